What follows belongs to an exercise in optimizing a design on an open flow for small area, a short achievable clock period and few clock cycles per item; a production flow would make more cautious choices. At most, simulation tests tie the RTL to the original design; equivalence was not proved. Order is by start time. A run may have started before the one above it ended, and the first run may already hold edits. Some runs may be left out. An edit can pass the tests and still lose a function that they never use. For runs 3, 5, 6, 8, 13, 22 and 24, only the layout was checked, not whether the RTL still works. Power figures rest on the tool's default switching activity, not on a simulated workload.

===== config.mk =====
export PLATFORM = sky130hd
export DESIGN_NAME = gf_mul_top
export DESIGN_NICKNAME = gf_mul_top
export VERILOG_FILES = /design/flow/design.v
export SDC_FILE = /design/flow/constraint.sdc
export NUM_CORES = 4
export LEC_CHECK = 0
export CAP_MARGIN = 20
export CORE_MARGIN = 2
export CORE_UTILIZATION = 40
export SLEW_MARGIN = 20

===== constraint.sdc =====
create_clock -name core_clock -period 3.0 [get_ports {clk}]
set_input_delay 0.6000 -clock core_clock [delete_from_list [all_inputs] [get_ports {clk}]]
set_output_delay 0.6000 -clock core_clock [all_outputs]
set_load 0.01 [all_outputs]

===== design.v =====
`default_nettype none
package gf_field_pkg;
   localparam int GF_WIDTH  = 32;
   localparam int GF_HALF   = GF_WIDTH / 2;
   localparam int GF_PROD_W = 2 * GF_WIDTH - 1;
   localparam int GF_PART_W = 2 * GF_HALF - 1;
   localparam int GF_LANES  = 3;
   typedef logic [GF_HALF-1:0]   gf_half_t;
   typedef logic [GF_PART_W-1:0] gf_partial_t;
   typedef logic [GF_PROD_W-1:0] gf_product_t;
   typedef logic [GF_WIDTH-1:0]  gf_word_t;
endpackage
`default_nettype wire
`default_nettype none
package wb_bus_pkg;
   localparam int WB_ADR_W = 4;
   localparam int WB_DAT_W = 32;
   typedef struct packed {
      logic                cyc;
      logic                stb;
      logic                we;
      logic [WB_ADR_W-1:0] adr;
      logic [WB_DAT_W-1:0] dat_w;
   } wb_req_t;
   typedef struct packed {
      logic                ack;
      logic [WB_DAT_W-1:0] dat_r;
   } wb_rsp_t;
   localparam logic [WB_ADR_W-1:0] REG_OPA     = 4'd0;
   localparam logic [WB_ADR_W-1:0] REG_OPB     = 4'd1;
   localparam logic [WB_ADR_W-1:0] REG_PROD_LO = 4'd2;
   localparam logic [WB_ADR_W-1:0] REG_PROD_HI = 4'd3;
   localparam logic [WB_ADR_W-1:0] REG_RESULT  = 4'd4;
   localparam logic [WB_ADR_W-1:0] REG_STATUS  = 4'd5;
   localparam int STATUS_BUSY_BIT = 0;
endpackage
`default_nettype wire
`default_nettype none
`timescale 1ns/100ps
import gf_field_pkg::*;
module clmul_split
(
   input  logic [GF_WIDTH-1:0]    op_a,
   input  logic [GF_WIDTH-1:0]    op_b,
   input  logic        start,
   output logic [GF_LANES*GF_HALF-1:0] lane_a,
   output logic [GF_LANES*GF_HALF-1:0] lane_b,
   output logic        lane_valid
);
   assign lane_a[0*GF_HALF +: GF_HALF] = op_a[GF_HALF-1:0];
   assign lane_b[0*GF_HALF +: GF_HALF] = op_b[GF_HALF-1:0];
   assign lane_a[1*GF_HALF +: GF_HALF] = op_a[GF_HALF-1:0] ^ op_a[GF_WIDTH-1:GF_HALF];
   assign lane_b[1*GF_HALF +: GF_HALF] = op_b[GF_HALF-1:0] ^ op_b[GF_WIDTH-1:GF_HALF];
   assign lane_a[2*GF_HALF +: GF_HALF] = op_a[GF_WIDTH-1:GF_HALF];
   assign lane_b[2*GF_HALF +: GF_HALF] = op_b[GF_WIDTH-1:GF_HALF];
   assign lane_valid = start;
endmodule
`default_nettype wire
`default_nettype none
`timescale 1ns/100ps
import gf_field_pkg::*;
module clmul_16
(
   input  logic        clk,
   input  logic        rst,
   input  logic [GF_HALF-1:0] a,
   input  logic [GF_HALF-1:0] b,
   input  logic        valid,
   output logic [GF_PART_W-1:0] p,
   output logic        p_valid
);
   logic [GF_PART_W-1:0] prod_c;
   always_comb begin
      prod_c = '0;
      for (int i = 0; i < GF_HALF; i++) begin
         if (b[i]) begin
            prod_c = prod_c ^ ({{(GF_PART_W-GF_HALF){1'b0}}, a} << i);
         end
      end
   end
   always_ff @(posedge clk) begin
      if (rst) begin
         p       <= '0;
         p_valid <= 1'b0;
      end else begin
         p_valid <= valid;
         if (valid) begin
            p <= prod_c;
         end
      end
   end
endmodule
`default_nettype wire
`default_nettype none
`timescale 1ns/100ps
import gf_field_pkg::*;
module clmul_combine
(
   input  logic [GF_PART_W-1:0] z0,
   input  logic [GF_PART_W-1:0] z1,
   input  logic [GF_PART_W-1:0] z2,
   output logic [GF_PROD_W-1:0] product
);
   logic [GF_PART_W-1:0] mid;
   logic [GF_PROD_W-1:0] z0_ext;
   logic [GF_PROD_W-1:0] mid_ext;
   logic [GF_PROD_W-1:0] z2_ext;
   assign mid = z0 ^ z1 ^ z2;
   assign z0_ext  = {{(GF_PROD_W-GF_PART_W){1'b0}}, z0};
   assign mid_ext = {{(GF_PROD_W-GF_PART_W){1'b0}}, mid} << GF_HALF;
   assign z2_ext  = {{(GF_PROD_W-GF_PART_W){1'b0}}, z2} << GF_WIDTH;
   assign product = z0_ext ^ mid_ext ^ z2_ext;
endmodule
`default_nettype wire
`default_nettype none
`timescale 1ns/100ps
import gf_field_pkg::*;
module gf_reduce
#(
   parameter logic [GF_WIDTH-1:0] FIELD_POLY = 32'h0000_008D
) (
   input  logic        clk,
   input  logic        rst,
   input  logic [GF_PROD_W-1:0] product,
   input  logic        valid,
   output logic [GF_PROD_W-1:0] product_q,
   output logic [GF_WIDTH-1:0]    result,
   output logic        done
);
   logic [GF_PROD_W-1:0] rem;
   always_comb begin
      rem = product;
      for (int i = GF_PROD_W - 1; i >= GF_WIDTH; i--) begin
         if (rem[i]) begin
            rem = rem ^ ({{(GF_PROD_W-1){1'b0}}, 1'b1} << i)
                      ^ ({{(GF_PROD_W-GF_WIDTH){1'b0}}, FIELD_POLY} << (i - GF_WIDTH));
         end
      end
   end
   always_ff @(posedge clk) begin
      if (rst) begin
         product_q <= '0;
         result    <= '0;
         done      <= 1'b0;
      end else begin
         done <= valid;
         if (valid) begin
            product_q <= product;
            result    <= rem[GF_WIDTH-1:0];
         end
      end
   end
endmodule
`default_nettype wire
`default_nettype none
`timescale 1ns/100ps
import gf_field_pkg::*;
import wb_bus_pkg::*;
module gf_mul_regs
(
   input  logic        clk,
   input  logic        rst,
   input  logic        wb_cyc,
   input  logic        wb_stb,
   input  logic        wb_we,
   input  logic [WB_ADR_W-1:0] wb_adr,
   input  logic [WB_DAT_W-1:0] wb_dat_w,
   output logic        wb_ack,
   output logic [WB_DAT_W-1:0] wb_dat_r,
   output logic [GF_WIDTH-1:0]    op_a,
   output logic [GF_WIDTH-1:0]    op_b,
   output logic        start,
   input  logic        done,
   input  logic [GF_PROD_W-1:0] product,
   input  logic [GF_WIDTH-1:0]    result
);
   logic                ack_q;
   logic [WB_DAT_W-1:0] dat_q;
   logic [WB_DAT_W-1:0] rd_data;
   logic [1:0]          pending;
   logic                busy;
   logic                req_new;
   logic                result_rd;
   logic                can_ack;
   logic                issue;
   logic [GF_PROD_W-1:0]         prod_q;
   logic [GF_WIDTH-1:0]            result_q;
   assign busy = (pending != 2'd0);
   assign req_new = wb_cyc && wb_stb && !ack_q;
   assign result_rd = !wb_we && (wb_adr == REG_PROD_LO ||
                                     wb_adr == REG_PROD_HI ||
                                     wb_adr == REG_RESULT);
   assign can_ack = req_new && !(result_rd && busy);
   assign issue   = can_ack && wb_we && (wb_adr == REG_OPB);
   always_comb begin
      rd_data = '0;
      case (wb_adr)
         REG_OPA:     rd_data = op_a;
         REG_OPB:     rd_data = op_b;
         REG_PROD_LO: rd_data = prod_q[WB_DAT_W-1:0];
         REG_PROD_HI: rd_data = {1'b0, prod_q[GF_PROD_W-1:WB_DAT_W]};
         REG_RESULT:  rd_data = result_q;
         REG_STATUS:  rd_data[STATUS_BUSY_BIT] = busy;
         default:     rd_data = '0;
      endcase
   end
   always_ff @(posedge clk) begin
      if (rst) begin
         ack_q    <= 1'b0;
         dat_q    <= '0;
         op_a     <= '0;
         op_b     <= '0;
         start    <= 1'b0;
         pending  <= 2'd0;
         prod_q   <= '0;
         result_q <= '0;
      end else begin
         ack_q <= can_ack;
         start <= issue;
         if (can_ack && !wb_we) begin
            dat_q <= rd_data;
         end
         if (can_ack && wb_we && wb_adr == REG_OPA) begin
            op_a <= wb_dat_w;
         end
         if (issue) begin
            op_b <= wb_dat_w;
         end
         if (done) begin
            prod_q   <= product;
            result_q <= result;
         end
         case ({issue, done})
            2'b10:   pending <= pending + 2'd1;
            2'b01:   pending <= pending - 2'd1;
            default: pending <= pending;
         endcase
      end
   end
   assign wb_ack = ack_q;
   assign wb_dat_r = dat_q;
endmodule
`default_nettype wire
`default_nettype none
`timescale 1ns/100ps
import gf_field_pkg::*;
import wb_bus_pkg::*;
module gf_mul_top
#(
   parameter logic [GF_WIDTH-1:0] FIELD_POLY = 32'h0000_008D
) (
   input  logic    clk,
   input  logic    rst,
   input  logic        wb_cyc_i,
   input  logic        wb_stb_i,
   input  logic        wb_we_i,
   input  logic [3:0]  wb_adr_i,
   input  logic [31:0] wb_dat_i,
   output logic        wb_ack_o,
   output logic [31:0] wb_dat_o
);
   logic [GF_WIDTH-1:0]      op_a;
   logic [GF_WIDTH-1:0]      op_b;
   logic          start;
   logic [GF_LANES*GF_HALF-1:0] lane_a;
   logic [GF_LANES*GF_HALF-1:0] lane_b;
   logic          lane_valid;
   logic [GF_LANES*GF_PART_W-1:0] z;
   logic [GF_LANES-1:0] z_valid;
   logic [GF_PROD_W-1:0]   product_raw;
   logic [GF_PROD_W-1:0]   product_q;
   logic [GF_WIDTH-1:0]      result;
   logic          done;
   gf_mul_regs u_gf_mul_regs (
      .clk     (clk),
      .rst     (rst),
      .wb_cyc   (wb_cyc_i),
      .wb_stb   (wb_stb_i),
      .wb_we    (wb_we_i),
      .wb_adr   (wb_adr_i),
      .wb_dat_w (wb_dat_i),
      .wb_ack   (wb_ack_o),
      .wb_dat_r (wb_dat_o),
      .op_a    (op_a),
      .op_b    (op_b),
      .start   (start),
      .done    (done),
      .product (product_q),
      .result  (result)
   );
   clmul_split u_clmul_split (
      .op_a       (op_a),
      .op_b       (op_b),
      .start      (start),
      .lane_a     (lane_a),
      .lane_b     (lane_b),
      .lane_valid (lane_valid)
   );
   for (genvar i = 0; i < GF_LANES; i++) begin : g_lane
      clmul_16 u_clmul_16 (
         .clk     (clk),
         .rst     (rst),
         .a       (lane_a[i*GF_HALF +: GF_HALF]),
         .b       (lane_b[i*GF_HALF +: GF_HALF]),
         .valid   (lane_valid),
         .p       (z[i*GF_PART_W +: GF_PART_W]),
         .p_valid (z_valid[i])
      );
   end
   clmul_combine u_clmul_combine (
      .z0      (z[0*GF_PART_W +: GF_PART_W]),
      .z1      (z[1*GF_PART_W +: GF_PART_W]),
      .z2      (z[2*GF_PART_W +: GF_PART_W]),
      .product (product_raw)
   );
   gf_reduce #(
      .FIELD_POLY (FIELD_POLY)
   ) u_gf_reduce (
      .clk       (clk),
      .rst       (rst),
      .product   (product_raw),
      .valid     (&z_valid),
      .product_q (product_q),
      .result    (result),
      .done      (done)
   );
endmodule
`default_nettype wire

===== run.sh =====
#!/bin/bash
# synth_recipe.tcl (not shown) runs the flow's synth.tcl, then flattens the netlist and writes it again
# the make line also repeats each setting of config.mk as NAME=value (left out here)
make -C /OpenROAD-flow-scripts/flow DESIGN_CONFIG=/design/flow/config.mk WORK_HOME=/design/flow/orfs CLKGATE_MAP_FILE= SYNTH_SCRIPT=/design/flow/synth_recipe.tcl finish

==> results.txt, run 1 <==
most frequent CP cell xnor2_1; cts hold-fix bufs 0; Min Clock Period, post-route between 2 and 2.5 ns; WS Path Type reg -> reg; DRC 0; Via density 5.13; CTS tree built; post-DP HPWL 55,200 um; critical path's slowest cell xnor2_4; Routed Antenna Nets 0; startpoint types flop; clk latency of the worst-skew pair 0.60 ns; period utilization between 70 and 80%; status complete, no violations; port bufs 73; leak pwr 8.56 nW; Setup Viol. Count Final 0; max incr delay on CP approximately 0.6 ns; WP data arrival 2.77 ns; initial antenna violation count 1; vias approximately 21,000; GRT Total Usage a little under a quarter; Slew @ Worst Pin 0.818 ns; Post-Syn Nets 3,381; RSZ-0062 raised after global routing false; Crit. End Element flop; Overflow after GRT 0; max cap viols 0; routed length on met2 38,000 um; critical-path cell list xnor2_4, nor2_1, xnor2_1, xnor2_1, xnor2_1, xnor2_1, a211oi_2; vias in the first global route 19,900; clk buf depth 3; Yosys cell types 39; Final Skew roughly 0.022 ns; Max IR drop VDD 435 uV; Post-synth EDFFs 0; share of post-route cells with drive strength above 1 approximately 7.5%; XOR/XNOR Fraction of Synth Area 32.5%; ys async rst share 0%; Initial DRC Count 1,895; placed inst area ~28,000 um^2; Crit. path cell count 7; root buf cell clkbuf_16; Final nets 3,318; Seq/Total Area, Yosys 28.7%; DRT Pass-1 Iters 5; Setup TNS Final 0 ns; worst path required time 3.44 ns; Area Growth Syn to Fin 10.2%; core area 66,100 um^2; worst path bufs/invs 0; min-delay worst type in -> reg; cell count after synthesis ~3,300; Max Freq 430 MHz; routed wl met3 5410 um; fin area 29,500 um^2; final slew viol count 0; ant diodes 0; Max FO, Critical Path 16; Worst Reg2Reg Path Length in Cells 7; total die area slightly below 70,000 um^2; Simple-Gate Fraction of Synth Area 18.0%; top layer in use met5; worst hold stages 2; first-pass GRT wire length 128,000 um; Die H 263 um; DR WL/cell about 20 um; io pins 74; gpl congestion ~0.9; Mapped Avg Cell Area 8.03 um^2; Num CTS Buffers 45; Setup Fix Bufs, Post-CTS 0; Sink Count 385; yosys warns 3; # resized after CTS 0; Mapped Area 26,800 um^2; pwr/cell area between 300 and 400 nW/um^2; pin count of the biggest net entering global routing 133; mux contribution to synthesized area 8.21%; CTS H-tree depth 2; Die X roughly 260 um; CP delay by family, top XOR/XNOR gates; Yosys reg bits 385; post-synthesis adder-cell area fraction less than 1%; Starting Density around two fifths; met1 WL around 38,000 um; main combinational cell family by area after synthesis XOR/XNOR gates; Most used DFF post-synth dfxtp_1; worst rel slew slack between 40% and 50%; clock slew at reported path FFs around 0.060 ns; Hold Vio Cnt, Final 0; WL final 83,300 um; Compound-Gate Fraction of Synth Area 6.39%; FP Rows between 90 and 100
-- synthesized netlist by cell type (all sizes together) (3+ instances only) --
cell type	number	area share (%)
a221oi	32	1.0
nand3	5	0.093
buf	190	4.6
clkbuf	107	1.5
xnor2	735	27
a21oi	72	1.3
xor2	170	5.6
nor3	4	0.093
nor2	567	8.0
a211oi	114	3.2
dfxtp	385	29
o21ai	36	0.67
mux2i	220	8.2
nand2	682	9.5
o22ai	3	0.070
-- final timing paths --
path	startpoint	end	slack, ns
max	u_gf_mul_regs.op_a[7]$_SDFFE_PP0P_	g_lane[1].u_clmul_16.p[11]$_SDFFE_PP0P_	0.67
min	rst	u_gf_mul_regs.prod_q[50]$_SDFFE_PP0P_	0.40
max reg2reg	u_gf_mul_regs.op_a[7]$_SDFFE_PP0P_	g_lane[1].u_clmul_16.p[11]$_SDFFE_PP0P_	0.67
min reg2reg	g_lane[1].u_clmul_16.p[16]$_SDFFE_PP0P_	g_lane[1].u_clmul_16.p[16]$_SDFFE_PP0P_	0.46
-- metal layers --
| metal | track usage [%] | vias up |
|---|---|---|
| met5 | 0 | - |
| met4 | 6.81 | 2 |
| met3 | 2.82 | 108 |
| met2 | 38.1 | 743 |
| met1 | 33.2 | 10200 |
| li1 | - | 10400 |
-- state kept, by name (all words and copies together), names as in the netlist --
name,flops
u_gf_reduce.result,32
u_gf_mul_regs.op_b,32
g_lane.u_clmul_16.p_valid,1
u_gf_mul_regs.op_a,32
g_lane.u_clmul_16.p,93
u_gf_mul_regs.pending,2
u_gf_mul_regs.dat_q,32
u_gf_reduce.done,1
u_gf_mul_regs.start,1
u_gf_reduce.product_q,63
u_gf_mul_regs.prod_q,63
u_gf_mul_regs.ack_q,1
u_gf_mul_regs.result_q,32
-- stage by stage --
| step | cells | setup slack (ns) | hold slack, ns | util (%) | power (mW) |
|---|---|---|---|---|---|
| finish | 4175 | 0.674 | 0.399 | 44.7 | 11.2 |
| global route | 4175 | 0.529 | 0.427 | 44.7 | 11.5 |
| CTS | 4175 | 0.706 | 0.389 | 44.7 | 11.3 |
| detailed placement | 4093 | 0.218 | 0.452 | 42.4 | 5.72 |
| global placement | 4093 | 0.226 | 0.449 | 42.4 | 5.73 |
| floorplan | 3339 | 0.374 | 0.437 | - | 5.51 |
-- kinds of logic (layout without fill, tap and decap cells) --
| group | count (synthesis) | in the layout |
|---|---|---|
| AOI/OAI and AO/OA | 258 | 258 |
| xor gates and xnor gates | 907 | 907 |
| adders and majority gates | 1 | 1 |
| buffers and inverters | 301 | 273 |
| DFF | 385 | 385 |
| muxes | 220 | 220 |
| and+or+nand+nor | 1267 | 1267 |
-- cell type report --
| class | count | area [um^2] |
|---|---|---|
| fill | 6539 | 36600 |
| multi-input combinational | 2653 | 17500 |
| sequential | 385 | 7720 |
| timing repair buffer | 187 | 1750 |
| clock buffer | 68 | 1310 |
| tap | 864 | 1080 |
| clock inverter | 14 | 184 |
| inverter | 4 | 15.0 |
-- placed cells by master (no fill, tap or decap), types with 71 or more instances in the layout --
cell,count
buf_4,101
nand2_1,682
clkdlybuf4s50_1,71
xnor2_1,686
nor2_1,563
xor2_1,168
a21oi_1,72
mux2i_1,220
a211oi_1,112
dfxtp_1,382
-- power breakdown --
| part | internal (mW) | leakage, nW | switching, mW |
|---|---|---|---|
| clock | 3.22 | 0.726 | 2.34 |
| combinational | 0.169 | 4.73 | 0.271 |
| sequential | 5.14 | 3.11 | 0.0380 |
| total | 8.53 | 8.56 | 2.65 |
Testbench counts, summed over its fixed seeds: cycles 28,704, items 3,200.
==> run 2: changes to the inputs <==
==> design.v (replaced) <==
`default_nettype none
package gf_field_pkg;
   localparam int GF_WIDTH  = 32;
   localparam int GF_HALF   = GF_WIDTH / 2;
   localparam int GF_PROD_W = 2 * GF_WIDTH - 1;
   localparam int GF_PART_W = 2 * GF_HALF - 1;
   localparam int GF_LANES  = 3;
   typedef logic [GF_HALF-1:0]   gf_half_t;
   typedef logic [GF_PART_W-1:0] gf_partial_t;
   typedef logic [GF_PROD_W-1:0] gf_product_t;
   typedef logic [GF_WIDTH-1:0]  gf_word_t;
endpackage
`default_nettype wire
`default_nettype none
package wb_bus_pkg;
   localparam int WB_ADR_W = 4;
   localparam int WB_DAT_W = 32;
   typedef struct packed {
      logic                cyc;
      logic                stb;
      logic                we;
      logic [WB_ADR_W-1:0] adr;
      logic [WB_DAT_W-1:0] dat_w;
   } wb_req_t;
   typedef struct packed {
      logic                ack;
      logic [WB_DAT_W-1:0] dat_r;
   } wb_rsp_t;
   localparam logic [WB_ADR_W-1:0] REG_OPA     = 4'd0;
   localparam logic [WB_ADR_W-1:0] REG_OPB     = 4'd1;
   localparam logic [WB_ADR_W-1:0] REG_PROD_LO = 4'd2;
   localparam logic [WB_ADR_W-1:0] REG_PROD_HI = 4'd3;
   localparam logic [WB_ADR_W-1:0] REG_RESULT  = 4'd4;
   localparam logic [WB_ADR_W-1:0] REG_STATUS  = 4'd5;
   localparam int STATUS_BUSY_BIT = 0;
endpackage
`default_nettype wire
`default_nettype none
module clmul_kara
#(
   parameter int N   = 32,
   parameter int LEV = 1
) (
   input  logic [N-1:0]   a,
   input  logic [N-1:0]   b,
   output logic [2*N-2:0] p
);
   if (LEV == 0 || N < 4) begin : g_sb
      always_comb begin
         p = '0;
         for (int i = 0; i < N; i++) begin
            for (int j = 0; j < N; j++) begin
               p[i+j] = p[i+j] ^ (a[i] & b[j]);
            end
         end
      end
   end else begin : g_k
      localparam int H = N / 2;
      logic [2*H-2:0] z0, z1, z2, mid;
      clmul_kara #(.N(H), .LEV(LEV-1)) u_lo  (.a(a[H-1:0]),            .b(b[H-1:0]),            .p(z0));
      clmul_kara #(.N(H), .LEV(LEV-1)) u_mid (.a(a[H-1:0] ^ a[N-1:H]), .b(b[H-1:0] ^ b[N-1:H]), .p(z1));
      clmul_kara #(.N(H), .LEV(LEV-1)) u_hi  (.a(a[N-1:H]),            .b(b[N-1:H]),            .p(z2));
      assign mid = z0 ^ z1 ^ z2;
      always_comb begin
         p = '0;
         p[2*H-2:0]   = z0;
         p[2*N-2:N]   = z2;
         p[H +: 2*H-1] = p[H +: 2*H-1] ^ mid;
      end
   end
endmodule
module clmul_32x16
(
   input  logic [31:0] a,
   input  logic [15:0] b,
   output logic [46:0] p
);
   logic [30:0] lo, hi;
   clmul_kara #(.N(16), .LEV(0)) u_lo (.a(a[15:0]),  .b(b), .p(lo));
   clmul_kara #(.N(16), .LEV(0)) u_hi (.a(a[31:16]), .b(b), .p(hi));
   assign p = {16'd0, lo} ^ {hi, 16'd0};
endmodule
`default_nettype wire
`default_nettype none
module gf_reduce
#(
   parameter logic [31:0] FIELD_POLY = 32'h0000_008D
) (
   input  logic [62:0] product,
   output logic [31:0] result
);
   logic [62:0] rem;
   always_comb begin
      rem = product;
      for (int i = 62; i >= 32; i--) begin
         if (rem[i]) begin
            rem = rem ^ (63'd1 << i) ^ ({31'd0, FIELD_POLY} << (i - 32));
         end
      end
   end
   assign result = rem[31:0];
endmodule
`default_nettype wire
`default_nettype none
module gf_mul_top
#(
   parameter logic [31:0] FIELD_POLY = 32'h0000_008D
) (
   input  logic        clk,
   input  logic        rst,
   input  logic        wb_cyc_i,
   input  logic        wb_stb_i,
   input  logic        wb_we_i,
   input  logic [3:0]  wb_adr_i,
   input  logic [31:0] wb_dat_i,
   output logic        wb_ack_o,
   output logic [31:0] wb_dat_o
);
   logic [31:0] op_a;
   logic [31:0] op_b;
   logic [62:0] prod_q;
   logic        busy;       
   logic [15:0] mul_b;
   logic [46:0] part;
   logic [31:0] result;
   logic        req;
   logic        wr;
   logic        hold;
   assign req  = wb_cyc_i && wb_stb_i;
   assign wr   = req && wb_we_i;
   assign hold = busy && (wb_we_i ? (wb_adr_i == 4'd1)
                                  : (wb_adr_i == 4'd2 || wb_adr_i == 4'd3 || wb_adr_i == 4'd4));
   assign wb_ack_o = req && !hold;
   assign mul_b = busy ? op_b[15:0] : wb_dat_i[31:16];
   clmul_32x16 u_clmul (.a(op_a), .b(mul_b), .p(part));
   gf_reduce #(.FIELD_POLY(FIELD_POLY)) u_reduce (.product(prod_q), .result(result));
   always_ff @(posedge clk) begin
      if (rst) begin
         op_a   <= '0;
         op_b   <= '0;
         prod_q <= '0;
         busy   <= 1'b0;
      end else begin
         busy <= 1'b0;
         if (busy) begin
            prod_q <= {prod_q[46:0], 16'd0} ^ {16'd0, part};
         end else if (wr && wb_adr_i == 4'd1) begin
            op_b   <= wb_dat_i;
            prod_q <= {16'd0, part};
            busy   <= 1'b1;
         end
         if (wr && wb_adr_i == 4'd0) op_a <= wb_dat_i;
      end
   end
   always_comb begin
      case (wb_adr_i)
         4'd0:    wb_dat_o = op_a;
         4'd1:    wb_dat_o = op_b;
         4'd2:    wb_dat_o = prod_q[31:0];
         4'd3:    wb_dat_o = {1'b0, prod_q[62:32]};
         4'd4:    wb_dat_o = result;
         4'd5:    wb_dat_o = {31'd0, busy};
         default: wb_dat_o = '0;
      endcase
   end
endmodule
`default_nettype wire
==> run 2 against run 1 <==
Via count decreased by 34%. First-iteration DRC count shrank 5.2%. Global-route usage grew 10 points. Clock skew fell by 0.0044 ns. Synthesized cell count shrank 41%. Critical path depth increased by 2. Synthesized area fell by 48%. Critical path type is now reg -> out. Critical endpoint is now wb_dat_o[4]. Largest cell class unchanged. Largest power group unchanged. Highest routed layer unchanged.
==> results.txt, run 2 <==
mux contribution to synthesized area 1.60% (-6.6 points); Post-Syn Nets 2,022 (-40%); Mapped Avg Cell Area 6.97 um^2 (-13%); io pins 74 (unchanged); Worst Reg2Reg Path Length in Cells 9 (+2); main combinational cell family by area after synthesis XOR/XNOR gates; Placed Cells 2,525 (-38%); root buf cell clkbuf_16; FF-to-FF setup slack 0.17 ns (-0.50 ns); Starting Density 40.3% (-0.28 points); Min Clock Period, post-route 2.94 ns (+0.609 ns); min-delay src op_b[16]$_SDFFE_PP0P_; vias in the first global route 13,600 (-32%); Routed Antenna Nets 0 (unchanged); Tot Pwr 4.53 mW (-60%); Setup Viol. Count Final 0 (unchanged); worst path required time 2.40 ns (-1.04 ns); Mapped Area 13,800 um^2 (-48%); core area 34,300 um^2 (-48%); pre-CTS setup slack -0.386 ns (-0.604 ns); Seq/Total Area, Yosys 18.6% (-10 points); final core occ 49.0% (+4.3 points); Largest Register prod_q; Final nets 2,133 (-36%); Die X 190 um (-28%); most frequent cells in the layout nand2_1 (715), xnor2_1 (447), buf_4 (203); placed inst area 16,100 um^2 (-43%); Final Worst Setup Slack 0.0645 ns (-0.609 ns); cts hold-fix bufs 0 (unchanged); Yosys top cell by area xnor2_1; post-synthesis adder-cell area fraction 0% (-0.047 points); CTS H-tree depth 4 (+2); met1 usage in global routing 44.8% (+12 points); ys async rst share 0% (unchanged); Fin Hold WS 0.471 ns (+0.0718 ns); port bufs 73 (unchanged); startpoint types flop; yosys warns 3 (unchanged); crit path from prod_q[62]$_SDFFE_PP0P_; CP Capture Point wb_dat_o[4]; clk buf depth 2 (-1); max cap viols 0 (unchanged); DRT Pass-1 Iters 8 (+3); Yosys reg bits 128 (-67%); Initial DRC Count 1,796 (-5.2%); CTS tree built; Sink Count 128 (-67%); clk latency of the worst-skew pair 0.43 ns (-0.17 ns); gpl congestion 0.967 (+7.7%); Setup TNS Final 0 ns (unchanged); Slew @ Worst Pin 0.895 ns (+0.0763 ns); M3 GR Usage 6.51% (+3.7 points); Crit. End Element primary output; Compound-Gate Fraction of Synth Area 12.6% (+6.2 points); period utilization 97.8% (+20 points); post-DP HPWL 44,300 um (-20%); Top Usage Layer GRT met2; Post-synth EDFFs 0 (unchanged); largest registers prod_q x63, op_a x32, op_b x32; total die area 36,000 um^2 (-48%); final slew viol count 0 (unchanged); Via density 5.55 (+8.2%); Post-synth top cells nand2_1 (715), xnor2_1 (453), clkbuf_1 (129), dfxtp_1 (128), xor2_1 (111); fin area 16,800 um^2 (-43%); Area Growth Syn to Fin 21.7%; clock slew at reported path FFs 0.07 ns (about the same); share of post-route cells with drive strength above 1 14.8% (+7.3 points); pin count of the biggest net entering global routing 65 (-51%); Die H 190 um (-28%); XOR/XNOR Fraction of Synth Area 38.6% (+6.2 points); GRT Total Usage 33.8% (+10 points); WP data arrival 2.34 ns (-0.43 ns); max FFs per register 63 (-32%); worst rel slew slack 40.3% (-4.8 points); Max FO, Critical Path 4 (-12); leak pwr 5.61 nW (-34%); ant diodes 0 (unchanged); most frequent cell after synthesis nand2_1; Num CTS Buffers 17 (-62%); RSZ-0062 raised after global routing true; met2 usage 52.6% (+14 points); cell count after synthesis 1,981 (-41%); Layout Cells excl Fill 2,560 (-39%); Final Skew 0.0179 ns (-0.00443 ns); Overflow after GRT 0 (unchanged); FF-to-FF Start busy$_SDFF_PP0_; Yosys cell types 43 (+10%); Simple-Gate Fraction of Synth Area 21.9% (+3.9 points); FP Rows 68 (-28%); vias 14,200 (-34%); Most used DFF post-synth dfxtp_1; Hold Vio Cnt, Final 0 (unchanged); min-delay worst type reg -> reg; initial antenna violation count 1 (unchanged); top cell type's share of synthesized area 28.7% (about the same); WS Path Type reg -> out; pwr/cell area 269 nW/um^2 (-29%); status complete, no violations; Max Freq 341 MHz (-21%); commonest non-fill, non-tap cell in the layout nand2_1; largest cells by area after synthesis xnor2_1 (29%), nand2_1 (19%), dfxtp_1 (19%); first-pass GRT wire length 90,500 um (-29%); R2R Path End prod_q[28]$_SDFFE_PP0P_; DR WL/cell 23.9 um (+20%); DRC 0 (unchanged); Max IR drop VDD 333 uV (-23%); WL final 61,100 um (-27%)
[run 2: cell count changes after synthesis, moves of 66 or more]
cell      before  now
mux2i_1      220    0
nor2_1       564   47
dfxtp_1      385  128
buf_4         73    7
xnor2_1      686  453
a211oi_1     112   19
[run 2: timing repair]
action	CTS	global route
pin swaps	3	6
gates resized for setup	50	17
setup buffers	1	2
endpoints found under the setup margin	33	8
[run 2: report_power, final]
| group | total, mW | leakage [nW] | internal (mW) | switching (mW) |
|---|---|---|---|---|
| registers | 1.72 | 1.03 | 1.70 | 0.0126 |
| clock network | 2.22 | 0.302 | 1.28 | 0.941 |
| logic | 0.592 | 4.27 | 0.232 | 0.360 |
[run 2: how the worst min path moves through the flow]
stage / depth (start not counted) / to
after global routing: 2 / op_b[22]$_SDFFE_PP0P_
final: 2 / op_b[16]$_SDFFE_PP0P_
after global placement: 2 / op_b[18]$_SDFFE_PP0P_
after floorplan: 2 / op_b[31]$_SDFFE_PP0P_
after detailed placement: 2 / op_b[20]$_SDFFE_PP0P_
after CTS: 2 / op_b[22]$_SDFFE_PP0P_
[run 2: worst max-delay path, cell delays in order, from the launching register on]
cell	delay, ns
dfxtp_4	0.37
buf_4	0.13
xor2_1	0.16
xnor2_1	0.13
buf_4	0.17
xnor2_2	0.14
xnor2_1	0.14
a222oi_1	0.28
nand2_1	0.10
dlygate4sd2_1	0.30
[run 2: area by class of cell]
class / instances / area (um^2)
Fill cell: 3419 / 17500
Sequential cell: 128 / 2570
Tap cell: 455 / 569
Clock inverter: 14 / 169
Timing Repair Buffer: 294 / 2570
Clock buffer: 18 / 439
Multi-Input combinational cell: 1649 / 10500
Inverter: 2 / 7.51
[run 2: kinds of logic after synthesis]
kind of cell / count (synthesis)
compound gates: 263
xor+xnor: 583
buf+inv: 204
flops: 128
mux: 16
simple gates: 787
[run 2: per-layer routing]
| layer | up-vias | share of wire (%) |
|---|---|---|
| li1 | 6480 | - |
| met1 | 6689 | 40 |
| met2 | 860 | 44 |
| met3 | 179 | 10 |
| met4 | 2 | 5.5 |
| met5 | - | 0.018 |
Testbench counts for the RTL of run 2, summed over its fixed seeds: cycles 14,352, items 3,200.
==> run 3: changes to the inputs <==
--- a/design.v
+++ b/design.v
@@ -71,13 +71,2 @@
 endmodule
-module clmul_32x16
-(
-   input  logic [31:0] a,
-   input  logic [15:0] b,
-   output logic [46:0] p
-);
-   logic [30:0] lo, hi;
-   clmul_kara #(.N(16), .LEV(0)) u_lo (.a(a[15:0]),  .b(b), .p(lo));
-   clmul_kara #(.N(16), .LEV(0)) u_hi (.a(a[31:16]), .b(b), .p(hi));
-   assign p = {16'd0, lo} ^ {hi, 16'd0};
-endmodule
 `default_nettype wire
@@ -121,16 +110,8 @@
    logic [62:0] prod_q;
-   logic        busy;       
-   logic [15:0] mul_b;
-   logic [46:0] part;
+   logic [62:0] prod_c;
    logic [31:0] result;
    logic        req;
-   logic        wr;
-   logic        hold;
-   assign req  = wb_cyc_i && wb_stb_i;
-   assign wr   = req && wb_we_i;
-   assign hold = busy && (wb_we_i ? (wb_adr_i == 4'd1)
-                                  : (wb_adr_i == 4'd2 || wb_adr_i == 4'd3 || wb_adr_i == 4'd4));
-   assign wb_ack_o = req && !hold;
-   assign mul_b = busy ? op_b[15:0] : wb_dat_i[31:16];
-   clmul_32x16 u_clmul (.a(op_a), .b(mul_b), .p(part));
+   assign req      = wb_cyc_i && wb_stb_i;
+   assign wb_ack_o = req;
+   clmul_kara #(.N(32), .LEV(0)) u_clmul (.a(op_a), .b(wb_dat_i), .p(prod_c));
    gf_reduce #(.FIELD_POLY(FIELD_POLY)) u_reduce (.product(prod_q), .result(result));
@@ -141,13 +122,8 @@
          prod_q <= '0;
-         busy   <= 1'b0;
-      end else begin
-         busy <= 1'b0;
-         if (busy) begin
-            prod_q <= {prod_q[46:0], 16'd0} ^ {16'd0, part};
-         end else if (wr && wb_adr_i == 4'd1) begin
+      end else if (req && wb_we_i) begin
+         if (wb_adr_i == 4'd0) op_a <= wb_dat_i;
+         if (wb_adr_i == 4'd1) begin
             op_b   <= wb_dat_i;
-            prod_q <= {16'd0, part};
-            busy   <= 1'b1;
+            prod_q <= prod_c;
          end
-         if (wr && wb_adr_i == 4'd0) op_a <= wb_dat_i;
       end
@@ -161,3 +137,2 @@
          4'd4:    wb_dat_o = result;
-         4'd5:    wb_dat_o = {31'd0, busy};
          default: wb_dat_o = '0;
==> run 3 against run 2 <==
Still clean on timing, DRC and antenna. Synthesized area is 44% higher. Fmax grew 1.9%. Global-route usage down 2.0 points. Final cell count up 44%. First-iteration DRC count rose by 42%. Synthesized cell count increased by 53%. Worst setup slack improved by 0.054 ns. Flip-flop and latch count fell by 1. Combinational power is 62% higher. Cell area increased by 35%. Clock power is 7% lower. Critical endpoint is now wb_dat_o[18].
==> results.txt, run 3 <==
worst hold stages 2 (unchanged); Sw Share 32.6% (+3.6 points); Setup Viol. Count Final 0 (unchanged); top cell type's share of synthesized area 35.7% (+6.9 points); Post-synth EDFFs 0 (unchanged); Num CTS Buffers 17 (unchanged); io pins 74 (unchanged); WL final 81,700 um (+34%); Hold Path Sink op_b[4]$_SDFFE_PP0P_; initial antenna violation count 0 (-1); ant diodes 0 (unchanged); cell count after synthesis 3,033 (+53%); period utilization 96.1% (-1.8 points); fillers 4,989 (+46%); pre-CTS setup slack -0.527 ns (-0.140 ns); GRT Total Usage 31.8% (-2.0 points); Logic pwr share 20.3% (+7.2 points); gpl congestion 0.916 (-5.2%); Largest Register prod_q; Area Growth Syn to Fin 14.1%; most frequent cell after synthesis nand2_1; status complete, no violations; WP data arrival 2.28 ns (-0.06 ns); Max IR drop VDD 374 uV (+12%); CTS tree built; FF-to-FF Start op_a[19]$_SDFFE_PP0P_; Hold Vio Cnt, Final 0 (unchanged); share of post-route cells with drive strength above 1 9.88% (-4.9 points); Slew @ Worst Pin 0.655 ns (-0.240 ns); Initial DRC Count 2,548 (+42%); Worst Reg2Reg Path Length in Cells 8 (-1); largest cells by area after synthesis xnor2_1 (36%), nand2_1 (23%), dfxtp_1 (13%); vias in the first global route 20,000 (+47%); Seq/Total Area, Yosys 12.8% (-5.8 points); Post-synth top cells nand2_1 (1,232), xnor2_1 (811), xor2_1 (213), buf_2 (212), dfxtp_1 (127); largest registers prod_q x63, op_a x32, op_b x32; RSZ-0062 raised after global routing false; pwr/cell area 208 nW/um^2 (-23%); first-pass GRT wire length 124,000 um (+37%); final core occ 46.3% (-2.7 points); total die area 51,600 um^2 (+43%); Yosys top cell by area xnor2_1; max FFs per register 63 (unchanged); DRT Pass-1 Iters 8 (unchanged); R2R Path End prod_q[38]$_SDFFE_PP0P_; startpoint types primary input; FP Rows 81 (+19%); Internal Power 3.18 mW (-1.1%); root buf cell clkbuf_16; Min Clock Period, post-route 2.88 ns (-0.0538 ns); Yosys reg bits 127 (-0.78%); min-delay src op_b[4]$_SDFFE_PP0P_; CTS H-tree depth 4 (unchanged); Via density 5.56 (+0.21%); DRC 0 (unchanged); vias 20,500 (+44%); Routed Antenna Nets 0 (unchanged); Seq pwr share 36.1% (-1.8 points); worst rel slew slack 56.3% (+16 points); Final nets 3,045 (+43%); Mapped Area 19,900 um^2 (+44%); Most used DFF post-synth dfxtp_1; DR WL/cell 22.2 um (-6.9%); clock slew at reported path FFs 0.05 ns (-0.02 ns); most frequent cells in the layout nand2_1 (1,232), xnor2_1 (811), xor2_1 (213); max cap viols 0 (unchanged); Mapped Avg Cell Area 6.57 um^2 (-5.8%); cts hold-fix bufs 0 (unchanged); Yosys cell types 28 (-35%); Starting Density 40.6% (+0.33 points); yosys warns 3 (unchanged); Psw 1.54 mW (+17%); Final Skew 0.0146 ns (-0.00333 ns); Clock power frac 43.6% (-5.5 points); FF-to-FF setup slack 0.35 ns (+0.18 ns); Post-Syn Nets 3,074 (+52%); port bufs 73 (unchanged); Sink Count 127 (-0.78%); Overflow after GRT 0 (unchanged); core area 49,100 um^2 (+43%); pin count of the biggest net entering global routing 54 (-17%); Crit. End Element primary output; leak pwr 6.82 nW (+22%); Final Worst Setup Slack 0.118 ns (+0.0538 ns); commonest non-fill, non-tap cell in the layout nand2_1; clk buf depth 2 (unchanged); Die H 227 um (+20%); final slew viol count 0 (unchanged); Die X 227 um (+20%); Max FO, Critical Path 5 (+1); clk latency of the worst-skew pair 0.45 ns (+0.02 ns); Max Freq 347 MHz (+1.9%); min-delay worst type reg -> reg; WS Path Type in -> out; crit path from wb_adr_i[1]; post-DP HPWL 51,500 um (+16%); ys async rst share 0% (unchanged); worst path required time 2.40 ns (about the same)
-- run 3: changes by cell type after synthesis, sizes merged, moves of 19 or more --
cell    before   now
o21ai       42    22
xor2       116   213
nand2      722  1233
a22o        25     6
buf         73   228
a221oi      24     0
xnor2      453   811
a222oi       6    29
-- run 3: final cells by class --
class / instances / area (um^2) / share of cell area, %
clock buffer: 18 / 439 / 1.93
multi-input combinational: 2565 / 15900 / 69.8
tap: 664 / 831 / 3.66
clock inverter: 12 / 114 / 0.501
sequential: 127 / 2540 / 11.2
timing repair buffer: 293 / 2950 / 13.0
-- run 3: kinds of logic after synthesis --
| logic type | count (synthesis) | share of synthesized area (%) |
|---|---|---|
| AO/OA/AOI/OAI | 214 | 7.04 |
| XOR/XNOR | 1044 | 47.3 |
| AND/OR/NAND/NOR | 1307 | 24.9 |
| flip-flops | 127 | 12.8 |
| buffers and inverters | 341 | 8.03 |
-- run 3: timing repair --
action	in CTS	in global routing
setup buffers	10	0
setup endpoints to repair	32	3
endpoints found under the hold margin	0	0
gates resized for setup	135	1
pin swaps	13	1
cloned	3	0
-- run 3: power by group through the flow --
stage	clock network [mW]	registers (mW)	logic (mW)
after detailed placement	0	1.74	0.895
after global routing	2.14	1.70	0.973
final	2.06	1.70	0.957
after CTS	2.07	1.70	0.920
after floorplan	0	1.73	0.457
after global placement	0	1.74	0.891
-- run 3: how the worst max path moves through the flow --
stage              endpoint
2_1_floorplan   wb_dat_o[0]
3_3_place_gp   wb_dat_o[13]
3_5_place_dp   wb_dat_o[23]
4_1_cts         wb_dat_o[4]
5_1_grt         wb_dat_o[8]
6_report       wb_dat_o[18]
-- run 3: worst max-delay path, stage by stage --
cell and delay (ns):
dlygate4sd2_1 0.24, or4b_4 0.61, buf_4 0.17, buf_6 0.11, buf_16 0.12, o21ai_1 0.12
a22oi_1 0.10, nand2_1 0.09, buf_2 0.12
-- run 3: metal layers --
metal	vias up	global-route usage, %	share of wire [%]
li1	9157	-	-
met1	9675	40.7	40
met2	1326	50.2	44
met3	307	6.96	11
met4	0	16.4	5.2
met5	-	0	0
-- run 3: through the flow --
step	instances	hold WS [ns]	area (um^2)	total power [mW]	setup TNS, ns
finish	3679	0.463	22700	4.72	0
global route	3679	0.475	22700	4.82	0
CTS	3679	0.458	22700	4.69	0
detailed placement	3636	0.449	22000	2.64	-12.93
global placement	3636	0.445	22000	2.63	-11.77
floorplan	3033	0.436	19900	2.19	0
==> run 4: changes to the inputs <==
--- a/design.v
+++ b/design.v
@@ -71,2 +71,13 @@
 endmodule
+module clmul_32x16
+(
+   input  logic [31:0] a,
+   input  logic [15:0] b,
+   output logic [46:0] p
+);
+   logic [30:0] lo, hi;
+   clmul_kara #(.N(16), .LEV(0)) u_lo (.a(a[15:0]),  .b(b), .p(lo));
+   clmul_kara #(.N(16), .LEV(0)) u_hi (.a(a[31:16]), .b(b), .p(hi));
+   assign p = {16'd0, lo} ^ {hi, 16'd0};
+endmodule
 `default_nettype wire
@@ -110,8 +121,16 @@
    logic [62:0] prod_q;
-   logic [62:0] prod_c;
+   logic        busy;       
+   logic [15:0] mul_b;
+   logic [46:0] part;
    logic [31:0] result;
    logic        req;
-   assign req      = wb_cyc_i && wb_stb_i;
-   assign wb_ack_o = req;
-   clmul_kara #(.N(32), .LEV(0)) u_clmul (.a(op_a), .b(wb_dat_i), .p(prod_c));
+   logic        wr;
+   logic        hold;
+   assign req  = wb_cyc_i && wb_stb_i;
+   assign wr   = req && wb_we_i;
+   assign hold = busy && (wb_we_i ? (wb_adr_i == 4'd1)
+                                  : (wb_adr_i == 4'd2 || wb_adr_i == 4'd3 || wb_adr_i == 4'd4));
+   assign wb_ack_o = req && !hold;
+   assign mul_b = busy ? op_b[15:0] : wb_dat_i[31:16];
+   clmul_32x16 u_clmul (.a(op_a), .b(mul_b), .p(part));
    gf_reduce #(.FIELD_POLY(FIELD_POLY)) u_reduce (.product(prod_q), .result(result));
@@ -122,8 +141,13 @@
          prod_q <= '0;
-      end else if (req && wb_we_i) begin
-         if (wb_adr_i == 4'd0) op_a <= wb_dat_i;
-         if (wb_adr_i == 4'd1) begin
+         busy   <= 1'b0;
+      end else begin
+         busy <= 1'b0;
+         if (busy) begin
+            prod_q <= {prod_q[46:0], 16'd0} ^ {16'd0, part};
+         end else if (wr && wb_adr_i == 4'd1) begin
             op_b   <= wb_dat_i;
-            prod_q <= prod_c;
+            prod_q <= {16'd0, part};
+            busy   <= 1'b1;
          end
+         if (wr && wb_adr_i == 4'd0) op_a <= wb_dat_i;
       end
@@ -137,2 +161,3 @@
          4'd4:    wb_dat_o = result;
+         4'd5:    wb_dat_o = {31'd0, busy};
          default: wb_dat_o = '0;
--- a/config.mk
+++ b/config.mk
@@ -10,2 +10,3 @@
 export CORE_UTILIZATION = 40
+export SETUP_SLACK_MARGIN = 0.7
 export SLEW_MARGIN = 20
==> run 4 against run 3 <==
Still clean on timing, DRC and antenna. Highest routed layer unchanged. Utilization increased by 15 points. Cell area decreased by 7.9%. Sequential share of layout area increased by 1.2 points. Synthesized area decreased by 31%. Register-to-register slack about the same.
==> results.txt, run 4 <==
root buf cell clkbuf_16; Max IR drop VDD 380 uV (+1.6%); Psw 1.41 mW (-8.5%); Final Skew 0.0109 ns (-0.00371 ns); clk latency of the worst-skew pair 0.44 ns (about the same); startpoint types flop; Layout Cells excl Fill 2,728 (-26%); total die area 36,000 um^2 (-30%); Area Growth Syn to Fin 51.6%; WL final 67,200 um (-18%); fin area 20,900 um^2 (-7.9%); Yosys reg bits 128 (+0.79%); Mapped Avg Cell Area 6.97 um^2 (+6.2%); Mapped Area 13,800 um^2 (-31%); Yosys top cell by area xnor2_1; Setup Viol. Count Final 0 (unchanged); commonest non-fill, non-tap cell in the layout nand2_1; top cell type's share of synthesized area 28.7% (-6.9 points); largest registers prod_q x63, op_a x32, op_b x32; cell count after synthesis 1,981 (-35%); placed inst area 16,100 um^2 (-27%); Max FO, Critical Path 3 (-2); Initial DRC Count 2,015 (-21%); Min Clock Period, post-route 2.78 ns (-0.106 ns); max FFs per register 63 (unchanged); Post-synth EDFFs 0 (unchanged); initial antenna violation count 0 (unchanged); yosys warns 3 (unchanged); clk buf depth 2 (unchanged); Final nets 2,301 (-24%); Post-synth top cells nand2_1 (715), xnor2_1 (453), clkbuf_1 (129), dfxtp_1 (128), xor2_1 (111); Seq pwr share 36.3% (+0.2 points); ys async rst share 0% (unchanged); fillers 2,747 (-45%); WP data arrival 2.18 ns (-0.10 ns); most frequent cell after synthesis nand2_1; ant diodes 0 (unchanged); Crit. End Element primary output; final core occ 61.1% (+15 points); Hold Vio Cnt, Final 0 (unchanged); share of post-route cells with drive strength above 1 35.9% (+26 points); Die X 190 um (-16%); Slew @ Worst Pin 0.944 ns (+0.290 ns); vias 16,000 (-22%); Placed Cells 2,523 (-31%); DR WL/cell 24.6 um (+11%); max cap viols 0 (unchanged); Starting Density 40.3% (-0.33 points); GRT Total Usage 34.8% (+3.0 points); period utilization 92.5% (-3.5 points); worst rel slew slack 37.0% (-19 points); pin count of the biggest net entering global routing 53 (-1.9%); Num CTS Buffers 17 (unchanged); Via density 5.86 (+5.3%); Seq/Total Area, Yosys 18.6% (+5.8 points); Overflow after GRT 0 (unchanged); vias in the first global route 14,700 (-26%); Tot Pwr 4.73 mW (+0.31%); CTS H-tree depth 4 (unchanged); io pins 74 (unchanged); CTS tree built; WS Path Type reg -> out; final slew viol count 0 (unchanged); most frequent cells in the layout nand2_1 (588), xnor2_1 (361), buf_4 (222); clock slew at reported path FFs 0.06 ns (about the same); port bufs 73 (unchanged); DRC 0 (unchanged); Clock power frac 43.1% (-0.5 points); Sw Share 29.7% (-2.9 points); core area 34,300 um^2 (-30%); leak pwr 7.92 nW (+16%); Largest Register prod_q; pre-CTS setup slack -0.351 ns (+0.176 ns); worst path required time 2.40 ns (about the same); Internal Power 3.33 mW (+4.6%); Logic pwr share 20.7% (+0.4 points); FP Rows 68 (-16%); Max Freq 360 MHz (+3.8%); DRT Pass-1 Iters 8 (unchanged); gpl congestion 0.974 (+6.3%); Yosys cell types 43 (+54%); status complete, no violations; RSZ-0062 raised after global routing true; pwr/cell area 226 nW/um^2 (+8.9%); Post-Syn Nets 2,022 (-34%); Die H 190 um (-16%); min-delay worst type reg -> reg; Routed Antenna Nets 0 (unchanged); Sink Count 128 (+0.79%); largest cells by area after synthesis xnor2_1 (29%), nand2_1 (19%), dfxtp_1 (19%); Final Worst Setup Slack 0.224 ns (+0.106 ns); Most used DFF post-synth dfxtp_1; first-pass GRT wire length 94,000 um (-24%); post-DP HPWL 41,400 um (-20%)
run 4: changes by cell type in the layout (fill, tap and decap cells not counted), moves of 34 or more:
| cell | before | now |
|---|---|---|
| nand2_1 | 1232 | 588 |
| xnor2_1 | 811 | 361 |
| xor2_1 | 213 | 79 |
| xnor2_2 | 0 | 85 |
| buf_6 | 6 | 89 |
| nand2_2 | 1 | 70 |
| nand2_4 | 0 | 63 |
| buf_4 | 162 | 222 |
| xor2_2 | 0 | 34 |
run 4: kinds of logic (layout without fill, tap and decap cells):
kind of cell,Yosys count,in the layout,share of synthesized area (%)
buffers and inverters,204,493,6.77
xor gates and xnor gates,583,583,38.6
AOI/OAI and AO/OA,263,263,12.6
and+or+nand+nor,787,787,21.9
DFF,128,128,18.6
muxes,16,19,1.60
run 4: what timing repair did:
item	4_1_cts	5_1_grt
cloned	19	4
hold buffers	0	0
pin swaps	233	240
resized for setup	468	288
setup buffers	96	54
setup endpoints to repair	84	70
run 4: final cells by class:
class	instances	area (um^2)	area share, %
timing repair buffer	459	4790	22.9
multi-input combinational	1652	12400	59.3
tap	455	569	2.72
clock inverter	14	131	0.627
sequential	128	2590	12.4
inverter	2	12.5	0.0597
clock buffer	18	429	2.05
run 4: path summary, 6_finish.rpt:
kind | slack, ns | start | depth (start not counted) | end
hold reg to reg | 0.48 | op_b[25]$_SDFFE_PP0P_ | 2 | op_b[25]$_SDFFE_PP0P_
hold / removal | 0.48 | op_b[25]$_SDFFE_PP0P_ | 2 | op_b[25]$_SDFFE_PP0P_
setup reg to reg | 0.34 | busy$_SDFF_PP0_ | 13 | prod_q[29]$_SDFFE_PP0P_
setup / recovery | 0.22 | prod_q[61]$_SDFFE_PP0P_ | 8 | wb_dat_o[7]
run 4: critical path: stages (launching register included):
cell and delay [ns]:
dfxtp_4 0.38, xnor2_2 0.15, xnor2_2 0.25, buf_4 0.16, buf_6 0.12, xnor2_2 0.07
a222oi_1 0.34, nand2_1 0.11, buf_2 0.15
run 4: power by group through the flow:
stage	clock network (mW)	logic (mW)	registers (mW)
floorplan	0	0.283	1.75
global placement	0	0.585	1.76
detailed placement	0	0.584	1.76
CTS	2.03	0.790	1.71
global route	2.11	0.995	1.72
finish	2.04	0.979	1.72
run 4: routing by layer:
metal	share of wire (%)	vias up	track usage [%]
li1	-	6821	-
met1	37	7654	45.3
met2	44	1164	54.0
met3	11	343	5.74
met4	8.0	0	21.1
met5	0	-	0
run 4: per-stage QoR:
step	setup TNS (ns)	hold slack [ns]
after global placement	-8.59	0.446
after floorplan	0	0.436
final	0	0.485
after detailed placement	-9.71	0.455
after global routing	0	0.504
after CTS	0	0.466
Testbench counts for the RTL of run 4, summed over its fixed seeds: cycles 14,352, items 3,200.
==> run 5: changes to the inputs <==
--- a/design.v
+++ b/design.v
@@ -118,20 +118,63 @@
 );
-   logic [31:0] op_a;
-   logic [31:0] op_b;
-   logic [62:0] prod_q;
-   logic        busy;       
+   localparam logic [3:0] A_OPA     = 4'd0;
+   localparam logic [3:0] A_OPB     = 4'd1;
+   localparam logic [3:0] A_PROD_LO = 4'd2;
+   localparam logic [3:0] A_PROD_HI = 4'd3;
+   localparam logic [3:0] A_RESULT  = 4'd4;
+   localparam logic [3:0] A_STATUS  = 4'd5;
+   logic [31:0] op_a, op_a_d;
+   logic [31:0] op_b, op_b_d;
+   logic [62:0] prod_q, prod_d;
+   logic [62:0] prod_h;      
+   logic        busy, busy_d;
+   logic [31:0] dat_q, dat_d;
+   logic [3:0]  rd_adr, rd_adr_d;
    logic [15:0] mul_b;
    logic [46:0] part;
-   logic [31:0] result;
+   logic [31:0] result_d;
    logic        req;
-   logic        wr;
-   logic        hold;
-   assign req  = wb_cyc_i && wb_stb_i;
-   assign wr   = req && wb_we_i;
-   assign hold = busy && (wb_we_i ? (wb_adr_i == 4'd1)
-                                  : (wb_adr_i == 4'd2 || wb_adr_i == 4'd3 || wb_adr_i == 4'd4));
-   assign wb_ack_o = req && !hold;
+   logic        ack;
+   logic        start;
+   assign req = wb_cyc_i && wb_stb_i;
+   assign ack = req && !busy && (wb_we_i || wb_adr_i == rd_adr);
+   assign start = ack && wb_we_i && wb_adr_i == A_OPB;
+   assign wb_ack_o = ack;
+   assign wb_dat_o = dat_q;
    assign mul_b = busy ? op_b[15:0] : wb_dat_i[31:16];
    clmul_32x16 u_clmul (.a(op_a), .b(mul_b), .p(part));
-   gf_reduce #(.FIELD_POLY(FIELD_POLY)) u_reduce (.product(prod_q), .result(result));
+   always_comb begin
+      op_a_d = op_a;
+      op_b_d = op_b;
+      prod_h = busy ? ({prod_q[46:0], 16'd0} ^ {16'd0, part}) : prod_q;
+      prod_d = prod_h;
+      busy_d = 1'b0;
+      if (start) begin
+         op_b_d = wb_dat_i;
+         prod_d = {16'd0, part};
+         busy_d = 1'b1;
+      end
+      if (ack && wb_we_i && wb_adr_i == A_OPA) op_a_d = wb_dat_i;
+   end
+   gf_reduce #(.FIELD_POLY(FIELD_POLY)) u_reduce (.product(prod_h), .result(result_d));
+   always_comb begin
+      rd_adr_d = rd_adr;
+      if (busy || start) begin
+         rd_adr_d = A_RESULT;
+      end else if (req && !wb_we_i) begin
+         if (!ack)                          rd_adr_d = wb_adr_i;
+         else if (wb_adr_i == A_RESULT)     rd_adr_d = A_PROD_LO;
+         else if (wb_adr_i == A_PROD_LO)    rd_adr_d = A_PROD_HI;
+      end
+   end
+   always_comb begin
+      case (rd_adr_d)
+         A_OPA:     dat_d = op_a_d;
+         A_OPB:     dat_d = op_b_d;
+         A_PROD_LO: dat_d = prod_h[31:0];
+         A_PROD_HI: dat_d = {1'b0, prod_h[62:32]};
+         A_RESULT:  dat_d = result_d;
+         A_STATUS:  dat_d = {31'd0, busy_d};
+         default:   dat_d = '0;
+      endcase
+   end
    always_ff @(posedge clk) begin
@@ -142,24 +185,12 @@
          busy   <= 1'b0;
+         dat_q  <= '0;
+         rd_adr <= A_RESULT;
       end else begin
-         busy <= 1'b0;
-         if (busy) begin
-            prod_q <= {prod_q[46:0], 16'd0} ^ {16'd0, part};
-         end else if (wr && wb_adr_i == 4'd1) begin
-            op_b   <= wb_dat_i;
-            prod_q <= {16'd0, part};
-            busy   <= 1'b1;
-         end
-         if (wr && wb_adr_i == 4'd0) op_a <= wb_dat_i;
+         op_a   <= op_a_d;
+         op_b   <= op_b_d;
+         prod_q <= prod_d;
+         busy   <= busy_d;
+         dat_q  <= dat_d;
+         rd_adr <= rd_adr_d;
       end
-   end
-   always_comb begin
-      case (wb_adr_i)
-         4'd0:    wb_dat_o = op_a;
-         4'd1:    wb_dat_o = op_b;
-         4'd2:    wb_dat_o = prod_q[31:0];
-         4'd3:    wb_dat_o = {1'b0, prod_q[62:32]};
-         4'd4:    wb_dat_o = result;
-         4'd5:    wb_dat_o = {31'd0, busy};
-         default: wb_dat_o = '0;
-      endcase
    end
==> flow/run.sh (new file) <==
#!/bin/bash
# The standard layout, with the input and output port buffers made from plain buf cells
set -euo pipefail
bash standard.sh "BUFFER_PORTS_ARGS=-buffer_cell sky130_fd_sc_hd__buf_4" finish > make_finish.log 2>&1
==> standard.sh (new file) <==
#!/bin/bash
# synth_recipe.tcl (not shown) runs the flow's synth.tcl, then flattens the netlist and writes it again
# the make line also repeats each setting of config.mk as NAME=value (left out here)
make -C /OpenROAD-flow-scripts/flow DESIGN_CONFIG=/design/flow/config.mk WORK_HOME=/design/flow/orfs CLKGATE_MAP_FILE= SYNTH_SCRIPT=/design/flow/synth_recipe.tcl "${@:-finish}"
--- a/config.mk
+++ b/config.mk
@@ -10,3 +10,2 @@
 export CORE_UTILIZATION = 40
-export SETUP_SLACK_MARGIN = 0.7
 export SLEW_MARGIN = 20
removed: run.sh
==> run 5 against run 4 <==
The layout now fails its checks (negative setup slack). First-iteration DRC count is 8.0% lower. Largest cell class unchanged. Combinational power is 12% higher. Register-to-register slack got worse by 0.59 ns. Die area is 13% higher. Sequential power grew 28%. Synthesized area is 13% higher. Synthesized cell count increased by 7.3%. Clock power rose by 9%. Final cell count grew 9.4%. Worst setup slack lost 0.47 ns. Worst hold slack got worse by 0.049 ns. Cell area increased by 3.5%.
==> results.txt, run 5 <==
DRT Pass-1 Iters 5 (-3); yosys warns 3 (unchanged); status complete, but fails checks; pre-CTS setup slack -0.642 ns (-0.291 ns); Starting Density 40.4% (+0.14 points); Most used DFF post-synth dfxtp_1; cell count after synthesis 2,125 (+7.3%); Mapped Area 15,600 um^2 (+13%); Die X 201 um (+6.1%); Crit. End Element flop; Yosys cell types 51 (+19%); initial antenna violation count 0 (unchanged); top cell type's share of synthesized area 24.6% (-4.1 points); commonest non-fill, non-tap cell in the layout nand2_1; WL final 65,200 um (-3.0%); max cap viols 0 (unchanged); pwr/cell area 255 nW/um^2 (+13%); Initial DRC Count 1,854 (-8.0%); Routed Antenna Nets 0 (unchanged); crit path from busy$_SDFF_PP0_; Slew @ Worst Pin 0.981 ns (+0.0370 ns); WS Path Type reg -> reg; CTS H-tree depth 4 (unchanged); Sink Count 164 (+28%); io pins 74 (unchanged); min-delay worst type in -> reg; worst path required time 3.34 ns (+0.94 ns); most frequent cell after synthesis nand2_1; max FFs per register 63 (unchanged); root buf cell clkbuf_16; Placed Cells 2,897 (+15%); CTS tree built; FF-to-FF Start busy$_SDFF_PP0_; Layout Cells excl Fill 2,985 (+9.4%); clk buf depth 2 (unchanged); violated checks negative setup slack; port bufs 73 (unchanged); vias 16,200 (+1.3%); first-pass GRT wire length 97,200 um (+3.4%); Max Freq 308 MHz (-15%); FF-to-FF setup slack -0.25 ns (-0.59 ns); Max FO, Critical Path 7 (+4); RSZ-0062 raised after global routing true; startpoint types flop; share of post-route cells with drive strength above 1 30.9% (-5.0 points); Max IR drop VDD 458 uV (+20%); Post-synth top cells nand2_1 (640), xnor2_1 (438), dfxtp_1 (164), nor2_1 (158), xor2_1 (147); Yosys top cell by area xnor2_1; Final nets 2,496 (+8.5%); WP data arrival 3.59 ns (+1.41 ns); fin area 21,700 um^2 (+3.5%); vias in the first global route 15,800 (+7.0%); Via density 5.42 (-7.4%); Min Clock Period, post-route 3.25 ns (+0.474 ns); Area Growth Syn to Fin 39.2%; ys async rst share 0% (unchanged); Largest Register prod_q; Post-Syn Nets 2,166 (+7.1%); Overflow after GRT 0 (unchanged); ant diodes 0 (unchanged); Worst Reg2Reg Path Length in Cells 15 (+2); leak pwr 8.02 nW (+1.3%); period utilization 108% (+16 points); Setup Viol. Count Final 38 (+38); Post-synth EDFFs 0 (unchanged); CP Capture Point dat_q[3]$_SDFF_PP0_; total die area 40,600 um^2 (+13%); Final Skew 0.0114 ns (+0.000492 ns); Num CTS Buffers 17 (unchanged); core area 38,600 um^2 (+12%); Mapped Avg Cell Area 7.33 um^2 (+5.2%); final slew viol count 0 (unchanged); DR WL/cell 21.8 um (-11%); fillers 3,515 (+28%); Final Worst Setup Slack -0.249 ns (-0.474 ns); DRC 0 (unchanged); Yosys reg bits 164 (+28%); Hold Vio Cnt, Final 0 (unchanged); worst rel slew slack 34.6% (-2.4 points); placed inst area 19,100 um^2 (+19%); R2R Path End dat_q[3]$_SDFF_PP0_; largest cells by area after synthesis xnor2_1 (25%), dfxtp_1 (21%), nand2_1 (15%); clock slew at reported path FFs 0.07 ns (about the same); Die H 201 um (+6.1%); FP Rows 72 (+5.9%); pin count of the biggest net entering global routing 89 (+68%); post-DP HPWL 47,200 um (+14%); GRT Total Usage 31.3% (-3.5 points); Seq/Total Area, Yosys 21.1% (+2.5 points); clk latency of the worst-skew pair 0.44 ns (about the same); gpl congestion 0.960 (-1.4%); most frequent cells in the layout nand2_1 (598), buf_4 (423), xnor2_1 (364)
run 5: changes by cell type in the layout (fill, tap and decap cells not counted), sizes merged, moves of 15 or more:
| cell | previous run | this run |
|---|---|---|
| clkdlybuf4s50 | 18 | 0 |
| a221oi | 24 | 1 |
| mux2i | 0 | 81 |
| dfxtp | 128 | 164 |
| buf | 419 | 497 |
| dlygate4sd2 | 15 | 0 |
| a22o | 25 | 1 |
| nor2 | 47 | 158 |
| nand2 | 722 | 640 |
| a32oi | 16 | 0 |
| a21oi | 99 | 84 |
| xor2 | 116 | 148 |
run 5: area by class of cell:
| cell class | instances | area, um^2 | share of cell area (%) |
|---|---|---|---|
| multi-input cells | 1769 | 12800 | 59.0 |
| repair buffers | 497 | 4350 | 20.0 |
| flip-flops and latches | 164 | 3290 | 15.2 |
| well taps | 518 | 648 | 2.99 |
| clock buffers | 20 | 447 | 2.06 |
| clock inverters | 11 | 130 | 0.600 |
| inverters | 6 | 22.5 | 0.104 |
run 5: kinds of logic after synthesis:
group | synth area share [%]
AOI/OAI and AO/OA | 8.59
and+or+nand+nor | 20.7
muxes | 8.16
buffers and inverters | 5.54
xor gates and xnor gates | 35.9
DFF | 21.1
run 5: metal layers:
| layer | part of all wire, % | GRT usage (%) | vias to the layer above | routed length, um |
|---|---|---|---|---|
| li1 | - | - | 7356 | - |
| met1 | 41 | 42.3 | 7747 | 26700 |
| met2 | 44 | 48.7 | 896 | 28600 |
| met3 | 8.5 | 3.90 | 187 | 5530 |
| met4 | 6.6 | 17.0 | 0 | 4280 |
| met5 | 0 | 0 | - | 0 |
run 5: what timing repair did:
item / CTS / global route
pin swaps: 161 / 120
setup endpoints to repair: 43 / 47
cloned: 3 / 1
gates resized for setup: 162 / 137
setup buffers: 36 / 23
hold buffers: 0 / 0
run 5: worst max-delay path, cell delays in order (launching register included):
cell and delay [ns]:
dfxtp_4 0.43, buf_6 0.16, mux2_4 0.34, buf_6 0.14, nand2_4 0.08, xor2_4 0.17
xnor2_2 0.11, xnor2_2 0.26, buf_4 0.17, xnor3_1 0.35, mux2i_1 0.19, xnor2_1 0.14
buf_4 0.20, xnor2_2 0.13, xnor2_1 0.09, o21ai_1 0.20
run 5: per-stage QoR:
stage	utilization [%]	power, mW	setup TNS, ns	hold WS (ns)
after detailed placement	49.6	3.19	-10.80	0.444
after global placement	49.6	3.19	-9.91	0.441
final	56.2	5.52	-4.17	0.435
after CTS	53.8	5.45	-3.27	0.435
after floorplan	-	2.67	0	0.433
after global routing	56.2	5.65	-8.68	0.439
run 5: worst min-delay path by stage:
| stage | from | endpoint | slack, ns | cells after the start |
|---|---|---|---|---|
| after floorplan | op_b[16]$_SDFF_PP0_ | op_b[16]$_SDFF_PP0_ | 0.43 | 2 |
| after global routing | wb_dat_i[3] | op_b[3]$_SDFF_PP0_ | 0.44 | 3 |
| after CTS | wb_dat_i[14] | op_b[14]$_SDFF_PP0_ | 0.44 | 3 |
| after detailed placement | op_b[25]$_SDFF_PP0_ | op_b[25]$_SDFF_PP0_ | 0.44 | 2 |
| after global placement | op_b[30]$_SDFF_PP0_ | op_b[30]$_SDFF_PP0_ | 0.44 | 2 |
| final | wb_dat_i[15] | op_b[15]$_SDFF_PP0_ | 0.44 | 3 |
run 5: power breakdown:
group / leakage, nW / switching, mW / internal (mW)
combinational: 6.43 / 0.617 / 0.479
sequential: 1.32 / 0.0156 / 2.19
clock: 0.269 / 0.975 / 1.25
==> run 6: changes to the inputs <==
--- a/design.v
+++ b/design.v
@@ -127,4 +127,4 @@
    logic [62:0] prod_q, prod_d;
-   logic [62:0] prod_h;      
-   logic        busy, busy_d;
+   logic        busy, busy_d;    
+   logic        red, red_d;      
    logic [31:0] dat_q, dat_d;
@@ -138,3 +138,3 @@
    assign req = wb_cyc_i && wb_stb_i;
-   assign ack = req && !busy && (wb_we_i || wb_adr_i == rd_adr);
+   assign ack = req && !busy && !red && (wb_we_i || wb_adr_i == rd_adr);
    assign start = ack && wb_we_i && wb_adr_i == A_OPB;
@@ -147,5 +147,5 @@
       op_b_d = op_b;
-      prod_h = busy ? ({prod_q[46:0], 16'd0} ^ {16'd0, part}) : prod_q;
-      prod_d = prod_h;
+      prod_d = busy ? ({prod_q[46:0], 16'd0} ^ {16'd0, part}) : prod_q;
       busy_d = 1'b0;
+      red_d  = busy;
       if (start) begin
@@ -157,6 +157,6 @@
    end
-   gf_reduce #(.FIELD_POLY(FIELD_POLY)) u_reduce (.product(prod_h), .result(result_d));
+   gf_reduce #(.FIELD_POLY(FIELD_POLY)) u_reduce (.product(prod_q), .result(result_d));
    always_comb begin
       rd_adr_d = rd_adr;
-      if (busy || start) begin
+      if (busy || red || start) begin
          rd_adr_d = A_RESULT;
@@ -172,6 +172,6 @@
          A_OPB:     dat_d = op_b_d;
-         A_PROD_LO: dat_d = prod_h[31:0];
-         A_PROD_HI: dat_d = {1'b0, prod_h[62:32]};
+         A_PROD_LO: dat_d = prod_d[31:0];
+         A_PROD_HI: dat_d = {1'b0, prod_d[62:32]};
          A_RESULT:  dat_d = result_d;
-         A_STATUS:  dat_d = {31'd0, busy_d};
+         A_STATUS:  dat_d = {31'd0, busy_d | red_d};
          default:   dat_d = '0;
@@ -185,2 +185,3 @@
          busy   <= 1'b0;
+         red    <= 1'b0;
          dat_q  <= '0;
@@ -192,2 +193,3 @@
          busy   <= busy_d;
+         red    <= red_d;
          dat_q  <= dat_d;
==> run 6 against run 5 <==
The layout still fails its checks (negative setup slack). Combinational power decreased by 24%. Sequential share of layout area is 2.5 points higher. First-iteration DRC count fell by 15%. Largest cell class unchanged. Highest routed layer unchanged. Critical path type unchanged. Utilization fell by 6.7 points. Critical endpoint is now dat_q[1]$_SDFF_PP0_.
==> results.txt, run 6 <==
worst hold stages 3 (unchanged); status complete, but fails checks; R2R Path End dat_q[1]$_SDFF_PP0_; period utilization 101% (-7.7 points); Placed Cells 2,715 (-6.3%); CP Capture Point dat_q[1]$_SDFF_PP0_; Die H 200 um (-0.73%); io pins 74 (unchanged); routed length on met2 27,100 um (-5.3%); post-DP HPWL 44,600 um (-5.7%); leak pwr 6.21 nW (-23%); Slew @ Worst Pin 0.827 ns (-0.154 ns); Max FO, Critical Path 9 (+2); share of post-route cells with drive strength above 1 20.7% (-10 points); CTS tree built; worst path required time 3.32 ns (-0.02 ns); yosys warns 3 (unchanged); largest cells by area after synthesis xnor2_1 (26%), dfxtp_1 (22%), nand2_1 (15%); top layer in use met4; Max Freq 331 MHz (+7.7%); Num CTS Buffers 17 (unchanged); critical path's slowest cell xnor3_2; Sink Count 165 (+0.61%); worst rel slew slack 44.7% (+10 points); pin count of the biggest net entering global routing 64 (-28%); gpl congestion 0.948 (-1.3%); Initial DRC Count 1,583 (-15%); top cell type's share of synthesized area 26.1% (+1.5 points); Most used DFF post-synth dfxtp_1; Layout Cells excl Fill 2,770 (-7.2%); FP Rows 71 (-1.4%); clk buf depth 2 (unchanged); Starting Density 40.7% (+0.25 points); pwr/cell area 275 nW/um^2 (+7.8%); crit path from busy$_SDFF_PP0_; max incr delay on CP 0.46 ns (+0.03 ns); ys async rst share 0% (unchanged); Hold Vio Cnt, Final 0 (unchanged); Largest Register prod_q; clk latency of the worst-skew pair 0.45 ns (about the same); Die X 200 um (-0.73%); initial antenna violation count 0 (unchanged); Crit. End Element flop; total die area 40,000 um^2 (-1.4%); min-delay worst type in -> reg; final core occ 49.6% (-6.7 points); vias in the first global route 14,500 (-8.3%); FF-to-FF Start busy$_SDFF_PP0_; ant diodes 0 (unchanged); Max IR drop VDD 380 uV (-17%); WL final 59,900 um (-8.0%); CTS H-tree depth 4 (unchanged); vias 15,100 (-6.8%); Yosys top cell by area xnor2_1; DRT Pass-1 Iters 6 (+1); Yosys cell types 68 (+33%); Final Worst Setup Slack -0.0182 ns (+0.231 ns); DRC 0 (unchanged); Mapped Area 15,400 um^2 (-1.5%); Tot Pwr 5.14 mW (-7.0%); pre-CTS setup slack -0.318 ns (+0.324 ns); max FFs per register 63 (unchanged); commonest non-fill, non-tap cell in the layout nand2_1; Mapped Avg Cell Area 7.37 um^2 (+0.47%); root buf cell clkbuf_16; startpoint types flop; Setup Viol. Count Final 1 (-97%); RSZ-0062 raised after global routing true; critical-path cell list buf_8, mux2_4, buf_4, nand2_1, xnor2_1, xnor3_1, xnor3_2, xnor2_2, a221oi_4, or2_4, a31oi_4; Post-synth EDFFs 0 (unchanged); Final nets 2,287 (-8.4%); FF-to-FF setup slack -0.02 ns (+0.23 ns); Post-synth top cells nand2_1 (597), xnor2_1 (457), dfxtp_1 (165), nor2_1 (153), xor2_1 (139); Post-Syn Nets 2,125 (-1.9%); GRT Total Usage 29.9% (-1.5 points); Via density 5.44 (+0.38%); met1 WL 24,600 um (-8.0%); Seq/Total Area, Yosys 21.5% (+0.44 points); Area Growth Syn to Fin 21.9%; Final Skew 0.0152 ns (+0.00386 ns); final slew viol count 0 (unchanged); core area 37,800 um^2 (-2.1%); Yosys reg bits 165 (+0.61%); most frequent cells in the layout nand2_1 (597), xnor2_1 (452), buf_4 (316); routed wl met3 5130 um (-7.2%); WP data arrival 3.34 ns (-0.25 ns); WS Path Type reg -> reg; Routed Antenna Nets 0 (unchanged); Min Clock Period, post-route 3.02 ns (-0.231 ns); first-pass GRT wire length 89,200 um (-8.2%); max cap viols 0 (unchanged); clock slew at reported path FFs 0.08 ns (about the same); cell count after synthesis 2,084 (-1.9%); DR WL/cell 21.6 um (-0.91%); Overflow after GRT 0 (unchanged); most frequent cell after synthesis nand2_1; port bufs 73 (unchanged); violated checks negative setup slack; Worst Reg2Reg Path Length in Cells 11 (-4)
[run 6: cell count changes after synthesis, moves of 14 or more]
cell      delta
a221oi_2    +15
nand2_1     -43
o311ai_0    -14
xnor2_1     +19
[run 6: power breakdown]
group | switching [mW] | internal, mW | leakage, nW
sequential | 0.0129 | 2.20 | 1.33
clock | 0.997 | 1.09 | 0.252
combinational | 0.497 | 0.342 | 4.63
[run 6: logic make-up after synthesis]
group	share of synthesized area, %
compound gates	9.88
mux	5.28
buf+inv	6.41
flops	21.5
xor+xnor	36.3
simple gates	20.6
[run 6: worst min path at each step]
stage	from	endpoint	slack (ns)
floorplan	op_b[16]$_SDFF_PP0_	op_b[16]$_SDFF_PP0_	0.43
global route	wb_dat_i[1]	op_b[1]$_SDFF_PP0_	0.42
detailed placement	op_b[25]$_SDFF_PP0_	op_b[25]$_SDFF_PP0_	0.45
CTS	wb_dat_i[31]	op_b[31]$_SDFF_PP0_	0.41
global placement	op_b[25]$_SDFF_PP0_	op_b[25]$_SDFF_PP0_	0.44
finish	wb_dat_i[31]	op_b[31]$_SDFF_PP0_	0.41
[run 6: repair_timing]
| item | 4_1_cts | 5_1_grt |
|---|---|---|
| pin swaps | 2 | 13 |
| setup buffers | 1 | 21 |
| cloned | 0 | 1 |
| gates resized for setup | 14 | 45 |
| hold buffers | 0 | 0 |
| hold endpoints to repair | 0 | 0 |
| setup endpoints to repair | 11 | 29 |
[run 6: worst max-delay path: cells and delay by family (launching register included)]
kind,cells,cell delay [ns]
multiplexers,1,0.33
flip-flops,1,0.38
AO/OA/AOI/OAI,2,0.40
AND/OR/NAND/NOR,2,0.28
XOR/XNOR,4,1.16
buffers and inverters,2,0.34
[run 6: metrics by stage]
step	hold WS [ns]	TNS, ns	area, um^2
after global routing	0.420	-0.356	18700
after global placement	0.442	-2.42	17700
final	0.410	-0.0182	18700
after floorplan	0.433	0	15400
after detailed placement	0.450	-2.83	17700
after CTS	0.409	-0.215	18300
[run 6: cell type report]
cell class | count | area, um^2
Timing Repair Buffer | 346 | 2920
Inverter | 2 | 7.51
Fill cell | 3672 | 19000
Clock buffer | 20 | 447
Tap cell | 511 | 639
Multi-Input combinational cell | 1714 | 11300
Sequential cell | 165 | 3310
Clock inverter | 12 | 93.8
[run 6: layer usage]
layer,vias up,track usage (%)
li1,6927,-
met5,-,0
met3,166,4.77
met1,7213,39.2
met4,0,14.1
met2,772,48.1
==> run 7: changes to the inputs <==
==> design.v: back to that of run 2 <==
==> run 7 against run 6 <==
Now clean on timing, DRC and antenna. Total power decreased by 15%. Clock skew increased by 0.00075 ns. Fmax is 3.2% higher. Non-clock buffer count shrank 162. First-iteration DRC count grew 9.2%. Global-route usage increased by 1.1 points. Synthesized area decreased by 10%. Final cell count decreased by 11%.
==> results.txt, run 7 <==
Seq/Total Area, Yosys 18.6% (-3.0 points); clk buf depth 2 (unchanged); Post-synth EDFFs 0 (unchanged); Yosys reg bits 128 (-22%); post-DP HPWL 38,600 um (-13%); Routed Antenna Nets 0 (unchanged); DRT Pass-1 Iters 6 (unchanged); worst path required time 2.40 ns (-0.92 ns); GRT Total Usage 31.0% (+1.1 points); yosys warns 3 (unchanged); leak pwr 4.93 nW (-21%); min-delay worst type in -> reg; Largest Register prod_q; Die X 190 um (-5.1%); pin count of the biggest net entering global routing 60 (-6.3%); vias in the first global route 13,100 (-9.6%); Area Growth Syn to Fin 13.1%; max cap viols 0 (unchanged); most frequent cells in the layout nand2_1 (715), xnor2_1 (451), buf_4 (174); Post-Syn Nets 2,022 (-4.8%); Crit. End Element primary output; Hold Path Sink op_a[7]$_SDFFE_PP0P_; Die H 190 um (-5.1%); clk latency of the worst-skew pair 0.45 ns (about the same); root buf cell clkbuf_16; max FFs per register 63 (unchanged); clock slew at reported path FFs 0.07 ns (about the same); total die area 36,000 um^2 (-9.8%); Hold Vio Cnt, Final 0 (unchanged); pwr/cell area 281 nW/um^2 (+2.5%); top cell type's share of synthesized area 28.7% (+2.7 points); Max Freq 342 MHz (+3.2%); port bufs 73 (unchanged); cell count after synthesis 1,981 (-4.9%); Mapped Avg Cell Area 6.97 um^2 (-5.4%); Via density 5.71 (+4.9%); CTS tree built; Min Clock Period, post-route 2.93 ns (-0.0923 ns); Fin Hold WS 0.404 ns (-0.00517 ns); largest registers prod_q x63, op_a x32, op_b x32; Max IR drop VDD 429 uV (+13%); FF-to-FF setup slack 0.23 ns (+0.25 ns); Yosys top cell by area xnor2_1; CTS H-tree depth 4 (unchanged); worst hold stages 3 (unchanged); ys async rst share 0% (unchanged); Final Worst Setup Slack 0.0741 ns (+0.0923 ns); initial antenna violation count 2 (+2); Starting Density 40.3% (-0.39 points); DR WL/cell 22.9 um (+5.8%); WS Path Type reg -> out; Most used DFF post-synth dfxtp_1; worst rel slew slack 35.3% (-9.4 points); WL final 56,100 um (-6.3%); startpoint types flop; status complete, no violations; core area 34,300 um^2 (-9.2%); R2R Path End prod_q[35]$_SDFFE_PP0P_; vias 14,000 (-7.1%); io pins 74 (unchanged); WP data arrival 2.33 ns (-1.01 ns); period utilization 97.5% (-3.1 points); pre-CTS setup slack 0.159 ns (+0.477 ns); commonest non-fill, non-tap cell in the layout nand2_1; Final nets 2,023 (-12%); Mapped Area 13,800 um^2 (-10%); DRC 0 (unchanged); Overflow after GRT 0 (unchanged); gpl congestion 0.953 (+0.51%); Yosys cell types 43 (-37%); FF-to-FF Start busy$_SDFF_PP0_; Setup Viol. Count Final 0 (-1); RSZ-0062 raised after global routing false; Initial DRC Count 1,729 (+9.2%); FP Rows 68 (-4.2%); Max FO, Critical Path 6 (-3); Setup TNS Final 0 ns (+0.0182 ns); fillers 3,459 (-5.8%); Setup Fix Bufs, Post-CTS 0 (-1); largest cells by area after synthesis xnor2_1 (29%), nand2_1 (19%), dfxtp_1 (19%); min-delay src wb_dat_i[7]; share of post-route cells with drive strength above 1 12.8% (-7.8 points); Worst Reg2Reg Path Length in Cells 8 (-3); most frequent cell after synthesis nand2_1; Slew @ Worst Pin 0.969 ns (+0.141 ns); Final Skew 0.0160 ns (+0.000751 ns); Sink Count 128 (-22%); Post-synth top cells nand2_1 (715), xnor2_1 (453), clkbuf_1 (129), dfxtp_1 (128), xor2_1 (111); Num CTS Buffers 17 (unchanged); first-pass GRT wire length 84,000 um (-5.8%); final slew viol count 0 (unchanged)
## run 7: changes by cell type in the layout (fill, tap and decap cells not counted), moves of 19 or more
| cell | delta |
|---|---|
| buf_4 | -142 |
| nand2_1 | +118 |
| nor2_1 | -107 |
| mux2i_1 | -58 |
| dfxtp_1 | -39 |
| a21oi_1 | +27 |
| xor2_1 | -27 |
| a22o_1 | +25 |
| o22ai_1 | -24 |
| a221oi_1 | +19 |
| a221oi_2 | -19 |
## run 7: metrics by stage
stage,cells,utilization [%],power (mW),cell area (um^2)
6_report,2452,45.5,4.39,15600
5_1_grt,2450,45.5,4.49,15600
4_1_cts,2450,45.5,4.38,15600
3_5_place_dp,2418,43.7,2.22,15000
3_3_place_gp,2417,43.7,2.22,15000
2_1_floorplan,1981,-,2.02,13800
## run 7: what timing repair did
item | 4_1_cts | 5_1_grt
setup endpoints to repair | 2 | 4
hold buffers | 0 | 0
resized for setup | 2 | 2
## run 7: layout make-up
class | instances | area, um^2 | area share, %
diodes | 2 | 5.00 | 0.0321
clock buffers | 19 | 443 | 2.84
clock inverters | 13 | 153 | 0.978
inverters | 2 | 7.51 | 0.0481
multi-input cells | 1649 | 10400 | 66.4
flip-flops and latches | 128 | 2570 | 16.4
well taps | 455 | 569 | 3.65
repair buffers | 184 | 1510 | 9.65
## run 7: critical path: stages, from the launching register on
cell and delay (ns):
dfxtp_1 0.55, xor2_1 0.28, xnor2_1 0.17, xnor2_1 0.16
xnor2_1 0.08, a222oi_1 0.35, nand2_1 0.13, buf_4 0.17
## run 7: kinds of logic (layout without fill, tap and decap cells)
logic type / after synthesis / in the layout / share of synthesized area [%]
AND/OR/NAND/NOR: 787 / 787 / 21.9
flip-flops: 128 / 128 / 18.6
buffers and inverters: 204 / 218 / 6.77
other: 0 / 2 / 0
XOR/XNOR: 583 / 583 / 38.6
AO/OA/AOI/OAI: 263 / 263 / 12.6
multiplexers: 16 / 16 / 1.60
## run 7: routing by layer
layer / up-vias / GRT usage, % / wire, um
li1: 6262 / - / -
met4: 2 / 13.7 / 2440
met2: 872 / 47.5 / 24300
met1: 6707 / 42.0 / 23100
met5: - / 0 / 16
met3: 158 / 6.49 / 6290
## run 7: worst max-delay path by stage
stage / start / to / slack (ns) / depth (start not counted)
after CTS: prod_q[62]$_SDFFE_PP0P_ / wb_dat_o[2] / 0.04 / 8
final: prod_q[59]$_SDFFE_PP0P_ / wb_dat_o[4] / 0.07 / 7
after detailed placement: wb_adr_i[1] / wb_dat_o[1] / 0.16 / 6
after global routing: prod_q[62]$_SDFFE_PP0P_ / wb_dat_o[2] / 0.01 / 8
after floorplan: wb_adr_i[0] / wb_dat_o[31] / 0.32 / 6
after global placement: wb_adr_i[1] / wb_dat_o[1] / 0.22 / 6
## run 7: power by group
group          total [mW]  internal, mW  switching [mW]
combinational       0.480         0.154           0.326
sequential           1.72          1.70          0.0154
clock                2.19          1.26           0.929
total                4.39          3.12            1.27
Testbench counts for the RTL of run 7, summed over its fixed seeds: cycles 14,352, items 3,200.
==> run 8: changes to the inputs <==
--- a/design.v
+++ b/design.v
@@ -71,13 +71,2 @@
 endmodule
-module clmul_32x16
-(
-   input  logic [31:0] a,
-   input  logic [15:0] b,
-   output logic [46:0] p
-);
-   logic [30:0] lo, hi;
-   clmul_kara #(.N(16), .LEV(0)) u_lo (.a(a[15:0]),  .b(b), .p(lo));
-   clmul_kara #(.N(16), .LEV(0)) u_hi (.a(a[31:16]), .b(b), .p(hi));
-   assign p = {16'd0, lo} ^ {hi, 16'd0};
-endmodule
 `default_nettype wire
@@ -118,20 +107,47 @@
 );
-   logic [31:0] op_a;
-   logic [31:0] op_b;
-   logic [62:0] prod_q;
-   logic        busy;       
-   logic [15:0] mul_b;
-   logic [46:0] part;
-   logic [31:0] result;
+   localparam logic [3:0] A_OPA     = 4'd0;
+   localparam logic [3:0] A_OPB     = 4'd1;
+   localparam logic [3:0] A_PROD_LO = 4'd2;
+   localparam logic [3:0] A_PROD_HI = 4'd3;
+   localparam logic [3:0] A_RESULT  = 4'd4;
+   logic [31:0] op_a, op_a_d;
+   logic [31:0] op_b, op_b_d;
+   logic [62:0] prod_q, prod_d;
+   logic [62:0] prod_c;
+   logic [31:0] dat_q, dat_d;
+   logic [3:0]  rd_adr, rd_adr_d;
+   logic [31:0] result_d;
    logic        req;
-   logic        wr;
-   logic        hold;
-   assign req  = wb_cyc_i && wb_stb_i;
-   assign wr   = req && wb_we_i;
-   assign hold = busy && (wb_we_i ? (wb_adr_i == 4'd1)
-                                  : (wb_adr_i == 4'd2 || wb_adr_i == 4'd3 || wb_adr_i == 4'd4));
-   assign wb_ack_o = req && !hold;
-   assign mul_b = busy ? op_b[15:0] : wb_dat_i[31:16];
-   clmul_32x16 u_clmul (.a(op_a), .b(mul_b), .p(part));
-   gf_reduce #(.FIELD_POLY(FIELD_POLY)) u_reduce (.product(prod_q), .result(result));
+   logic        ack;
+   logic        start;
+   assign req   = wb_cyc_i && wb_stb_i;
+   assign ack   = req && (wb_we_i || wb_adr_i == rd_adr);
+   assign start = req && wb_we_i && wb_adr_i == A_OPB;
+   assign wb_ack_o = ack;
+   assign wb_dat_o = dat_q;
+   clmul_kara #(.N(32), .LEV(0)) u_clmul (.a(op_a), .b(wb_dat_i), .p(prod_c));
+   assign op_a_d = (req && wb_we_i && wb_adr_i == A_OPA) ? wb_dat_i : op_a;
+   assign op_b_d = start ? wb_dat_i : op_b;
+   assign prod_d = start ? prod_c : prod_q;
+   gf_reduce #(.FIELD_POLY(FIELD_POLY)) u_reduce (.product(prod_d), .result(result_d));
+   always_comb begin
+      rd_adr_d = rd_adr;
+      if (start) begin
+         rd_adr_d = A_RESULT;
+      end else if (req && !wb_we_i) begin
+         if (!ack)                          rd_adr_d = wb_adr_i;
+         else if (wb_adr_i == A_RESULT)     rd_adr_d = A_PROD_LO;
+         else if (wb_adr_i == A_PROD_LO)    rd_adr_d = A_PROD_HI;
+      end
+   end
+   always_comb begin
+      case (rd_adr_d)
+         A_OPA:     dat_d = op_a_d;
+         A_OPB:     dat_d = op_b;
+         A_PROD_LO: dat_d = prod_q[31:0];
+         A_PROD_HI: dat_d = {1'b0, prod_q[62:32]};
+         A_RESULT:  dat_d = result_d;
+         default:   dat_d = '0;    
+      endcase
+   end
    always_ff @(posedge clk) begin
@@ -141,25 +157,11 @@
          prod_q <= '0;
-         busy   <= 1'b0;
+         dat_q  <= '0;
+         rd_adr <= A_RESULT;
       end else begin
-         busy <= 1'b0;
-         if (busy) begin
-            prod_q <= {prod_q[46:0], 16'd0} ^ {16'd0, part};
-         end else if (wr && wb_adr_i == 4'd1) begin
-            op_b   <= wb_dat_i;
-            prod_q <= {16'd0, part};
-            busy   <= 1'b1;
-         end
-         if (wr && wb_adr_i == 4'd0) op_a <= wb_dat_i;
+         op_a   <= op_a_d;
+         op_b   <= op_b_d;
+         prod_q <= prod_d;
+         dat_q  <= dat_d;
+         rd_adr <= rd_adr_d;
       end
-   end
-   always_comb begin
-      case (wb_adr_i)
-         4'd0:    wb_dat_o = op_a;
-         4'd1:    wb_dat_o = op_b;
-         4'd2:    wb_dat_o = prod_q[31:0];
-         4'd3:    wb_dat_o = {1'b0, prod_q[62:32]};
-         4'd4:    wb_dat_o = result;
-         4'd5:    wb_dat_o = {31'd0, busy};
-         default: wb_dat_o = '0;
-      endcase
    end
==> run 8 against run 7 <==
The layout now fails its checks (negative setup slack). Clock skew increased by 0.0040 ns. Final cell count increased by 67%. Clock power increased by 3%. Critical path depth increased by 7. Via count increased by 57%. Combinational power increased to 2.8 times the previous value. Synthesized area increased by 56%. Utilization increased by 7.5 points. Worst hold slack improved by 0.055 ns. Synthesized cell count increased by 53%. Critical endpoint is now dat_q[9]$_SDFF_PP0_. Largest power group unchanged.
==> results.txt, run 8 <==
status complete, but fails checks; violated checks negative setup slack; WL final 88,400 um (+58%); Mapped Area 21,600 um^2 (+56%); pin count of the biggest net entering global routing 132 (+120%); DRC 0 (unchanged); most frequent cell after synthesis nand2_1; Max Freq 326 MHz (-4.7%); Largest Register prod_q; Logic pwr share 23.5% (+13 points); root buf cell clkbuf_16; Internal Power 3.92 mW (+26%); Final nets 3,428 (+69%); Area Growth Syn to Fin 31.7%; top cell type's share of synthesized area 29.6% (+0.82 points); cell count after synthesis 3,033 (+53%); Post-Syn Nets 3,074 (+52%); CTS H-tree depth 4 (unchanged); clk buf depth 2 (unchanged); Clock power frac 38.9% (-11 points); Mapped Avg Cell Area 7.11 um^2 (+2.0%); pwr/cell area 204 nW/um^2 (-28%); gpl congestion 0.974 (+2.3%); Min Clock Period, post-route 3.07 ns (+0.143 ns); commonest non-fill, non-tap cell in the layout nand2_1; Max IR drop VDD 364 uV (-15%); Die H 236 um (+24%); Setup Viol. Count Final 6 (+6); Seq pwr share 37.5% (-1.6 points); Fin Hold WS 0.460 ns (+0.0551 ns); clock slew at reported path FFs 0.07 ns (about the same); Slew @ Worst Pin 0.653 ns (-0.316 ns); Sink Count 163 (+27%); vias 22,000 (+57%); Hold Path Sink op_b[4]$_SDFFE_PP0P_; Yosys top cell by area xnor2_1; Worst Reg2Reg Path Length in Cells 14 (+6); ys async rst share 0% (unchanged); Sw Share 32.2% (+3.3 points); worst path required time 3.34 ns (+0.94 ns); ant diodes 0 (-2); worst rel slew slack 56.5% (+21 points); worst hold stages 2 (-1); CTS tree built; Max FO, Critical Path 6 (unchanged); Crit. End Element flop; max FFs per register 63 (unchanged); R2R Path End dat_q[9]$_SDFF_PP0_; Routed Antenna Nets 0 (unchanged); core area 53,600 um^2 (+56%); FF-to-FF setup slack -0.07 ns (-0.30 ns); Die X 236 um (+24%); GRT Total Usage 30.5% (-0.53 points); Yosys cell types 47 (+9.3%); final slew viol count 0 (unchanged); RSZ-0062 raised after global routing true; DRT Pass-1 Iters 6 (unchanged); min-delay worst type reg -> reg; port bufs 73 (unchanged); Num CTS Buffers 17 (unchanged); Hold Vio Cnt, Final 0 (unchanged); Final Skew 0.0199 ns (+0.00397 ns); fin area 28,400 um^2 (+82%); FF-to-FF Start op_a[27]$_SDFF_PP0_; cts hold-fix bufs 0 (unchanged); Starting Density 40.3% (about the same); largest cells by area after synthesis xnor2_1 (30%), nand2_1 (19%), dfxtp_1 (15%); io pins 74 (unchanged); total die area 55,800 um^2 (+55%); Final Worst Setup Slack -0.0693 ns (-0.143 ns); vias in the first global route 20,600 (+57%); Via density 5.37 (-6.0%); Seq/Total Area, Yosys 15.1% (-3.4 points); clk latency of the worst-skew pair 0.44 ns (about the same); Post-synth EDFFs 0 (unchanged); Yosys reg bits 163 (+27%); final core occ 53.0% (+7.5 points); FP Rows 85 (+25%); period utilization 102% (+4.8 points); startpoint types flop; Most used DFF post-synth dfxtp_1; DR WL/cell 21.6 um (-5.7%); most frequent cells in the layout nand2_1 (1,098), xnor2_1 (691), buf_4 (503); WP data arrival 3.41 ns (+1.08 ns); share of post-route cells with drive strength above 1 24.0% (+11 points); Tot Pwr 5.78 mW (+32%); Psw 1.86 mW (+46%); min-delay src op_b[4]$_SDFFE_PP0P_; yosys warns 3 (unchanged); max cap viols 0 (unchanged); WS Path Type reg -> reg; leak pwr 10.3 nW (+110%); Post-synth top cells nand2_1 (1,117), xnor2_1 (728), xor2_1 (222), dfxtp_1 (163), nor2_1 (153); first-pass GRT wire length 130,000 um (+55%); pre-CTS setup slack -0.417 ns (-0.576 ns); post-DP HPWL 62,400 um (+62%); Overflow after GRT 0 (unchanged); initial antenna violation count 0 (-2); placed inst area 26,000 um^2 (+74%); Initial DRC Count 2,954 (+71%)
run 8: logic make-up (layout without fill, tap and decap cells):
logic type / after synthesis / in the layout / share of synthesized area [%]
buffers and inverters: 286 / 653 / 6.18
multiplexers: 109 / 109 / 5.60
flip-flops: 163 / 163 / 15.1
AO/OA/AOI/OAI: 156 / 156 / 4.23
AND/OR/NAND/NOR: 1297 / 1297 / 22.9
XOR/XNOR: 1022 / 1022 / 46.0
run 8: final cells by class:
cell class | count | area [um^2]
fillers | 5044 | 25200
clock buffers | 18 | 439
clock inverters | 14 | 159
inverters | 4 | 15.0
flip-flops and latches | 163 | 3320
multi-input cells | 2584 | 17800
repair buffers | 617 | 5810
well taps | 696 | 871
run 8: worst max-delay path by stage:
stage | end | from | depth (start not counted) | slack, ns
finish | dat_q[9]$_SDFF_PP0_ | op_a[27]$_SDFF_PP0_ | 14 | -0.07
global placement | dat_q[9]$_SDFF_PP0_ | wb_dat_i[31] | 13 | -0.40
floorplan | dat_q[8]$_SDFF_PP0_ | wb_dat_i[20] | 12 | -0.03
detailed placement | dat_q[9]$_SDFF_PP0_ | wb_dat_i[31] | 13 | -0.42
global route | dat_q[14]$_SDFF_PP0_ | op_a[31]$_SDFF_PP0_ | 14 | -0.21
CTS | dat_q[3]$_SDFF_PP0_ | op_a[30]$_SDFF_PP0_ | 12 | -0.03
run 8: through the flow:
stage | instances | setup TNS, ns
detailed placement | 3988 | -8.56
global route | 4096 | -1.22
global placement | 3988 | -8.00
finish | 4096 | -0.217
floorplan | 3033 | -0.0268
CTS | 4055 | -0.0290
run 8: worst max-delay path: stages, from the launching register on:
cell and delay [ns]:
dfxtp_4 0.36, buf_12 0.14, buf_12 0.11, buf_8 0.11
nand2_4 0.05, xnor2_2 0.13, xnor2_1 0.14, xnor2_1 0.31
xnor3_2 0.52, mux2i_4 0.27, buf_6 0.16, xor2_2 0.16
xnor2_1 0.16, xnor2_1 0.11, o22ai_2 0.23
run 8: power groups by stage:
stage / Combinational, mW / Sequential (mW) / Clock [mW]
detailed placement: 1.27 / 2.23 / 0
global placement: 1.27 / 2.23 / 0
floorplan: 0.579 / 2.23 / 0
global route: 1.39 / 2.17 / 2.35
finish: 1.36 / 2.17 / 2.25
CTS: 1.28 / 2.18 / 2.26
run 8: timing repair:
action / in CTS / in global routing
setup endpoints to repair: 23 / 32
setup buffers: 33 / 42
pin swaps: 13 / 94
gates cloned: 2 / 2
resized for setup: 59 / 166
run 8: routing by layer:
metal / global-route usage [%] / vias up / part of all wire [%]
met3: 4.60 / 281 / 11
li1: - / 10000 / -
met2: 46.8 / 1314 / 43
met4: 14.4 / 0 / 5.7
met1: 41.9 / 10400 / 41
met5: 0 / - / 0
==> run 9: changes to the inputs <==
==> design.v: back to that of run 2 <==
--- a/config.mk
+++ b/config.mk
@@ -10,2 +10,3 @@
 export CORE_UTILIZATION = 40
+export SETUP_SLACK_MARGIN = 0.3
 export SLEW_MARGIN = 20
==> run 9 against run 8 <==
The run now finishes clean. Non-clock buffer count down 412. Routed wire length down 36%. Flip-flop and latch count down 35. Count of clock-buffer cells in the layout up 1. Worst setup slack better by 0.27 ns. Critical path type is now reg -> out. Highest routed layer unchanged.
==> results.txt, run 9 <==
Max Freq 357 MHz (+9.5%); fin area 16,000 um^2 (-44%); Yosys reg bits 128 (-21%); Post-synth EDFFs 0 (unchanged); Die X 190 um (-20%); Post-Syn Nets 2,022 (-34%); clock slew at reported path FFs 0.07 ns (about the same); Yosys cell types 43 (-8.5%); Routed Antenna Nets 0 (unchanged); Placed Cells 2,418 (-39%); worst rel slew slack 34.1% (-22 points); most frequent CP cell xnor2_1; critical path's slowest cell dfxtp_4; Overflow after GRT 0 (unchanged); max incr delay on CP 0.36 ns (-0.16 ns); Psw 1.27 mW (-31%); Area Growth Syn to Fin 16.1%; Max IR drop VDD 430 uV (+18%); DRC 0 (unchanged); WP data arrival 2.20 ns (-1.21 ns); Final Worst Setup Slack 0.197 ns (+0.266 ns); top cell type's share of synthesized area 28.7% (-0.82 points); final slew viol count 0 (unchanged); placed inst area 15,000 um^2 (-42%); FP Rows 68 (-20%); share of post-route cells with drive strength above 1 15.1% (-8.9 points); min-delay worst type in -> reg; CTS tree built; largest cells by area after synthesis xnor2_1 (29%), nand2_1 (19%), dfxtp_1 (19%); Clock power frac 49.8% (+11 points); Setup TNS Final 0 ns (+0.217 ns); Max FO, Critical Path 4 (-2); period utilization 93.4% (-8.9 points); Crit. End Element primary output; Sw Share 28.9% (-3.2 points); Die H 190 um (-20%); io pins 74 (unchanged); Mapped Area 13,800 um^2 (-36%); clk buf depth 2 (unchanged); port bufs 73 (unchanged); commonest non-fill, non-tap cell in the layout nand2_1; critical-path cell list xor2_1, buf_4, xnor2_2, xnor2_1, xnor2_1, a222oi_1, nand2_1, buf_6; WS Path Type reg -> out; yosys warns 3 (unchanged); leak pwr 5.10 nW (-51%); gpl congestion 0.953 (-2.2%); pwr/cell area 275 nW/um^2 (+35%); most frequent cell after synthesis nand2_1; WL final 56,600 um (-36%); Logic pwr share 11.2% (-12 points); total die area 36,000 um^2 (-35%); Mapped Avg Cell Area 6.97 um^2 (-2.0%); Num CTS Buffers 17 (unchanged); clk latency of the worst-skew pair 0.44 ns (about the same); Initial DRC Count 1,808 (-39%); Seq pwr share 39.0% (+1.5 points); Setup Viol. Count Final 0 (-6); Min Clock Period, post-route 2.80 ns (-0.266 ns); ys async rst share 0% (unchanged); Post-synth top cells nand2_1 (715), xnor2_1 (453), clkbuf_1 (129), dfxtp_1 (128), xor2_1 (111); pin count of the biggest net entering global routing 60 (-55%); Starting Density 40.3% (about the same); startpoint types flop; DRT Pass-1 Iters 9 (+3); Sink Count 128 (-21%); core area 34,300 um^2 (-36%); max FFs per register 63 (unchanged); status complete, no violations; GRT Total Usage 31.0% (+0.53 points); cell count after synthesis 1,981 (-35%); Largest Register prod_q; initial antenna violation count 0 (unchanged); Via density 5.70 (+6.2%); Slew @ Worst Pin 0.986 ns (+0.334 ns); worst path required time 2.40 ns (-0.94 ns); DR WL/cell 22.9 um (+6.0%); Final Skew 0.0133 ns (-0.00663 ns); Yosys top cell by area xnor2_1; Internal Power 3.13 mW (-20%); RSZ-0062 raised after global routing true; Hold Vio Cnt, Final 0 (unchanged); Final nets 2,044 (-40%); post-DP HPWL 38,600 um (-38%); vias 14,100 (-36%); ant diodes 0 (unchanged); largest registers prod_q x63, op_a x32, op_b x32; vias in the first global route 13,100 (-36%); most frequent cells in the layout nand2_1 (715), xnor2_1 (443), buf_4 (187); cts hold-fix bufs 0 (unchanged); Seq/Total Area, Yosys 18.6% (+3.4 points); pre-CTS setup slack 0.159 ns (+0.576 ns); first-pass GRT wire length 84,000 um (-36%); fillers 3,412 (-32%); max cap viols 0 (unchanged); Layout Cells excl Fill 2,471 (-40%); CTS H-tree depth 4 (unchanged); root buf cell clkbuf_16; final core occ 46.8% (-6.2 points); Most used DFF post-synth dfxtp_1
[run 9: cell types whose count changed after synthesis, moves of 54 or more]
cell / change
xnor2_1: -275
nor2_1: -106
xnor3_1: -54
nand2_1: -402
buf_2: -102
mux2i_1: -91
xor2_1: -111
[run 9: layout make-up]
cell class	count	area, um^2	area share [%]
clock buffer	19	443	2.76
clock inverter	13	153	0.952
inverter	2	7.51	0.0468
multi-input combinational	1649	10600	65.9
sequential	128	2590	16.1
tap	455	569	3.55
timing repair buffer	205	1700	10.6
[run 9: metal layers]
layer,GRT usage (%),routed length [um],vias to the layer above
li1,-,-,6296
met3,5.96,6720,154
met4,13.0,2260,0
met5,0,0,-
met2,48.0,24800,936
met1,42.3,22800,6695
[run 9: per-stage QoR]
| stage | total power [mW] | hold WS, ns |
|---|---|---|
| floorplan | 2.02 | 0.436 |
| global placement | 2.22 | 0.445 |
| detailed placement | 2.22 | 0.456 |
| CTS | 4.38 | 0.405 |
| global route | 4.50 | 0.417 |
| finish | 4.40 | 0.408 |
[run 9: worst max-delay path: cells and delay by family, from the launching register on]
kind	cells	cell delay (ns)
AO/OA/AOI/OAI	1	0.31
XOR/XNOR	4	0.60
buffers and inverters	2	0.34
flip-flops	1	0.36
AND/OR/NAND/NOR	1	0.15
[run 9: path summary, 6_finish.rpt]
check	startpoint	end	slack, ns	depth (start not counted)
setup / recovery	prod_q[61]$_SDFFE_PP0P_	wb_dat_o[7]	0.20	8
hold / removal	wb_dat_i[7]	op_a[7]$_SDFFE_PP0P_	0.41	3
setup reg to reg	busy$_SDFF_PP0_	prod_q[20]$_SDFFE_PP0P_	0.37	9
hold reg to reg	op_a[8]$_SDFFE_PP0P_	op_a[8]$_SDFFE_PP0P_	0.46	2
[run 9: kinds of logic after synthesis]
kind of cell / share of synthesized area (%)
simple gates: 21.9
xor+xnor: 38.6
compound gates: 12.6
mux: 1.60
buf+inv: 6.77
flops: 18.6
[run 9: power by group through the flow]
stage               registers, mW  clock network (mW)  logic (mW)
floorplan                    1.75                   0       0.275
global placement             1.76                   0       0.463
detailed placement           1.76                   0       0.466
CTS                          1.72                2.19       0.469
global route                 1.72                2.28       0.513
finish                       1.72                2.19       0.494
[run 9: what timing repair did]
action | 4_1_cts | 5_1_grt
pin swaps | 9 | 19
hold endpoints to repair | 0 | 0
gates cloned | 0 | 0
setup buffers | 6 | 15
gates resized for setup | 22 | 35
setup endpoints to repair | 9 | 56
Testbench counts for the RTL of run 9, summed over its fixed seeds: cycles 14,352, items 3,200.
==> run 10: changes to the inputs <==
--- a/config.mk
+++ b/config.mk
@@ -9,4 +9,3 @@
 export CORE_MARGIN = 2
-export CORE_UTILIZATION = 40
-export SETUP_SLACK_MARGIN = 0.3
+export CORE_UTILIZATION = 60
 export SLEW_MARGIN = 20
==> run 10 against run 9 <==
Utilization up 21 points. Worst setup slack got worse by 0.080 ns. Fmax decreased by 2.8%. Critical path depth is 1 lower. Critical path type unchanged. Largest cell class unchanged.
==> results.txt, run 10 <==
status complete, no violations; pin count of the biggest net entering global routing 129 (+110%); Sink Count 128 (unchanged); Starting Density 61.0% (+21 points); worst path required time 2.40 ns (about the same); final slew viol count 0 (unchanged); WP data arrival 2.28 ns (+0.08 ns); FF-to-FF setup slack 0.17 ns (-0.20 ns); Yosys reg bits 128 (unchanged); pwr/cell area 286 nW/um^2 (+4.0%); DRT Pass-1 Iters 10 (+1); most frequent cells in the layout nand2_1 (715), xnor2_1 (452), buf_4 (164); io pins 74 (unchanged); GRT Total Usage 44.0% (+13 points); FF-to-FF Start busy$_SDFF_PP0_; worst rel slew slack 33.2% (-0.92 points); M3 GR Usage 9.53% (+3.6 points); Crit. End Element primary output; Setup Fix Bufs, Post-CTS 0 (-6); Min Clock Period, post-route 2.88 ns (+0.0796 ns); DR WL/cell 23.7 um (+3.7%); Routed Antenna Nets 0 (unchanged); Yosys top cell by area xnor2_1; met1 usage in global routing 57.9% (+16 points); Most used DFF post-synth dfxtp_1; largest registers prod_q x63, op_a x32, op_b x32; Hold Vio Cnt, Final 0 (unchanged); first-pass GRT wire length 80,300 um (-4.4%); met2 usage 67.4% (+19 points); Slew @ Worst Pin 1.00 ns (+0.0137 ns); clk buf depth 2 (unchanged); Via density 6.13 (+7.6%); Post-Syn Nets 2,022 (unchanged); Die X 156 um (-18%); final core occ 67.8% (+21 points); leak pwr 4.88 nW (-4.2%); RSZ-0062 raised after global routing false; Area Growth Syn to Fin 11.1%; period utilization 96.1% (+2.7 points); top cell type's share of synthesized area 28.7% (unchanged); core area 22,600 um^2 (-34%); min-delay worst type in -> reg; max FFs per register 63 (unchanged); Largest Register prod_q; fillers 2,071 (-39%); post-DP HPWL 36,700 um (-4.9%); largest cells by area after synthesis xnor2_1 (29%), nand2_1 (19%), dfxtp_1 (19%); Mapped Area 13,800 um^2 (unchanged); DRC 0 (unchanged); ant diodes 0 (unchanged); vias in the first global route 12,900 (-1.4%); FP Rows 55 (-19%); Setup Viol. Count Final 0 (unchanged); WL final 53,900 um (-4.8%); Overflow after GRT 0 (unchanged); ys async rst share 0% (unchanged); Multi-input gate area 10,400 um^2 (-1.9%); initial antenna violation count 0 (unchanged); commonest non-fill, non-tap cell in the layout nand2_1; cell count after synthesis 1,981 (unchanged); total die area 24,200 um^2 (-33%); worst hold stages 3 (unchanged); clock slew at reported path FFs 0.08 ns (about the same); Top Usage Layer GRT met2; port bufs 73 (unchanged); Sequential cell area 2570 um^2 (-0.73%); WS Path Type reg -> out; Post-synth top cells nand2_1 (715), xnor2_1 (453), clkbuf_1 (129), dfxtp_1 (128), xor2_1 (111); CTS tree built; CTS H-tree depth 4 (unchanged); max cap viols 0 (unchanged); Yosys cell types 43 (unchanged); Num CTS Buffers 17 (unchanged); Mapped Avg Cell Area 6.97 um^2 (unchanged); vias 13,900 (-1.2%); Max IR drop VDD 339 uV (-21%); Fin Hold WS 0.417 ns (+0.00952 ns); Max Freq 347 MHz (-2.8%); Hold Path Sink op_b[8]$_SDFFE_PP0P_; yosys warns 3 (unchanged); Final Skew 0.0151 ns (+0.00183 ns); clk latency of the worst-skew pair 0.43 ns (about the same); Die H 156 um (-18%); Worst Reg2Reg Path Length in Cells 10 (+1); startpoint types flop; Initial DRC Count 1,834 (+1.4%); Final nets 2,013 (-1.5%); gpl congestion 1.01 (+6.5%); R2R Path End prod_q[18]$_SDFFE_PP0P_; Max FO, Critical Path 2 (-2); Seq/Total Area, Yosys 18.6% (unchanged); Setup TNS Final 0 ns (unchanged); root buf cell clkbuf_16; share of post-route cells with drive strength above 1 12.4% (-2.6 points); most frequent cell after synthesis nand2_1; min-delay src wb_dat_i[8]; Post-synth EDFFs 0 (unchanged)
[run 10: cell type report]
class / count / area share (%)
Clock buffer: 17 / 2.77
Clock inverter: 15 / 1.19
Inverter: 2 / 0.0489
Multi-Input combinational cell: 1649 / 67.6
Sequential cell: 128 / 16.7
Tap cell: 285 / 2.32
Timing Repair Buffer: 174 / 9.38
[run 10: worst max path at each step]
stage / startpoint / to / slack [ns] / depth (start not counted)
after floorplan: wb_adr_i[0] / wb_dat_o[31] / 0.32 / 6
after global placement: busy$_SDFF_PP0_ / prod_q[18]$_SDFFE_PP0P_ / 0.31 / 10
after detailed placement: busy$_SDFF_PP0_ / prod_q[21]$_SDFFE_PP0P_ / 0.26 / 9
after CTS: prod_q[62]$_SDFFE_PP0P_ / wb_dat_o[8] / 0.04 / 7
after global routing: prod_q[60]$_SDFFE_PP0P_ / wb_dat_o[3] / 0.005 / 7
final: prod_q[60]$_SDFFE_PP0P_ / wb_dat_o[3] / 0.12 / 7
[run 10: cells by family (layout without fill, tap and decap cells)]
| kind of cell | after synthesis | count (layout) | synth area share, % |
|---|---|---|---|
| AOI/OAI and AO/OA | 263 | 263 | 12.6 |
| xor gates and xnor gates | 583 | 583 | 38.6 |
| buffers and inverters | 204 | 208 | 6.77 |
| DFF | 128 | 128 | 18.6 |
| muxes | 16 | 16 | 1.60 |
| and+or+nand+nor | 787 | 787 | 21.9 |
[run 10: what timing repair did]
| action | in CTS | in global routing |
|---|---|---|
| setup endpoints to repair | 0 | 5 |
| gates resized for setup | 0 | 5 |
| hold buffers | 0 | 0 |
[run 10: layer usage]
layer / vias to the layer above / wire, um
met5: - / 0
met4: 0 / 3400
met3: 204 / 6880
met2: 979 / 23200
met1: 6481 / 20400
li1: 6252 / -
[run 10: metrics by stage]
stage / instances / worst slack (ns) / cell area (um^2) / power [mW]
2_1_floorplan: 1981 / 0.322 / 13800 / 2.02
3_3_place_gp: 2237 / 0.314 / 14700 / 2.20
3_5_place_dp: 2238 / 0.262 / 14700 / 2.20
4_1_cts: 2270 / 0.0382 / 15300 / 4.36
5_1_grt: 2270 / 0.00497 / 15300 / 4.48
6_report: 2270 / 0.117 / 15300 / 4.38
[run 10: critical path, cell delays in order, from the launching register on]
cell and delay (ns):
dfxtp_1 0.39, xor2_1 0.35, xnor2_1 0.15, xnor2_1 0.25, xnor2_1 0.10, a222oi_1 0.34
nand2_1 0.10, buf_4 0.17
[run 10: power breakdown]
group	switching (mW)	internal [mW]	total, mW	leakage [nW]
Clock	0.997	1.21	2.20	0.302
Sequential	0.0162	1.70	1.72	1.03
Combinational	0.314	0.145	0.460	3.55
Total	1.33	3.06	4.38	4.88
==> run 11: changes to the inputs <==
--- a/config.mk
+++ b/config.mk
@@ -9,3 +9,4 @@
 export CORE_MARGIN = 2
-export CORE_UTILIZATION = 60
+export CORE_UTILIZATION = 40
+export SETUP_SLACK_MARGIN = 0.6
 export SLEW_MARGIN = 20
==> run 11 against run 10 <==
Routed wire length is 28% higher. Worst hold slack got worse by 0.013 ns. Cell area grew 26%. Final cell count rose by 16%. Synthesized cell count is the same. First-iteration DRC count rose by 37%. Flip-flop and latch count is the same. Sequential power hardly changed. Largest cell class unchanged. Largest power group unchanged. Highest routed layer is now met5.
==> results.txt, run 11 <==
Clock power frac 46.8% (-3.5 points); R2R Path End prod_q[20]$_SDFFE_PP0P_; Internal Power 3.40 mW (+11%); worst rel slew slack 34.1% (+0.84 points); status complete, no violations; root buf cell clkbuf_16; clock slew at reported path FFs 0.07 ns (about the same); most frequent cells in the layout nand2_1 (660), xnor2_1 (411), buf_4 (238); pre-CTS setup slack 0.224 ns (-0.0380 ns); top cell type's share of synthesized area 28.7% (unchanged); ant diodes 0 (unchanged); Yosys reg bits 128 (unchanged); Crit. End Element primary output; met2 usage 51.6% (-16 points); gpl congestion 0.945 (-6.8%); startpoint types flop; FF-to-FF setup slack 0.25 ns (+0.08 ns); clk buf depth 2 (unchanged); Fin Hold WS 0.404 ns (-0.0132 ns); final slew viol count 0 (unchanged); worst path required time 2.40 ns (about the same); Final nets 2,208 (+9.7%); vias in the first global route 13,800 (+6.8%); Sink Count 128 (unchanged); largest registers prod_q x63, op_a x32, op_b x32; vias 15,900 (+14%); Yosys cell types 43 (unchanged); Logic pwr share 17.3% (+6.8 points); max cap viols 0 (unchanged); total die area 36,000 um^2 (+49%); pin count of the biggest net entering global routing 57 (-56%); FP Rows 68 (+24%); Top Usage Layer GRT met2; first-pass GRT wire length 92,600 um (+15%); Setup TNS Final 0 ns (unchanged); port bufs 73 (unchanged); core area 34,300 um^2 (+51%); WL final 68,900 um (+28%); max FFs per register 63 (unchanged); Setup Viol. Count Final 0 (unchanged); Die H 190 um (+22%); Initial DRC Count 2,504 (+37%); placed inst area 15,000 um^2 (+2.1%); leak pwr 6.78 nW (+39%); fin area 19,400 um^2 (+26%); Min Clock Period, post-route 2.76 ns (-0.118 ns); fillers 3,045 (+47%); Final Worst Setup Slack 0.235 ns (+0.118 ns); Mapped Area 13,800 um^2 (unchanged); clk latency of the worst-skew pair 0.45 ns (+0.02 ns); largest cells by area after synthesis xnor2_1 (29%), nand2_1 (19%), dfxtp_1 (19%); GRT Total Usage 34.9% (-9.2 points); WP data arrival 2.16 ns (-0.12 ns); Seq/Total Area, Yosys 18.6% (unchanged); DR WL/cell 26.2 um (+10%); Most used DFF post-synth dfxtp_1; Max Freq 362 MHz (+4.3%); cts hold-fix bufs 0 (unchanged); yosys warns 3 (unchanged); Seq pwr share 35.9% (-3.3 points); Multi-input gate area 12,000 um^2 (+15%); Num CTS Buffers 17 (unchanged); Psw 1.39 mW (+4.4%); initial antenna violation count 2 (+2); Overflow after GRT 0 (unchanged); Sw Share 29.0% (-1.3 points); worst hold stages 3 (unchanged); period utilization 92.2% (-3.9 points); Largest Register prod_q; Via density 6.05 (-1.3%); Sequential cell area 2610 um^2 (+1.7%); Post-synth EDFFs 0 (unchanged); most frequent cell after synthesis nand2_1; share of post-route cells with drive strength above 1 29.5% (+17 points); DRT Pass-1 Iters 8 (-2); met1 usage in global routing 46.3% (-12 points); Max IR drop VDD 433 uV (+28%); io pins 74 (unchanged); commonest non-fill, non-tap cell in the layout nand2_1; Routed Antenna Nets 0 (unchanged); WS Path Type reg -> out; CTS H-tree depth 4 (unchanged); M3 GR Usage 7.58% (-1.9 points); Post-synth top cells nand2_1 (715), xnor2_1 (453), clkbuf_1 (129), dfxtp_1 (128), xor2_1 (111); post-DP HPWL 39,000 um (+6.3%); Area Growth Syn to Fin 40.1%; Hold Path Sink op_b[8]$_SDFFE_PP0P_; CTS tree built; FF-to-FF Start busy$_SDFF_PP0_; ys async rst share 0% (unchanged); min-delay worst type in -> reg; Post-Syn Nets 2,022 (unchanged); crit path from prod_q[61]$_SDFFE_PP0P_; Worst Reg2Reg Path Length in Cells 12 (+2); DRC 0 (unchanged); cell count after synthesis 1,981 (unchanged); pwr/cell area 247 nW/um^2 (-14%); min-delay src wb_dat_i[8]; RSZ-0062 raised after global routing true; Final Skew 0.0107 ns (-0.00449 ns); Max FO, Critical Path 3 (+1); Slew @ Worst Pin 0.988 ns (-0.0126 ns); Yosys top cell by area xnor2_1; Mapped Avg Cell Area 6.97 um^2 (unchanged); Hold Vio Cnt, Final 0 (unchanged); Die X 190 um (+22%); Starting Density 40.3% (-21 points)
==> run 11: cell count changes in the layout (fill, tap and decap cells not counted), sizes merged <==
cell,change
buf,+169
mux2,+19
clkbuf,+11
inv,-10
clkinv,+3
bufinv,+2
==> run 11: what timing repair did <==
action                                  CTS  global route
cloned                                   19            15
gates resized for setup                 150           262
endpoints found under the setup margin   73            64
pin swaps                                52           204
setup buffers                            67            82
==> run 11: layout make-up <==
cell class / count / area share (%)
flip-flops and latches: 128 / 13.5
inverters: 2 / 0.0517
clock buffers: 21 / 2.38
clock inverters: 10 / 0.705
repair buffers: 350 / 18.6
well taps: 455 / 2.94
multi-input cells: 1668 / 61.8
==> run 11: power by group through the flow <==
| stage | Sequential (mW) | Clock (mW) | Combinational, mW |
|---|---|---|---|
| 4_1_cts | 1.72 | 2.22 | 0.603 |
| 3_5_place_dp | 1.76 | 0 | 0.465 |
| 6_report | 1.72 | 2.24 | 0.826 |
| 2_1_floorplan | 1.75 | 0 | 0.277 |
| 3_3_place_gp | 1.76 | 0 | 0.465 |
| 5_1_grt | 1.72 | 2.30 | 0.828 |
==> run 11: cells by family after synthesis <==
family          synth area share [%]
flops                           18.6
compound gates                  12.6
buf+inv                         6.77
xor+xnor                        38.6
simple gates                    21.9
mux                             1.60
==> run 11: worst max-delay path: stages, from the launching register on <==
cell and delay, ns:
dfxtp_4 0.37, xor2_1 0.15, buf_4 0.16, xnor2_2 0.13, xnor2_1 0.21, xnor2_1 0.10, a222oi_1 0.30, nand2_1 0.13
buf_6 0.18
==> run 11: worst max-delay path by stage <==
stage                   end  slack (ns)  cells past startpoint
2_1_floorplan  wb_dat_o[27]        0.56                      7
3_3_place_gp   wb_dat_o[10]        0.27                      8
3_5_place_dp   wb_dat_o[10]        0.22                      8
4_1_cts         wb_dat_o[4]        0.30                      8
5_1_grt         wb_dat_o[4]        0.11                      8
6_report        wb_dat_o[7]        0.24                      8
==> run 11: layer usage <==
metal	part of all wire [%]	vias to the layer above
li1	-	6669
met1	36	7542
met2	41	1320
met4	8.2	2
met3	15	399
met5	0.013	-
==> run 11: through the flow <==
| stage | instances | total power [mW] | utilization, % |
|---|---|---|---|
| after floorplan | 1981 | 2.02 | - |
| after global placement | 2420 | 2.22 | 43.8 |
| after detailed placement | 2420 | 2.22 | 43.8 |
| after CTS | 2537 | 4.53 | 49.9 |
| after global routing | 2634 | 4.85 | 56.4 |
| final | 2634 | 4.78 | 56.4 |
==> run 12: changes to the inputs <==
--- a/config.mk
+++ b/config.mk
@@ -10,3 +10,4 @@
 export CORE_UTILIZATION = 40
-export SETUP_SLACK_MARGIN = 0.6
+export CTS_CLUSTER_DIAMETER = 150
+export CTS_CLUSTER_SIZE = 40
 export SLEW_MARGIN = 20
==> run 12 against run 11 <==
Synthesized area unchanged. Synthesized cell count unchanged. Routed wire length decreased by 19%. Register-to-register slack got worse by 0.02 ns. Worst setup slack got worse by 0.16 ns. Sequential power about the same. Largest cell class unchanged. Largest power group unchanged.
==> results.txt, run 12 <==
Setup TNS Final 0 ns (unchanged); share of post-route cells with drive strength above 1 12.8% (-17 points); CTS tree built; most frequent CP cell xnor2_1; cell count after synthesis 1,981 (unchanged); startpoint types flop; core area 34,300 um^2 (unchanged); Max Freq 342 MHz (-5.5%); pwr/cell area 281 nW/um^2 (+14%); clock slew at reported path FFs 0.07 ns (about the same); Worst Reg2Reg Path Length in Cells 8 (-4); Post-synth top cells nand2_1 (715), xnor2_1 (453), clkbuf_1 (129), dfxtp_1 (128), xor2_1 (111); Most used DFF post-synth dfxtp_1; critical-path cell list xor2_1, xnor2_1, xnor2_1, xnor2_1, a222oi_1, nand2_1, buf_4; post-DP HPWL 38,600 um (-1.0%); Slew @ Worst Pin 0.969 ns (-0.0191 ns); Min Clock Period, post-route 2.93 ns (+0.161 ns); DRC 0 (unchanged); Setup Viol. Count Final 0 (unchanged); cts hold-fix bufs 0 (unchanged); pin count of the biggest net entering global routing 60 (+5.3%); clk latency of the worst-skew pair 0.45 ns (about the same); Seq/Total Area, Yosys 18.6% (unchanged); RSZ-0062 raised after global routing false; Yosys top cell by area xnor2_1; WL final 56,100 um (-19%); GRT Total Usage 31.0% (-3.9 points); Final nets 2,023 (-8.4%); Initial DRC Count 1,729 (-31%); Overflow after GRT 0 (unchanged); yosys warns 3 (unchanged); status complete, no violations; FF-to-FF Start busy$_SDFF_PP0_; vias in the first global route 13,100 (-5.0%); root buf cell clkbuf_16; io pins 74 (unchanged); critical path's slowest cell dfxtp_1; Die X 190 um (unchanged); final core occ 45.5% (-11 points); max cap viols 0 (unchanged); CP delay by family, top XOR/XNOR gates; commonest non-fill, non-tap cell in the layout nand2_1; Routed Antenna Nets 0 (unchanged); Die H 190 um (unchanged); worst rel slew slack 35.3% (+1.3 points); worst path bufs/invs 1 (-1); port bufs 73 (unchanged); DRT Pass-1 Iters 6 (-2); Max FO, Critical Path 6 (+3); final slew viol count 0 (unchanged); Largest Register prod_q; largest registers prod_q x63, op_a x32, op_b x32; min-delay src wb_dat_i[7]; ys async rst share 0% (unchanged); top cell type's share of synthesized area 28.7% (unchanged); WS Path Type reg -> out; initial antenna violation count 2 (unchanged); period utilization 97.5% (+5.4 points); Hold Path Sink op_a[7]$_SDFFE_PP0P_; WP data arrival 2.33 ns (+0.17 ns); largest cells by area after synthesis xnor2_1 (29%), nand2_1 (19%), dfxtp_1 (19%); fillers 3,459 (+14%); DR WL/cell 22.9 um (-13%); max incr delay on CP 0.55 ns (+0.18 ns); Sink Count 128 (unchanged); Post-Syn Nets 2,022 (unchanged); CTS H-tree depth 4 (unchanged); clk buf depth 2 (unchanged); FP Rows 68 (unchanged); first-pass GRT wire length 84,000 um (-9.3%); most frequent cells in the layout nand2_1 (715), xnor2_1 (451), buf_4 (174); min-delay worst type in -> reg; Num CTS Buffers 17 (unchanged); vias 14,000 (-12%); Max IR drop VDD 429 uV (-0.97%); R2R Path End prod_q[35]$_SDFFE_PP0P_; most frequent cell after synthesis nand2_1; Setup Fix Bufs, Post-CTS 0 (-100%); Mapped Avg Cell Area 6.97 um^2 (unchanged); worst hold stages 3 (unchanged); Final Skew 0.0160 ns (+0.00532 ns); gpl congestion 0.953 (+0.77%); Area Growth Syn to Fin 13.1%; Crit. End Element primary output; Yosys cell types 43 (unchanged); leak pwr 4.93 nW (-27%); Tot Pwr 4.39 mW (-8.1%); FF-to-FF setup slack 0.23 ns (-0.02 ns); total die area 36,000 um^2 (unchanged); Starting Density 40.3% (unchanged); Hold Vio Cnt, Final 0 (unchanged); worst path required time 2.40 ns (about the same); max FFs per register 63 (unchanged); Layout Cells excl Fill 2,452 (-6.9%); Mapped Area 13,800 um^2 (unchanged); Via density 5.71 (-5.6%); Placed Cells 2,418 (-0.083%); Post-synth EDFFs 0 (unchanged); Yosys reg bits 128 (unchanged)
run 12: cell counts after synthesis:
No cell type changed its count.
run 12: final cells by class:
cell class | instances | area, um^2 | area share [%]
Clock inverter | 13 | 153 | 0.978
Inverter | 2 | 7.51 | 0.0481
Timing Repair Buffer | 184 | 1510 | 9.65
Antenna cell | 2 | 5.00 | 0.0321
Sequential cell | 128 | 2570 | 16.4
Multi-Input combinational cell | 1649 | 10400 | 66.4
Clock buffer | 19 | 443 | 2.84
Tap cell | 455 | 569 | 3.65
run 12: metal layers:
| metal | part of all wire [%] | track usage, % |
|---|---|---|
| met1 | 41 | 42.0 |
| met3 | 11 | 6.49 |
| met4 | 4.3 | 13.7 |
| met2 | 43 | 47.5 |
| met5 | 0.029 | 0 |
run 12: kinds of logic (layout without fill, tap and decap cells):
group           Yosys count  after routing  synth area share, %
compound gates          263            263                 12.6
flops                   128            128                 18.6
xor+xnor                583            583                 38.6
other cells               0              2                    0
buf+inv                 204            218                 6.77
simple gates            787            787                 21.9
mux                      16             16                 1.60
run 12: report_power, final:
part | internal (mW) | total, mW | switching [mW]
Sequential | 1.70 | 1.72 | 0.0154
Combinational | 0.154 | 0.480 | 0.326
Clock | 1.26 | 2.19 | 0.929
run 12: worst max-delay path by stage:
stage                       startpoint      endpoint  cells after the start
3_5_place_dp               wb_adr_i[1]   wb_dat_o[1]                      6
3_3_place_gp               wb_adr_i[1]   wb_dat_o[1]                      6
4_1_cts        prod_q[62]$_SDFFE_PP0P_   wb_dat_o[2]                      8
5_1_grt        prod_q[62]$_SDFFE_PP0P_   wb_dat_o[2]                      8
2_1_floorplan              wb_adr_i[0]  wb_dat_o[31]                      6
6_report       prod_q[59]$_SDFFE_PP0P_   wb_dat_o[4]                      7
run 12: repair_timing:
action,4_1_cts,5_1_grt
setup endpoints to repair,2,4
gates resized for setup,2,2
pin swaps,0,0
endpoints found under the hold margin,0,0
run 12: tightest hold or removal path, delay by kind of cell:
kind | cells | cell delay [ns]
buffers and inverters | 1 | 0.11
and+or+nand+nor | 1 | 0.05
AOI/OAI and AO/OA | 1 | 0.05
run 12: metrics by stage:
stage	instance area [um^2]	hold slack, ns	setup WS (ns)
floorplan	13800	0.436	0.322
global placement	15000	0.445	0.223
detailed placement	15000	0.456	0.159
CTS	15600	0.405	0.0371
global route	15600	0.418	0.00965
finish	15600	0.404	0.0741
==> run 13: changes to the inputs <==
--- a/design.v
+++ b/design.v
@@ -71,13 +71,2 @@
 endmodule
-module clmul_32x16
-(
-   input  logic [31:0] a,
-   input  logic [15:0] b,
-   output logic [46:0] p
-);
-   logic [30:0] lo, hi;
-   clmul_kara #(.N(16), .LEV(0)) u_lo (.a(a[15:0]),  .b(b), .p(lo));
-   clmul_kara #(.N(16), .LEV(0)) u_hi (.a(a[31:16]), .b(b), .p(hi));
-   assign p = {16'd0, lo} ^ {hi, 16'd0};
-endmodule
 `default_nettype wire
@@ -121,16 +110,8 @@
    logic [62:0] prod_q;
-   logic        busy;       
-   logic [15:0] mul_b;
-   logic [46:0] part;
+   logic [62:0] prod_c;
    logic [31:0] result;
    logic        req;
-   logic        wr;
-   logic        hold;
-   assign req  = wb_cyc_i && wb_stb_i;
-   assign wr   = req && wb_we_i;
-   assign hold = busy && (wb_we_i ? (wb_adr_i == 4'd1)
-                                  : (wb_adr_i == 4'd2 || wb_adr_i == 4'd3 || wb_adr_i == 4'd4));
-   assign wb_ack_o = req && !hold;
-   assign mul_b = busy ? op_b[15:0] : wb_dat_i[31:16];
-   clmul_32x16 u_clmul (.a(op_a), .b(mul_b), .p(part));
+   assign req      = wb_cyc_i && wb_stb_i;
+   assign wb_ack_o = req;
+   clmul_kara #(.N(32), .LEV(1)) u_clmul (.a(op_a), .b(wb_dat_i), .p(prod_c));
    gf_reduce #(.FIELD_POLY(FIELD_POLY)) u_reduce (.product(prod_q), .result(result));
@@ -141,26 +122,19 @@
          prod_q <= '0;
-         busy   <= 1'b0;
-      end else begin
-         busy <= 1'b0;
-         if (busy) begin
-            prod_q <= {prod_q[46:0], 16'd0} ^ {16'd0, part};
-         end else if (wr && wb_adr_i == 4'd1) begin
+      end else if (req && wb_we_i) begin
+         if (wb_adr_i == 4'd0) op_a <= wb_dat_i;
+         if (wb_adr_i == 4'd1) begin
             op_b   <= wb_dat_i;
-            prod_q <= {16'd0, part};
-            busy   <= 1'b1;
+            prod_q <= prod_c;
          end
-         if (wr && wb_adr_i == 4'd0) op_a <= wb_dat_i;
       end
    end
+   logic [4:0] sel;
    always_comb begin
-      case (wb_adr_i)
-         4'd0:    wb_dat_o = op_a;
-         4'd1:    wb_dat_o = op_b;
-         4'd2:    wb_dat_o = prod_q[31:0];
-         4'd3:    wb_dat_o = {1'b0, prod_q[62:32]};
-         4'd4:    wb_dat_o = result;
-         4'd5:    wb_dat_o = {31'd0, busy};
-         default: wb_dat_o = '0;
-      endcase
+      for (int i = 0; i < 5; i++) sel[i] = (wb_adr_i == 4'(i));
    end
+   assign wb_dat_o = ({32{sel[0]}} & op_a)
+                   | ({32{sel[1]}} & op_b)
+                   | ({32{sel[2]}} & prod_q[31:0])
+                   | ({32{sel[3]}} & {1'b0, prod_q[62:32]})
+                   | ({32{sel[4]}} & result);
 endmodule
--- a/config.mk
+++ b/config.mk
@@ -10,4 +10,2 @@
 export CORE_UTILIZATION = 40
-export CTS_CLUSTER_DIAMETER = 150
-export CTS_CLUSTER_SIZE = 40
 export SLEW_MARGIN = 20
==> run 13 against run 12 <==
Total power up 8.0%. Utilization up 0.70 points. Count of clock-buffer cells in the layout unchanged. Sequential share of layout area down 3.3 points. Synthesized cell count up 27%. Register-to-register slack worse by 0.04 ns. First-iteration DRC count up 12%.
==> results.txt, run 13 <==
Seq/Total Area, Yosys 15.1% (-3.5 points); Hold Vio Cnt, Final 0 (unchanged); Crit. End Element primary output; Routed Antenna Nets 0 (unchanged); CTS H-tree depth 4 (unchanged); Multi-input gate area 13,300 um^2 (+28%); Setup Viol. Count Final 0 (unchanged); period utilization 95.7% (-1.9 points); clk latency of the worst-skew pair 0.45 ns (about the same); Via density 5.41 (-5.3%); met2 usage 45.5% (-2.0 points); Worst Reg2Reg Path Length in Cells 9 (+1); pin count of the biggest net entering global routing 68 (+13%); most frequent cells in the layout nand2_1 (690), xnor2_1 (676), nor2_1 (345); status complete, no violations; Final Worst Setup Slack 0.130 ns (+0.0559 ns); startpoint types flop; worst hold stages 3 (unchanged); Post-synth EDFFs 0 (unchanged); Final Skew 0.00845 ns (-0.00752 ns); Overflow after GRT 0 (unchanged); Mapped Avg Cell Area 6.72 um^2 (-3.6%); fin area 19,300 um^2 (+24%); port bufs 73 (unchanged); Min Clock Period, post-route 2.87 ns (-0.0559 ns); clk buf depth 2 (unchanged); DR WL/cell 20.6 um (-10%); critical path's slowest cell dfxtp_1; placed inst area 18,700 um^2 (+25%); Starting Density 40.4% (+0.13 points); Max Freq 348 MHz (+1.9%); min-delay worst type in -> reg; Area Growth Syn to Fin 14.4%; XOR/XNOR Fraction of Synth Area 46.5% (+7.9 points); FF-to-FF Start op_a[14]$_SDFFE_PP0P_; Sequential cell area 2540 um^2 (-0.93%); clock slew at reported path FFs 0.06 ns (about the same); Top Usage Layer GRT met2; initial antenna violation count 1 (-1); max FFs per register 63 (unchanged); Compound-Gate Fraction of Synth Area 8.22% (-4.3 points); vias in the first global route 16,200 (+24%); max cap viols 0 (unchanged); min-delay src wb_dat_i[21]; DRC 0 (unchanged); pwr/cell area 246 nW/um^2 (-13%); WS Path Type reg -> out; FP Rows 75 (+10%); Post-Syn Nets 2,552 (+26%); CP delay by family, top flip-flops; first-pass GRT wire length 97,700 um (+16%); Final nets 2,591 (+28%); most frequent CP cell buf_4; WL final 64,000 um (+14%); Simple-Gate Fraction of Synth Area 23.9% (+2.0 points); M3 GR Usage 4.35% (-2.1 points); io pins 74 (unchanged); yosys warns 4 (+1); commonest non-fill, non-tap cell in the layout nand2_1; WP data arrival 2.27 ns (-0.06 ns); Largest Register prod_q; Slew @ Worst Pin 0.960 ns (-0.00820 ns); Mapped Area 16,900 um^2 (+22%); cell count after synthesis 2,511 (+27%); post-synthesis adder-cell area fraction 0% (unchanged); DRT Pass-1 Iters 9 (+3); pre-CTS setup slack 0.0737 ns (-0.0849 ns); Yosys reg bits 127 (-0.78%); Initial DRC Count 1,933 (+12%); root buf cell clkbuf_16; main combinational cell family by area after synthesis XOR/XNOR gates; Post-synth top cells nand2_1 (690), xnor2_1 (677), nor2_1 (347), xor2_1 (175), dfxtp_1 (127); total die area 43,800 um^2 (+22%); ys async rst share 0% (unchanged); largest registers prod_q x63, op_a x32, op_b x32; worst path required time 2.40 ns (about the same); max incr delay on CP 0.62 ns (+0.07 ns); Sink Count 127 (-0.78%); most frequent cell after synthesis nand2_1; Setup TNS Final 0 ns (unchanged); Most used DFF post-synth dfxtp_1; Num CTS Buffers 17 (unchanged); worst rel slew slack 35.5% (+0.18 points); met1 usage in global routing 39.5% (-2.5 points); top cell type's share of synthesized area 35.1% (+6.4 points); gpl congestion 0.946 (-0.73%); share of post-route cells with drive strength above 1 12.1% (-0.78 points); FF-to-FF setup slack 0.19 ns (-0.04 ns); R2R Path End prod_q[30]$_SDFFE_PP0P_; Yosys cell types 31 (-28%); worst path bufs/invs 2 (+1); final core occ 46.2% (+0.70 points); Setup Fix Bufs, Post-CTS 0 (unchanged); RSZ-0062 raised after global routing false; vias 16,800 (+20%); Hold Path Sink op_a[21]$_SDFFE_PP0P_; Max FO, Critical Path 17 (+11); CTS tree built; final slew viol count 0 (unchanged); Yosys top cell by area xnor2_1; fillers 4,227 (+22%); core area 41,800 um^2 (+22%); largest cells by area after synthesis xnor2_1 (35%), nand2_1 (15%), dfxtp_1 (15%); leak pwr 6.40 nW (+30%); mux contribution to synthesized area 0% (-1.6 points); Max IR drop VDD 272 uV (-36%); GRT Total Usage 28.9% (-2.1 points); critical-path cell list buf_4, a222oi_1, nand2_1, buf_4; Die H 209 um (+10%); Die X 209 um (+10%); post-DP HPWL 46,400 um (+20%)
## run 13: cell count changes after synthesis, moves of 22 or more
cell,delta
nor2_1,+300
xnor2_1,+224
buf_2,+71
xor2_1,+64
nand2_1,-25
a221oi_1,-24
a222oi_1,+22
## run 13: how the worst max path moves through the flow
stage / start / to / slack [ns] / cells after the start
floorplan: wb_adr_i[1] / wb_dat_o[0] / 0.09 / 5
global placement: wb_dat_i[25] / prod_q[32]$_SDFFE_PP0P_ / 0.03 / 9
detailed placement: wb_dat_i[15] / prod_q[34]$_SDFFE_PP0P_ / 0.07 / 10
CTS: prod_q[59]$_SDFFE_PP0P_ / wb_dat_o[5] / 0.04 / 7
global route: prod_q[62]$_SDFFE_PP0P_ / wb_dat_o[8] / 0.02 / 6
finish: op_a[14]$_SDFFE_PP0P_ / wb_dat_o[14] / 0.13 / 4
## run 13: through the flow
stage	power, mW	hold slack (ns)	instances
floorplan	2.25	0.436	2511
global placement	2.67	0.442	3070
detailed placement	2.67	0.449	3070
CTS	4.73	0.436	3102
global route	4.87	0.459	3103
finish	4.75	0.447	3103
## run 13: cells by family after synthesis
family / Yosys count
flip-flops: 127
buffers and inverters: 244
AO/OA/AOI/OAI: 211
XOR/XNOR: 870
AND/OR/NAND/NOR: 1059
## run 13: timing repair
| action | in CTS | in global routing |
|---|---|---|
| hold buffers | 0 | 0 |
| resized for setup | 0 | 2 |
| setup endpoints to repair | 0 | 3 |
## run 13: area by class of cell
| cell class | instances | share of cell area (%) |
|---|---|---|
| antenna | 1 | 0.0130 |
| tap | 539 | 3.49 |
| sequential | 127 | 13.2 |
| clock buffer | 19 | 2.35 |
| clock inverter | 13 | 0.655 |
| timing repair buffer | 264 | 11.4 |
| multi-input combinational | 2140 | 68.9 |
## run 13: layer usage
metal  part of all wire, %  up-vias
li1                      -     7816
met1                    43     7957
met2                    44      872
met3                   8.8      141
met4                   3.7        0
met5                     0        -
## run 13: report_power, final
part / switching (mW) / leakage (nW) / internal [mW]
Clock: 0.894 / 0.273 / 1.20
Combinational: 0.610 / 5.11 / 0.341
Sequential: 0.0129 / 1.02 / 1.69
## run 13: worst reg2reg max path, stage by stage (launching register included)
cell	delay (ns)
dfxtp_1	0.94
xnor2_1	0.26
buf_12	0.20
nor2_1	0.07
xor2_1	0.17
xnor2_1	0.29
xnor2_1	0.12
xnor2_1	0.29
nor2_1	0.09
o31a_1	0.29
==> run 14: changes to the inputs <==
--- a/design.v
+++ b/design.v
@@ -130,11 +130,12 @@
    end
-   logic [4:0] sel;
    always_comb begin
-      for (int i = 0; i < 5; i++) sel[i] = (wb_adr_i == 4'(i));
+      case (wb_adr_i)
+         4'd0:    wb_dat_o = op_a;
+         4'd1:    wb_dat_o = op_b;
+         4'd2:    wb_dat_o = prod_q[31:0];
+         4'd3:    wb_dat_o = {1'b0, prod_q[62:32]};
+         4'd4:    wb_dat_o = result;
+         default: wb_dat_o = '0;
+      endcase
    end
-   assign wb_dat_o = ({32{sel[0]}} & op_a)
-                   | ({32{sel[1]}} & op_b)
-                   | ({32{sel[2]}} & prod_q[31:0])
-                   | ({32{sel[3]}} & {1'b0, prod_q[62:32]})
-                   | ({32{sel[4]}} & result);
 endmodule
==> run 14 against run 13 <==
Still clean. Global-route usage increased by 0.95 points. Sequential share of layout area decreased by 0.059 points. Via count increased by 1.0%. Worst hold slack better by 0.0093 ns. Clock skew grew 0.0019 ns. Final cell count shrank 0.68%.
==> results.txt, run 14 <==
status complete, no violations; Post-synth EDFFs 0 (unchanged); Layout Cells excl Fill 3,082 (-0.68%); clk latency of the worst-skew pair 0.44 ns (about the same); yosys warns 4 (unchanged); gpl congestion 0.931 (-1.5%); share of post-route cells with drive strength above 1 12.7% (+0.61 points); final core occ 46.0% (-0.26 points); GRT Total Usage 29.9% (+0.95 points); core area 42,200 um^2 (+1.1%); largest registers prod_q x63, op_a x32, op_b x32; Hold Vio Cnt, Final 0 (unchanged); root buf cell clkbuf_16; cts hold-fix bufs 0 (unchanged); Yosys top cell by area xnor2_1; most frequent cell after synthesis nand2_1; most frequent cells in the layout nand2_1 (691), xnor2_1 (663), nor2_1 (338); Die H 211 um (+0.95%); Mapped Avg Cell Area 6.86 um^2 (+2.1%); Max FO, Critical Path 4 (-13); Setup TNS Final 0 ns (unchanged); clk buf depth 2 (unchanged); post-DP HPWL 47,400 um (+2.1%); Yosys reg bits 127 (unchanged); min-delay worst type reg -> reg; Most used DFF post-synth dfxtp_1; initial antenna violation count 0 (-1); total die area 44,700 um^2 (+1.9%); CTS H-tree depth 4 (unchanged); pin count of the biggest net entering global routing 64 (-5.9%); Tot Pwr 4.83 mW (+1.8%); port bufs 73 (unchanged); largest cells by area after synthesis xnor2_1 (34%), nand2_1 (15%), dfxtp_1 (15%); Via density 5.50 (+1.7%); Die X 211 um (+0.95%); Seq/Total Area, Yosys 14.8% (-0.29 points); pre-CTS setup slack 0.134 ns (+0.0603 ns); Routed Antenna Nets 0 (unchanged); Post-Syn Nets 2,548 (-0.16%); Area Growth Syn to Fin 12.9%; Overflow after GRT 0 (unchanged); ys async rst share 0% (unchanged); Placed Cells 3,050 (-0.65%); Post-synth top cells nand2_1 (691), xnor2_1 (663), nor2_1 (340), xor2_1 (173), dfxtp_1 (127); CTS tree built; DRT Pass-1 Iters 8 (-1); Max IR drop VDD 416 uV (+53%); Min Clock Period, post-route 2.86 ns (-0.0111 ns); Mapped Area 17,200 um^2 (+1.9%); Starting Density 40.7% (+0.32 points); worst path required time 2.40 ns (about the same); vias in the first global route 15,900 (-2.1%); max FFs per register 63 (unchanged); Slew @ Worst Pin 0.974 ns (+0.0136 ns); Yosys cell types 29 (-6.5%); Sink Count 127 (unchanged); FP Rows 75 (unchanged); startpoint types flop; Final Worst Setup Slack 0.141 ns (+0.0111 ns); period utilization 95.3% (-0.37 points); WP data arrival 2.26 ns (about the same); DRC 0 (unchanged); max cap viols 0 (unchanged); leak pwr 6.39 nW (-0.25%); vias 17,000 (+1.0%); Max Freq 350 MHz (+0.39%); Largest Register prod_q; worst rel slew slack 34.8% (-0.77 points); WL final 66,700 um (+4.3%); DR WL/cell 21.6 um (+5.0%); Final Skew 0.0104 ns (+0.00194 ns); Initial DRC Count 2,144 (+11%); Crit. End Element primary output; top cell type's share of synthesized area 33.8% (-1.4 points); first-pass GRT wire length 101,000 um (+3.3%); fillers 4,285 (+1.4%); Num CTS Buffers 17 (unchanged); final slew viol count 0 (unchanged); pwr/cell area 249 nW/um^2 (+1.3%); io pins 74 (unchanged); Setup Viol. Count Final 0 (unchanged); Setup Fix Bufs, Post-CTS 0 (unchanged); clock slew at reported path FFs 0.07 ns (about the same); Final nets 2,571 (-0.77%); cell count after synthesis 2,507 (-0.16%); WS Path Type reg -> out; ant diodes 0 (-1); RSZ-0062 raised after global routing false; commonest non-fill, non-tap cell in the layout nand2_1
-- run 14: cell count changes in the layout (fill, tap and decap cells not counted), sizes merged, moves of 3 or more --
cell | previous run | this run
buf | 264 | 249
xnor2 | 680 | 691
nor2 | 347 | 342
a211oi | 37 | 41
a21oi | 87 | 83
a222oi | 28 | 32
a22o | 4 | 0
xnor3 | 15 | 11
clkinv | 3 | 6
nor3 | 6 | 3
-- run 14: timing repair --
| action | in CTS | in global routing |
|---|---|---|
| gates cloned | 0 | 0 |
| setup endpoints to repair | 1 | 7 |
| resized for setup | 1 | 4 |
-- run 14: report_power, final --
group	total, mW	switching [mW]	internal, mW
logic	0.977	0.630	0.347
clock network	2.15	0.916	1.23
registers	1.71	0.0128	1.69
-- run 14: cell type report --
class                           instances  area [um^2]  area share [%]
Tap cell                              539          674            3.47
Clock buffer                           17          425            2.19
Timing Repair Buffer                  249         2070            10.7
Sequential cell                       127         2540            13.1
Multi-Input combinational cell       2135        13500            69.7
Clock inverter                         15          159           0.819
-- run 14: cell families (layout without fill, tap and decap cells) --
family / Yosys count / in the layout / share of synthesized area, %
AO/OA/AOI/OAI: 210 / 210 / 8.13
XOR/XNOR: 875 / 875 / 47.2
buffers and inverters: 245 / 281 / 6.74
flip-flops: 127 / 127 / 14.8
AND/OR/NAND/NOR: 1050 / 1050 / 23.2
-- run 14: final timing paths --
kind                                               from                       to  slack [ns]  cells after the start
worst max register to register     op_a[8]$_SDFFE_PP0P_  prod_q[36]$_SDFFE_PP0P_        0.25                     10
worst min-delay path               op_b[4]$_SDFFE_PP0P_     op_b[4]$_SDFFE_PP0P_        0.46                      2
worst min register to register     op_b[4]$_SDFFE_PP0P_     op_b[4]$_SDFFE_PP0P_        0.46                      2
worst max-delay path            prod_q[32]$_SDFFE_PP0P_              wb_dat_o[2]        0.14                      8
-- run 14: metal layers --
| layer | track usage [%] | up-vias | wire, um |
|---|---|---|---|
| li1 | - | 7780 | - |
| met1 | 41.5 | 8050 | 27600 |
| met2 | 45.9 | 982 | 29000 |
| met3 | 5.24 | 149 | 7450 |
| met4 | 11.4 | 0 | 2620 |
| met5 | 0 | - | 0 |
-- run 14: per-stage QoR --
stage          area [um^2]  hold WS (ns)
6_report             19400         0.457
5_1_grt              19400         0.474
4_1_cts              19400         0.455
3_5_place_dp         18800         0.446
3_3_place_gp         18800         0.441
2_1_floorplan        17200         0.436
-- run 14: worst max-delay path, stage by stage, from the launching register on --
cell and delay, ns:
dfxtp_1 0.52, xnor2_1 0.14, xnor2_1 0.31, buf_4 0.22, xnor2_1 0.15, nor2_1 0.06, o21ai_0 0.14, o211ai_1 0.11
buf_4 0.17
Testbench counts for the RTL of run 14, summed over its fixed seeds: cycles 11,152, items 3,200.
==> run 15: changes to the inputs <==
--- a/config.mk
+++ b/config.mk
@@ -7,5 +7,5 @@
 export LEC_CHECK = 0
-export CAP_MARGIN = 20
+export CAP_MARGIN = 0
 export CORE_MARGIN = 2
-export CORE_UTILIZATION = 40
-export SLEW_MARGIN = 20
+export CORE_UTILIZATION = 55
+export SLEW_MARGIN = 0
==> run 15 against run 14 <==
Routed wire length shrank 1.0%. Critical path type is now in -> out. Synthesized area is the same. Non-clock buffer count down 5. Sequential power about the same. Cell area down 0.45%. Critical endpoint is now wb_dat_o[12]. Register-to-register slack better by 0.06 ns. Largest cell class unchanged. Worst setup slack better by 0.036 ns.
==> results.txt, run 15 <==
Min Clock Period, post-route 2.82 ns (-0.0361 ns); Final Skew 0.0143 ns (+0.00387 ns); Layout Cells excl Fill 2,934 (-4.8%); leak pwr 6.40 nW (+0.20%); critical path's slowest cell a222oi_1; Sink Count 127 (unchanged); Mapped Area 17,200 um^2 (unchanged); Yosys cell types 29 (unchanged); FP Rows 64 (-15%); Max Freq 354 MHz (+1.3%); placed inst area 18,700 um^2 (-0.62%); Yosys top cell by area xnor2_1; Hold Vio Cnt, Final 0 (unchanged); min-delay worst type reg -> reg; worst rel slew slack 35.7% (+0.96 points); status complete, no violations; final core occ 63.0% (+17 points); gpl congestion 0.950 (+2.0%); pin count of the biggest net entering global routing 64 (unchanged); most frequent CP cell buf_4; # resized after CTS 0 (-1); critical-path cell list buf_4, nor2_1, and3_1, a222oi_1, nand2_1, buf_4; io pins 74 (unchanged); fin area 19,300 um^2 (-0.45%); Mapped Avg Cell Area 6.86 um^2 (unchanged); total die area 32,700 um^2 (-27%); largest registers prod_q x63, op_a x32, op_b x32; first-pass GRT wire length 99,800 um (-1.1%); worst path required time 2.40 ns (about the same); Die X 181 um (-14%); vias in the first global route 16,100 (+1.4%); Max FO, Critical Path 13 (+9); largest cells by area after synthesis xnor2_1 (34%), nand2_1 (15%), dfxtp_1 (15%); yosys warns 4 (unchanged); ant diodes 0 (unchanged); max cap viols 0 (unchanged); root buf cell clkbuf_16; DRT Pass-1 Iters 7 (-1); Via density 5.82 (+5.8%); Seq/Total Area, Yosys 14.8% (unchanged); top cell type's share of synthesized area 33.8% (unchanged); Yosys reg bits 127 (unchanged); Setup TNS Final 0 ns (unchanged); CTS tree built; Overflow after GRT 0 (unchanged); clk buf depth 2 (unchanged); post-DP HPWL 46,600 um (-1.8%); Setup Fix Bufs, Post-CTS 0 (unchanged); final slew viol count 0 (unchanged); Area Growth Syn to Fin 12.3%; Post-Syn Nets 2,548 (unchanged); Post-synth EDFFs 0 (unchanged); port bufs 73 (unchanged); Post-synth top cells nand2_1 (691), xnor2_1 (663), nor2_1 (340), xor2_1 (173), dfxtp_1 (127); cell count after synthesis 2,507 (unchanged); clk latency of the worst-skew pair 0.44 ns (about the same); clock slew at reported path FFs 0.06 ns (about the same); worst path bufs/invs 2 (unchanged); ys async rst share 0% (unchanged); pwr/cell area 256 nW/um^2 (+2.8%); Max IR drop VDD 407 uV (-2.2%); max FFs per register 63 (unchanged); most frequent cells in the layout nand2_1 (691), xnor2_1 (662), nor2_1 (338); Starting Density 56.1% (+15 points); WS Path Type in -> out; WP data arrival 2.22 ns (-0.04 ns); Routed Antenna Nets 0 (unchanged); Num CTS Buffers 17 (unchanged); vias 17,100 (+0.76%); Most used DFF post-synth dfxtp_1; Final nets 2,566 (-0.19%); Crit. End Element primary output; cts hold-fix bufs 0 (unchanged); max incr delay on CP 0.72 ns (+0.20 ns); startpoint types primary input; WL final 66,000 um (-1.0%); CTS H-tree depth 4 (unchanged); GRT Total Usage 39.9% (+10 points); Slew @ Worst Pin 0.960 ns (-0.0143 ns); Setup Viol. Count Final 0 (unchanged); most frequent cell after synthesis nand2_1; core area 30,700 um^2 (-27%); Initial DRC Count 2,297 (+7.1%); Placed Cells 2,902 (-4.9%); FF-to-FF setup slack 0.31 ns (+0.06 ns); CP delay by family, top compound AO/OA/AOI/OAI gates; DRC 0 (unchanged); RSZ-0062 raised after global routing false; share of post-route cells with drive strength above 1 12.4% (-0.25 points); DR WL/cell 22.5 um (+4.0%); commonest non-fill, non-tap cell in the layout nand2_1; initial antenna violation count 0 (unchanged); Die H 181 um (-14%); Largest Register prod_q; period utilization 94.1% (-1.2 points)
[run 15: path summary, 6_finish.rpt]
check        depth (start not counted)                 endpoint                  start
max                                  6             wb_dat_o[12]            wb_adr_i[3]
min                                  2     op_b[5]$_SDFFE_PP0P_   op_b[5]$_SDFFE_PP0P_
min reg2reg                          2     op_b[5]$_SDFFE_PP0P_   op_b[5]$_SDFFE_PP0P_
max reg2reg                          8  prod_q[28]$_SDFFE_PP0P_  op_a[12]$_SDFFE_PP0P_
[run 15: layout make-up]
type | count | area, um^2
multi-input combinational | 2135 | 13500
timing repair buffer | 244 | 2130
tap | 396 | 495
fill | 2864 | 11300
clock inverter | 14 | 179
sequential | 127 | 2540
clock buffer | 18 | 429
[run 15: cell families (layout without fill, tap and decap cells)]
family                 count (synthesis)  count (layout)  share of synthesized area, %
flip-flops                           127             127                          14.8
AND/OR/NAND/NOR                     1050            1050                          23.2
XOR/XNOR                             875             875                          47.2
buffers and inverters                245             276                          6.74
AO/OA/AOI/OAI                        210             210                          8.13
[run 15: report_power, final]
group / switching (mW) / leakage [nW] / internal (mW)
combinational: 0.634 / 5.09 / 0.363
sequential: 0.0127 / 1.02 / 1.69
clock: 0.920 / 0.288 / 1.32
total: 1.57 / 6.40 / 3.38
[run 15: worst min-delay path: stages, from the launching register on]
cell and delay [ns]:
dfxtp_1 0.31, nand2_1 0.05, a21oi_1 0.05
[run 15: per-stage QoR]
| step | power (mW) | hold slack [ns] | setup slack, ns |
|---|---|---|---|
| global placement | 2.70 | 0.441 | 0.170 |
| detailed placement | 2.71 | 0.446 | 0.127 |
| finish | 4.94 | 0.454 | 0.177 |
| global route | 5.05 | 0.470 | 0.0457 |
| floorplan | 2.28 | 0.436 | 0.0900 |
| CTS | 4.93 | 0.454 | 0.00522 |
[run 15: routing by layer]
metal  vias up  track usage (%)  part of all wire, %
met3       179             9.27                   11
met1      8138             52.4                   40
li1       7766                -                    -
met5         -                0                    0
met2      1007             61.7                   44
met4         0             18.9                  5.1
==> run 16: changes to the inputs <==
--- a/config.mk
+++ b/config.mk
@@ -7,5 +7,6 @@
 export LEC_CHECK = 0
-export CAP_MARGIN = 0
+export CAP_MARGIN = 20
 export CORE_MARGIN = 2
-export CORE_UTILIZATION = 55
-export SLEW_MARGIN = 0
+export CORE_UTILIZATION = 40
+export SETUP_SLACK_MARGIN = 0.3
+export SLEW_MARGIN = 20
==> run 16 against run 15 <==
Worst hold slack better by 0.00075 ns. Sequential power is essentially flat. Worst setup slack better by 0.099 ns. Cell area grew 3.0%. Fmax grew 3.6%. Non-clock buffer count grew 41. Utilization fell by 16 points. Register-to-register slack gained 0.06 ns. Combinational power about the same. Global-route usage fell by 9.0 points. Critical endpoint is now wb_dat_o[19].
==> results.txt, run 16 <==
ys async rst share 0% (unchanged); Post-synth top cells nand2_1 (691), xnor2_1 (663), nor2_1 (340), xor2_1 (173), dfxtp_1 (127); cts hold-fix bufs 0 (unchanged); GRT Total Usage 30.9% (-9.0 points); most frequent CP cell buf_4; critical path's slowest cell a222oi_1; Routed Antenna Nets 0 (unchanged); largest registers prod_q x63, op_a x32, op_b x32; core area 42,200 um^2 (+38%); max incr delay on CP 0.58 ns (-0.14 ns); leak pwr 6.65 nW (+3.9%); status complete, no violations; port bufs 73 (unchanged); Min Clock Period, post-route 2.72 ns (-0.0994 ns); max cap viols 0 (unchanged); min-delay worst type reg -> reg; Max FO, Critical Path 7 (-6); ant diodes 0 (unchanged); final slew viol count 0 (unchanged); Final Worst Setup Slack 0.277 ns (+0.0994 ns); clk latency of the worst-skew pair 0.45 ns (about the same); Area Growth Syn to Fin 15.8%; initial antenna violation count 1 (+1); Seq/Total Area, Yosys 14.8% (unchanged); DRT Pass-1 Iters 9 (+2); Largest Register prod_q; Sink Count 127 (unchanged); Yosys top cell by area xnor2_1; Via density 5.53 (-5.1%); yosys warns 4 (unchanged); Post-synth EDFFs 0 (unchanged); period utilization 90.8% (-3.3 points); io pins 74 (unchanged); Most used DFF post-synth dfxtp_1; pwr/cell area 239 nW/um^2 (-6.5%); top cell type's share of synthesized area 33.8% (unchanged); Crit. End Element primary output; Setup TNS Final 0 ns (unchanged); vias in the first global route 16,500 (+2.4%); CTS H-tree depth 4 (unchanged); commonest non-fill, non-tap cell in the layout nand2_1; Yosys cell types 29 (unchanged); share of post-route cells with drive strength above 1 14.9% (+2.4 points); FP Rows 75 (+17%); Mapped Avg Cell Area 6.86 um^2 (unchanged); critical-path cell list buf_4, a222oi_1, buf_4, nand2_1, buf_4; vias 17,200 (+0.90%); CTS tree built; Initial DRC Count 2,237 (-2.6%); Placed Cells 3,058 (+5.4%); startpoint types flop; pre-CTS setup slack 0.193 ns (+0.0659 ns); placed inst area 18,900 um^2 (+0.96%); post-DP HPWL 48,800 um (+4.9%); FF-to-FF Start op_a[18]$_SDFFE_PP0P_; clk buf depth 2 (unchanged); total die area 44,700 um^2 (+37%); first-pass GRT wire length 104,000 um (+3.8%); worst path required time 2.40 ns (about the same); most frequent cells in the layout nand2_1 (688), xnor2_1 (657), nor2_1 (337); WL final 69,400 um (+5.1%); RSZ-0062 raised after global routing true; Yosys reg bits 127 (unchanged); fin area 19,900 um^2 (+3.0%); gpl congestion 0.992 (+4.4%); WP data arrival 2.12 ns (-0.10 ns); Max Freq 367 MHz (+3.6%); pin count of the biggest net entering global routing 64 (unchanged); DR WL/cell 22.3 um (-1.1%); Num CTS Buffers 17 (unchanged); Slew @ Worst Pin 0.777 ns (-0.182 ns); cell count after synthesis 2,507 (unchanged); Die H 211 um (+17%); WS Path Type reg -> out; root buf cell clkbuf_16; Max IR drop VDD 345 uV (-15%); most frequent cell after synthesis nand2_1; Die X 211 um (+17%); crit path from op_a[19]$_SDFFE_PP0P_; DRC 0 (unchanged); Post-Syn Nets 2,548 (unchanged); Layout Cells excl Fill 3,118 (+6.3%); Setup Viol. Count Final 0 (unchanged); Starting Density 40.7% (-15 points); min-delay src op_b[7]$_SDFFE_PP0P_; clock slew at reported path FFs 0.06 ns (about the same); largest cells by area after synthesis xnor2_1 (34%), nand2_1 (15%), dfxtp_1 (15%); Final nets 2,607 (+1.6%); Mapped Area 17,200 um^2 (unchanged); fillers 4,217 (+47%); Final Skew 0.00902 ns (-0.00525 ns); Overflow after GRT 0 (unchanged); max FFs per register 63 (unchanged); Hold Vio Cnt, Final 0 (unchanged); worst rel slew slack 48.2% (+12 points)
==> run 16: repair_timing <==
action                     4_1_cts  5_1_grt
gates cloned                     1        2
hold endpoints to repair         0        0
setup endpoints to repair       27       31
setup buffers                    2       23
gates resized for setup         10       40
pin swaps                        3       13
==> run 16: metrics by stage <==
step                util, %  total power, mW  hold WS (ns)
global route           47.2             4.88         0.477
CTS                    46.2             4.72         0.450
global placement       44.7             2.68         0.442
floorplan                 -             2.28         0.436
finish                 47.2             4.77         0.455
detailed placement     44.7             2.69         0.448
==> run 16: per-layer routing <==
metal	global-route usage (%)	vias to the layer above	share of wire, %
li1	-	7844	-
met5	0	-	0.0058
met3	6.87	195	11
met4	14.4	2	4.9
met1	40.5	8139	40
met2	48.1	1063	44
==> run 16: worst max-delay path: cells and delay by family, from the launching register on <==
kind	cells	cell delay (ns)
AOI/OAI and AO/OA	1	0.58
buffers and inverters	3	0.60
and+or+nand+nor	1	0.05
DFF	1	0.44
==> run 16: worst paths after layout <==
path / depth (start not counted) / to / slack (ns)
setup reg to reg: 9 / prod_q[28]$_SDFFE_PP0P_ / 0.37
hold reg to reg: 2 / op_b[7]$_SDFFE_PP0P_ / 0.45
setup / recovery: 5 / wb_dat_o[19] / 0.28
hold / removal: 2 / op_b[7]$_SDFFE_PP0P_ / 0.45
==> run 16: cell type report <==
type,count,area (um^2),area share [%]
Sequential cell,127,2560,12.9
Multi-Input combinational cell,2135,13700,68.7
Tap cell,539,674,3.39
Clock inverter,12,113,0.565
Timing Repair Buffer,285,2440,12.3
Clock buffer,20,447,2.24
==> run 16: power by group <==
group / total (mW) / leakage [nW] / internal (mW) / switching (mW)
Clock: 2.06 / 0.259 / 1.16 / 0.892
Sequential: 1.71 / 1.03 / 1.69 / 0.0131
Combinational: 1.01 / 5.36 / 0.362 / 0.643
==> run 16: cell families (layout without fill, tap and decap cells) <==
logic type             Yosys count  in the layout  share of synthesized area, %
XOR/XNOR                       875            875                          47.2
AND/OR/NAND/NOR               1050           1050                          23.2
buffers and inverters          245            317                          6.74
flip-flops                     127            127                          14.8
AO/OA/AOI/OAI                  210            210                          8.13
==> run 17: changes to the inputs <==
--- a/config.mk
+++ b/config.mk
@@ -10,3 +10,3 @@
 export CORE_UTILIZATION = 40
-export SETUP_SLACK_MARGIN = 0.3
+export SETUP_SLACK_MARGIN = 0.15
 export SLEW_MARGIN = 20
==> run 17 against run 16 <==
Total power increased by 1.5%. Register-to-register slack worse by 0.11 ns. Worst hold slack about the same. Synthesized area is the same. Worst setup slack got worse by 0.020 ns. Sequential power barely moved. Global-route usage shrank 1.0 points. Combinational power hardly changed. Routed wire length down 3.7%. Via count decreased by 1.9%. Final cell count down 1.1%. Highest routed layer is now met4.
==> results.txt, run 17 <==
most frequent cell after synthesis nand2_1; Post-synth EDFFs 0 (unchanged); GRT Total Usage 29.9% (-1.0 points); Tot Pwr 4.84 mW (+1.5%); io pins 74 (unchanged); RSZ-0062 raised after global routing false; CTS tree built; Compound-Gate Fraction of Synth Area 8.13% (unchanged); R2R Path End prod_q[28]$_SDFFE_PP0P_; min-delay worst type reg -> reg; Seq pwr share 35.3% (-0.5 points); Mapped Area 17,200 um^2 (unchanged); Worst Reg2Reg Path Length in Cells 8 (-1); Hold Vio Cnt, Final 0 (unchanged); largest registers prod_q x63, op_a x32, op_b x32; top cell type's share of synthesized area 33.8% (unchanged); cell count after synthesis 2,507 (unchanged); cts hold-fix bufs 0 (unchanged); DRT Pass-1 Iters 10 (+1); min-delay src op_b[4]$_SDFFE_PP0P_; root buf cell clkbuf_16; main combinational cell family by area after synthesis XOR/XNOR gates; critical path's slowest cell xnor2_4; Overflow after GRT 0 (unchanged); max incr delay on CP 0.58 ns (about the same); pin count of the biggest net entering global routing 64 (unchanged); Starting Density 40.7% (unchanged); Most used DFF post-synth dfxtp_1; Via density 5.48 (-0.86%); status complete, no violations; max FFs per register 63 (unchanged); XOR/XNOR Fraction of Synth Area 47.2% (unchanged); most frequent cells in the layout nand2_1 (691), xnor2_1 (662), nor2_1 (338); Die H 211 um (unchanged); Post-synth top cells nand2_1 (691), xnor2_1 (663), nor2_1 (340), xor2_1 (173), dfxtp_1 (127); clk latency of the worst-skew pair 0.45 ns (about the same); ys async rst share 0% (unchanged); initial antenna violation count 0 (-1); max cap viols 0 (unchanged); yosys warns 4 (unchanged); Area Growth Syn to Fin 13.2%; final slew viol count 0 (unchanged); first-pass GRT wire length 101,000 um (-2.6%); largest cells by area after synthesis xnor2_1 (34%), nand2_1 (15%), dfxtp_1 (15%); worst hold stages 2 (unchanged); Max Freq 365 MHz (-0.72%); Mapped Avg Cell Area 6.86 um^2 (unchanged); clk buf depth 2 (unchanged); Num CTS Buffers 17 (unchanged); Routed Antenna Nets 0 (unchanged); Clock power frac 44.5% (+1.4 points); critical-path cell list xnor2_4, nor2_1, xnor2_1, xnor3_1, xnor3_1, xnor3_1, nor2_1, nor3_1; vias 16,900 (-1.9%); vias in the first global route 15,900 (-3.7%); share of post-route cells with drive strength above 1 12.9% (-1.9 points); Max FO, Critical Path 16 (+9); mux contribution to synthesized area 0% (unchanged); Yosys cell types 29 (unchanged); Largest Register prod_q; Internal Power 3.28 mW (+1.8%); Psw 1.56 mW (+1.0%); clock slew at reported path FFs 0.07 ns (about the same); total die area 44,700 um^2 (unchanged); period utilization 91.4% (+0.66 points); Seq/Total Area, Yosys 14.8% (unchanged); most frequent CP cell xnor3_1; FP Rows 75 (unchanged); Simple-Gate Fraction of Synth Area 23.2% (unchanged); Crit. End Element flop; worst rel slew slack 48.0% (-0.17 points); Logic pwr share 20.2% (-0.9 points); ant diodes 0 (unchanged); WL final 66,800 um (-3.7%); Initial DRC Count 2,129 (-4.8%); Slew @ Worst Pin 0.780 ns (+0.00249 ns); Fin Hold WS 0.455 ns (+0.00000300 ns); startpoint types flop; gpl congestion 0.931 (-6.1%); Die X 211 um (unchanged); Sink Count 127 (unchanged); FF-to-FF setup slack 0.26 ns (-0.11 ns); Yosys reg bits 127 (unchanged); Post-Syn Nets 2,548 (unchanged); core area 42,200 um^2 (unchanged); Sw Share 32.3% (-0.16 points); WS Path Type reg -> reg; DR WL/cell 21.7 um (-2.6%); leak pwr 6.41 nW (-3.6%); DRC 0 (unchanged); port bufs 73 (unchanged); commonest non-fill, non-tap cell in the layout nand2_1; Max IR drop VDD 419 uV (+22%); FF-to-FF Start op_a[9]$_SDFFE_PP0P_; Hold Path Sink op_b[4]$_SDFFE_PP0P_; Final nets 2,574 (-1.3%); post-DP HPWL 47,400 um (-2.9%); worst path required time 3.32 ns (+0.92 ns); CTS H-tree depth 4 (unchanged); post-synthesis adder-cell area fraction 0% (unchanged); Yosys top cell by area xnor2_1; Min Clock Period, post-route 2.74 ns (+0.0197 ns); Setup TNS Final 0 ns (unchanged); pwr/cell area 248 nW/um^2 (+3.8%); Setup Viol. Count Final 0 (unchanged); WP data arrival 3.07 ns (+0.95 ns); Final Skew 0.00966 ns (+0.000644 ns)
==> run 17: cell counts after synthesis <==
No cell type changed its count.
==> run 17: final cells by class <==
type / instances / area (um^2)
Clock buffer: 17 / 425
Fill cell: 4275 / 22800
Timing Repair Buffer: 252 / 2090
Sequential cell: 127 / 2550
Tap cell: 539 / 674
Multi-Input combinational cell: 2135 / 13600
Clock inverter: 15 / 159
==> run 17: power groups by stage <==
stage	Combinational, mW	Sequential [mW]	Clock, mW
after floorplan	0.546	1.73	0
after CTS	0.952	1.71	2.16
final	0.978	1.71	2.15
after global routing	1.01	1.71	2.24
after detailed placement	0.949	1.74	0
after global placement	0.946	1.74	0
==> run 17: how the worst max path moves through the flow <==
| stage | start | endpoint | slack (ns) | depth (start not counted) |
|---|---|---|---|---|
| floorplan | wb_adr_i[1] | wb_dat_o[0] | 0.09 | 5 |
| global placement | wb_adr_i[1] | wb_dat_o[17] | 0.15 | 7 |
| detailed placement | wb_adr_i[1] | wb_dat_o[17] | 0.13 | 7 |
| CTS | prod_q[60]$_SDFFE_PP0P_ | wb_dat_o[5] | 0.20 | 8 |
| global route | prod_q[59]$_SDFFE_PP0P_ | wb_dat_o[5] | 0.15 | 7 |
| finish | op_a[9]$_SDFFE_PP0P_ | prod_q[28]$_SDFFE_PP0P_ | 0.26 | 8 |
==> run 17: routing by layer <==
| layer | GRT usage (%) | part of all wire, % |
|---|---|---|
| met2 | 45.9 | 43 |
| met4 | 11.4 | 4.0 |
| met5 | 0 | 0 |
| met1 | 41.6 | 41 |
| met3 | 5.24 | 11 |
==> run 17: stage by stage <==
| stage | cell area, um^2 | util, % | instances | worst slack [ns] |
|---|---|---|---|---|
| finish | 19500 | 46.1 | 3085 | 0.257 |
| global placement | 18800 | 44.5 | 3050 | 0.153 |
| detailed placement | 18800 | 44.5 | 3050 | 0.134 |
| global route | 19500 | 46.1 | 3085 | 0.146 |
| CTS | 19400 | 46.0 | 3082 | 0.196 |
| floorplan | 17200 | - | 2507 | 0.0900 |
==> run 17: critical path: cells and delay by family (launching register included) <==
family           cells  cell delay [ns]
AND/OR/NAND/NOR      3             0.30
XOR/XNOR             5             1.93
flip-flops           1             0.39
==> run 17: logic make-up (layout without fill, tap and decap cells) <==
group,count (synthesis),count (layout)
buffers and inverters,245,284
AND/OR/NAND/NOR,1050,1050
AO/OA/AOI/OAI,210,210
XOR/XNOR,875,875
flip-flops,127,127
==> run 17: repair_timing <==
action | in CTS | in global routing
resized for setup | 6 | 6
pin swaps | 0 | 2
setup endpoints to repair | 10 | 8
setup buffers | 0 | 3
==> run 18: changes to the inputs <==
--- a/config.mk
+++ b/config.mk
@@ -10,3 +10,3 @@
 export CORE_UTILIZATION = 40
-export SETUP_SLACK_MARGIN = 0.15
+export SETUP_SLACK_MARGIN = 0.45
 export SLEW_MARGIN = 20
==> run 18 against run 17 <==
Final cell count grew 1.1%. Synthesized area is the same. Critical endpoint is now wb_dat_o[20]. Sequential power is essentially flat. Utilization grew 2.3 points. Worst setup slack gained 0.045 ns. Clock skew grew 0.0087 ns. Clock power grew 6%. Die area is the same. Synthesized cell count is the same. Via count grew 2.4%. Combinational power grew 4%. Fmax grew 1.6%.
==> results.txt, run 18 <==
Post-synth top cells nand2_1 (691), xnor2_1 (663), nor2_1 (340), xor2_1 (173), dfxtp_1 (127); Largest Register prod_q; Placed Cells 3,048 (-0.066%); final slew viol count 0 (unchanged); Mapped Area 17,200 um^2 (unchanged); startpoint types primary input; largest cells by area after synthesis xnor2_1 (34%), nand2_1 (15%), dfxtp_1 (15%); Crit. End Element primary output; pin count of the biggest net entering global routing 69 (+7.8%); Max Freq 371 MHz (+1.6%); initial antenna violation count 0 (unchanged); period utilization 90.0% (-1.5 points); port bufs 73 (unchanged); clk buf depth 2 (unchanged); Seq/Total Area, Yosys 14.8% (unchanged); status complete, no violations; most frequent CP cell buf_6; Area Growth Syn to Fin 18.8%; Starting Density 40.7% (unchanged); RSZ-0062 raised after global routing true; Most used DFF post-synth dfxtp_1; pre-CTS setup slack 0.0393 ns (-0.0947 ns); gpl congestion 0.959 (+3.0%); Hold Vio Cnt, Final 0 (unchanged); XOR/XNOR Fraction of Synth Area 47.2% (unchanged); ys async rst share 0% (unchanged); yosys warns 4 (unchanged); Final nets 2,608 (+1.3%); leak pwr 6.82 nW (+6.4%); Max FO, Critical Path 10 (-6); Yosys reg bits 127 (unchanged); Sink Count 127 (unchanged); Final Worst Setup Slack 0.301 ns (+0.0445 ns); clock slew at reported path FFs 0.07 ns (about the same); worst path bufs/invs 3 (+3); fillers 4,136 (-3.3%); top cell type's share of synthesized area 33.8% (unchanged); ant diodes 0 (unchanged); Simple-Gate Fraction of Synth Area 23.2% (unchanged); Via density 5.55 (+1.2%); Routed Antenna Nets 0 (unchanged); WL final 69,700 um (+4.3%); clk latency of the worst-skew pair 0.45 ns (about the same); Yosys cell types 29 (unchanged); DRC 0 (unchanged); vias 17,300 (+2.4%); critical-path cell list buf_6, nand2_4, nor2_4, buf_12, a222oi_1, nand2_1, buf_6; Die H 211 um (unchanged); Compound-Gate Fraction of Synth Area 8.13% (unchanged); min-delay worst type reg -> reg; DR WL/cell 22.4 um (+3.2%); Die X 211 um (unchanged); WS Path Type in -> out; first-pass GRT wire length 104,000 um (+3.1%); max FFs per register 63 (unchanged); Initial DRC Count 2,461 (+16%); CTS tree built; Slew @ Worst Pin 0.851 ns (+0.0713 ns); post-synthesis adder-cell area fraction 0% (unchanged); vias in the first global route 16,300 (+2.6%); io pins 74 (unchanged); Setup Viol. Count Final 0 (unchanged); Setup TNS Final 0 ns (unchanged); Mapped Avg Cell Area 6.86 um^2 (unchanged); core area 42,200 um^2 (unchanged); Final Skew 0.0184 ns (+0.00875 ns); critical path's slowest cell a222oi_1; largest registers prod_q x63, op_a x32, op_b x32; Num CTS Buffers 17 (unchanged); max cap viols 0 (unchanged); worst rel slew slack 43.3% (-4.8 points); pwr/cell area 244 nW/um^2 (-1.6%); share of post-route cells with drive strength above 1 16.6% (+3.6 points); CP delay by family, top compound AO/OA/AOI/OAI gates; main combinational cell family by area after synthesis XOR/XNOR gates; most frequent cells in the layout nand2_1 (687), xnor2_1 (640), nor2_1 (337); WP data arrival 2.10 ns (-0.97 ns); Layout Cells excl Fill 3,119 (+1.1%); Min Clock Period, post-route 2.70 ns (-0.0445 ns); total die area 44,700 um^2 (unchanged); root buf cell clkbuf_16; Yosys top cell by area xnor2_1; Max IR drop VDD 384 uV (-8.4%); GRT Total Usage 30.9% (+1.0 points); cell count after synthesis 2,507 (unchanged); Post-synth EDFFs 0 (unchanged); FP Rows 75 (unchanged); commonest non-fill, non-tap cell in the layout nand2_1; post-DP HPWL 47,600 um (+0.27%); DRT Pass-1 Iters 6 (-4); Overflow after GRT 0 (unchanged); most frequent cell after synthesis nand2_1; CTS H-tree depth 4 (unchanged); worst path required time 2.40 ns (-0.92 ns); max incr delay on CP 0.76 ns (+0.18 ns); Post-Syn Nets 2,548 (unchanged); mux contribution to synthesized area 0% (unchanged)
==> run 18: cell types whose count changed in the layout (fill, tap and decap cells not counted), sizes merged <==
| cell | change |
|---|---|
| clkinv | -4 |
| bufbuf | +2 |
| or4b | +3 |
| buf | +28 |
| clkbuf | +2 |
| inv | +3 |
==> run 18: area by class of cell <==
class                   instances  area, um^2  area share, %
multi-input cells            2138       14000           68.3
flip-flops and latches        127        2600           12.7
repair buffers                283        2580           12.6
well taps                     539         674           3.30
clock buffers                  18         439           2.15
clock inverters                14         170          0.833
==> run 18: routing by layer <==
metal / vias up / GRT usage (%) / wire (um)
li1: 7868 / - / -
met1: 8213 / 42.8 / 28500
met2: 1065 / 48.2 / 31000
met3: 165 / 4.23 / 7300
met4: 0 / 12.7 / 3010
met5: - / 0 / 0
==> run 18: timing repair <==
item | CTS | global route
gates cloned | 4 | 3
pin swaps | 24 | 35
setup buffers | 25 | 7
setup endpoints to repair | 44 | 42
hold buffers | 0 | 0
gates resized for setup | 59 | 90
==> run 18: where the power goes <==
| part | total, mW | switching [mW] | internal (mW) |
|---|---|---|---|
| clock network | 2.27 | 0.991 | 1.28 |
| logic | 1.02 | 0.652 | 0.372 |
| registers | 1.70 | 0.0132 | 1.69 |
| total | 5.00 | 1.66 | 3.34 |
==> run 18: final timing paths <==
path | from | endpoint | slack [ns] | depth (start not counted)
worst min-delay path | op_b[28]$_SDFFE_PP0P_ | op_b[28]$_SDFFE_PP0P_ | 0.46 | 2
worst max register to register | op_a[15]$_SDFFE_PP0P_ | prod_q[36]$_SDFFE_PP0P_ | 0.45 | 10
worst min register to register | op_b[28]$_SDFFE_PP0P_ | op_b[28]$_SDFFE_PP0P_ | 0.46 | 2
worst max-delay path | wb_adr_i[1] | wb_dat_o[20] | 0.30 | 7
==> run 18: stage by stage <==
stage | total power [mW] | hold WS [ns] | utilization [%] | area (um^2)
finish | 5.00 | 0.457 | 48.4 | 20400
detailed placement | 2.68 | 0.447 | 44.5 | 18800
floorplan | 2.29 | 0.436 | - | 17300
global route | 5.10 | 0.468 | 48.4 | 20400
CTS | 4.95 | 0.457 | 47.3 | 20000
global placement | 2.68 | 0.442 | 44.5 | 18800
==> run 18: worst reg2reg max path: stages, from the launching register on <==
cell and delay, ns:
dfxtp_1 0.58, xnor2_1 0.19, buf_4 0.28, nor2_1 0.10, xor2_1 0.18, xnor2_1 0.21
xnor2_1 0.16, xnor2_1 0.10, buf_4 0.16, xnor2_1 0.34, a211oi_1 0.13
==> run 18: cells by family (layout without fill, tap and decap cells) <==
group	after synthesis	count (layout)
simple gates	1050	1053
xor+xnor	875	875
buf+inv	245	315
compound gates	210	210
flops	127	127
==> run 19: changes to the inputs <==
==> flow/run.sh (replaced) <==
#!/bin/bash
# The standard layout, with two changes: the input and output port buffers are made from
# plain buf cells, and a222oi (which the library has in one drive strength only, so timing
# repair cannot size it up) is added to the platform's don't-use list.
set -euo pipefail
DONT_USE="sky130_fd_sc_hd__probe_p_8 sky130_fd_sc_hd__probec_p_8 sky130_fd_sc_hd__lpflow_bleeder_1 sky130_fd_sc_hd__lpflow_clkbufkapwr_1 sky130_fd_sc_hd__lpflow_clkbufkapwr_16 sky130_fd_sc_hd__lpflow_clkbufkapwr_2 sky130_fd_sc_hd__lpflow_clkbufkapwr_4 sky130_fd_sc_hd__lpflow_clkbufkapwr_8 sky130_fd_sc_hd__lpflow_clkinvkapwr_1 sky130_fd_sc_hd__lpflow_clkinvkapwr_16 sky130_fd_sc_hd__lpflow_clkinvkapwr_2 sky130_fd_sc_hd__lpflow_clkinvkapwr_4 sky130_fd_sc_hd__lpflow_clkinvkapwr_8 sky130_fd_sc_hd__lpflow_decapkapwr_12 sky130_fd_sc_hd__lpflow_decapkapwr_3 sky130_fd_sc_hd__lpflow_decapkapwr_4 sky130_fd_sc_hd__lpflow_decapkapwr_6 sky130_fd_sc_hd__lpflow_decapkapwr_8 sky130_fd_sc_hd__lpflow_inputiso0n_1 sky130_fd_sc_hd__lpflow_inputiso0p_1 sky130_fd_sc_hd__lpflow_inputiso1n_1 sky130_fd_sc_hd__lpflow_inputiso1p_1 sky130_fd_sc_hd__lpflow_inputisolatch_1 sky130_fd_sc_hd__lpflow_isobufsrc_1 sky130_fd_sc_hd__lpflow_isobufsrc_16 sky130_fd_sc_hd__lpflow_isobufsrc_2 sky130_fd_sc_hd__lpflow_isobufsrc_4 sky130_fd_sc_hd__lpflow_isobufsrc_8 sky130_fd_sc_hd__lpflow_isobufsrckapwr_16 sky130_fd_sc_hd__lpflow_lsbuf_lh_hl_isowell_tap_1 sky130_fd_sc_hd__lpflow_lsbuf_lh_hl_isowell_tap_2 sky130_fd_sc_hd__lpflow_lsbuf_lh_hl_isowell_tap_4 sky130_fd_sc_hd__lpflow_lsbuf_lh_isowell_4 sky130_fd_sc_hd__lpflow_lsbuf_lh_isowell_tap_1 sky130_fd_sc_hd__lpflow_lsbuf_lh_isowell_tap_2 sky130_fd_sc_hd__lpflow_lsbuf_lh_isowell_tap_4 sky130_fd_sc_hd__a222oi_1"
bash standard.sh "BUFFER_PORTS_ARGS=-buffer_cell sky130_fd_sc_hd__buf_4" "DONT_USE_CELLS=$DONT_USE" finish > make_finish.log 2>&1
--- a/config.mk
+++ b/config.mk
@@ -10,3 +10,3 @@
 export CORE_UTILIZATION = 40
-export SETUP_SLACK_MARGIN = 0.45
+export SETUP_SLACK_MARGIN = 0.6
 export SLEW_MARGIN = 20
==> run 19 against run 18 <==
Sequential power about the same. Global-route usage up 0.28 points. Critical path depth unchanged. Sequential share of layout area down 0.50 points. Total power down 2.3%. Register-to-register slack better by 0.16 ns. Synthesized cell count up 1.4%. Synthesized area up 0.53%. Die area up 0.52%. Via count up 1.7%. Fmax up 1.5%. Critical path type is now reg -> out. Critical endpoint is now wb_dat_o[4]. Largest power group unchanged. Highest routed layer unchanged.
==> results.txt, run 19 <==
max FFs per register 63 (unchanged); clock slew at reported path FFs 0.06 ns (about the same); Max FO, Critical Path 3 (-7); startpoint types flop; Slew @ Worst Pin 0.647 ns (-0.204 ns); Via density 5.40 (-2.6%); worst hold stages 3 (+1); Post-synth EDFFs 0 (unchanged); critical-path cell list buf_12, xor2_4, xor2_2, xnor2_1, xnor2_1, o21ai_1, buf_4; Post-synth top cells nand2_1 (695), xnor2_1 (663), nor2_1 (340), xor2_1 (173), dfxtp_1 (127); top cell type's share of synthesized area 33.6% (-0.18 points); leak pwr 7.43 nW (+8.9%); largest cells by area after synthesis xnor2_1 (34%), nand2_1 (15%), dfxtp_1 (15%); Seq/Total Area, Yosys 14.7% (-0.078 points); Yosys reg bits 127 (unchanged); critical path's slowest cell dfxtp_4; ys async rst share 0% (unchanged); pin count of the biggest net entering global routing 56 (-19%); most frequent CP cell xnor2_1; Crit. End Element primary output; worst path required time 2.40 ns (about the same); io pins 74 (unchanged); period utilization 88.6% (-1.3 points); Final Skew 0.0148 ns (-0.00361 ns); max incr delay on CP 0.41 ns (-0.35 ns); CTS tree built; status complete, no violations; Die H 212 um (+0.26%); Max IR drop VDD 327 uV (-15%); largest registers prod_q x63, op_a x32, op_b x32; Mapped Area 17,300 um^2 (+0.53%); Overflow after GRT 0 (unchanged); ant diodes 0 (unchanged); vias in the first global route 16,900 (+3.9%); GRT Total Usage 31.2% (+0.28 points); gpl congestion 0.928 (-3.2%); Most used DFF post-synth dfxtp_1; Max Freq 376 MHz (+1.5%); WP data arrival 2.06 ns (-0.04 ns); clk latency of the worst-skew pair 0.46 ns (about the same); Sink Count 127 (unchanged); Routed Antenna Nets 0 (unchanged); Post-Syn Nets 2,584 (+1.4%); worst rel slew slack 56.9% (+14 points); Initial DRC Count 2,028 (-18%); min-delay worst type in -> reg; yosys warns 4 (unchanged); pre-CTS setup slack 0.0364 ns (-0.00288 ns); Worst Reg2Reg Path Length in Cells 10 (unchanged); Die X 212 um (+0.26%); fin area 22,200 um^2 (+8.4%); Num CTS Buffers 17 (unchanged); final slew viol count 0 (unchanged); Setup TNS Final 0 ns (unchanged); Mapped Avg Cell Area 6.80 um^2 (-0.89%); WL final 71,200 um (+2.1%); Area Growth Syn to Fin 28.1%; Final Worst Setup Slack 0.341 ns (+0.0401 ns); FF-to-FF setup slack 0.61 ns (+0.16 ns); total die area 44,900 um^2 (+0.52%); commonest non-fill, non-tap cell in the layout nand2_1; WS Path Type reg -> out; Setup Viol. Count Final 0 (unchanged); first-pass GRT wire length 105,000 um (+1.1%); CTS H-tree depth 4 (unchanged); RSZ-0062 raised after global routing true; port bufs 73 (unchanged); FP Rows 76 (+1.3%); initial antenna violation count 0 (unchanged); Starting Density 40.3% (-0.41 points); DR WL/cell 21.9 um (-2.3%); most frequent cells in the layout nand2_1 (693), xnor2_1 (621), nor2_1 (331); Yosys cell types 29 (unchanged); final core occ 51.7% (+3.3 points); fillers 4,077 (-1.4%); clk buf depth 2 (unchanged); share of post-route cells with drive strength above 1 22.5% (+5.9 points); Final nets 2,701 (+3.6%); core area 42,900 um^2 (+1.6%); placed inst area 19,100 um^2 (+1.6%); root buf cell clkbuf_16; Min Clock Period, post-route 2.66 ns (-0.0401 ns); cts hold-fix bufs 0 (unchanged); max cap viols 0 (unchanged); DRT Pass-1 Iters 6 (unchanged); DRC 0 (unchanged); Yosys top cell by area xnor2_1; cell count after synthesis 2,543 (+1.4%); post-DP HPWL 48,500 um (+2.0%); pwr/cell area 220 nW/um^2 (-9.9%); most frequent cell after synthesis nand2_1; vias 17,600 (+1.7%); Hold Vio Cnt, Final 0 (unchanged); Largest Register prod_q
-- run 19: where the power goes --
part / leakage [nW] / total (mW) / internal [mW] / switching, mW
clock: 0.266 / 2.10 / 1.15 / 0.952
sequential: 1.06 / 1.68 / 1.66 / 0.0159
combinational: 6.10 / 1.10 / 0.428 / 0.670
-- run 19: path summary, 6_finish.rpt --
kind                           start                       to
max          prod_q[61]$_SDFFE_PP0P_              wb_dat_o[4]
min                      wb_dat_i[7]     op_a[7]$_SDFFE_PP0P_
max reg2reg    op_a[13]$_SDFFE_PP0P_  prod_q[24]$_SDFFE_PP0P_
min reg2reg    op_b[17]$_SDFFE_PP0P_    op_b[17]$_SDFFE_PP0P_
-- run 19: through the flow --
| stage | power (mW) | hold slack [ns] | cells |
|---|---|---|---|
| 2_1_floorplan | 2.31 | 0.437 | 2543 |
| 3_3_place_gp | 2.69 | 0.442 | 3134 |
| 3_5_place_dp | 2.70 | 0.449 | 3134 |
| 4_1_cts | 4.80 | 0.446 | 3206 |
| 5_1_grt | 4.99 | 0.449 | 3258 |
| 6_report | 4.88 | 0.458 | 3258 |
-- run 19: cell type report --
class	instances	area (um^2)	area share, %
Multi-Input combinational cell	2177	14900	67.1
Clock inverter	14	134	0.604
Tap cell	585	732	3.30
Clock buffer	18	429	1.94
Sequential cell	127	2710	12.2
Timing Repair Buffer	337	3280	14.8
-- run 19: kinds of logic after synthesis --
family | count (synthesis) | synth area share [%]
AOI/OAI and AO/OA | 219 | 7.86
xor gates and xnor gates | 875 | 46.9
buffers and inverters | 245 | 6.71
DFF | 127 | 14.7
and+or+nand+nor | 1077 | 23.8
-- run 19: worst max-delay path: cells and delay by family, from the launching register on --
kind / cells / cell delay, ns
AO/OA/AOI/OAI: 1 / 0.21
buffers and inverters: 2 / 0.28
flip-flops: 1 / 0.41
XOR/XNOR: 4 / 0.69
-- run 19: timing repair --
action                     4_1_cts  5_1_grt
gates resized for setup        183      176
hold endpoints to repair         0        0
setup endpoints to repair       49       52
setup buffers                   32       50
cloned                           8        2
pin swaps                       58       86
-- run 19: metal layers --
metal / part of all wire (%) / wire (um) / track usage (%)
met1: 41 / 29500 / 41.7
met3: 8.6 / 6120 / 4.82
met4: 3.7 / 2600 / 12.2
met5: 0 / 0 / 0
met2: 46 / 33000 / 50.3
==> run 20: changes to the inputs <==
--- a/config.mk
+++ b/config.mk
@@ -10,3 +10,3 @@
 export CORE_UTILIZATION = 40
-export SETUP_SLACK_MARGIN = 0.6
+export SETUP_SLACK_MARGIN = 0.45
 export SLEW_MARGIN = 20
==> run 20 against run 19 <==
Routed wire length fell by 0.31%. Register-to-register slack got worse by 0.10 ns. Sequential power is essentially flat. Final cell count down 1.6%. Critical path depth fell by 1. Highest routed layer unchanged. Flip-flop and latch count unchanged. Count of clock-buffer cells in the layout unchanged.
==> results.txt, run 20 <==
Post-synth EDFFs 0 (unchanged); min-delay src wb_dat_i[26]; Yosys reg bits 127 (unchanged); pre-CTS setup slack 0.0156 ns (-0.0208 ns); Routed Antenna Nets 0 (unchanged); WS Path Type reg -> out; Placed Cells 3,139 (+0.16%); clk buf depth 2 (unchanged); ant diodes 0 (unchanged); FF-to-FF Start op_a[3]$_SDFFE_PP0P_; Crit. End Element primary output; share of post-route cells with drive strength above 1 17.2% (-5.3 points); Post-synth top cells nand2_1 (695), xnor2_1 (663), nor2_1 (340), xor2_1 (173), dfxtp_1 (127); Yosys top cell by area xnor2_1; Num CTS Buffers 17 (unchanged); period utilization 88.3% (-0.29 points); startpoint types flop; Setup TNS Final 0 ns (unchanged); Worst Reg2Reg Path Length in Cells 9 (-1); Slew @ Worst Pin 0.768 ns (+0.121 ns); Via density 5.43 (+0.52%); vias 17,400 (-1.1%); Layout Cells excl Fill 3,207 (-1.6%); port bufs 73 (unchanged); most frequent cell after synthesis nand2_1; ys async rst share 0% (unchanged); largest registers prod_q x63, op_a x32, op_b x32; Die H 212 um (unchanged); Max Freq 377 MHz (+0.33%); initial antenna violation count 0 (unchanged); Most used DFF post-synth dfxtp_1; Hold Path Sink op_a[26]$_SDFFE_PP0P_; cell count after synthesis 2,543 (unchanged); first-pass GRT wire length 105,000 um (+0.28%); max FFs per register 63 (unchanged); Largest Register prod_q; WP data arrival 2.05 ns (about the same); DRT Pass-1 Iters 6 (unchanged); CTS H-tree depth 4 (unchanged); worst rel slew slack 48.8% (-8.1 points); max cap viols 0 (unchanged); core area 42,900 um^2 (unchanged); FP Rows 76 (unchanged); io pins 74 (unchanged); Seq/Total Area, Yosys 14.7% (unchanged); Final Worst Setup Slack 0.350 ns (+0.00867 ns); Area Growth Syn to Fin 20.1%; Hold Vio Cnt, Final 0 (unchanged); Yosys cell types 29 (unchanged); Setup Viol. Count Final 0 (unchanged); min-delay worst type in -> reg; Starting Density 40.3% (unchanged); Max IR drop VDD 452 uV (+38%); leak pwr 6.90 nW (-7.1%); worst path required time 2.40 ns (about the same); DR WL/cell 22.1 um (+1.3%); Sink Count 127 (unchanged); total die area 44,900 um^2 (unchanged); Max FO, Critical Path 4 (+1); Die X 212 um (unchanged); GRT Total Usage 31.4% (+0.19 points); CTS tree built; Final Skew 0.0107 ns (-0.00407 ns); largest cells by area after synthesis xnor2_1 (34%), nand2_1 (15%), dfxtp_1 (15%); fillers 4,221 (+3.5%); commonest non-fill, non-tap cell in the layout nand2_1; RSZ-0062 raised after global routing true; clk latency of the worst-skew pair 0.45 ns (about the same); most frequent cells in the layout nand2_1 (694), xnor2_1 (634), nor2_1 (337); post-DP HPWL 49,100 um (+1.2%); yosys warns 4 (unchanged); DRC 0 (unchanged); Min Clock Period, post-route 2.65 ns (-0.00867 ns); Mapped Avg Cell Area 6.80 um^2 (unchanged); status complete, no violations; top cell type's share of synthesized area 33.6% (unchanged); clock slew at reported path FFs 0.06 ns (about the same); Post-Syn Nets 2,584 (unchanged); WL final 71,000 um (-0.31%); FF-to-FF setup slack 0.51 ns (-0.10 ns); Final nets 2,650 (-1.9%); final slew viol count 0 (unchanged); Overflow after GRT 0 (unchanged); vias in the first global route 16,600 (-2.0%); pwr/cell area 246 nW/um^2 (+12%); gpl congestion 0.934 (+0.64%); worst hold stages 3 (unchanged); Initial DRC Count 2,002 (-1.3%); Mapped Area 17,300 um^2 (unchanged); Tot Pwr 5.11 mW (+4.6%); R2R Path End prod_q[32]$_SDFFE_PP0P_; root buf cell clkbuf_16; pin count of the biggest net entering global routing 64 (+14%)
run 20: stage by stage:
stage               cell area (um^2)  util [%]  hold WS [ns]
CTS                            20100      46.9         0.433
floorplan                      17300         -         0.437
detailed placement             19100      44.4         0.447
global placement               19100      44.4         0.442
finish                         20800      48.4         0.446
global route                   20800      48.4         0.447
run 20: final cells by class:
type                            instances  area (um^2)  area share (%)
Sequential cell                       127         2620            12.6
Multi-Input combinational cell       2176        14200            68.5
Tap cell                              585          732            3.52
Clock inverter                         14          205           0.988
Clock buffer                           18          429            2.07
Timing Repair Buffer                  287         2550            12.3
run 20: worst max path at each step:
stage                       startpoint                       to  slack, ns  depth (start not counted)
4_1_cts                    wb_adr_i[3]             wb_dat_o[19]       0.38                          6
3_5_place_dp              wb_dat_i[21]  prod_q[32]$_SDFFE_PP0P_       0.02                         10
5_1_grt        prod_q[61]$_SDFFE_PP0P_              wb_dat_o[0]       0.35                          8
2_1_floorplan              wb_adr_i[0]              wb_dat_o[0]       0.46                          5
6_report       prod_q[62]$_SDFFE_PP0P_              wb_dat_o[5]       0.35                          6
3_3_place_gp              wb_dat_i[21]  prod_q[32]$_SDFFE_PP0P_       0.03                         10
run 20: report_power, final:
| part | leakage (nW) | switching (mW) | internal, mW |
|---|---|---|---|
| sequential | 1.05 | 0.0131 | 1.68 |
| combinational | 5.56 | 0.664 | 0.377 |
| clock | 0.301 | 0.961 | 1.41 |
| total | 6.90 | 1.64 | 3.47 |
run 20: kinds of logic (layout without fill, tap and decap cells):
| family | count (synthesis) | in the layout | share of synthesized area, % |
|---|---|---|---|
| and+or+nand+nor | 1077 | 1082 | 23.8 |
| AOI/OAI and AO/OA | 219 | 219 | 7.86 |
| xor gates and xnor gates | 875 | 875 | 46.9 |
| DFF | 127 | 127 | 14.7 |
| buffers and inverters | 245 | 319 | 6.71 |
run 20: routing by layer:
| layer | up-vias | global-route usage, % | share of wire [%] |
|---|---|---|---|
| met1 | 8340 | 42.1 | 41 |
| met4 | 0 | 15.2 | 4.7 |
| met2 | 949 | 49.2 | 45 |
| li1 | 7954 | - | - |
| met5 | - | 0 | 0 |
| met3 | 176 | 4.55 | 9.3 |
run 20: what timing repair did:
action                     4_1_cts  5_1_grt
hold buffers                     0        0
hold endpoints to repair         0        0
pin swaps                       10       35
gates resized for setup         57      101
gates cloned                     4        3
setup buffers                    8       21
setup endpoints to repair       46       50
run 20: critical path, stage by stage (launching register included):
cell      delay (ns)
dfxtp_4         0.38
buf_12          0.14
xor2_4          0.28
xnor2_1         0.20
nand2_1         0.10
o211ai_1        0.31
buf_4           0.19
==> run 21: changes to the inputs <==
--- a/config.mk
+++ b/config.mk
@@ -10,3 +10,3 @@
 export CORE_UTILIZATION = 40
-export SETUP_SLACK_MARGIN = 0.45
+export SETUP_SLACK_MARGIN = 0.3
 export SLEW_MARGIN = 20
==> run 21 against run 20 <==
Total power shrank 6.6%. Critical endpoint is now wb_dat_o[2]. Largest power group unchanged. Still clean on timing, DRC and antenna. Sequential power hardly changed. Non-clock buffer count fell by 24. Clock power is 14% lower. Sequential share of layout area up 0.33 points. Global-route usage down 0.51 points. Die area stayed put. Via count fell by 1.9%. Synthesized area did not move. Fmax is 1.2% lower. Synthesized cell count is the same.
==> results.txt, run 21 <==
Hold Path Sink op_b[6]$_SDFFE_PP0P_; Logic pwr share 21.3% (+0.9 points); Placed Cells 3,136 (-0.096%); final slew viol count 0 (unchanged); Fin Hold WS 0.457 ns (+0.0116 ns); DR WL/cell 21.7 um (-2.0%); Initial DRC Count 1,950 (-2.6%); first-pass GRT wire length 104,000 um (-1.7%); period utilization 89.4% (+1.1 points); Internal Power 3.21 mW (-7.4%); Post-Syn Nets 2,584 (unchanged); critical-path cell list xnor2_2, xnor2_2, xnor2_1, buf_4, nand2_1, o211ai_1, buf_4; initial antenna violation count 0 (unchanged); Multi-input gate area 13,700 um^2 (-3.9%); Tot Pwr 4.77 mW (-6.6%); root buf cell clkbuf_16; clock slew at reported path FFs 0.06 ns (about the same); WP data arrival 2.08 ns (+0.03 ns); pre-CTS setup slack 0.158 ns (+0.143 ns); Setup TNS Final 0 ns (unchanged); Overflow after GRT 0 (unchanged); worst rel slew slack 59.2% (+10 points); Most used DFF post-synth dfxtp_1; Top Usage Layer GRT met2; Layout Cells excl Fill 3,178 (-0.90%); Seq/Total Area, Yosys 14.7% (unchanged); Yosys cell types 29 (unchanged); Routed Antenna Nets 0 (unchanged); WL final 68,900 um (-2.9%); Sw Share 32.7% (+0.58 points); worst path required time 2.40 ns (about the same); met2 usage 49.5% (+0.24 points); Sink Count 127 (unchanged); vias 17,100 (-1.9%); ant diodes 0 (unchanged); pin count of the biggest net entering global routing 53 (-17%); most frequent cells in the layout nand2_1 (695), xnor2_1 (659), nor2_1 (337); most frequent cell after synthesis nand2_1; Die X 212 um (unchanged); worst hold stages 2 (-1); Crit. End Element primary output; total die area 44,900 um^2 (unchanged); FP Rows 76 (unchanged); clk latency of the worst-skew pair 0.45 ns (about the same); Clock power frac 43.0% (-3.4 points); top cell type's share of synthesized area 33.6% (unchanged); Slew @ Worst Pin 0.613 ns (-0.155 ns); Final Skew 0.0140 ns (+0.00331 ns); Via density 5.37 (-1.0%); Num CTS Buffers 17 (unchanged); gpl congestion 0.924 (-1.1%); post-DP HPWL 49,000 um (-0.18%); DRC 0 (unchanged); min-delay src op_b[6]$_SDFFE_PP0P_; port bufs 73 (unchanged); status complete, no violations; Yosys reg bits 127 (unchanged); min-delay worst type reg -> reg; met1 usage in global routing 42.1% (about the same); critical path's slowest cell dfxtp_4; Psw 1.56 mW (-4.9%); fin area 19,800 um^2 (-4.8%); max FFs per register 63 (unchanged); yosys warns 4 (unchanged); Post-synth top cells nand2_1 (695), xnor2_1 (663), nor2_1 (340), xor2_1 (173), dfxtp_1 (127); largest registers prod_q x63, op_a x32, op_b x32; Area Growth Syn to Fin 14.4%; Hold Vio Cnt, Final 0 (unchanged); core area 42,900 um^2 (unchanged); largest cells by area after synthesis xnor2_1 (34%), nand2_1 (15%), dfxtp_1 (15%); M3 GR Usage 3.92% (-0.64 points); FF-to-FF setup slack 0.38 ns (-0.13 ns); Max IR drop VDD 297 uV (-34%); ys async rst share 0% (unchanged); Die H 212 um (unchanged); Min Clock Period, post-route 2.68 ns (+0.0328 ns); pwr/cell area 241 nW/um^2 (-1.9%); io pins 74 (unchanged); cell count after synthesis 2,543 (unchanged); Worst Reg2Reg Path Length in Cells 10 (+1); CTS H-tree depth 4 (unchanged); fillers 4,328 (+2.5%); RSZ-0062 raised after global routing true; Sequential cell area 2560 um^2 (-2.2%); GRT Total Usage 30.9% (-0.51 points); clk buf depth 2 (unchanged); Max FO, Critical Path 6 (+2); DRT Pass-1 Iters 7 (+1); Max Freq 373 MHz (-1.2%); Starting Density 40.3% (unchanged); max cap viols 0 (unchanged); Yosys top cell by area xnor2_1; placed inst area 19,000 um^2 (-0.12%); CTS tree built; max incr delay on CP 0.38 ns (about the same); Seq pwr share 35.7% (+2.5 points); Final Worst Setup Slack 0.317 ns (-0.0328 ns); share of post-route cells with drive strength above 1 13.6% (-3.6 points); Final nets 2,621 (-1.1%); vias in the first global route 16,200 (-2.6%); commonest non-fill, non-tap cell in the layout nand2_1; leak pwr 6.50 nW (-5.9%); FF-to-FF Start op_a[20]$_SDFFE_PP0P_; Post-synth EDFFs 0 (unchanged); CP delay by family, top XOR/XNOR gates; Setup Viol. Count Final 0 (unchanged); final core occ 46.1% (-2.3 points); worst path bufs/invs 2 (unchanged); startpoint types flop; Largest Register prod_q; Mapped Avg Cell Area 6.80 um^2 (unchanged); WS Path Type reg -> out; R2R Path End prod_q[27]$_SDFFE_PP0P_; Mapped Area 17,300 um^2 (unchanged)
## run 21: cell counts after synthesis
Identical to the previous run, type by type.
## run 21: what timing repair did
item                                    in CTS  in global routing
pin swaps                                    1                  6
hold buffers                                 0                  0
gates cloned                                 1                  0
setup buffers                                0                  9
endpoints found under the setup margin      25                 23
gates resized for setup                      9                 20
## run 21: final cells by class
cell class	instances	area share, %
multi-input combinational	2171	69.2
tap	585	3.70
clock buffer	18	2.17
clock inverter	14	0.671
sequential	127	13.0
timing repair buffer	263	11.3
## run 21: metal layers
layer  up-vias  wire (um)
met3       152       6140
met2       895      31100
li1       7878          -
met1      8156      29000
met4         0       2700
met5         -          0
## run 21: cells by family after synthesis
family	count (synthesis)	synth area share, %
flops	127	14.7
compound gates	219	7.86
simple gates	1077	23.8
buf+inv	245	6.71
xor+xnor	875	46.9
## run 21: worst max-delay path by stage
stage                         endpoint  slack (ns)                     from  cells after the start
2_1_floorplan             wb_dat_o[29]        0.30              wb_adr_i[1]                      7
3_3_place_gp   prod_q[42]$_SDFFE_PP0P_        0.19             wb_dat_i[31]                     10
3_5_place_dp   prod_q[33]$_SDFFE_PP0P_        0.16             wb_dat_i[30]                     10
4_1_cts                    wb_dat_o[2]        0.25  prod_q[57]$_SDFFE_PP0P_                      7
5_1_grt                    wb_dat_o[2]        0.20  prod_q[61]$_SDFFE_PP0P_                      7
6_report                   wb_dat_o[2]        0.32  prod_q[62]$_SDFFE_PP0P_                      7
## run 21: power by group through the flow
stage,Sequential [mW],Clock [mW],Combinational (mW)
2_1_floorplan,1.73,0,0.546
3_3_place_gp,1.74,0,0.978
5_1_grt,1.70,2.13,1.05
4_1_cts,1.71,2.07,0.992
6_report,1.70,2.05,1.02
3_5_place_dp,1.74,0,0.986
## run 21: worst min-delay path, stage by stage (launching register included)
cell and delay (ns):
dfxtp_1 0.31, nand2_1 0.05, a21oi_1 0.05
==> run 22: changes to the inputs <==
--- a/design.v
+++ b/design.v
@@ -41,3 +41,4 @@
    parameter int N   = 32,
-   parameter int LEV = 1
+   parameter int LEV = 1,
+   parameter int XLEV = 0     
 ) (
@@ -59,5 +60,5 @@
       logic [2*H-2:0] z0, z1, z2, mid;
-      clmul_kara #(.N(H), .LEV(LEV-1)) u_lo  (.a(a[H-1:0]),            .b(b[H-1:0]),            .p(z0));
+      clmul_kara #(.N(H), .LEV(LEV-1+XLEV)) u_lo  (.a(a[H-1:0]),            .b(b[H-1:0]),            .p(z0));
       clmul_kara #(.N(H), .LEV(LEV-1)) u_mid (.a(a[H-1:0] ^ a[N-1:H]), .b(b[H-1:0] ^ b[N-1:H]), .p(z1));
-      clmul_kara #(.N(H), .LEV(LEV-1)) u_hi  (.a(a[N-1:H]),            .b(b[N-1:H]),            .p(z2));
+      clmul_kara #(.N(H), .LEV(LEV-1+XLEV)) u_hi  (.a(a[N-1:H]),            .b(b[N-1:H]),            .p(z2));
       assign mid = z0 ^ z1 ^ z2;
@@ -115,3 +116,3 @@
    assign wb_ack_o = req;
-   clmul_kara #(.N(32), .LEV(1)) u_clmul (.a(op_a), .b(wb_dat_i), .p(prod_c));
+   clmul_kara #(.N(32), .LEV(1), .XLEV(1)) u_clmul (.a(op_a), .b(wb_dat_i), .p(prod_c));
    gf_reduce #(.FIELD_POLY(FIELD_POLY)) u_reduce (.product(prod_q), .result(result));
==> run 22 against run 21 <==
Via count down 6.0%. Sequential share of layout area increased by 0.15 points. Combinational power increased by 12%. Critical path depth down 2. Non-clock buffer count is 68 higher. Largest power group unchanged. Critical endpoint is now wb_dat_o[9]. Still clean. Die area fell by 7.8%. Worst setup slack worse by 0.037 ns. Routed wire length is 8.4% lower. Highest routed layer is now met5. Register-to-register slack worse by 0.03 ns. Clock power rose by 9.8%. Critical path type is now in -> out. Flip-flop and latch count unchanged.
==> results.txt, run 22 <==
status complete, no violations; fillers 3,747 (-13%); max cap viols 0 (unchanged); Yosys reg bits 127 (unchanged); mux contribution to synthesized area 0.0707% (+0.071 points); post-DP HPWL 46,900 um (-4.3%); most frequent cells in the layout xnor2_1 (531), nor2_1 (467), nand2_1 (427); WP data arrival 2.12 ns (+0.04 ns); Max FO, Critical Path 25 (+19); clk buf depth 2 (unchanged); total die area 41,400 um^2 (-7.8%); Worst Reg2Reg Path Length in Cells 9 (-1); max FFs per register 63 (unchanged); Max Freq 368 MHz (-1.4%); Hold Path Sink op_b[10]$_SDFFE_PP0P_; final slew viol count 0 (unchanged); Post-synth EDFFs 0 (unchanged); largest cells by area after synthesis xnor2_1 (32%), dfxtp_1 (16%), nor2_1 (11%); RSZ-0062 raised after global routing true; main combinational cell family by area after synthesis XOR/XNOR gates; post-synthesis adder-cell area fraction 0% (unchanged); Setup Viol. Count Final 0 (unchanged); Largest Register prod_q; XOR/XNOR Fraction of Synth Area 47.7% (+0.82 points); min-delay worst type reg -> reg; Max IR drop VDD 352 uV (+19%); Area Growth Syn to Fin 25.2%; top cell type's share of synthesized area 32.3% (-1.3 points); Most used DFF post-synth dfxtp_1; GRT Total Usage 30.1% (-0.77 points); vias in the first global route 14,700 (-9.0%); most frequent cell after synthesis xnor2_1; Num CTS Buffers 17 (unchanged); vias 16,100 (-6.0%); Final nets 2,466 (-5.9%); Mapped Area 15,900 um^2 (-7.9%); Overflow after GRT 0 (unchanged); largest registers prod_q x63, op_a x32, op_b x32; Multi-input gate area 13,300 um^2 (-3.1%); Yosys cell types 31 (+6.9%); FF-to-FF setup slack 0.35 ns (-0.03 ns); Routed Antenna Nets 0 (unchanged); core area 39,500 um^2 (-7.8%); cell count after synthesis 2,258 (-11%); min-delay src op_b[10]$_SDFFE_PP0P_; commonest non-fill, non-tap cell in the layout xnor2_1; gpl congestion 0.958 (+3.8%); yosys warns 6 (+2); Post-synth top cells xnor2_1 (587), nor2_1 (468), nand2_1 (427), xor2_1 (155), dfxtp_1 (127); FF-to-FF Start op_a[9]$_SDFFE_PP0P_; ys async rst share 0% (unchanged); Initial DRC Count 1,913 (-1.9%); Crit. End Element primary output; R2R Path End prod_q[28]$_SDFFE_PP0P_; initial antenna violation count 1 (+1); Die X 204 um (-4.0%); Sequential cell area 2610 um^2 (+2.0%); Simple-Gate Fraction of Synth Area 22.5% (-1.3 points); Compound-Gate Fraction of Synth Area 8.83% (+0.97 points); placed inst area 18,500 um^2 (-2.8%); Starting Density 40.3% (-0.062 points); startpoint types primary input; Sink Count 127 (unchanged); Yosys top cell by area xnor2_1; Seq/Total Area, Yosys 16.0% (+1.3 points); DRC 0 (unchanged); pwr/cell area 256 nW/um^2 (+6.0%); Hold Vio Cnt, Final 0 (unchanged); period utilization 90.7% (+1.2 points); CTS H-tree depth 4 (unchanged); Post-Syn Nets 2,299 (-11%); Via density 5.42 (+0.86%); DR WL/cell 21.3 um (-1.7%); Min Clock Period, post-route 2.72 ns (+0.0370 ns); worst rel slew slack 52.1% (-7.1 points); FP Rows 73 (-3.9%); share of post-route cells with drive strength above 1 19.7% (+6.1 points); clock slew at reported path FFs 0.06 ns (about the same); root buf cell clkbuf_16; Tot Pwr 5.09 mW (+6.8%); Die H 204 um (-4.0%); clk latency of the worst-skew pair 0.44 ns (about the same); worst path required time 2.40 ns (about the same); WS Path Type in -> out; ant diodes 0 (unchanged); worst hold stages 2 (unchanged); DRT Pass-1 Iters 6 (-1); Mapped Avg Cell Area 7.05 um^2 (+3.7%); fin area 19,900 um^2 (+0.78%); Slew @ Worst Pin 0.719 ns (+0.106 ns); io pins 74 (unchanged); leak pwr 7.43 nW (+14%); CTS tree built; port bufs 73 (unchanged); first-pass GRT wire length 93,900 um (-9.5%); Final Skew 0.0150 ns (+0.000954 ns); WL final 63,200 um (-8.4%); pin count of the biggest net entering global routing 62 (+17%)
## run 22: stage by stage
stage                     utilization [%]  setup TNS (ns)  std cells  worst slack, ns  hold slack, ns
after floorplan                         -               0       2258            0.258           0.436
after global placement               46.8          -0.363       2915           -0.105           0.442
after detailed placement             46.8          -0.833       2915           -0.159           0.446
after CTS                            49.1               0       2948            0.296           0.455
after global routing                 50.4               0       2963            0.259           0.460
final                                50.4               0       2963            0.280           0.456
## run 22: how the worst max path moves through the flow
stage,slack (ns),cells after the start,from,to
after global routing,0.26,7,wb_adr_i[0],wb_dat_o[20]
after floorplan,0.26,8,wb_dat_i[1],prod_q[28]$_SDFFE_PP0P_
final,0.28,5,wb_adr_i[0],wb_dat_o[9]
after detailed placement,-0.16,11,wb_dat_i[28],prod_q[30]$_SDFFE_PP0P_
after global placement,-0.10,10,wb_dat_i[7],prod_q[24]$_SDFFE_PP0P_
after CTS,0.30,10,op_a[5]$_SDFFE_PP0P_,prod_q[24]$_SDFFE_PP0P_
## run 22: worst max-delay path: stages
cell,delay (ns)
buf_4,0.14
or4b_4,0.57
bufbuf_16,0.32
o21ai_0,0.29
buf_4,0.18
## run 22: power breakdown
part	total, mW	leakage, nW	switching [mW]	internal, mW
clock	2.25	0.304	0.982	1.27
sequential	1.70	1.04	0.0161	1.68
combinational	1.14	6.08	0.668	0.472
total	5.09	7.43	1.67	3.43
## run 22: metal layers
layer | vias to the layer above | track usage (%) | wire length (um)
li1 | 7404 | - | -
met1 | 7599 | 41.8 | 26600
met2 | 893 | 45.8 | 27300
met3 | 165 | 4.55 | 6130
met4 | 2 | 13.8 | 3160
met5 | - | 0 | 15
## run 22: what timing repair did
item                       4_1_cts  5_1_grt
resized for setup               56       73
setup buffers                    0       15
hold endpoints to repair         0        0
setup endpoints to repair       43       44
pin swaps                        1       21
hold buffers                     0        0
cloned                           1        0
## run 22: area by class of cell
class | instances | share of cell area, %
repair buffers | 331 | 14.0
clock inverters | 15 | 0.960
well taps | 525 | 3.30
clock buffers | 17 | 2.13
flip-flops and latches | 127 | 13.1
multi-input cells | 1948 | 66.5
## run 22: cell families after synthesis
| kind of cell | count (synthesis) |
|---|---|
| xor gates and xnor gates | 792 |
| DFF | 127 |
| muxes | 1 |
| and+or+nand+nor | 936 |
| AOI/OAI and AO/OA | 219 |
| buffers and inverters | 183 |
==> run 23: changes to the inputs <==
--- a/design.v
+++ b/design.v
@@ -41,4 +41,3 @@
    parameter int N   = 32,
-   parameter int LEV = 1,
-   parameter int XLEV = 0     
+   parameter int LEV = 1
 ) (
@@ -60,5 +59,5 @@
       logic [2*H-2:0] z0, z1, z2, mid;
-      clmul_kara #(.N(H), .LEV(LEV-1+XLEV)) u_lo  (.a(a[H-1:0]),            .b(b[H-1:0]),            .p(z0));
+      clmul_kara #(.N(H), .LEV(LEV-1)) u_lo  (.a(a[H-1:0]),            .b(b[H-1:0]),            .p(z0));
       clmul_kara #(.N(H), .LEV(LEV-1)) u_mid (.a(a[H-1:0] ^ a[N-1:H]), .b(b[H-1:0] ^ b[N-1:H]), .p(z1));
-      clmul_kara #(.N(H), .LEV(LEV-1+XLEV)) u_hi  (.a(a[N-1:H]),            .b(b[N-1:H]),            .p(z2));
+      clmul_kara #(.N(H), .LEV(LEV-1)) u_hi  (.a(a[N-1:H]),            .b(b[N-1:H]),            .p(z2));
       assign mid = z0 ^ z1 ^ z2;
@@ -116,3 +115,3 @@
    assign wb_ack_o = req;
-   clmul_kara #(.N(32), .LEV(1), .XLEV(1)) u_clmul (.a(op_a), .b(wb_dat_i), .p(prod_c));
+   clmul_kara #(.N(32), .LEV(1)) u_clmul (.a(op_a), .b(wb_dat_i), .p(prod_c));
    gf_reduce #(.FIELD_POLY(FIELD_POLY)) u_reduce (.product(prod_q), .result(result));
--- a/config.mk
+++ b/config.mk
@@ -9,3 +9,3 @@
 export CORE_MARGIN = 2
-export CORE_UTILIZATION = 40
+export CORE_UTILIZATION = 55
 export SETUP_SLACK_MARGIN = 0.3
==> run 23 against run 22 <==
Die area decreased by 21%. Sequential share of layout area about the same. Via count is 6.6% higher. Cell area is 2.2% lower. Count of clock-buffer cells in the layout is 3 higher. Critical path type unchanged. Non-clock buffer count is 75 lower. Routed wire length is 5.1% higher. Still clean on timing, DRC and antenna. Flip-flop and latch count is the same. Fmax rose by 0.64%.
==> results.txt, run 23 <==
FP Rows 64 (-12%); Worst Reg2Reg Path Length in Cells 9 (unchanged); Largest Register prod_q; Clock power frac 43.1% (-1.2 points); Simple-Gate Fraction of Synth Area 23.8% (+1.3 points); WS Path Type in -> out; FF-to-FF setup slack 0.37 ns (+0.02 ns); Internal Power 3.20 mW (-6.6%); final core occ 63.4% (+13 points); most frequent cell after synthesis nand2_1; share of post-route cells with drive strength above 1 13.5% (-6.2 points); Logic pwr share 20.7% (-1.7 points); FF-to-FF Start op_a[28]$_SDFFE_PP0P_; Multi-input gate area 13,700 um^2 (+3.6%); DRT Pass-1 Iters 6 (unchanged); min-delay worst type reg -> reg; post-DP HPWL 46,600 um (-0.57%); most frequent cells in the layout nand2_1 (695), xnor2_1 (660), nor2_1 (336); Initial DRC Count 1,776 (-7.2%); Overflow after GRT 0 (unchanged); Yosys reg bits 127 (unchanged); min-delay src op_b[6]$_SDFFE_PP0P_; RSZ-0062 raised after global routing true; Via density 5.74 (+6.0%); fin area 19,500 um^2 (-2.2%); Die H 181 um (-11%); Placed Cells 2,939 (+0.82%); worst rel slew slack 57.2% (+5.1 points); Final Skew 0.00667 ns (-0.00831 ns); placed inst area 18,700 um^2 (+1.1%); WP data arrival 2.10 ns (-0.02 ns); main combinational cell family by area after synthesis XOR/XNOR gates; CTS H-tree depth 4 (unchanged); largest registers prod_q x63, op_a x32, op_b x32; Setup Viol. Count Final 0 (unchanged); Hold Path Sink op_b[6]$_SDFFE_PP0P_; Starting Density 56.2% (+16 points); Seq pwr share 36.3% (+2.9 points); yosys warns 4 (-2); post-synthesis adder-cell area fraction 0% (unchanged); Final nets 2,614 (+6.0%); Die X 181 um (-11%); Min Clock Period, post-route 2.70 ns (-0.0172 ns); Post-Syn Nets 2,584 (+12%); worst path required time 2.40 ns (about the same); Num CTS Buffers 17 (unchanged); DR WL/cell 22.3 um (+4.5%); XOR/XNOR Fraction of Synth Area 46.9% (-0.82 points); Post-synth top cells nand2_1 (695), xnor2_1 (663), nor2_1 (340), xor2_1 (173), dfxtp_1 (127); Psw 1.50 mW (-9.8%); Mapped Avg Cell Area 6.80 um^2 (-3.6%); pin count of the biggest net entering global routing 55 (-11%); leak pwr 6.46 nW (-13%); vias 17,100 (+6.6%); commonest non-fill, non-tap cell in the layout nand2_1; gpl congestion 0.955 (-0.40%); Routed Antenna Nets 0 (unchanged); vias in the first global route 16,200 (+9.9%); cell count after synthesis 2,543 (+13%); largest cells by area after synthesis xnor2_1 (34%), nand2_1 (15%), dfxtp_1 (15%); Max Freq 370 MHz (+0.64%); Sink Count 127 (unchanged); Hold Vio Cnt, Final 0 (unchanged); Slew @ Worst Pin 0.642 ns (-0.0772 ns); startpoint types primary input; clock slew at reported path FFs 0.06 ns (about the same); Sw Share 31.9% (-0.77 points); pwr/cell area 241 nW/um^2 (-5.6%); DRC 0 (unchanged); WL final 66,400 um (+5.1%); initial antenna violation count 0 (-1); ant diodes 0 (unchanged); status complete, no violations; Mapped Area 17,300 um^2 (+8.6%); io pins 74 (unchanged); period utilization 90.1% (-0.57 points); GRT Total Usage 40.1% (+10 points); CTS tree built; Max IR drop VDD 419 uV (+19%); Yosys cell types 29 (-6.5%); clk latency of the worst-skew pair 0.44 ns (about the same); Fin Hold WS 0.457 ns (+0.000620 ns); Post-synth EDFFs 0 (unchanged); fillers 2,868 (-23%); first-pass GRT wire length 100,000 um (+6.5%); Area Growth Syn to Fin 12.7%; Yosys top cell by area xnor2_1; mux contribution to synthesized area 0% (-0.071 points); ys async rst share 0% (unchanged); Crit. End Element primary output; root buf cell clkbuf_16; port bufs 73 (unchanged); R2R Path End prod_q[35]$_SDFFE_PP0P_; Layout Cells excl Fill 2,982 (+0.64%); final slew viol count 0 (unchanged); Max FO, Critical Path 23 (-8.0%); Most used DFF post-synth dfxtp_1; max cap viols 0 (unchanged); max FFs per register 63 (unchanged); top cell type's share of synthesized area 33.6% (+1.3 points); Sequential cell area 2560 um^2 (-1.9%); worst hold stages 2 (unchanged); Compound-Gate Fraction of Synth Area 7.86% (-0.97 points); core area 30,700 um^2 (-22%); clk buf depth 2 (unchanged); Seq/Total Area, Yosys 14.7% (-1.3 points); Setup TNS Final 0 ns (unchanged); total die area 32,900 um^2 (-21%)
==> run 23: cell count changes after synthesis, sizes merged, moves of 14 or more <==
cell | previous run | this run
a22oi | 36 | 50
buf | 69 | 150
clkbuf | 114 | 95
nand2 | 427 | 695
nor2 | 468 | 342
xnor2 | 595 | 691
xnor3 | 39 | 11
xor2 | 155 | 173
==> run 23: routing by layer <==
| layer | up-vias | wire (um) | track usage (%) |
|---|---|---|---|
| met5 | - | 0 | 0 |
| met4 | 0 | 3690 | 20.2 |
| li1 | 7853 | - | - |
| met3 | 201 | 6750 | 6.89 |
| met2 | 978 | 29800 | 64.1 |
| met1 | 8098 | 26200 | 52.1 |
==> run 23: timing repair <==
action / in CTS / in global routing
hold buffers: 0 / 0
cloned: 1 / 0
endpoints found under the setup margin: 28 / 22
resized for setup: 6 / 27
hold endpoints to repair: 0 / 0
pin swaps: 0 / 7
setup buffers: 0 / 10
==> run 23: layout make-up <==
cell class | instances | area share (%)
Clock inverter | 12 | 0.584
Clock buffer | 20 | 2.29
Tap cell | 396 | 2.54
Multi-Input combinational cell | 2171 | 70.4
Timing Repair Buffer | 256 | 11.1
Sequential cell | 127 | 13.1
==> run 23: per-stage QoR <==
stage          setup slack, ns  power, mW
3_3_place_gp             0.177       2.67
4_1_cts                  0.195       4.67
3_5_place_dp             0.179       2.68
2_1_floorplan            0.301       2.28
5_1_grt                  0.258       4.80
6_report                 0.298       4.70
==> run 23: power groups by stage <==
stage,Sequential (mW),Combinational (mW),Clock (mW)
6_report,1.71,0.972,2.03
5_1_grt,1.71,1.00,2.10
4_1_cts,1.71,0.940,2.02
3_5_place_dp,1.74,0.935,0
3_3_place_gp,1.74,0.932,0
2_1_floorplan,1.73,0.546,0
==> run 23: how the worst max path moves through the flow <==
| stage | from | end | slack (ns) | cells past startpoint |
|---|---|---|---|---|
| finish | wb_adr_i[3] | wb_dat_o[5] | 0.30 | 7 |
| global route | prod_q[44]$_SDFFE_PP0P_ | wb_dat_o[14] | 0.26 | 6 |
| CTS | prod_q[62]$_SDFFE_PP0P_ | wb_dat_o[2] | 0.19 | 7 |
| detailed placement | wb_dat_i[23] | prod_q[35]$_SDFFE_PP0P_ | 0.18 | 10 |
| global placement | wb_dat_i[23] | prod_q[35]$_SDFFE_PP0P_ | 0.18 | 10 |
| floorplan | wb_adr_i[1] | wb_dat_o[29] | 0.30 | 7 |
==> run 23: kinds of logic (layout without fill, tap and decap cells) <==
family	after synthesis	in the layout
buffers and inverters	245	288
AND/OR/NAND/NOR	1077	1077
XOR/XNOR	875	875
AO/OA/AOI/OAI	219	219
flip-flops	127	127
==> run 23: critical path: stages <==
cell	delay [ns]
buf_4	0.13
or4b_4	0.59
buf_12	0.20
nor2_2	0.14
o21ai_1	0.09
o211ai_1	0.16
buf_4	0.19
Testbench counts for the RTL of run 23, summed over its fixed seeds: cycles 11,152, items 3,200.
==> run 24: changes to the inputs <==
--- a/design.v
+++ b/design.v
@@ -71,2 +71,13 @@
 endmodule
+module clmul_32x16
+(
+   input  logic [31:0] a,
+   input  logic [15:0] b,
+   output logic [46:0] p
+);
+   logic [30:0] lo, hi;
+   clmul_kara #(.N(16), .LEV(0)) u_lo (.a(a[15:0]),  .b(b), .p(lo));
+   clmul_kara #(.N(16), .LEV(0)) u_hi (.a(a[31:16]), .b(b), .p(hi));
+   assign p = {16'd0, lo} ^ {hi, 16'd0};
+endmodule
 `default_nettype wire
@@ -110,8 +121,17 @@
    logic [62:0] prod_q;
-   logic [62:0] prod_c;
+   logic        busy;       
+   logic        sel_new;    
+   logic [15:0] mul_b;
+   logic [46:0] part;
    logic [31:0] result;
    logic        req;
-   assign req      = wb_cyc_i && wb_stb_i;
-   assign wb_ack_o = req;
-   clmul_kara #(.N(32), .LEV(1)) u_clmul (.a(op_a), .b(wb_dat_i), .p(prod_c));
+   logic        wr;
+   logic        hold;
+   assign req  = wb_cyc_i && wb_stb_i;
+   assign wr   = req && wb_we_i;
+   assign hold = busy && (wb_we_i ? (wb_adr_i == 4'd1)
+                                  : (wb_adr_i == 4'd2 || wb_adr_i == 4'd3 || wb_adr_i == 4'd4));
+   assign wb_ack_o = req && !hold;
+   assign mul_b = sel_new ? wb_dat_i[31:16] : op_b[15:0];
+   clmul_32x16 u_clmul (.a(op_a), .b(mul_b), .p(part));
    gf_reduce #(.FIELD_POLY(FIELD_POLY)) u_reduce (.product(prod_q), .result(result));
@@ -122,20 +142,30 @@
          prod_q <= '0;
-      end else if (req && wb_we_i) begin
-         if (wb_adr_i == 4'd0) op_a <= wb_dat_i;
-         if (wb_adr_i == 4'd1) begin
+         busy   <= 1'b0;
+         sel_new <= 1'b1;
+      end else begin
+         busy <= 1'b0;
+         sel_new <= 1'b1;
+         if (busy) begin
+            prod_q <= {prod_q[46:0], 16'd0} ^ {16'd0, part};
+         end else if (wr && wb_adr_i == 4'd1) begin
             op_b   <= wb_dat_i;
-            prod_q <= prod_c;
+            prod_q <= {16'd0, part};
+            busy   <= 1'b1;
+            sel_new <= 1'b0;
          end
+         if (wr && wb_adr_i == 4'd0) op_a <= wb_dat_i;
       end
    end
+   logic [31:0] rd_other;
    always_comb begin
       case (wb_adr_i)
-         4'd0:    wb_dat_o = op_a;
-         4'd1:    wb_dat_o = op_b;
-         4'd2:    wb_dat_o = prod_q[31:0];
-         4'd3:    wb_dat_o = {1'b0, prod_q[62:32]};
-         4'd4:    wb_dat_o = result;
-         default: wb_dat_o = '0;
+         4'd0:    rd_other = op_a;
+         4'd1:    rd_other = op_b;
+         4'd2:    rd_other = prod_q[31:0];
+         4'd3:    rd_other = {1'b0, prod_q[62:32]};
+         4'd5:    rd_other = {31'd0, busy};
+         default: rd_other = '0;
       endcase
    end
+   assign wb_dat_o = rd_other | (result & {32{wb_adr_i == 4'd4}});
 endmodule
--- a/config.mk
+++ b/config.mk
@@ -9,3 +9,3 @@
 export CORE_MARGIN = 2
-export CORE_UTILIZATION = 55
+export CORE_UTILIZATION = 40
 export SETUP_SLACK_MARGIN = 0.3
==> run 24 against run 23 <==
Still clean. Via count down 19%. Total power down 4.7%. Sequential power about the same. Utilization down 16 points. Worst setup slack about the same. Synthesized cell count down 22%. Global-route usage down 9.4 points. Cell area down 19%. Non-clock buffer count down 61. Combinational power down 49%. Synthesized area down 20%. Critical endpoint is now wb_dat_o[2]. Highest routed layer unchanged.
==> results.txt, run 24 <==
Final nets 2,048 (-22%); Worst Reg2Reg Path Length in Cells 10 (+1); Sequential cell area 2610 um^2 (+2.0%); Crit. End Element primary output; XOR/XNOR Fraction of Synth Area 39.0% (-7.9 points); Yosys reg bits 129 (+1.6%); worst hold stages 3 (+1); Starting Density 40.9% (-15 points); root buf cell clkbuf_16; status complete, no violations; max cap viols 0 (unchanged); final slew viol count 0 (unchanged); clock slew at reported path FFs 0.07 ns (about the same); WL final 55,400 um (-17%); RSZ-0062 raised after global routing true; post-DP HPWL 39,600 um (-15%); mux contribution to synthesized area 1.70% (+1.7 points); Multi-input gate area 10,400 um^2 (-24%); routed length on met2 23,800 um (-20%); fillers 3,457 (+21%); CTS H-tree depth 4 (unchanged); DRT Pass-1 Iters 7 (+1); max FFs per register 63 (unchanged); cell count after synthesis 1,994 (-22%); min-delay src wb_dat_i[14]; placed inst area 15,000 um^2 (-20%); vias 13,900 (-19%); GRT Total Usage 30.7% (-9.4 points); Internal Power 3.22 mW (+0.72%); min-delay worst type in -> reg; Slew @ Worst Pin 0.817 ns (+0.175 ns); Seq pwr share 38.6% (+2.3 points); met1 WL 22,600 um (-14%); Mapped Area 13,800 um^2 (-20%); core area 33,700 um^2 (+9.6%); Area Growth Syn to Fin 15.2%; Overflow after GRT 0 (unchanged); Mapped Avg Cell Area 6.91 um^2 (+1.5%); DRC 0 (unchanged); R2R Path End prod_q[12]$_SDFFE_PP0P_; routed wl met3 6320 um (-6.4%); Most used DFF post-synth dfxtp_1; Max FO, Critical Path 6 (-74%); Hold Vio Cnt, Final 0 (unchanged); total die area 35,900 um^2 (+9.3%); Largest Register prod_q; most frequent cell after synthesis nand2_1; Simple-Gate Fraction of Synth Area 22.9% (-0.87 points); post-synthesis adder-cell area fraction 0% (unchanged); clk latency of the worst-skew pair 0.45 ns (about the same); Num CTS Buffers 17 (unchanged); Post-Syn Nets 2,035 (-21%); Sink Count 129 (+1.6%); share of post-route cells with drive strength above 1 14.5% (+0.98 points); Max IR drop VDD 420 uV (+0.28%); ant diodes 0 (unchanged); Compound-Gate Fraction of Synth Area 10.7% (+2.8 points); yosys warns 3 (-1); Yosys cell types 40 (+38%); Post-synth EDFFs 0 (unchanged); first-pass GRT wire length 83,200 um (-17%); top layer in use met4; Post-synth top cells nand2_1 (733), xnor2_1 (464), dfxtp_1 (129), clkbuf_1 (128), xor2_1 (106); io pins 74 (unchanged); period utilization 90.1% (about the same); worst rel slew slack 45.5% (-12 points); Setup Viol. Count Final 0 (unchanged); startpoint types flop; pwr/cell area 283 nW/um^2 (+17%); CTS tree built; Min Clock Period, post-route 2.70 ns (+0.000329 ns); largest cells by area after synthesis xnor2_1 (30%), nand2_1 (20%), dfxtp_1 (19%); leak pwr 5.03 nW (-22%); worst path required time 2.40 ns (about the same); main combinational cell family by area after synthesis XOR/XNOR gates; Yosys top cell by area xnor2_1; Via density 5.62 (-2.1%); commonest non-fill, non-tap cell in the layout nand2_1; ys async rst share 0% (unchanged); FP Rows 67 (+4.7%); port bufs 73 (unchanged); final core occ 47.1% (-16 points); vias in the first global route 13,200 (-18%); Initial DRC Count 1,890 (+6.4%); Routed Antenna Nets 0 (unchanged); Hold Path Sink op_a[14]$_SDFFE_PP0P_; initial antenna violation count 1 (+1); Psw 1.26 mW (-16%); WS Path Type reg -> out; WP data arrival 2.10 ns (about the same); clk buf depth 2 (unchanged); Max Freq 370 MHz (about the same); Final Skew 0.0111 ns (+0.00441 ns); DR WL/cell 22.5 um (+0.84%); Setup TNS Final 0 ns (unchanged); FF-to-FF Start sel_new$_SDFF_PP1_; Logic pwr share 11.0% (-9.7 points); Die X 190 um (+4.5%); Seq/Total Area, Yosys 18.8% (+4.1 points); Die H 190 um (+4.5%); FF-to-FF setup slack 0.40 ns (+0.03 ns); top cell type's share of synthesized area 29.5% (-4.1 points); largest registers prod_q x63, op_a x32, op_b x32; gpl congestion 0.962 (+0.78%); Clock power frac 50.4% (+7.3 points); pin count of the biggest net entering global routing 56 (+1.8%); most frequent cells in the layout nand2_1 (733), xnor2_1 (456), buf_4 (180); Sw Share 28.1% (-3.8 points); fin area 15,900 um^2 (-19%)
## run 24: changes by cell type in the layout (fill, tap and decap cells not counted), moves of 22 or more
cell / change
nor2_1: -282
xnor2_1: -204
xor2_1: -67
buf_4: -58
nand2_1: +38
a211oi_1: -22
## run 24: area by class of cell
cell class,count,share of cell area (%)
well taps,448,3.53
repair buffers,195,10.3
inverters,3,0.0710
clock inverters,13,1.12
multi-input cells,1661,65.7
clock buffers,18,2.77
flip-flops and latches,129,16.5
## run 24: power groups by stage
stage	registers [mW]	clock network [mW]	logic, mW
after global placement	1.77	0	0.470
final	1.73	2.26	0.492
after CTS	1.73	2.27	0.474
after detailed placement	1.77	0	0.472
after global routing	1.73	2.35	0.511
after floorplan	1.76	0	0.276
## run 24: metrics by stage
step | worst slack, ns | cells | total power, mW | hold WS (ns)
floorplan | 0.393 | 1994 | 2.04 | 0.436
global placement | 0.273 | 2431 | 2.24 | 0.445
detailed placement | 0.278 | 2431 | 2.24 | 0.454
CTS | 0.276 | 2463 | 4.47 | 0.401
global route | 0.255 | 2467 | 4.59 | 0.411
finish | 0.297 | 2467 | 4.49 | 0.399
## run 24: metal layers
layer / vias up / GRT usage, %
met5: - / 0
met4: 0 / 15.2
met3: 177 / 7.29
met2: 845 / 46.2
met1: 6593 / 41.1
li1: 6257 / -
## run 24: cells by family (layout without fill, tap and decap cells)
logic type      after synthesis  after routing
xor+xnor                    588            588
flops                       129            129
mux                          18             18
buf+inv                     204            229
compound gates              233            233
simple gates                822            822
## run 24: how the worst max path moves through the flow
stage | start | endpoint | slack, ns | depth (start not counted)
6_report | prod_q[62]$_SDFFE_PP0P_ | wb_dat_o[2] | 0.30 | 8
5_1_grt | prod_q[48]$_SDFFE_PP0P_ | wb_dat_o[23] | 0.25 | 6
4_1_cts | prod_q[62]$_SDFFE_PP0P_ | wb_dat_o[2] | 0.28 | 7
3_5_place_dp | wb_dat_i[25] | prod_q[18]$_SDFFE_PP0P_ | 0.28 | 10
3_3_place_gp | wb_dat_i[25] | prod_q[18]$_SDFFE_PP0P_ | 0.27 | 10
2_1_floorplan | wb_adr_i[2] | wb_dat_o[23] | 0.39 | 6
## run 24: timing repair
action,in CTS,in global routing
pin swaps,1,10
gates resized for setup,9,41
setup endpoints to repair,9,20
setup buffers,1,4
hold buffers,0,0
## run 24: worst max-delay path: stages, from the launching register on
cell and delay (ns):
dfxtp_4 0.48, xor2_4 0.19, xnor2_2 0.13, buf_6 0.14, xnor2_1 0.13, o21ai_0 0.10, a22oi_1 0.19, nand3_1 0.12
buf_4 0.17

-- port drivers added, routing unchanged --
The flow's constraints put no driver on any port. The routed layouts listed below were extracted and timed again, unchanged, in two steps.
Step 1: set_driving_cell puts a clkbuf_16 on clk and a buf_2 on each other input, an assumption about the parent block.
Step 2 times the ports against the registers' clock, not the clock port: input delays grow and output delays shrink by t, the midpoint of the rising clock arrivals with the driver on.
Three values: ideal ports, drivers, drivers and shift; two values: the first two.
| run | t, ns | setup WS [ns] | latest minus earliest clock arrival (ns) | pins driven straight from the clock port |
|---|---|---|---|---|
| run 1 | 0.653 | 0.674 / 0.630 / 0.140 | 0.024 / 0.024 | 1 |
| run 2 | 0.474 | 0.065 / 0.013 / -0.291 | 0.019 / 0.018 | 1 |
| run 3 | 0.493 | 0.118 / 0.085 / -0.122 | 0.016 / 0.015 | 1 |
| run 4 | 0.483 | 0.224 / 0.175 / 0.099 | 0.011 / 0.011 | 1 |
| run 5 | 0.475 | -0.249 / -0.249 / -0.392 | 0.012 / 0.011 | 1 |
| run 6 | 0.497 | -0.018 / -0.018 / -0.201 | 0.016 / 0.016 | 1 |
| run 7 | 0.495 | 0.074 / 0.016 / 0.115 | 0.017 / 0.017 | 1 |
| run 8 | 0.477 | -0.069 / -0.069 / -0.465 | 0.020 / 0.020 | 1 |
| run 9 | 0.491 | 0.197 / 0.143 / 0.305 | 0.014 / 0.014 | 1 |
| run 10 | 0.473 | 0.117 / 0.070 / 0.172 | 0.016 / 0.017 | 1 |
| run 11 | 0.500 | 0.235 / 0.176 / 0.199 | 0.011 / 0.011 | 1 |
| run 12 | 0.495 | 0.074 / 0.016 / 0.115 | 0.017 / 0.017 | 1 |
| run 13 | 0.504 | 0.130 / 0.069 / -0.011 | 0.010 / 0.010 | 1 |
| run 14 | 0.489 | 0.141 / 0.089 / 0.154 | 0.012 / 0.012 | 1 |
| run 15 | 0.489 | 0.177 / 0.130 / 0.117 | 0.014 / 0.014 | 1 |
| run 16 | 0.495 | 0.277 / 0.226 / 0.150 | 0.010 / 0.010 | 1 |
| run 17 | 0.490 | 0.257 / 0.232 / 0.154 | 0.013 / 0.012 | 1 |
| run 18 | 0.486 | 0.301 / 0.237 / 0.102 | 0.019 / 0.018 | 1 |
| run 19 | 0.516 | 0.341 / 0.270 / 0.179 | 0.015 / 0.015 | 1 |
| run 20 | 0.493 | 0.350 / 0.301 / 0.026 | 0.011 / 0.011 | 1 |
| run 21 | 0.488 | 0.317 / 0.266 / 0.125 | 0.020 / 0.019 | 1 |
| run 22 | 0.484 | 0.280 / 0.258 / -0.042 | 0.016 / 0.015 | 1 |
| run 23 | 0.488 | 0.298 / 0.271 / 0.104 | 0.009 / 0.010 | 1 |
| run 24 | 0.497 | 0.297 / 0.244 / 0.209 | 0.012 / 0.012 | 1 |
With both steps, setup timing fails in run 2, run 3, run 13 and run 22, where it was met with ideal ports. For run 1, which loses most, drivers alone change the setup slack by -0.044 ns; drivers and shift together by -0.534 ns.
